This is an optimization exercise on Yosys and OpenROAD, whose aim is small area, a short achievable clock period and few clock cycles, not a production implementation. RTL that was checked went through simulation tests only; none was proved equivalent to the original. Runs are listed by start time; runs that overlapped did not see each other's results, and the first one shown may already differ from the original design. Not every run is shown, and edits may drop behaviour that the tests do not exercise. Function not checked in runs 1 to 4, 7, 8 and 10: the RTL went through the layout flow alone. Power is estimated from default activity; no workload was simulated.

==> config.mk <==
export PLATFORM = sky130hd
export DESIGN_NAME = pot_oversample_ema_hysteresis_top
export DESIGN_NICKNAME = pot_oversample_ema_hysteresis_top
export VERILOG_FILES = /design/flow/design.v
export SDC_FILE = /design/flow/constraint.sdc
export NUM_CORES = 4
export LEC_CHECK = 0
export CAP_MARGIN = 20
export CORE_MARGIN = 2
export CORE_UTILIZATION = 40
export SLEW_MARGIN = 20
==> constraint.sdc <==
create_clock -name core_clock -period 20.0 [get_ports {clk}]
set_input_delay 4.0000 -clock core_clock [delete_from_list [all_inputs] [get_ports {clk}]]
set_output_delay 4.0000 -clock core_clock [all_outputs]
set_load 0.01 [all_outputs]
==> run.sh <==
#!/bin/bash
# synth_recipe.tcl (not shown) runs the flow's synth.tcl, then flattens the netlist and writes it again
# the make line also repeats each setting of config.mk as NAME=value (left out here)
make -C /OpenROAD-flow-scripts/flow DESIGN_CONFIG=/design/flow/config.mk WORK_HOME=/design/flow/orfs CLKGATE_MAP_FILE= SYNTH_SCRIPT=/design/flow/synth_recipe.tcl finish
==> design.v <==
`timescale 1ns / 1ps
package pot_ema_pkg;
    localparam int CHANNELS            = 8;
    localparam int SAMPLES_PER_AVERAGE = 16;
    localparam int CH_W     = 3;
    localparam int SAMPLE_W = 12;
    localparam int SUM_W    = 16;
    localparam int CNT_W    = 4;
    localparam int AVG_W    = 24;
    localparam int FRAC_W   = 8;
    localparam int LEVEL_W  = 16;
    localparam int WEIGHT_W = 8;
    localparam int THRESH_W = 16;
    localparam int CFG_W    = 16;
    localparam int CFG_IDX_W = 1;
    localparam logic [CNT_W-1:0] BLOCK_END = CNT_W'(SAMPLES_PER_AVERAGE % 16);
    localparam logic [WEIGHT_W-1:0] WEIGHT_RESET = 8'd26;
    localparam logic [THRESH_W-1:0] THRESH_RESET = 16'd328;
    localparam logic [CFG_IDX_W-1:0] REG_WEIGHT    = 1'b0;
    localparam logic [CFG_IDX_W-1:0] REG_THRESHOLD = 1'b1;
    typedef struct packed {
        logic [CH_W-1:0]     channel;
        logic [SAMPLE_W-1:0] sample;
    } in_t;
    typedef struct packed {
        logic [CH_W-1:0]    report_channel;
        logic [LEVEL_W-1:0] smoothed_level;
    } out_t;
    typedef struct packed {
        logic [WEIGHT_W-1:0] smoothing_weight;
        logic [THRESH_W-1:0] report_threshold;
    } cfg_t;
endpackage
`timescale 1ns / 1ps
module pot_ema_cfg (
    input  logic                            clk,
    input  logic                            rst_n,
    input  logic                            cfg_write,
    input  logic [pot_ema_pkg::CFG_IDX_W-1:0] cfg_index,
    input  logic [pot_ema_pkg::CFG_W-1:0]   cfg_data,
    output pot_ema_pkg::cfg_t               cfg
);
    pot_ema_pkg::cfg_t cfg_reg;
    always_ff @(posedge clk or negedge rst_n)
    begin
        if (!rst_n)
        begin
            cfg_reg.smoothing_weight <= pot_ema_pkg::WEIGHT_RESET;
            cfg_reg.report_threshold <= pot_ema_pkg::THRESH_RESET;
        end
        else if (cfg_write)
        begin
            unique case (cfg_index)
                pot_ema_pkg::REG_WEIGHT:
                    cfg_reg.smoothing_weight <= cfg_data[pot_ema_pkg::WEIGHT_W-1:0];
                pot_ema_pkg::REG_THRESHOLD:
                    cfg_reg.report_threshold <= cfg_data[pot_ema_pkg::THRESH_W-1:0];
                default:
                begin
                end
            endcase
        end
    end
    assign cfg = cfg_reg;
endmodule
`timescale 1ns / 1ps
module pot_ema_core (
    input  logic                     clk,
    input  logic                     rst_n,
    input  logic                     in_valid,
    output logic                     in_ready,
    input  pot_ema_pkg::in_t         in_req,
    input  pot_ema_pkg::cfg_t        cfg,
    input  logic                     hold,         
    output logic                     push,         
    output logic [2:0]               push_ch,
    input  logic [2:0]               rd_ch,        
    output logic [15:0]              rd_level
);
    localparam int NP = 8;
    logic [15:0] r_s [NP];
    logic [3:0]  r_n [NP];
    logic [23:0] r_a [NP];
    logic [15:0] r_l [NP];
    logic [NP-1:0] r_z;
    logic [NP-1:0] r_f;
    logic [2:0]  base;
    logic        done1, done2;
    logic        rv;
    logic [2:0]  rch;
    logic [11:0] rx;
    logic        rdy_r;
    logic        cons;
    logic        acc;
    logic        rv_n;
    logic [2:0]  rch_n;
    logic [2:0]  base_n;
    logic        cons_n;
    assign acc    = in_valid && rdy_r;
    assign base_n = base + 3'd1;
    assign rv_n   = acc || (rv && !cons);
    assign rch_n  = acc ? in_req.channel : rch;
    assign cons_n = rv_n && (rch_n == base_n);
    always_ff @(posedge clk or negedge rst_n)
    begin
        if (!rst_n)
        begin
            rv    <= 1'b0;
            rdy_r <= 1'b0;
            cons  <= 1'b0;
            base  <= '0;
        end
        else
        begin
            rv    <= rv_n;
            rdy_r <= !hold && (!rv_n || cons_n);
            cons  <= cons_n;
            base  <= base_n;
        end
    end
    always_ff @(posedge clk)
    begin
        if (acc)
        begin
            rch <= in_req.channel;
            rx  <= in_req.sample;
        end
    end
    assign in_ready = rdy_r;
    logic [15:0] s0, sum0;
    logic [3:0]  n0, cnt0;
    logic [23:0] a0;
    logic        dn0;
    logic [16:0] dh0;
    always_comb
    begin
        s0   = r_z[0] ? 16'd0 : r_s[0];
        n0   = r_z[0] ? 4'd0  : r_n[0];
        a0   = r_z[0] ? 24'd0 : r_a[0];
        sum0 = s0 + 16'(rx);
        cnt0 = n0 + 4'd1;
        dn0  = cons && (n0 == 4'd15);
        dh0  = {1'b0, sum0} - {1'b0, a0[23:8]} - 17'(a0[7:0] != 8'd0);
    end
    logic signed [24:0] d1;
    logic        [7:0]  dl1;
    logic        [31:0] acc1;
    logic        [23:0] a1;
    always_comb
    begin
        dl1  = 8'd0 - r_a[1][7:0];
        d1   = $signed({r_n[1][0], r_s[1], dl1});
        acc1 = {r_a[1], 8'd0} + 32'(d1 * $signed({1'b0, cfg.smoothing_weight})) + 32'd128;
        a1   = acc1[31:8];
    end
    logic [15:0] lvl2, dlt2;
    logic        rep2;
    always_comb
    begin
        lvl2 = r_a[2][23:8];
        dlt2 = (lvl2 > r_l[2]) ? (lvl2 - r_l[2]) : (r_l[2] - lvl2);
        rep2 = done2 && (r_f[2] || (dlt2 > cfg.report_threshold));
    end
    assign push    = rep2;
    assign push_ch = base - 3'd2;
    always_ff @(posedge clk)
    begin
        r_s[1] <= dn0 ? dh0[15:0] : (cons ? sum0 : s0);
        r_n[1] <= dn0 ? {3'd0, dh0[16]} : (cons ? cnt0 : n0);
        r_a[1] <= a0;
        r_l[1] <= r_l[0];
        r_s[2] <= done1 ? 16'd0 : r_s[1];
        r_n[2] <= done1 ? 4'd0  : r_n[1];
        r_a[2] <= done1 ? a1    : r_a[1];
        r_l[2] <= r_l[1];
        r_s[3] <= r_s[2];
        r_n[3] <= r_n[2];
        r_a[3] <= r_a[2];
        r_l[3] <= rep2 ? lvl2 : r_l[2];
        for (int i = 4; i < NP; i++)
        begin
            r_s[i] <= r_s[i-1];
            r_n[i] <= r_n[i-1];
            r_a[i] <= r_a[i-1];
            r_l[i] <= r_l[i-1];
        end
        r_s[0] <= r_s[NP-1];
        r_n[0] <= r_n[NP-1];
        r_a[0] <= r_a[NP-1];
        r_l[0] <= r_l[NP-1];
    end
    always_ff @(posedge clk or negedge rst_n)
    begin
        if (!rst_n)
        begin
            r_z   <= '1;
            r_f   <= '1;
            done1 <= 1'b0;
            done2 <= 1'b0;
        end
        else
        begin
            r_z   <= {r_z[NP-2:1], r_z[0] && !cons, r_z[NP-1]};
            r_f   <= {r_f[NP-2:3], r_f[2] && !rep2, r_f[1:0], r_f[NP-1]};
            done1 <= dn0;
            done2 <= done1;
        end
    end
    logic [2:0] rd_pos;
    assign rd_pos   = base - rd_ch;
    assign rd_level = r_l[rd_pos];
endmodule
`timescale 1ns / 1ps
module pot_ema_out (
    input  logic               clk,
    input  logic               rst_n,
    input  logic               push,
    input  logic [2:0]         push_ch,
    output logic [2:0]         rd_ch,
    input  logic [15:0]        rd_level,
    output logic               hold,
    output logic               out_valid,
    input  logic               out_ready,
    output pot_ema_pkg::out_t  out_req
);
    logic [2:0] q_ch [8];
    logic [2:0] wp, rp;
    logic [3:0] cnt;
    logic [5:0] age;
    logic       valid_reg;
    logic       pop;
    pot_ema_pkg::out_t data_reg;
    assign pop   = (cnt != 4'd0) && (!valid_reg || out_ready);
    assign rd_ch = q_ch[rp];
    assign hold  = age[5];
    always_ff @(posedge clk or negedge rst_n)
    begin
        if (!rst_n)
        begin
            wp        <= '0;
            rp        <= '0;
            cnt       <= '0;
            age       <= '0;
            valid_reg <= 1'b0;
        end
        else
        begin
            if (push)
                wp <= wp + 3'd1;
            if (pop)
                rp <= rp + 3'd1;
            cnt <= cnt + 4'(push) - 4'(pop);
            if (cnt == 4'd0)
                age <= '0;
            else if (!age[5])
                age <= age + 6'd1;
            if (!valid_reg || out_ready)
                valid_reg <= pop;
        end
    end
    always_ff @(posedge clk)
    begin
        if (push)
            q_ch[wp] <= push_ch;
        if (pop)
        begin
            data_reg.report_channel <= rd_ch;
            data_reg.smoothed_level <= rd_level;
        end
    end
    assign out_valid = valid_reg;
    assign out_req   = data_reg;
endmodule
`timescale 1ns / 1ps
module pot_oversample_ema_hysteresis_top (
    input  logic                              clk,
    input  logic                              rst_n,
    input  logic                              in_valid,
    output logic                              in_ready,
    input  logic [14:0]                       in_req,
    output logic                              out_valid,
    input  logic                              out_ready,
    output logic [18:0]                       out_req,
    input  logic                              cfg_write,
    input  logic [pot_ema_pkg::CFG_IDX_W-1:0] cfg_index,
    input  logic [pot_ema_pkg::CFG_W-1:0]     cfg_data
);
    pot_ema_pkg::cfg_t cfg;
    pot_ema_pkg::in_t  in_req_s;
    pot_ema_pkg::out_t out_req_s;
    assign in_req_s = in_req;
    assign out_req  = out_req_s;
    logic        hold;
    logic        push;
    logic [2:0]  push_ch;
    logic [2:0]  rd_ch;
    logic [15:0] rd_level;
    pot_ema_cfg u_cfg (
        .clk       (clk),
        .rst_n     (rst_n),
        .cfg_write (cfg_write),
        .cfg_index (cfg_index),
        .cfg_data  (cfg_data),
        .cfg       (cfg)
    );
    pot_ema_core u_core (
        .clk       (clk),
        .rst_n     (rst_n),
        .in_valid  (in_valid),
        .in_ready  (in_ready),
        .in_req    (in_req_s),
        .cfg       (cfg),
        .hold      (hold),
        .push      (push),
        .push_ch   (push_ch),
        .rd_ch     (rd_ch),
        .rd_level  (rd_level)
    );
    pot_ema_out u_out (
        .clk       (clk),
        .rst_n     (rst_n),
        .push      (push),
        .push_ch   (push_ch),
        .rd_ch     (rd_ch),
        .rd_level  (rd_level),
        .hold      (hold),
        .out_valid (out_valid),
        .out_ready (out_ready),
        .out_req   (out_req_s)
    );
endmodule
==> insert_results.sql, run 1 <==
INSERT INTO impl_metrics (metric_group, metric, value, unit) VALUES
('timing', 'slew_viol_final', '0', ''),
('synth', 'synth_fp_nets', '2920', ''),
('routing', 'detailroute.via_count', '17700', ''),
('synth', 'postSynthRegisterBits', '603', ''),
('layout', 'num-fill-cells', '6348', ''),
('clock_network', 'htreeDepth', '2', ''),
('routing', 'post_drt_via_cell_ratio', '4.96', ''),
('critical_path', 'critical_path_capture_point_type', 'flip-flop', ''),
('timing', 'clock_skew', '24.2', 'ps'),
('synth', 'synth-async-reset-ratio', '10.8', '%'),
('global_route', 'first_global_vias', '18300', ''),
('synth', 'yosys.cell_count.top_type', 'sky130_fd_sc_hd__dfxtp_1', ''),
('critical_path', 'ordered_cell_list_for_the_critical_path', 'inv_1 > ha_1 > nand3_1 > xnor2_1 > nand2_1 > fa_1 > inv_1 > fa_1 > inv_1 > fa_1 > inv_1 > fa_1 > fa_1 > ha_1 > a21o_1 > a21o_1 > or4_1 > o2111a_2 > o21ai_0 > o21ai_0 > xnor2_1 > mux2_2', ''),
('timing', 'achievable-frequency', '143', 'MHz'),
('clock_network', 'clk_root_buffer_cell', 'sky130_fd_sc_hd__clkbuf_16', ''),
('place', 'place.port_buffers', '57', ''),
('synth', 'netlist.area_leader.share', '34.9', '%'),
('clock_network', 'cts_hold_buffers', '0', ''),
('clock_network', 'cts.clk_slew.worst_paths', '60', 'ps'),
('synth', 'synth.cells.most_frequent', '483 x sky130_fd_sc_hd__dfxtp_1, 332 x sky130_fd_sc_hd__inv_1, 206 x sky130_fd_sc_hd__nand2_1', ''),
('synth', 'post_synthesis_cell_count', '2544', ''),
('clock_network', 'cts_sinks', '603', ''),
('global_route', 'grt_overflow', '0', ''),
('critical_path', 'cpMostUsedCell', 'sky130_fd_sc_hd__fa_1', ''),
('synth', 'synth_edf_count', '55', ''),
('timing', 'final.setup.tns', '0', 'ps'),
('routing', 'wirelength_per_cell', '17.4', 'µm'),
('routing', 'totalWireLength', '62.1', 'mm'),
('timing', 'report.final.hold_viol_count', '0', ''),
('place', 'gp_routability_congestion', '0.860', ''),
('timing', 'report.final.setup_viol', '0', ''),
('synth', 'synth_sequential_area_ratio', '46.9', '%'),
('routing', 'count_of_unresolved_drc_violations_after_routing', '0', ''),
('clock_network', 'post_cts.repair.setup_buffers', '0', ''),
('timing', 'max_slew_margin', '22.9', '%'),
('layout', 'final_area', '31300', 'µm²'),
('critical_path', 'setup.worst_path.class', 'reg2reg', ''),
('power_and_ir_drop', 'power.density_cell_area', '137', 'nW/µm²'),
('synth', 'number_of_different_library_cells_in_the_post_synthesis_netlist', '79', ''),
('global_route', 'global_route.usage.total', '17.9', '%'),
('clock_network', 'clock_insertion_delay_worst_skew', '630', 'ps'),
('floorplanning', 'fp.dieW', '267', 'µm'),
('routing', 'drt_first_iter_violations', '1030', ''),
('floorplanning', 'rows', '96', ''),
('clock_network', 'number_of_buffers_created_by_cts', '61', ''),
('layout', 'post_route_cells_drive_above_1_share', '8.38', '%'),
('critical_path', 'cpMaxStageDelayCell', 'sky130_fd_sc_hd__xnor2_1', ''),
('place', 'place_area', '29200', 'µm²'),
('layout', 'largestRegisters', 'u_core.r_a x192, u_core.r_l x128, u_core.r_s x128', ''),
('global_route', 'grt_pass1_wl', '100', 'mm'),
('synth', 'yosys_warnings', '7', ''),
('routing', 'antenna_left', '0', ''),
('timing', 'tightestPinTransition', '1160', 'ps'),
('synth', 'syn_area', '27700', 'µm²'),
('layout', 'most_flop_heavy_register', 'u_core.r_a', ''),
('timing', 'rsz0062_at_grt', 'false', ''),
('layout', 'largest_register_ffs', '192', ''),
('floorplanning', 'fp.dieH', '267', 'µm'),
('layout', 'antenna_cells', '0', ''),
('worst_hold_path', 'timing.hold.worst.class', 'reg2reg', ''),
('layout', 'area_growth_from_synthesis_to_final_layout', '13.1', '%'),
('power_and_ir_drop', 'standby_leakage_power', '0.0139', 'µW'),
('critical_path', 'critical_path.max_fanout', '9', ''),
('outcome', 'run_status', 'complete, no violations', ''),
('critical_path', 'timing.critical_path.slowest_cell_delay', '670', 'ps'),
('timing', 'fin_crit_sh', '34.9', '%'),
('synth', 'yosysTopAreaCell', 'sky130_fd_sc_hd__dfxtp_1', ''),
('floorplanning', 'fp.dieArea', '71300', 'µm²'),
('synth', 'ys.flop_type', 'sky130_fd_sc_hd__dfxtp_1', ''),
('synth', 'postSynthAreaPerCell', '10.9', 'µm²'),
('place', 'place_hpwl', '44.5', 'mm');
-- kinds of logic after synthesis --
kind of cell,Yosys count,share of synthesized area [%]
and+or+nand+nor,644,11.6
DFF,603,46.9
buffers and inverters,424,5.94
AOI/OAI and AO/OA,370,9.05
adders and majority gates,339,20.2
xor gates and xnor gates,96,3.04
muxes,68,3.33
-- power breakdown --
group	internal (µW)	switching [µW]
clock	693	484
sequential	1350	102
combinational	728	948
-- placed cells by master, fill, tap and decap left out, drive strengths merged, types with 12 or more instances in the layout --
cell type and count:
mux2i 17, o211ai 14, ha 158, inv 340, o21ai 69, edfxtp 55
nor2 87, dfstp 22, a222oi 17, and3 12, mux4 14, clkinv 13
nand2 208, fa 181, nand3 73, clkbuf 82, o21a 21, a31oi 22
nor2b 74, dfrtp 43, a21oi 94, xnor2 55, a21o 30, nor3 24
clkdlybuf4s50 56, xor2 41, mux2 37, dfxtp 483, a211oi 13, buf 16
o2111ai 25, and2 119
-- layer usage --
metal | vias to the layer above | GRT usage, % | routed length [µm]
li1 | 8465 | - | -
met1 | 8743 | 23.4 | 27700
met2 | 388 | 30.0 | 29700
met3 | 105 | 3.30 | 3000
met4 | 0 | 5.62 | 1690
met5 | - | 0 | 0
-- path summary, 6_finish.rpt --
path	slack, ps	end	startpoint	depth (start not counted)
worst max-delay path	13030	u_core.r_a[2][17]	u_core.r_a[1][0]	22
worst min-delay path	320	u_core.r_s[4][3]	u_core.r_s[3][3]	0
worst max register to register	13030	u_core.r_a[2][17]	u_core.r_a[1][0]	22
worst min register to register	320	u_core.r_s[4][3]	u_core.r_s[3][3]	0
max in group asynchronous	15850	u_core.done1	rst_n	1
min in group asynchronous	3470	u_cfg.cfg_reg[9]	rst_n	1
-- stage by stage --
step / total power (µW) / hold WS, ps / std cells / setup WS [ps] / util [%]
after floorplan: 2750 / 310 / 2544 / 13610 / -
after global placement: 3110 / 310 / 3454 / 13130 / 42.5
after detailed placement: 3140 / 312 / 3454 / 13050 / 42.5
after CTS: 4350 / 321 / 3568 / 13010 / 45.6
after global routing: 4640 / 322 / 3569 / 12430 / 45.7
final: 4300 / 319 / 3569 / 13030 / 45.7
-- area by class of cell --
| class | instances | area (µm²) | area share, % |
|---|---|---|---|
| clock inverter | 32 | 340 | 1.09 |
| multi-input combinational | 1517 | 13100 | 41.9 |
| inverter | 332 | 1250 | 3.98 |
| clock buffer | 82 | 1780 | 5.68 |
| tap | 931 | 1160 | 3.72 |
| sequential | 603 | 13000 | 41.4 |
| timing repair buffer | 72 | 688 | 2.20 |
-- worst max-delay path: cells and delay by family (launching register included) --
family | cells | cell delay, ps
compound gates | 5 | 1240
xor+xnor | 2 | 820
fa+ha+maj | 7 | 3070
buf+inv | 4 | 310
flops | 1 | 390
mux | 1 | 260
simple gates | 3 | 760
==> inputs of run 2 (changes only) <==
--- a/config.mk
+++ b/config.mk
@@ -5,7 +5,9 @@
 export SDC_FILE = /design/flow/constraint.sdc
 export NUM_CORES = 4
 export LEC_CHECK = 0
+export ABC_CLOCK_PERIOD_IN_PS = 4000
 export CAP_MARGIN = 20
 export CORE_MARGIN = 2
 export CORE_UTILIZATION = 40
+export SETUP_SLACK_MARGIN = 5
 export SLEW_MARGIN = 20
==> insert_results.sql, run 2 <==
INSERT INTO impl_metrics (metric_group, metric, value, unit) VALUES
('place', 'place_hpwl', '44.5', 'mm'),
('floorplanning', 'start_util', '40.4', '%'),
('layout', 'final_common_cell', 'sky130_fd_sc_hd__dfxtp_1', ''),
('timing', 'tightestPinTransition', '1160', 'ps'),
('synth', 'syn_area', '27700', 'µm²'),
('global_route', 'grt_use_met3', '3.30', '%'),
('worst_hold_path', 'timing.hold.worst.class', 'reg2reg', ''),
('global_route', 'top_usage_layer', 'met2', ''),
('layout', 'most_flop_heavy_register', 'u_core.r_a', ''),
('clock_network', 'cts.clk_slew.worst_paths', '60', 'ps'),
('power_and_ir_drop', 'report.power.total', '4300', 'µW'),
('floorplanning', 'design.portCount', '58', ''),
('routing', 'post_drt_via_cell_ratio', '4.96', ''),
('critical_path', 'setup.worst_path.class', 'reg2reg', ''),
('power_and_ir_drop', 'power.density_cell_area', '137', 'nW/µm²'),
('timing', 'slew_viol_final', '0', ''),
('global_route', 'global_route.usage.total', '17.9', '%'),
('timing', 'rsz0062_at_grt', 'false', ''),
('outcome', 'run_status', 'complete, no violations', ''),
('clock_network', 'post_cts.repair.setup_buffers', '0', ''),
('synth', 'synthTopCellsByArea', 'sky130_fd_sc_hd__dfxtp_1 35%, sky130_fd_sc_hd__fa_1 13%, sky130_fd_sc_hd__ha_1 7.1%, sky130_fd_sc_hd__edfxtp_1 6.0%, sky130_fd_sc_hd__inv_1 4.5%', ''),
('floorplanning', 'rows', '96', ''),
('layout', 'largest_register_ffs', '192', ''),
('layout', 'post_route_cells_drive_above_1_share', '8.38', '%'),
('clock_network', 'clock_insertion_delay_worst_skew', '630', 'ps'),
('clock_network', 'cts_hold_buffers', '0', ''),
('global_route', 'grt_max_degree', '66', ''),
('global_route', 'grt_overflow', '0', ''),
('floorplanning', 'fp.dieW', '267', 'µm'),
('routing', 'count_of_unresolved_drc_violations_after_routing', '0', ''),
('clock_network', 'number_of_buffers_on_the_longest_clock_path', '3', ''),
('layout', 'layout_common_cells', '483 x sky130_fd_sc_hd__dfxtp_1, 332 x sky130_fd_sc_hd__inv_1, 206 x sky130_fd_sc_hd__nand2_1', ''),
('layout', 'finalNetCount', '2963', ''),
('global_route', 'met1_usage', '23.4', '%'),
('floorplanning', 'fp.dieArea', '71300', 'µm²'),
('global_route', 'global_route.usage.met2', '30.0', '%'),
('synth', 'postSynthRegisterBits', '603', ''),
('synth', 'yosys_warnings', '7', ''),
('global_route', 'first_global_vias', '18300', ''),
('layout', 'area_growth_from_synthesis_to_final_layout', '13.1', '%'),
('routing', 'drt_first_iter_violations', '1030', ''),
('power_and_ir_drop', 'standby_leakage_power', '0.0139', 'µW'),
('critical_path', 'critical_path_capture_point_type', 'flip-flop', ''),
('timing', 'fin_crit', '6970', 'ps'),
('job', 'cap_violations', '0', ''),
('routing', 'drt_pre_antenna_iters', '9', ''),
('synth', 'synth-async-reset-ratio', '10.8', '%'),
('routing', 'detailroute.via_count', '17700', ''),
('synth', 'synth_edf_count', '55', ''),
('timing', 'clock_skew', '24.2', 'ps'),
('timing', 'final.setup.tns', '0', 'ps'),
('critical_path', 'critical_path.max_fanout', '9', ''),
('layout', 'antenna_cells', '0', ''),
('layout', 'largestRegisters', 'u_core.r_a x192, u_core.r_l x128, u_core.r_s x128', ''),
('floorplanning', 'fp.dieH', '267', 'µm'),
('timing', 'report.final.hold_viol_count', '0', ''),
('synth', 'synth_sequential_area_ratio', '46.9', '%'),
('clock_network', 'number_of_buffers_created_by_cts', '61', ''),
('clock_network', 'htreeDepth', '2', ''),
('place', 'gp_routability_congestion', '0.860', ''),
('synth', 'yosysTopAreaCell', 'sky130_fd_sc_hd__dfxtp_1', ''),
('timing', 'max_slew_margin', '22.9', '%'),
('routing', 'totalWireLength', '62.1', 'mm'),
('critical_path', 'worstSetupStartpointType', 'flip-flop', ''),
('routing', 'antenna_left', '0', ''),
('synth', 'synth.cells.most_frequent', '483 x sky130_fd_sc_hd__dfxtp_1, 332 x sky130_fd_sc_hd__inv_1, 206 x sky130_fd_sc_hd__nand2_1', ''),
('timing', 'fin_crit_sh', '34.9', '%'),
('critical_path', 'critical_path_required', '20510', 'ps'),
('power_and_ir_drop', 'max-vdd-ir-drop', '0.0826', 'mV'),
('place', 'place.port_buffers', '57', ''),
('synth', 'synth_fp_nets', '2920', ''),
('timing', 'achievable-frequency', '143', 'MHz'),
('global_route', 'grt_pass1_wl', '100', 'mm'),
('critical_path', 'crit-reg2reg-launch', 'u_core.r_a[1][0]', ''),
('synth', 'netlist.area_leader.share', '34.9', '%'),
('synth', 'number_of_different_library_cells_in_the_post_synthesis_netlist', '79', ''),
('critical_path', 'cp.arrival', '7480', 'ps'),
('synth', 'ys.flop_type', 'sky130_fd_sc_hd__dfxtp_1', ''),
('clock_network', 'cts_tree', 'built', ''),
('timing', 'report.final.setup_viol', '0', ''),
('worst_hold_path', 'hold_start', 'u_core.r_s[3][3]', ''),
('floorplanning', 'coreArea', '68600', 'µm²'),
('synth', 'yosys.cell_count.top_type', 'sky130_fd_sc_hd__dfxtp_1', ''),
('clock_network', 'clk_root_buffer_cell', 'sky130_fd_sc_hd__clkbuf_16', ''),
('critical_path', 'critical_path_source', 'u_core.r_a[1][0]', ''),
('global_route', 'antenna_violations_before_repair', '0', ''),
('synth', 'post_synthesis_cell_count', '2544', ''),
('clock_network', 'cts-resized-gates', '0', ''),
('clock_network', 'cts_sinks', '603', ''),
('routing', 'wirelength_per_cell', '17.4', 'µm'),
('synth', 'postSynthAreaPerCell', '10.9', 'µm²');
run 2: cell counts after synthesis:
No cell type changed its count.
run 2: final timing paths:
check	to	slack [ps]	cells past startpoint
max in group asynchronous	u_core.done1	15850	1
worst min register to register	u_core.r_s[4][3]	320	0
worst min-delay path	u_core.r_s[4][3]	320	0
min in group asynchronous	u_cfg.cfg_reg[9]	3470	1
worst max-delay path	u_core.r_a[2][17]	13030	22
worst max register to register	u_core.r_a[2][17]	13030	22
run 2: cells by family after synthesis:
logic type,synth area share (%)
simple gates,11.6
xor+xnor,3.04
flops,46.9
buf+inv,5.94
mux,3.33
compound gates,9.05
fa+ha+maj,20.2
run 2: metal layers:
metal  wire, µm  up-vias
met5          0        -
met4       1690        0
met3       3000      105
met2      29700      388
met1      27700     8743
li1           -     8465
run 2: stage by stage:
stage	util (%)	hold WS [ps]	worst slack, ps	cells	cell area, µm²
after floorplan	-	310	13610	2544	27700
after global placement	42.5	310	13130	3454	29200
after detailed placement	42.5	312	13050	3454	29200
after CTS	45.6	321	13010	3568	31300
after global routing	45.7	322	12430	3569	31300
final	45.7	319	13030	3569	31300
run 2: report_power, final:
part | internal [µW] | switching [µW] | total, µW
combinational | 728 | 948 | 1680
sequential | 1350 | 102 | 1450
clock | 693 | 484 | 1180
total | 2770 | 1530 | 4300
run 2: layout make-up:
type | count | area [µm²]
Clock inverter | 32 | 340
Tap cell | 931 | 1160
Timing Repair Buffer | 72 | 688
Clock buffer | 82 | 1780
Sequential cell | 603 | 13000
Fill cell | 6348 | 37300
Multi-Input combinational cell | 1517 | 13100
Inverter | 332 | 1250
run 2: worst max-delay path, stage by stage (launching register included):
cell	delay, ps
sky130_fd_sc_hd__dfxtp_1	390
sky130_fd_sc_hd__inv_1	160
sky130_fd_sc_hd__ha_1	200
sky130_fd_sc_hd__nand3_1	120
sky130_fd_sc_hd__xnor2_1	670
sky130_fd_sc_hd__nand2_1	180
sky130_fd_sc_hd__fa_1	570
sky130_fd_sc_hd__inv_1	50
sky130_fd_sc_hd__fa_1	500
sky130_fd_sc_hd__inv_1	50
sky130_fd_sc_hd__fa_1	470
sky130_fd_sc_hd__inv_1	50
sky130_fd_sc_hd__fa_1	500
sky130_fd_sc_hd__fa_1	490
sky130_fd_sc_hd__ha_1	340
sky130_fd_sc_hd__a21o_1	190
sky130_fd_sc_hd__a21o_1	190
sky130_fd_sc_hd__or4_1	460
sky130_fd_sc_hd__o2111a_2	320
sky130_fd_sc_hd__o21ai_0	370
sky130_fd_sc_hd__o21ai_0	170
sky130_fd_sc_hd__xnor2_1	150
sky130_fd_sc_hd__mux2_2	260
==> inputs of run 3 (changes only) <==
--- a/design.v
+++ b/design.v
@@ -85,7 +85,7 @@
     logic [NP-1:0] r_z;
     logic [NP-1:0] r_f;
     logic [2:0]  base;
-    logic        done1, done2;
+    logic        done1, done2, done3;
     logic        rv;
     logic [2:0]  rch;
     logic [11:0] rx;
@@ -140,44 +140,63 @@
         sum0 = s0 + 16'(rx);
         cnt0 = n0 + 4'd1;
         dn0  = cons && (n0 == 4'd15);
-        dh0  = {1'b0, sum0} - {1'b0, a0[23:8]} - 17'(a0[7:0] != 8'd0);
+        dh0  = {1'b0, s0} + 17'(rx) + {1'b1, ~a0[23:8]} + 17'(a0[7:0] == 8'd0);
     end
-    logic signed [24:0] d1;
-    logic        [7:0]  dl1;
-    logic        [31:0] acc1;
-    logic        [23:0] a1;
+    logic [7:0]  dl1, w1, nw1;
+    logic [24:0] d1;
+    logic [23:0] x1, y1;
+    logic        c1;
+    assign dl1 = 8'd0 - r_a[1][7:0];
+    assign d1  = {r_n[1][0], r_s[1], dl1};
+    assign w1  = cfg.smoothing_weight;
+    assign nw1 = 8'd0 - w1;
+    pot_ema_mac u_mac (
+        .d  (d1),
+        .w  (w1),
+        .nw (nw1),
+        .a  (r_a[1]),
+        .x  (x1),
+        .y  (y1),
+        .c8 (c1)
+    );
+    logic [3:0]  e2;      
+    logic        c2;
+    logic [23:0] a2;
+    assign a2 = r_a[2] + {e2, r_n[2], r_s[2]} + 24'(c2);
+    logic [15:0] lvl3, l3;
+    logic [17:0] up3, dn3;
+    logic        rep3;
     always_comb
     begin
-        dl1  = 8'd0 - r_a[1][7:0];
-        d1   = $signed({r_n[1][0], r_s[1], dl1});
-        acc1 = {r_a[1], 8'd0} + 32'(d1 * $signed({1'b0, cfg.smoothing_weight})) + 32'd128;
-        a1   = acc1[31:8];
+        lvl3 = r_a[3][23:8];
+        l3   = r_l[3];
+        up3  = {2'b00, lvl3} + {2'b11, ~l3} + {2'b11, ~cfg.report_threshold} + 18'd1;
+        dn3  = {2'b00, l3} + {2'b11, ~lvl3} + {2'b11, ~cfg.report_threshold} + 18'd1;
+        rep3 = done3 && (r_f[3] || !up3[17] || !dn3[17]);
     end
-    logic [15:0] lvl2, dlt2;
-    logic        rep2;
-    always_comb
-    begin
-        lvl2 = r_a[2][23:8];
-        dlt2 = (lvl2 > r_l[2]) ? (lvl2 - r_l[2]) : (r_l[2] - lvl2);
-        rep2 = done2 && (r_f[2] || (dlt2 > cfg.report_threshold));
-    end
-    assign push    = rep2;
-    assign push_ch = base - 3'd2;
+    assign push    = rep3;
+    assign push_ch = base - 3'd3;
     always_ff @(posedge clk)
     begin
         r_s[1] <= dn0 ? dh0[15:0] : (cons ? sum0 : s0);
         r_n[1] <= dn0 ? {3'd0, dh0[16]} : (cons ? cnt0 : n0);
         r_a[1] <= a0;
         r_l[1] <= r_l[0];
-        r_s[2] <= done1 ? 16'd0 : r_s[1];
-        r_n[2] <= done1 ? 4'd0  : r_n[1];
-        r_a[2] <= done1 ? a1    : r_a[1];
+        r_s[2] <= done1 ? y1[15:0]  : r_s[1];
+        r_n[2] <= done1 ? y1[19:16] : r_n[1];
+        r_a[2] <= done1 ? x1        : r_a[1];
         r_l[2] <= r_l[1];
-        r_s[3] <= r_s[2];
-        r_n[3] <= r_n[2];
-        r_a[3] <= r_a[2];
-        r_l[3] <= rep2 ? lvl2 : r_l[2];
-        for (int i = 4; i < NP; i++)
+        e2     <= y1[23:20];
+        c2     <= c1;
+        r_s[3] <= done2 ? 16'd0 : r_s[2];
+        r_n[3] <= done2 ? 4'd0  : r_n[2];
+        r_a[3] <= done2 ? a2    : r_a[2];
+        r_l[3] <= r_l[2];
+        r_s[4] <= r_s[3];
+        r_n[4] <= r_n[3];
+        r_a[4] <= r_a[3];
+        r_l[4] <= rep3 ? lvl3 : r_l[3];
+        for (int i = 5; i < NP; i++)
         begin
             r_s[i] <= r_s[i-1];
             r_n[i] <= r_n[i-1];
@@ -197,19 +216,376 @@
             r_f   <= '1;
             done1 <= 1'b0;
             done2 <= 1'b0;
+            done3 <= 1'b0;
         end
         else
         begin
             r_z   <= {r_z[NP-2:1], r_z[0] && !cons, r_z[NP-1]};
-            r_f   <= {r_f[NP-2:3], r_f[2] && !rep2, r_f[1:0], r_f[NP-1]};
+            r_f   <= {r_f[NP-2:4], r_f[3] && !rep3, r_f[2:0], r_f[NP-1]};
             done1 <= dn0;
             done2 <= done1;
+            done3 <= done2;
         end
     end
     logic [2:0] rd_pos;
     assign rd_pos   = base - rd_ch;
     assign rd_level = r_l[rd_pos];
 endmodule
+module pot_ema_mac (
+    input  logic [24:0] d,
+    input  logic [7:0]  w,
+    input  logic [7:0]  nw,
+    input  logic [23:0] a,
+    output logic [23:0] x,
+    output logic [23:0] y,
+    output logic        c8
+);
+    logic t1, t2, t3, t4, t5, t6, t7, t8, t9, t10, t11, t12, t13, t14, t15, t16, t17, t18, t19, t20, t21, t22, t23, t24, t25, t26, t27, t28, t29, t30, t31, t32, t33, t34, t35, t36, t37, t38, t39, t40, t41, t42, t43, t44, t45, t46, t47, t48, t49, t50, t51, t52, t53, t54, t55, t56, t57, t58, t59, t60, t61, t62, t63, t64, t65, t66, t67, t68, t69, t70, t71, t72, t73, t74, t75, t76, t77, t78, t79, t80, t81, t82, t83, t84, t85, t86, t87, t88, t89, t90, t91, t92, t93, t94, t95, t96, t97, t98, t99, t100, t101, t102, t103, t104, t105, t106, t107, t108, t109, t110, t111, t112, t113, t114, t115, t116, t117, t118, t119, t120, t121, t122, t123, t124, t125, t126, t127, t128, t129, t130, t131, t132, t133, t134, t135, t136, t137, t138, t139, t140, t141, t142, t143, t144, t145, t146, t147, t148, t149, t150, t151, t152, t153, t154, t155, t156, t157, t158, t159, t160, t161, t162, t163, t164, t165, t166, t167, t168, t169, t170, t171, t172, t173, t174, t175, t176, t177, t178, t179, t180, t181, t182, t183, t184, t185, t186, t187, t188, t189, t190, t191, t192, t193, t194, t195, t196, t197, t198, t199, t200, t201, t202, t203, t204, t205, t206, t207, t208, t209, t210, t211, t212, t213, t214, t215, t216, t217, t218, t219, t220, t221, t222, t223, t224, t225, t226, t227, t228, t229, t230, t231, t232, t233, t234, t235, t236, t237, t238, t239, t240, t241, t242, t243, t244, t245, t246, t247, t248, t249, t250, t251, t252, t253, t254, t255, t256, t257, t258, t259, t260, t261, t262, t263, t264, t265, t266, t267, t268, t269, t270, t271, t272, t273, t274, t275, t276, t277, t278, t279, t280, t281, t282, t283, t284, t285, t286, t287, t288, t289, t290, t291, t292, t293, t294, t295, t296, t297, t298, t299, t300, t301, t302, t303, t304, t305, t306, t307, t308, t309, t310, t311, t312, t313, t314, t315, t316, t317, t318, t319, t320, t321, t322, t323, t324, t325, t326, t327, t328, t329, t330, t331, t332, t333, t334, t335, t336;
+    logic [31:0] xs, ys;
+    logic [8:0]  lo;
+    assign t1 = (d[6] & w[0]) ^ (d[5] & w[1]);
+    assign t2 = (d[6] & w[0]) & (d[5] & w[1]);
+    assign t3 = (d[7] & w[0]) ^ (d[6] & w[1]) ^ (d[5] & w[2]);
+    assign t4 = ((d[7] & w[0]) & (d[6] & w[1])) | ((d[7] & w[0]) & (d[5] & w[2])) | ((d[6] & w[1]) & (d[5] & w[2]));
+    assign t5 = (d[4] & w[3]) ^ (d[3] & w[4]) ^ (d[2] & w[5]);
+    assign t6 = ((d[4] & w[3]) & (d[3] & w[4])) | ((d[4] & w[3]) & (d[2] & w[5])) | ((d[3] & w[4]) & (d[2] & w[5]));
+    assign t7 = (d[8] & w[0]) ^ (d[7] & w[1]) ^ (d[6] & w[2]);
+    assign t8 = ((d[8] & w[0]) & (d[7] & w[1])) | ((d[8] & w[0]) & (d[6] & w[2])) | ((d[7] & w[1]) & (d[6] & w[2]));
+    assign t9 = (d[5] & w[3]) ^ (d[4] & w[4]) ^ (d[3] & w[5]);
+    assign t10 = ((d[5] & w[3]) & (d[4] & w[4])) | ((d[5] & w[3]) & (d[3] & w[5])) | ((d[4] & w[4]) & (d[3] & w[5]));
+    assign t11 = (d[2] & w[6]) ^ (d[1] & w[7]);
+    assign t12 = (d[2] & w[6]) & (d[1] & w[7]);
+    assign t13 = (d[9] & w[0]) ^ (d[8] & w[1]) ^ (d[7] & w[2]);
+    assign t14 = ((d[9] & w[0]) & (d[8] & w[1])) | ((d[9] & w[0]) & (d[7] & w[2])) | ((d[8] & w[1]) & (d[7] & w[2]));
+    assign t15 = (d[6] & w[3]) ^ (d[5] & w[4]) ^ (d[4] & w[5]);
+    assign t16 = ((d[6] & w[3]) & (d[5] & w[4])) | ((d[6] & w[3]) & (d[4] & w[5])) | ((d[5] & w[4]) & (d[4] & w[5]));
+    assign t17 = (d[3] & w[6]) ^ (d[2] & w[7]) ^ a[1];
+    assign t18 = ((d[3] & w[6]) & (d[2] & w[7])) | ((d[3] & w[6]) & a[1]) | ((d[2] & w[7]) & a[1]);
+    assign t19 = (d[10] & w[0]) ^ (d[9] & w[1]) ^ (d[8] & w[2]);
+    assign t20 = ((d[10] & w[0]) & (d[9] & w[1])) | ((d[10] & w[0]) & (d[8] & w[2])) | ((d[9] & w[1]) & (d[8] & w[2]));
+    assign t21 = (d[7] & w[3]) ^ (d[6] & w[4]) ^ (d[5] & w[5]);
+    assign t22 = ((d[7] & w[3]) & (d[6] & w[4])) | ((d[7] & w[3]) & (d[5] & w[5])) | ((d[6] & w[4]) & (d[5] & w[5]));
+    assign t23 = (d[4] & w[6]) ^ (d[3] & w[7]) ^ a[2];
+    assign t24 = ((d[4] & w[6]) & (d[3] & w[7])) | ((d[4] & w[6]) & a[2]) | ((d[3] & w[7]) & a[2]);
+    assign t25 = (d[11] & w[0]) ^ (d[10] & w[1]) ^ (d[9] & w[2]);
+    assign t26 = ((d[11] & w[0]) & (d[10] & w[1])) | ((d[11] & w[0]) & (d[9] & w[2])) | ((d[10] & w[1]) & (d[9] & w[2]));
+    assign t27 = (d[8] & w[3]) ^ (d[7] & w[4]) ^ (d[6] & w[5]);
+    assign t28 = ((d[8] & w[3]) & (d[7] & w[4])) | ((d[8] & w[3]) & (d[6] & w[5])) | ((d[7] & w[4]) & (d[6] & w[5]));
+    assign t29 = (d[5] & w[6]) ^ (d[4] & w[7]) ^ a[3];
+    assign t30 = ((d[5] & w[6]) & (d[4] & w[7])) | ((d[5] & w[6]) & a[3]) | ((d[4] & w[7]) & a[3]);
+    assign t31 = (d[12] & w[0]) ^ (d[11] & w[1]) ^ (d[10] & w[2]);
+    assign t32 = ((d[12] & w[0]) & (d[11] & w[1])) | ((d[12] & w[0]) & (d[10] & w[2])) | ((d[11] & w[1]) & (d[10] & w[2]));
+    assign t33 = (d[9] & w[3]) ^ (d[8] & w[4]) ^ (d[7] & w[5]);
+    assign t34 = ((d[9] & w[3]) & (d[8] & w[4])) | ((d[9] & w[3]) & (d[7] & w[5])) | ((d[8] & w[4]) & (d[7] & w[5]));
+    assign t35 = (d[6] & w[6]) ^ (d[5] & w[7]) ^ a[4];
+    assign t36 = ((d[6] & w[6]) & (d[5] & w[7])) | ((d[6] & w[6]) & a[4]) | ((d[5] & w[7]) & a[4]);
+    assign t37 = (d[13] & w[0]) ^ (d[12] & w[1]) ^ (d[11] & w[2]);
+    assign t38 = ((d[13] & w[0]) & (d[12] & w[1])) | ((d[13] & w[0]) & (d[11] & w[2])) | ((d[12] & w[1]) & (d[11] & w[2]));
+    assign t39 = (d[10] & w[3]) ^ (d[9] & w[4]) ^ (d[8] & w[5]);
+    assign t40 = ((d[10] & w[3]) & (d[9] & w[4])) | ((d[10] & w[3]) & (d[8] & w[5])) | ((d[9] & w[4]) & (d[8] & w[5]));
+    assign t41 = (d[7] & w[6]) ^ (d[6] & w[7]) ^ a[5];
+    assign t42 = ((d[7] & w[6]) & (d[6] & w[7])) | ((d[7] & w[6]) & a[5]) | ((d[6] & w[7]) & a[5]);
+    assign t43 = (d[14] & w[0]) ^ (d[13] & w[1]) ^ (d[12] & w[2]);
+    assign t44 = ((d[14] & w[0]) & (d[13] & w[1])) | ((d[14] & w[0]) & (d[12] & w[2])) | ((d[13] & w[1]) & (d[12] & w[2]));
+    assign t45 = (d[11] & w[3]) ^ (d[10] & w[4]) ^ (d[9] & w[5]);
+    assign t46 = ((d[11] & w[3]) & (d[10] & w[4])) | ((d[11] & w[3]) & (d[9] & w[5])) | ((d[10] & w[4]) & (d[9] & w[5]));
+    assign t47 = (d[8] & w[6]) ^ (d[7] & w[7]) ^ a[6];
+    assign t48 = ((d[8] & w[6]) & (d[7] & w[7])) | ((d[8] & w[6]) & a[6]) | ((d[7] & w[7]) & a[6]);
+    assign t49 = (d[15] & w[0]) ^ (d[14] & w[1]) ^ (d[13] & w[2]);
+    assign t50 = ((d[15] & w[0]) & (d[14] & w[1])) | ((d[15] & w[0]) & (d[13] & w[2])) | ((d[14] & w[1]) & (d[13] & w[2]));
+    assign t51 = (d[12] & w[3]) ^ (d[11] & w[4]) ^ (d[10] & w[5]);
+    assign t52 = ((d[12] & w[3]) & (d[11] & w[4])) | ((d[12] & w[3]) & (d[10] & w[5])) | ((d[11] & w[4]) & (d[10] & w[5]));
+    assign t53 = (d[9] & w[6]) ^ (d[8] & w[7]) ^ a[7];
+    assign t54 = ((d[9] & w[6]) & (d[8] & w[7])) | ((d[9] & w[6]) & a[7]) | ((d[8] & w[7]) & a[7]);
+    assign t55 = (d[16] & w[0]) ^ (d[15] & w[1]) ^ (d[14] & w[2]);
+    assign t56 = ((d[16] & w[0]) & (d[15] & w[1])) | ((d[16] & w[0]) & (d[14] & w[2])) | ((d[15] & w[1]) & (d[14] & w[2]));
+    assign t57 = (d[13] & w[3]) ^ (d[12] & w[4]) ^ (d[11] & w[5]);
+    assign t58 = ((d[13] & w[3]) & (d[12] & w[4])) | ((d[13] & w[3]) & (d[11] & w[5])) | ((d[12] & w[4]) & (d[11] & w[5]));
+    assign t59 = (d[10] & w[6]) ^ (d[9] & w[7]) ^ a[8];
+    assign t60 = ((d[10] & w[6]) & (d[9] & w[7])) | ((d[10] & w[6]) & a[8]) | ((d[9] & w[7]) & a[8]);
+    assign t61 = (d[17] & w[0]) ^ (d[16] & w[1]) ^ (d[15] & w[2]);
+    assign t62 = ((d[17] & w[0]) & (d[16] & w[1])) | ((d[17] & w[0]) & (d[15] & w[2])) | ((d[16] & w[1]) & (d[15] & w[2]));
+    assign t63 = (d[14] & w[3]) ^ (d[13] & w[4]) ^ (d[12] & w[5]);
+    assign t64 = ((d[14] & w[3]) & (d[13] & w[4])) | ((d[14] & w[3]) & (d[12] & w[5])) | ((d[13] & w[4]) & (d[12] & w[5]));
+    assign t65 = (d[11] & w[6]) ^ (d[10] & w[7]) ^ a[9];
+    assign t66 = ((d[11] & w[6]) & (d[10] & w[7])) | ((d[11] & w[6]) & a[9]) | ((d[10] & w[7]) & a[9]);
+    assign t67 = (d[18] & w[0]) ^ (d[17] & w[1]) ^ (d[16] & w[2]);
+    assign t68 = ((d[18] & w[0]) & (d[17] & w[1])) | ((d[18] & w[0]) & (d[16] & w[2])) | ((d[17] & w[1]) & (d[16] & w[2]));
+    assign t69 = (d[15] & w[3]) ^ (d[14] & w[4]) ^ (d[13] & w[5]);
+    assign t70 = ((d[15] & w[3]) & (d[14] & w[4])) | ((d[15] & w[3]) & (d[13] & w[5])) | ((d[14] & w[4]) & (d[13] & w[5]));
+    assign t71 = (d[12] & w[6]) ^ (d[11] & w[7]) ^ a[10];
+    assign t72 = ((d[12] & w[6]) & (d[11] & w[7])) | ((d[12] & w[6]) & a[10]) | ((d[11] & w[7]) & a[10]);
+    assign t73 = (d[19] & w[0]) ^ (d[18] & w[1]) ^ (d[17] & w[2]);
+    assign t74 = ((d[19] & w[0]) & (d[18] & w[1])) | ((d[19] & w[0]) & (d[17] & w[2])) | ((d[18] & w[1]) & (d[17] & w[2]));
+    assign t75 = (d[16] & w[3]) ^ (d[15] & w[4]) ^ (d[14] & w[5]);
+    assign t76 = ((d[16] & w[3]) & (d[15] & w[4])) | ((d[16] & w[3]) & (d[14] & w[5])) | ((d[15] & w[4]) & (d[14] & w[5]));
+    assign t77 = (d[13] & w[6]) ^ (d[12] & w[7]) ^ a[11];
+    assign t78 = ((d[13] & w[6]) & (d[12] & w[7])) | ((d[13] & w[6]) & a[11]) | ((d[12] & w[7]) & a[11]);
+    assign t79 = (d[20] & w[0]) ^ (d[19] & w[1]) ^ (d[18] & w[2]);
+    assign t80 = ((d[20] & w[0]) & (d[19] & w[1])) | ((d[20] & w[0]) & (d[18] & w[2])) | ((d[19] & w[1]) & (d[18] & w[2]));
+    assign t81 = (d[17] & w[3]) ^ (d[16] & w[4]) ^ (d[15] & w[5]);
+    assign t82 = ((d[17] & w[3]) & (d[16] & w[4])) | ((d[17] & w[3]) & (d[15] & w[5])) | ((d[16] & w[4]) & (d[15] & w[5]));
+    assign t83 = (d[14] & w[6]) ^ (d[13] & w[7]) ^ a[12];
+    assign t84 = ((d[14] & w[6]) & (d[13] & w[7])) | ((d[14] & w[6]) & a[12]) | ((d[13] & w[7]) & a[12]);
+    assign t85 = (d[21] & w[0]) ^ (d[20] & w[1]) ^ (d[19] & w[2]);
+    assign t86 = ((d[21] & w[0]) & (d[20] & w[1])) | ((d[21] & w[0]) & (d[19] & w[2])) | ((d[20] & w[1]) & (d[19] & w[2]));
+    assign t87 = (d[18] & w[3]) ^ (d[17] & w[4]) ^ (d[16] & w[5]);
+    assign t88 = ((d[18] & w[3]) & (d[17] & w[4])) | ((d[18] & w[3]) & (d[16] & w[5])) | ((d[17] & w[4]) & (d[16] & w[5]));
+    assign t89 = (d[15] & w[6]) ^ (d[14] & w[7]) ^ a[13];
+    assign t90 = ((d[15] & w[6]) & (d[14] & w[7])) | ((d[15] & w[6]) & a[13]) | ((d[14] & w[7]) & a[13]);
+    assign t91 = (d[22] & w[0]) ^ (d[21] & w[1]) ^ (d[20] & w[2]);
+    assign t92 = ((d[22] & w[0]) & (d[21] & w[1])) | ((d[22] & w[0]) & (d[20] & w[2])) | ((d[21] & w[1]) & (d[20] & w[2]));
+    assign t93 = (d[19] & w[3]) ^ (d[18] & w[4]) ^ (d[17] & w[5]);
+    assign t94 = ((d[19] & w[3]) & (d[18] & w[4])) | ((d[19] & w[3]) & (d[17] & w[5])) | ((d[18] & w[4]) & (d[17] & w[5]));
+    assign t95 = (d[16] & w[6]) ^ (d[15] & w[7]) ^ a[14];
+    assign t96 = ((d[16] & w[6]) & (d[15] & w[7])) | ((d[16] & w[6]) & a[14]) | ((d[15] & w[7]) & a[14]);
+    assign t97 = (d[23] & w[0]) ^ (d[22] & w[1]) ^ (d[21] & w[2]);
+    assign t98 = ((d[23] & w[0]) & (d[22] & w[1])) | ((d[23] & w[0]) & (d[21] & w[2])) | ((d[22] & w[1]) & (d[21] & w[2]));
+    assign t99 = (d[20] & w[3]) ^ (d[19] & w[4]) ^ (d[18] & w[5]);
+    assign t100 = ((d[20] & w[3]) & (d[19] & w[4])) | ((d[20] & w[3]) & (d[18] & w[5])) | ((d[19] & w[4]) & (d[18] & w[5]));
+    assign t101 = (d[17] & w[6]) ^ (d[16] & w[7]) ^ a[15];
+    assign t102 = ((d[17] & w[6]) & (d[16] & w[7])) | ((d[17] & w[6]) & a[15]) | ((d[16] & w[7]) & a[15]);
+    assign t103 = (d[23] & w[1]) ^ (d[22] & w[2]) ^ (d[21] & w[3]);
+    assign t104 = ((d[23] & w[1]) & (d[22] & w[2])) | ((d[23] & w[1]) & (d[21] & w[3])) | ((d[22] & w[2]) & (d[21] & w[3]));
+    assign t105 = (d[20] & w[4]) ^ (d[19] & w[5]) ^ (d[18] & w[6]);
+    assign t106 = ((d[20] & w[4]) & (d[19] & w[5])) | ((d[20] & w[4]) & (d[18] & w[6])) | ((d[19] & w[5]) & (d[18] & w[6]));
+    assign t107 = (d[17] & w[7]) ^ (d[24] & nw[0]) ^ a[16];
+    assign t108 = ((d[17] & w[7]) & (d[24] & nw[0])) | ((d[17] & w[7]) & a[16]) | ((d[24] & nw[0]) & a[16]);
+    assign t109 = (d[23] & w[2]) ^ (d[22] & w[3]) ^ (d[21] & w[4]);
+    assign t110 = ((d[23] & w[2]) & (d[22] & w[3])) | ((d[23] & w[2]) & (d[21] & w[4])) | ((d[22] & w[3]) & (d[21] & w[4]));
+    assign t111 = (d[20] & w[5]) ^ (d[19] & w[6]) ^ (d[18] & w[7]);
+    assign t112 = ((d[20] & w[5]) & (d[19] & w[6])) | ((d[20] & w[5]) & (d[18] & w[7])) | ((d[19] & w[6]) & (d[18] & w[7]));
+    assign t113 = (d[24] & nw[1]) ^ a[17];
+    assign t114 = (d[24] & nw[1]) & a[17];
+    assign t115 = (d[23] & w[3]) ^ (d[22] & w[4]) ^ (d[21] & w[5]);
+    assign t116 = ((d[23] & w[3]) & (d[22] & w[4])) | ((d[23] & w[3]) & (d[21] & w[5])) | ((d[22] & w[4]) & (d[21] & w[5]));
+    assign t117 = (d[20] & w[6]) ^ (d[19] & w[7]) ^ (d[24] & nw[2]);
+    assign t118 = ((d[20] & w[6]) & (d[19] & w[7])) | ((d[20] & w[6]) & (d[24] & nw[2])) | ((d[19] & w[7]) & (d[24] & nw[2]));
+    assign t119 = (d[23] & w[4]) ^ (d[22] & w[5]) ^ (d[21] & w[6]);
+    assign t120 = ((d[23] & w[4]) & (d[22] & w[5])) | ((d[23] & w[4]) & (d[21] & w[6])) | ((d[22] & w[5]) & (d[21] & w[6]));
+    assign t121 = (d[4] & w[0]) ^ (d[3] & w[1]);
+    assign t122 = (d[4] & w[0]) & (d[3] & w[1]);
+    assign t123 = (d[5] & w[0]) ^ (d[4] & w[1]) ^ (d[3] & w[2]);
+    assign t124 = ((d[5] & w[0]) & (d[4] & w[1])) | ((d[5] & w[0]) & (d[3] & w[2])) | ((d[4] & w[1]) & (d[3] & w[2]));
+    assign t125 = (d[2] & w[3]) ^ (d[1] & w[4]);
+    assign t126 = (d[2] & w[3]) & (d[1] & w[4]);
+    assign t127 = t1 ^ (d[4] & w[2]) ^ (d[3] & w[3]);
+    assign t128 = (t1 & (d[4] & w[2])) | (t1 & (d[3] & w[3])) | ((d[4] & w[2]) & (d[3] & w[3]));
+    assign t129 = (d[2] & w[4]) ^ (d[1] & w[5]) ^ (d[0] & w[6]);
+    assign t130 = ((d[2] & w[4]) & (d[1] & w[5])) | ((d[2] & w[4]) & (d[0] & w[6])) | ((d[1] & w[5]) & (d[0] & w[6]));
+    assign t131 = t2 ^ t3 ^ t5;
+    assign t132 = (t2 & t3) | (t2 & t5) | (t3 & t5);
+    assign t133 = (d[1] & w[6]) ^ (d[0] & w[7]) ^ 1'b1;
+    assign t134 = ((d[1] & w[6]) & (d[0] & w[7])) | ((d[1] & w[6]) & 1'b1) | ((d[0] & w[7]) & 1'b1);
+    assign t135 = t4 ^ t6 ^ t7;
+    assign t136 = (t4 & t6) | (t4 & t7) | (t6 & t7);
+    assign t137 = t9 ^ t11 ^ a[0];
+    assign t138 = (t9 & t11) | (t9 & a[0]) | (t11 & a[0]);
+    assign t139 = t8 ^ t10 ^ t12;
+    assign t140 = (t8 & t10) | (t8 & t12) | (t10 & t12);
+    assign t141 = t13 ^ t15 ^ t17;
+    assign t142 = (t13 & t15) | (t13 & t17) | (t15 & t17);
+    assign t143 = t14 ^ t16 ^ t18;
+    assign t144 = (t14 & t16) | (t14 & t18) | (t16 & t18);
+    assign t145 = t19 ^ t21 ^ t23;
+    assign t146 = (t19 & t21) | (t19 & t23) | (t21 & t23);
+    assign t147 = t20 ^ t22 ^ t24;
+    assign t148 = (t20 & t22) | (t20 & t24) | (t22 & t24);
+    assign t149 = t25 ^ t27 ^ t29;
+    assign t150 = (t25 & t27) | (t25 & t29) | (t27 & t29);
+    assign t151 = t26 ^ t28 ^ t30;
+    assign t152 = (t26 & t28) | (t26 & t30) | (t28 & t30);
+    assign t153 = t31 ^ t33 ^ t35;
+    assign t154 = (t31 & t33) | (t31 & t35) | (t33 & t35);
+    assign t155 = t32 ^ t34 ^ t36;
+    assign t156 = (t32 & t34) | (t32 & t36) | (t34 & t36);
+    assign t157 = t37 ^ t39 ^ t41;
+    assign t158 = (t37 & t39) | (t37 & t41) | (t39 & t41);
+    assign t159 = t38 ^ t40 ^ t42;
+    assign t160 = (t38 & t40) | (t38 & t42) | (t40 & t42);
+    assign t161 = t43 ^ t45 ^ t47;
+    assign t162 = (t43 & t45) | (t43 & t47) | (t45 & t47);
+    assign t163 = t44 ^ t46 ^ t48;
+    assign t164 = (t44 & t46) | (t44 & t48) | (t46 & t48);
+    assign t165 = t49 ^ t51 ^ t53;
+    assign t166 = (t49 & t51) | (t49 & t53) | (t51 & t53);
+    assign t167 = t50 ^ t52 ^ t54;
+    assign t168 = (t50 & t52) | (t50 & t54) | (t52 & t54);
+    assign t169 = t55 ^ t57 ^ t59;
+    assign t170 = (t55 & t57) | (t55 & t59) | (t57 & t59);
+    assign t171 = t56 ^ t58 ^ t60;
+    assign t172 = (t56 & t58) | (t56 & t60) | (t58 & t60);
+    assign t173 = t61 ^ t63 ^ t65;
+    assign t174 = (t61 & t63) | (t61 & t65) | (t63 & t65);
+    assign t175 = t62 ^ t64 ^ t66;
+    assign t176 = (t62 & t64) | (t62 & t66) | (t64 & t66);
+    assign t177 = t67 ^ t69 ^ t71;
+    assign t178 = (t67 & t69) | (t67 & t71) | (t69 & t71);
+    assign t179 = t68 ^ t70 ^ t72;
+    assign t180 = (t68 & t70) | (t68 & t72) | (t70 & t72);
+    assign t181 = t73 ^ t75 ^ t77;
+    assign t182 = (t73 & t75) | (t73 & t77) | (t75 & t77);
+    assign t183 = t74 ^ t76 ^ t78;
+    assign t184 = (t74 & t76) | (t74 & t78) | (t76 & t78);
+    assign t185 = t79 ^ t81 ^ t83;
+    assign t186 = (t79 & t81) | (t79 & t83) | (t81 & t83);
+    assign t187 = t80 ^ t82 ^ t84;
+    assign t188 = (t80 & t82) | (t80 & t84) | (t82 & t84);
+    assign t189 = t85 ^ t87 ^ t89;
+    assign t190 = (t85 & t87) | (t85 & t89) | (t87 & t89);
+    assign t191 = t86 ^ t88 ^ t90;
+    assign t192 = (t86 & t88) | (t86 & t90) | (t88 & t90);
+    assign t193 = t91 ^ t93 ^ t95;
+    assign t194 = (t91 & t93) | (t91 & t95) | (t93 & t95);
+    assign t195 = t92 ^ t94 ^ t96;
+    assign t196 = (t92 & t94) | (t92 & t96) | (t94 & t96);
+    assign t197 = t97 ^ t99 ^ t101;
+    assign t198 = (t97 & t99) | (t97 & t101) | (t99 & t101);
+    assign t199 = t98 ^ t100 ^ t102;
+    assign t200 = (t98 & t100) | (t98 & t102) | (t100 & t102);
+    assign t201 = t103 ^ t105 ^ t107;
+    assign t202 = (t103 & t105) | (t103 & t107) | (t105 & t107);
+    assign t203 = t104 ^ t106 ^ t108;
+    assign t204 = (t104 & t106) | (t104 & t108) | (t106 & t108);
+    assign t205 = t109 ^ t111 ^ t113;
+    assign t206 = (t109 & t111) | (t109 & t113) | (t111 & t113);
+    assign t207 = t110 ^ t112 ^ t114;
+    assign t208 = (t110 & t112) | (t110 & t114) | (t112 & t114);
+    assign t209 = t115 ^ t117 ^ a[18];
+    assign t210 = (t115 & t117) | (t115 & a[18]) | (t117 & a[18]);
+    assign t211 = t116 ^ t118 ^ t119;
+    assign t212 = (t116 & t118) | (t116 & t119) | (t118 & t119);
+    assign t213 = (d[20] & w[7]) ^ (d[24] & nw[3]) ^ a[19];
+    assign t214 = ((d[20] & w[7]) & (d[24] & nw[3])) | ((d[20] & w[7]) & a[19]) | ((d[24] & nw[3]) & a[19]);
+    assign t215 = t120 ^ (d[23] & w[5]) ^ (d[22] & w[6]);
+    assign t216 = (t120 & (d[23] & w[5])) | (t120 & (d[22] & w[6])) | ((d[23] & w[5]) & (d[22] & w[6]));
+    assign t217 = (d[21] & w[7]) ^ (d[24] & nw[4]) ^ a[20];
+    assign t218 = ((d[21] & w[7]) & (d[24] & nw[4])) | ((d[21] & w[7]) & a[20]) | ((d[24] & nw[4]) & a[20]);
+    assign t219 = (d[23] & w[6]) ^ (d[22] & w[7]) ^ (d[24] & nw[5]);
+    assign t220 = ((d[23] & w[6]) & (d[22] & w[7])) | ((d[23] & w[6]) & (d[24] & nw[5])) | ((d[22] & w[7]) & (d[24] & nw[5]));
+    assign t221 = (d[3] & w[0]) ^ (d[2] & w[1]);
+    assign t222 = (d[3] & w[0]) & (d[2] & w[1]);
+    assign t223 = t121 ^ (d[2] & w[2]) ^ (d[1] & w[3]);
+    assign t224 = (t121 & (d[2] & w[2])) | (t121 & (d[1] & w[3])) | ((d[2] & w[2]) & (d[1] & w[3]));
+    assign t225 = t122 ^ t123 ^ t125;
+    assign t226 = (t122 & t123) | (t122 & t125) | (t123 & t125);
+    assign t227 = t124 ^ t126 ^ t127;
+    assign t228 = (t124 & t126) | (t124 & t127) | (t126 & t127);
+    assign t229 = t128 ^ t130 ^ t131;
+    assign t230 = (t128 & t130) | (t128 & t131) | (t130 & t131);
+    assign t231 = t132 ^ t134 ^ t135;
+    assign t232 = (t132 & t134) | (t132 & t135) | (t134 & t135);
+    assign t233 = t136 ^ t138 ^ t139;
+    assign t234 = (t136 & t138) | (t136 & t139) | (t138 & t139);
+    assign t235 = t140 ^ t142 ^ t143;
+    assign t236 = (t140 & t142) | (t140 & t143) | (t142 & t143);
+    assign t237 = t144 ^ t146 ^ t147;
+    assign t238 = (t144 & t146) | (t144 & t147) | (t146 & t147);
+    assign t239 = t148 ^ t150 ^ t151;
+    assign t240 = (t148 & t150) | (t148 & t151) | (t150 & t151);
+    assign t241 = t152 ^ t154 ^ t155;
+    assign t242 = (t152 & t154) | (t152 & t155) | (t154 & t155);
+    assign t243 = t156 ^ t158 ^ t159;
+    assign t244 = (t156 & t158) | (t156 & t159) | (t158 & t159);
+    assign t245 = t160 ^ t162 ^ t163;
+    assign t246 = (t160 & t162) | (t160 & t163) | (t162 & t163);
+    assign t247 = t164 ^ t166 ^ t167;
+    assign t248 = (t164 & t166) | (t164 & t167) | (t166 & t167);
+    assign t249 = t168 ^ t170 ^ t171;
+    assign t250 = (t168 & t170) | (t168 & t171) | (t170 & t171);
+    assign t251 = t172 ^ t174 ^ t175;
+    assign t252 = (t172 & t174) | (t172 & t175) | (t174 & t175);
+    assign t253 = t176 ^ t178 ^ t179;
+    assign t254 = (t176 & t178) | (t176 & t179) | (t178 & t179);
+    assign t255 = t180 ^ t182 ^ t183;
+    assign t256 = (t180 & t182) | (t180 & t183) | (t182 & t183);
+    assign t257 = t184 ^ t186 ^ t187;
+    assign t258 = (t184 & t186) | (t184 & t187) | (t186 & t187);
+    assign t259 = t188 ^ t190 ^ t191;
+    assign t260 = (t188 & t190) | (t188 & t191) | (t190 & t191);
+    assign t261 = t192 ^ t194 ^ t195;
+    assign t262 = (t192 & t194) | (t192 & t195) | (t194 & t195);
+    assign t263 = t196 ^ t198 ^ t199;
+    assign t264 = (t196 & t198) | (t196 & t199) | (t198 & t199);
+    assign t265 = t200 ^ t202 ^ t203;
+    assign t266 = (t200 & t202) | (t200 & t203) | (t202 & t203);
+    assign t267 = t204 ^ t206 ^ t207;
+    assign t268 = (t204 & t206) | (t204 & t207) | (t206 & t207);
+    assign t269 = t208 ^ t210 ^ t211;
+    assign t270 = (t208 & t210) | (t208 & t211) | (t210 & t211);
+    assign t271 = t212 ^ t214 ^ t215;
+    assign t272 = (t212 & t214) | (t212 & t215) | (t214 & t215);
+    assign t273 = t216 ^ t218 ^ t219;
+    assign t274 = (t216 & t218) | (t216 & t219) | (t218 & t219);
+    assign t275 = t220 ^ (d[23] & w[7]) ^ (d[24] & nw[6]);
+    assign t276 = (t220 & (d[23] & w[7])) | (t220 & (d[24] & nw[6])) | ((d[23] & w[7]) & (d[24] & nw[6]));
+    assign t277 = (d[2] & w[0]) ^ (d[1] & w[1]);
+    assign t278 = (d[2] & w[0]) & (d[1] & w[1]);
+    assign t279 = t221 ^ (d[1] & w[2]) ^ (d[0] & w[3]);
+    assign t280 = (t221 & (d[1] & w[2])) | (t221 & (d[0] & w[3])) | ((d[1] & w[2]) & (d[0] & w[3]));
+    assign t281 = t222 ^ t223 ^ (d[0] & w[4]);
+    assign t282 = (t222 & t223) | (t222 & (d[0] & w[4])) | (t223 & (d[0] & w[4]));
+    assign t283 = t224 ^ t225 ^ (d[0] & w[5]);
+    assign t284 = (t224 & t225) | (t224 & (d[0] & w[5])) | (t225 & (d[0] & w[5]));
+    assign t285 = t226 ^ t227 ^ t129;
+    assign t286 = (t226 & t227) | (t226 & t129) | (t227 & t129);
+    assign t287 = t228 ^ t229 ^ t133;
+    assign t288 = (t228 & t229) | (t228 & t133) | (t229 & t133);
+    assign t289 = t230 ^ t231 ^ t137;
+    assign t290 = (t230 & t231) | (t230 & t137) | (t231 & t137);
+    assign t291 = t232 ^ t233 ^ t141;
+    assign t292 = (t232 & t233) | (t232 & t141) | (t233 & t141);
+    assign t293 = t234 ^ t235 ^ t145;
+    assign t294 = (t234 & t235) | (t234 & t145) | (t235 & t145);
+    assign t295 = t236 ^ t237 ^ t149;
+    assign t296 = (t236 & t237) | (t236 & t149) | (t237 & t149);
+    assign t297 = t238 ^ t239 ^ t153;
+    assign t298 = (t238 & t239) | (t238 & t153) | (t239 & t153);
+    assign t299 = t240 ^ t241 ^ t157;
+    assign t300 = (t240 & t241) | (t240 & t157) | (t241 & t157);
+    assign t301 = t242 ^ t243 ^ t161;
+    assign t302 = (t242 & t243) | (t242 & t161) | (t243 & t161);
+    assign t303 = t244 ^ t245 ^ t165;
+    assign t304 = (t244 & t245) | (t244 & t165) | (t245 & t165);
+    assign t305 = t246 ^ t247 ^ t169;
+    assign t306 = (t246 & t247) | (t246 & t169) | (t247 & t169);
+    assign t307 = t248 ^ t249 ^ t173;
+    assign t308 = (t248 & t249) | (t248 & t173) | (t249 & t173);
+    assign t309 = t250 ^ t251 ^ t177;
+    assign t310 = (t250 & t251) | (t250 & t177) | (t251 & t177);
+    assign t311 = t252 ^ t253 ^ t181;
+    assign t312 = (t252 & t253) | (t252 & t181) | (t253 & t181);
+    assign t313 = t254 ^ t255 ^ t185;
+    assign t314 = (t254 & t255) | (t254 & t185) | (t255 & t185);
+    assign t315 = t256 ^ t257 ^ t189;
+    assign t316 = (t256 & t257) | (t256 & t189) | (t257 & t189);
+    assign t317 = t258 ^ t259 ^ t193;
+    assign t318 = (t258 & t259) | (t258 & t193) | (t259 & t193);
+    assign t319 = t260 ^ t261 ^ t197;
+    assign t320 = (t260 & t261) | (t260 & t197) | (t261 & t197);
+    assign t321 = t262 ^ t263 ^ t201;
+    assign t322 = (t262 & t263) | (t262 & t201) | (t263 & t201);
+    assign t323 = t264 ^ t265 ^ t205;
+    assign t324 = (t264 & t265) | (t264 & t205) | (t265 & t205);
+    assign t325 = t266 ^ t267 ^ t209;
+    assign t326 = (t266 & t267) | (t266 & t209) | (t267 & t209);
+    assign t327 = t268 ^ t269 ^ t213;
+    assign t328 = (t268 & t269) | (t268 & t213) | (t269 & t213);
+    assign t329 = t270 ^ t271 ^ t217;
+    assign t330 = (t270 & t271) | (t270 & t217) | (t271 & t217);
+    assign t331 = t272 ^ t273 ^ a[21];
+    assign t332 = (t272 & t273) | (t272 & a[21]) | (t273 & a[21]);
+    assign t333 = t274 ^ t275 ^ a[22];
+    assign t334 = (t274 & t275) | (t274 & a[22]) | (t275 & a[22]);
+    assign t335 = t276 ^ (d[24] & nw[7]) ^ a[23];
+    assign t336 = (t276 & (d[24] & nw[7])) | (t276 & a[23]) | ((d[24] & nw[7]) & a[23]);
+    assign xs = {t334, t332, t330, t328, t326, t324, t322, t320, t318, t316, t314, t312, t310, t308, t306, t304, t302, t300, t298, t296, t294, t292, t290, t288, t286, t284, t282, t280, t278, t277, (d[1] & w[0]), (d[0] & w[0])};
+    assign ys = {t335, t333, t331, t329, t327, t325, t323, t321, t319, t317, t315, t313, t311, t309, t307, t305, t303, t301, t299, t297, t295, t293, t291, t289, t287, t285, t283, t281, t279, (d[0] & w[2]), (d[0] & w[1]), 1'b0};
+    assign lo = {1'b0, xs[7:0]} + {1'b0, ys[7:0]};
+    assign c8 = lo[8];
+    assign x  = xs[31:8];
+    assign y  = ys[31:8];
+endmodule
 `timescale 1ns / 1ps
 module pot_ema_out (
     input  logic               clk,
--- a/config.mk
+++ b/config.mk
@@ -5,9 +5,7 @@
 export SDC_FILE = /design/flow/constraint.sdc
 export NUM_CORES = 4
 export LEC_CHECK = 0
-export ABC_CLOCK_PERIOD_IN_PS = 4000
 export CAP_MARGIN = 20
 export CORE_MARGIN = 2
-export CORE_UTILIZATION = 40
-export SETUP_SLACK_MARGIN = 5
+export CORE_UTILIZATION = 80
 export SLEW_MARGIN = 20
==> insert_results.sql, run 3 <==
INSERT INTO impl_metrics (metric_group, metric, value, unit) VALUES
('timing', 'slew_viol_final', '0', ''),
('routing', 'count_of_unresolved_drc_violations_after_routing', '0', ''),
('routing', 'post_drt_via_cell_ratio', '6.14', ''),
('critical_path', 'critical_path_capture_point_type', 'flip-flop', ''),
('place', 'place.port_buffers', '57', ''),
('layout', 'largestRegisters', 'u_core.r_a x192, u_core.r_l x128, u_core.r_s x128', ''),
('clock_network', 'htreeDepth', '2', ''),
('critical_path', 'critical_path_source', 'out_ready', ''),
('synth', 'yosysTopAreaCell', 'sky130_fd_sc_hd__dfxtp_1', ''),
('floorplanning', 'coreArea', '32700', 'µm²'),
('layout', 'post_route_cells_drive_above_1_share', '10.7', '%'),
('synth', 'ys.flop_type', 'sky130_fd_sc_hd__dfxtp_1', ''),
('synth', 'number_of_different_library_cells_in_the_post_synthesis_netlist', '64', ''),
('global_route', 'grt_pass1_wl', '104', 'mm'),
('clock_network', 'number_of_buffers_on_the_longest_clock_path', '3', ''),
('job', 'cap_violations', '0', ''),
('critical_path', 'setup.worst_path.class', 'in2reg', ''),
('power_and_ir_drop', 'standby_leakage_power', '0.0130', 'µW'),
('timing', 'final.setup.tns', '0', 'ps'),
('global_route', 'first_global_vias', '19100', ''),
('clock_network', 'clk_root_buffer_cell', 'sky130_fd_sc_hd__clkbuf_16', ''),
('routing', 'wirelength_met1', '24.8', 'mm'),
('critical_path', 'rrSetupSlack', '14830', 'ps'),
('synth', 'syn_area', '26700', 'µm²'),
('timing', 'fin_crit', '5660', 'ps'),
('synth', 'yosys.cell_count.top_type', 'sky130_fd_sc_hd__dfxtp_1', ''),
('global_route', 'global_route.usage.total', '39.0', '%'),
('critical_path', 'worstSetupStartpointType', 'primary input', ''),
('clock_network', 'cts_sinks', '609', ''),
('timing', 'clock_skew', '11.8', 'ps'),
('layout', 'layout_common_cells', '488 x sky130_fd_sc_hd__dfxtp_1, 320 x sky130_fd_sc_hd__inv_1, 206 x sky130_fd_sc_hd__fa_1', ''),
('clock_network', 'cts-resized-gates', '0', ''),
('place', 'gp_routability_congestion', '0.914', ''),
('power_and_ir_drop', 'max-vdd-ir-drop', '0.101', 'mV'),
('timing', 'max_slew_margin', '36.5', '%'),
('timing', 'report.final.setup_viol', '0', ''),
('layout', 'most_flop_heavy_register', 'u_core.r_a', ''),
('synth', 'synth_edf_count', '55', ''),
('synth', 'synthTopCellsByArea', 'sky130_fd_sc_hd__dfxtp_1 37%, sky130_fd_sc_hd__fa_1 16%, sky130_fd_sc_hd__edfxtp_1 6.2%, sky130_fd_sc_hd__ha_1 5.3%, sky130_fd_sc_hd__inv_1 4.5%', ''),
('floorplanning', 'fp.dieArea', '34800', 'µm²'),
('floorplanning', 'fp.dieH', '187', 'µm'),
('timing', 'tightestPinTransition', '939', 'ps'),
('timing', 'report.final.hold_viol_count', '0', ''),
('clock_network', 'cts.clk_slew.worst_paths', '70', 'ps'),
('critical_path', 'cp.arrival', '6190', 'ps'),
('global_route', 'antenna_violations_before_repair', '2', ''),
('layout', 'final_common_cell', 'sky130_fd_sc_hd__dfxtp_1', ''),
('timing', 'achievable-frequency', '177', 'MHz'),
('global_route', 'grt_overflow', '0', ''),
('routing', 'antenna_left', '0', ''),
('synth', 'netlist.area_leader.share', '36.6', '%'),
('floorplanning', 'rows', '66', ''),
('layout', 'area_growth_from_synthesis_to_final_layout', '10.8', '%'),
('clock_network', 'clock_insertion_delay_worst_skew', '610', 'ps'),
('critical_path', 'crit-reg2reg-launch', 'u_core.r_z[0]', ''),
('synth', 'yosys_warnings', '11', ''),
('floorplanning', 'fp.dieW', '187', 'µm'),
('synth', 'postSynthRegisterBits', '609', ''),
('synth', 'synth.cells.most_frequent', '488 x sky130_fd_sc_hd__dfxtp_1, 320 x sky130_fd_sc_hd__inv_1, 207 x sky130_fd_sc_hd__fa_1', ''),
('critical_path', 'timing.reg2reg.worst_path_depth', '16', ''),
('worst_hold_path', 'timing.hold.worst.class', 'reg2reg', ''),
('clock_network', 'number_of_buffers_created_by_cts', '56', ''),
('routing', 'drt_first_iter_violations', '1458', ''),
('routing', 'drt_pre_antenna_iters', '6', ''),
('power_and_ir_drop', 'power.density_cell_area', '122', 'nW/µm²'),
('global_route', 'grt_max_degree', '67', ''),
('synth', 'post_synthesis_cell_count', '2287', ''),
('synth', 'postSynthAreaPerCell', '11.7', 'µm²'),
('critical_path', 'critical_path_required', '20540', 'ps'),
('critical_path', 'critical_path.max_fanout', '23', ''),
('routing', 'detailroute.via_count', '17300', ''),
('routing', 'totalWireLength', '65.4', 'mm'),
('layout', 'largest_register_ffs', '192', ''),
('synth', 'synth-async-reset-ratio', '10.8', '%'),
('critical_path', 'critPathCapture', 'u_out.cnt[3]', ''),
('place', 'place_hpwl', '40.4', 'mm'),
('outcome', 'run_status', 'complete, no violations', ''),
('routing', 'met2RoutedLength', '31.6', 'mm'),
('routing', 'route.met3.wl', '5.90', 'mm'),
('synth', 'synth_fp_nets', '2644', ''),
('clock_network', 'cts_tree', 'built', ''),
('critical_path', 'critical_path.reg2reg.endpoint', 'u_core.r_n[1][0]', ''),
('clock_network', 'cts_hold_buffers', '0', ''),
('timing', 'rsz0062_at_grt', 'false', ''),
('synth', 'synth_sequential_area_ratio', '49.1', '%'),
('clock_network', 'post_cts.repair.setup_buffers', '0', ''),
('timing', 'final_critical_path_setup_slack', '14340', 'ps'),
('timing', 'fin_crit_sh', '28.3', '%'),
('routing', 'highest_signal_layer_in_the_routed_design', 'met5', ''),
('routing', 'wirelength_per_cell', '23.2', 'µm'),
('place', 'detailedPlace.worstSlack', '13780', 'ps'),
('floorplanning', 'design.portCount', '58', ''),
('layout', 'finalNetCount', '2691', ''),
('floorplanning', 'start_util', '81.6', '%');
run 3: area by class of cell:
type | instances | area [µm²]
Timing Repair Buffer | 71 | 677
Clock buffer | 75 | 1640
Fill cell | 1344 | 3150
Multi-Input combinational cell | 1275 | 12100
Inverter | 321 | 1200
Sequential cell | 609 | 13100
Antenna cell | 2 | 5.00
Clock inverter | 29 | 317
Tap cell | 442 | 553
run 3: how the worst min path moves through the flow:
stage | start | end | cells after the start
floorplan | u_core.r_a[7][0] | u_core.r_a[0][0] | 0
global placement | u_core.r_a[3][0] | u_core.r_a[4][0] | 0
detailed placement | u_core.r_a[4][20] | u_core.r_a[5][20] | 0
CTS | u_core.r_a[5][23] | u_core.r_a[6][23] | 0
global route | u_core.r_a[5][23] | u_core.r_a[6][23] | 0
finish | u_core.r_a[5][23] | u_core.r_a[6][23] | 0
run 3: logic make-up (layout without fill, tap and decap cells):
logic type,count (synthesis),in the layout,share of synthesized area [%]
DFF,609,609,49.1
and+or+nand+nor,484,484,8.96
AOI/OAI and AO/OA,252,252,5.98
other,0,2,0
muxes,146,146,6.93
adders and majority gates,320,320,20.8
xor gates and xnor gates,73,73,2.43
buffers and inverters,403,496,5.75
run 3: layer usage:
metal  global-route usage, %  up-vias
met1                    49.6     8667
li1                        -     7440
met5                       0        -
met3                    8.97      242
met2                    64.5      991
met4                    17.7        2
run 3: per-stage QoR:
stage | area, µm² | total power, µW | hold slack (ps) | util, % | instances
2_1_floorplan | 26700 | 2130 | 310 | - | 2287
3_3_place_gp | 27600 | 2340 | 310 | 84.4 | 2718
3_5_place_dp | 27600 | 2410 | 312 | 84.4 | 2718
4_1_cts | 29500 | 3580 | 320 | 90.3 | 2822
5_1_grt | 29500 | 3770 | 322 | 90.4 | 2822
6_report | 29600 | 3600 | 319 | 90.4 | 2824
run 3: worst max-delay path, cell delays in order:
cell                              delay, ps
sky130_fd_sc_hd__clkdlybuf4s50_1        470
sky130_fd_sc_hd__inv_1                   50
sky130_fd_sc_hd__a21oi_2                130
sky130_fd_sc_hd__buf_4                  330
sky130_fd_sc_hd__ha_1                   220
sky130_fd_sc_hd__inv_1                   80
sky130_fd_sc_hd__ha_1                   340
sky130_fd_sc_hd__a21o_1                 200
sky130_fd_sc_hd__a21oi_1                210
sky130_fd_sc_hd__xor2_1                 160
run 3: power breakdown:
| part | switching [µW] | internal (µW) |
|---|---|---|
| clock | 481 | 646 |
| sequential | 133 | 1370 |
| combinational | 557 | 410 |
| total | 1170 | 2420 |
==> inputs of run 4 (changes only) <==
--- a/config.mk
+++ b/config.mk
@@ -7,5 +7,5 @@
 export LEC_CHECK = 0
 export CAP_MARGIN = 20
 export CORE_MARGIN = 2
-export CORE_UTILIZATION = 80
+export CORE_UTILIZATION = 60
 export SLEW_MARGIN = 20
==> insert_results.sql, run 4 <==
INSERT INTO impl_metrics (metric_group, metric, value, unit) VALUES
('synth', 'synth_edf_count', '55', ''),
('clock_network', 'htreeDepth', '2', ''),
('synth', 'synth_fp_nets', '2644', ''),
('synth', 'synth.cells.most_frequent', '488 x sky130_fd_sc_hd__dfxtp_1, 320 x sky130_fd_sc_hd__inv_1, 207 x sky130_fd_sc_hd__fa_1', ''),
('synth', 'postSynthAreaPerCell', '11.7', 'µm²'),
('place', 'place.detailed.instances', '2869', ''),
('clock_network', 'number_of_buffers_on_the_longest_clock_path', '3', ''),
('clock_network', 'number_of_buffers_created_by_cts', '60', ''),
('synth', 'yosys_warnings', '11', ''),
('floorplanning', 'design.portCount', '58', ''),
('place', 'place_hpwl', '40.5', 'mm'),
('clock_network', 'cts.clk_slew.worst_paths', '60', 'ps'),
('power_and_ir_drop', 'standby_leakage_power', '0.0131', 'µW'),
('layout', 'finalNetCount', '2696', ''),
('critical_path', 'cpMaxStageDelayCell', 'sky130_fd_sc_hd__clkdlybuf4s50_1', ''),
('clock_network', 'cts_sinks', '609', ''),
('clock_network', 'post_cts.repair.setup_buffers', '0', ''),
('synth', 'ys.flop_type', 'sky130_fd_sc_hd__dfxtp_1', ''),
('floorplanning', 'coreArea', '44000', 'µm²'),
('routing', 'wirelength_met1', '24.8', 'mm'),
('job', 'cap_violations', '0', ''),
('timing', 'fin_crit', '5560', 'ps'),
('layout', 'final_util', '68.0', '%'),
('critical_path', 'worstSetupStartpointType', 'flip-flop', ''),
('timing', 'final_critical_path_setup_slack', '14440', 'ps'),
('clock_network', 'clock_insertion_delay_worst_skew', '650', 'ps'),
('power_and_ir_drop', 'power.density_cell_area', '119', 'nW/µm²'),
('routing', 'antenna_left', '0', ''),
('critical_path', 'worstPathBufferInverterCount', '1', ''),
('synth', 'netlist.area_leader.share', '36.6', '%'),
('place', 'gp_routability_congestion', '0.851', ''),
('layout', 'layout_common_cells', '488 x sky130_fd_sc_hd__dfxtp_1, 320 x sky130_fd_sc_hd__inv_1, 206 x sky130_fd_sc_hd__fa_1', ''),
('worst_hold_path', 'timing.hold.worst.class', 'reg2reg', ''),
('synth', 'post_synthesis_cell_count', '2287', ''),
('critical_path', 'cp.arrival', '1560', 'ps'),
('critical_path', 'critical-path-top-delay-family', 'buffers and inverters', ''),
('timing', 'slew_viol_final', '0', ''),
('power_and_ir_drop', 'power.share.sequential', '41.8', '%'),
('clock_network', 'cts-resized-gates', '0', ''),
('routing', 'drt_first_iter_violations', '853', ''),
('critical_path', 'timing.critical_path.slowest_cell_delay', '540', 'ps'),
('global_route', 'antenna_violations_before_repair', '0', ''),
('critical_path', 'critical_path.max_fanout', '3', ''),
('outcome', 'run_status', 'complete, no violations', ''),
('layout', 'layoutNonFillerInstCount', '2982', ''),
('routing', 'met2RoutedLength', '27.0', 'mm'),
('routing', 'wirelength_per_cell', '18.9', 'µm'),
('place', 'detailedPlace.worstSlack', '13810', 'ps'),
('synth', 'yosysTopAreaCell', 'sky130_fd_sc_hd__dfxtp_1', ''),
('floorplanning', 'start_util', '60.6', '%'),
('routing', 'totalWireLength', '56.4', 'mm'),
('synth', 'syn_area', '26700', 'µm²'),
('power_and_ir_drop', 'clockPowerShare', '33.3', '%'),
('routing', 'drt_pre_antenna_iters', '5', ''),
('critical_path', 'setup.worst_path.class', 'reg2out', ''),
('synth', 'synthTopCellsByArea', 'sky130_fd_sc_hd__dfxtp_1 37%, sky130_fd_sc_hd__fa_1 16%, sky130_fd_sc_hd__edfxtp_1 6.2%, sky130_fd_sc_hd__ha_1 5.3%, sky130_fd_sc_hd__inv_1 4.5%', ''),
('floorplanning', 'fp.dieW', '215', 'µm'),
('routing', 'route.met3.wl', '2.46', 'mm'),
('global_route', 'grt_pass1_wl', '92.5', 'mm'),
('timing', 'report.final.setup_viol', '0', ''),
('timing', 'max_slew_margin', '25.3', '%'),
('timing', 'tightestPinTransition', '1120', 'ps'),
('routing', 'count_of_unresolved_drc_violations_after_routing', '0', ''),
('global_route', 'first_global_vias', '17000', ''),
('floorplanning', 'fp.dieH', '215', 'µm'),
('layout', 'largest_register_ffs', '192', ''),
('layout', 'most_flop_heavy_register', 'u_core.r_a', ''),
('synth', 'synth-async-reset-ratio', '10.8', '%'),
('clock_network', 'cts_hold_buffers', '0', ''),
('floorplanning', 'fp.dieArea', '46200', 'µm²'),
('layout', 'area_growth_from_synthesis_to_final_layout', '12.3', '%'),
('routing', 'detailroute.via_count', '15700', ''),
('timing', 'rsz0062_at_grt', 'false', ''),
('clock_network', 'cts_tree', 'built', ''),
('place', 'place.port_buffers', '57', ''),
('synth', 'yosys.cell_count.top_type', 'sky130_fd_sc_hd__dfxtp_1', ''),
('layout', 'largestRegisters', 'u_core.r_a x192, u_core.r_l x128, u_core.r_s x128', ''),
('layout', 'antenna_cells', '0', ''),
('timing', 'fin_crit_sh', '27.8', '%'),
('global_route', 'global_route.usage.total', '25.8', '%'),
('routing', 'highest_signal_layer_in_the_routed_design', 'met4', ''),
('timing', 'report.final.hold_viol_count', '0', ''),
('critical_path', 'logic_depth_of_the_worst_setup_path_including_buffers', '1', ''),
('power_and_ir_drop', 'swShare', '31.0', '%'),
('global_route', 'grt_overflow', '0', ''),
('power_and_ir_drop', 'p_int', '2470', 'µW'),
('layout', 'final_common_cell', 'sky130_fd_sc_hd__dfxtp_1', ''),
('timing', 'achievable-frequency', '180', 'MHz'),
('synth', 'number_of_different_library_cells_in_the_post_synthesis_netlist', '64', ''),
('power_and_ir_drop', 'combPwrFrac', '24.9', '%'),
('synth', 'synth_sequential_area_ratio', '49.1', '%'),
('power_and_ir_drop', 'max-vdd-ir-drop', '0.113', 'mV'),
('critical_path', 'ordered_cell_list_for_the_critical_path', 'clkdlybuf4s50_1', ''),
('global_route', 'grt_max_degree', '67', ''),
('clock_network', 'clk_root_buffer_cell', 'sky130_fd_sc_hd__clkbuf_16', ''),
('layout', 'post_route_cells_drive_above_1_share', '11.1', '%'),
('critical_path', 'critical_path_required', '16000', 'ps'),
('timing', 'final.setup.tns', '0', 'ps'),
('critical_path', 'critical_path_capture_point_type', 'output port', ''),
('synth', 'postSynthRegisterBits', '609', ''),
('floorplanning', 'rows', '77', ''),
('routing', 'post_drt_via_cell_ratio', '5.26', ''),
('timing', 'clock_skew', '39.5', 'ps'),
('power_and_ir_drop', 'power_switching', '1110', 'µW'),
('critical_path', 'timing.reg2reg.worst_path_depth', '16', ''),
('worst_hold_path', 'worst_hold_path_depth', '0', '');
-- run 4: cell counts after synthesis --
Identical to the previous run, type by type.
-- run 4: logic make-up (layout without fill, tap and decap cells) --
family                   Yosys count  count (layout)  synth area share (%)
AO/OA/AOI/OAI                    252             252                  5.98
AND/OR/NAND/NOR                  484             484                  8.96
multiplexers                     146             146                  6.93
flip-flops                       609             609                  49.1
XOR/XNOR                          73              73                  2.43
adder cells (fa/ha/maj)          320             320                  20.8
buffers and inverters            403             506                  5.75
-- run 4: metrics by stage --
stage	total power (µW)	hold slack (ps)	cell area [µm²]
floorplan	2130	310	26700
global placement	2380	310	27800
detailed placement	2400	312	27800
CTS	3610	299	29900
global route	3810	319	29900
finish	3580	300	29900
-- run 4: layout make-up --
type | count | area, µm²
clock inverter | 33 | 408
tap | 592 | 741
inverter | 321 | 1200
sequential | 609 | 13100
timing repair buffer | 72 | 681
multi-input combinational | 1275 | 12100
fill | 3333 | 14100
clock buffer | 80 | 1750
-- run 4: final timing paths --
check / from / slack, ps / endpoint
worst max-delay path: u_out.valid_reg / 14440 / out_valid
worst min-delay path: u_core.r_a[4][2] / 300 / u_core.r_a[5][2]
worst max register to register: u_core.r_z[0] / 15110 / u_core.r_n[1][0]
worst min register to register: u_core.r_a[4][2] / 300 / u_core.r_a[5][2]
max in group asynchronous: rst_n / 15860 / u_core.done1
min in group asynchronous: rst_n / 3470 / u_cfg.cfg_reg[9]
-- run 4: layer usage --
metal  up-vias  track usage [%]
li1       7463                -
met1      7755             34.2
met2       335             42.5
met3       130             4.23
met4         0             10.9
met5         -                0
-- run 4: worst reg2reg max path, stage by stage, from the launching register on --
cell,delay (ps)
sky130_fd_sc_hd__dfstp_2,510
sky130_fd_sc_hd__buf_4,360
sky130_fd_sc_hd__nor2b_1,140
sky130_fd_sc_hd__nor4_1,400
sky130_fd_sc_hd__nand2_1,220
sky130_fd_sc_hd__fa_1,570
sky130_fd_sc_hd__inv_1,40
sky130_fd_sc_hd__ha_1,190
sky130_fd_sc_hd__fa_1,410
sky130_fd_sc_hd__a21o_1,210
sky130_fd_sc_hd__a21oi_1,270
sky130_fd_sc_hd__o21ai_0,160
sky130_fd_sc_hd__a221oi_1,490
sky130_fd_sc_hd__o21bai_1,160
sky130_fd_sc_hd__a221oi_1,350
sky130_fd_sc_hd__xnor2_1,170
sky130_fd_sc_hd__a21oi_1,90
-- run 4: power by group through the flow --
stage | Clock, µW | Combinational, µW | Sequential [µW]
floorplan | 0 | 699 | 1440
global placement | 0 | 860 | 1520
detailed placement | 0 | 884 | 1520
CTS | 1210 | 899 | 1490
global route | 1260 | 1030 | 1510
finish | 1190 | 892 | 1490
==> inputs of run 5 (changes only) <==
--- a/design.v
+++ b/design.v
@@ -93,14 +93,20 @@
     logic        cons;
     logic        acc;
     logic        rv_n;
-    logic [2:0]  rch_n;
     logic [2:0]  base_n;
     logic        cons_n;
+    logic        rv_h;
+    logic        cons_a, cons_h;
+    logic        rdy_a, rdy_h;
     assign acc    = in_valid && rdy_r;
     assign base_n = base + 3'd1;
-    assign rv_n   = acc || (rv && !cons);
-    assign rch_n  = acc ? in_req.channel : rch;
-    assign cons_n = rv_n && (rch_n == base_n);
+    assign rv_h   = rv && !cons;
+    assign cons_a = (in_req.channel == base_n);
+    assign cons_h = rv_h && (rch == base_n);
+    assign rdy_a  = !hold && cons_a;
+    assign rdy_h  = !hold && (!rv_h || cons_h);
+    assign rv_n   = acc || rv_h;
+    assign cons_n = acc ? cons_a : cons_h;
     always_ff @(posedge clk or negedge rst_n)
     begin
         if (!rst_n)
@@ -113,7 +119,7 @@
         else
         begin
             rv    <= rv_n;
-            rdy_r <= !hold && (!rv_n || cons_n);
+            rdy_r <= acc ? rdy_a : rdy_h;
             cons  <= cons_n;
             base  <= base_n;
         end
@@ -606,9 +612,15 @@
     logic       valid_reg;
     logic       pop;
     pot_ema_pkg::out_t data_reg;
-    assign pop   = (cnt != 4'd0) && (!valid_reg || out_ready);
-    assign rd_ch = q_ch[rp];
-    assign hold  = age[5];
+    logic       ne, free;
+    logic [3:0] cnt_pop, cnt_hold;
+    assign ne       = (cnt != 4'd0);
+    assign free     = !valid_reg || out_ready;
+    assign pop      = ne && free;
+    assign cnt_hold = cnt + 4'(push);
+    assign cnt_pop  = cnt_hold - 4'd1;
+    assign rd_ch    = q_ch[rp];
+    assign hold     = age[5];
     always_ff @(posedge clk or negedge rst_n)
     begin
         if (!rst_n)
@@ -625,13 +637,13 @@
                 wp <= wp + 3'd1;
             if (pop)
                 rp <= rp + 3'd1;
-            cnt <= cnt + 4'(push) - 4'(pop);
-            if (cnt == 4'd0)
+            cnt <= pop ? cnt_pop : cnt_hold;
+            if (!ne)
                 age <= '0;
             else if (!age[5])
                 age <= age + 6'd1;
-            if (!valid_reg || out_ready)
-                valid_reg <= pop;
+            if (free)
+                valid_reg <= ne;
         end
     end
     always_ff @(posedge clk)
--- a/config.mk
+++ b/config.mk
@@ -7,5 +7,5 @@
 export LEC_CHECK = 0
 export CAP_MARGIN = 20
 export CORE_MARGIN = 2
-export CORE_UTILIZATION = 60
+export CORE_UTILIZATION = 65
 export SLEW_MARGIN = 20
==> insert_results.sql, run 5 <==
INSERT INTO impl_metrics (metric_group, metric, value, unit) VALUES
('routing', 'antenna_left', '0', ''),
('synth', 'synth_edf_count', '58', ''),
('routing', 'detailroute.via_count', '15900', ''),
('synth', 'synth.cells.most_frequent', '485 x sky130_fd_sc_hd__dfxtp_1, 298 x sky130_fd_sc_hd__inv_1, 218 x sky130_fd_sc_hd__nand2_1', ''),
('clock_network', 'htreeDepth', '2', ''),
('synth', 'number_of_different_library_cells_in_the_post_synthesis_netlist', '61', ''),
('timing', 'rsz0062_at_grt', 'false', ''),
('synth', 'synth_fp_nets', '2645', ''),
('worst_hold_path', 'timing.hold.worst.class', 'reg2reg', ''),
('critical_path', 'ordered_cell_list_for_the_critical_path', 'clkdlybuf4s50_1', ''),
('place', 'gp_routability_congestion', '0.896', ''),
('critical_path', 'critical-path-top-delay-family', 'buffers and inverters', ''),
('floorplanning', 'coreArea', '40000', 'µm²'),
('clock_network', 'cts_sinks', '609', ''),
('synth', 'post_synthesis_cell_count', '2291', ''),
('layout', 'largest_register_ffs', '192', ''),
('synth', 'ys.flop_type', 'sky130_fd_sc_hd__dfxtp_1', ''),
('timing', 'tightestPinTransition', '1010', 'ps'),
('critical_path', 'critical_path.max_fanout', '3', ''),
('global_route', 'antenna_violations_before_repair', '0', ''),
('timing', 'final.setup.tns', '0', 'ps'),
('routing', 'count_of_unresolved_drc_violations_after_routing', '0', ''),
('timing', 'max_slew_margin', '32.5', '%'),
('critical_path', 'cpMaxStageDelayCell', 'sky130_fd_sc_hd__clkdlybuf4s50_1', ''),
('clock_network', 'clk_root_buffer_cell', 'sky130_fd_sc_hd__clkbuf_16', ''),
('critical_path', 'cp.arrival', '1590', 'ps'),
('place', 'place.port_buffers', '57', ''),
('clock_network', 'cts.clk_slew.worst_paths', '60', 'ps'),
('routing', 'wirelength_per_cell', '19.0', 'µm'),
('layout', 'layout_common_cells', '485 x sky130_fd_sc_hd__dfxtp_1, 298 x sky130_fd_sc_hd__inv_1, 218 x sky130_fd_sc_hd__nand2_1', ''),
('synth', 'postSynthAreaPerCell', '11.6', 'µm²'),
('global_route', 'grt_overflow', '0', ''),
('critical_path', 'setup.worst_path.class', 'reg2out', ''),
('critical_path', 'worstPathBufferInverterCount', '1', ''),
('critical_path', 'critical_path_required', '16000', 'ps'),
('layout', 'largestRegisters', 'u_core.r_a x192, u_core.r_l x128, u_core.r_s x128', ''),
('layout', 'final_common_cell', 'sky130_fd_sc_hd__dfxtp_1', ''),
('timing', 'fin_crit_sh', '27.9', '%'),
('power_and_ir_drop', 'max-vdd-ir-drop', '0.0856', 'mV'),
('clock_network', 'cts_hold_buffers', '0', ''),
('timing', 'fin_crit', '5590', 'ps'),
('timing', 'report.final.setup_viol', '0', ''),
('timing', 'achievable-frequency', '179', 'MHz'),
('clock_network', 'post_cts.repair.setup_buffers', '0', ''),
('synth', 'syn_area', '26500', 'µm²'),
('floorplanning', 'fp.dieH', '206', 'µm'),
('power_and_ir_drop', 'standby_leakage_power', '0.0127', 'µW'),
('synth', 'synth_sequential_area_ratio', '49.5', '%'),
('global_route', 'grt_pass1_wl', '89.0', 'mm'),
('routing', 'post_drt_via_cell_ratio', '5.44', ''),
('layout', 'area_growth_from_synthesis_to_final_layout', '11.8', '%'),
('timing', 'report.final.hold_viol_count', '0', ''),
('power_and_ir_drop', 'power.density_cell_area', '120', 'nW/µm²'),
('timing', 'clock_skew', '20.1', 'ps'),
('synth', 'synthTopCellsByArea', 'sky130_fd_sc_hd__dfxtp_1 37%, sky130_fd_sc_hd__fa_1 16%, sky130_fd_sc_hd__edfxtp_1 6.6%, sky130_fd_sc_hd__ha_1 5.2%, sky130_fd_sc_hd__inv_1 4.2%', ''),
('routing', 'drt_pre_antenna_iters', '5', ''),
('global_route', 'first_global_vias', '16600', ''),
('critical_path', 'critical_path_capture_point_type', 'output port', ''),
('synth', 'yosys_warnings', '11', ''),
('synth', 'synth-async-reset-ratio', '10.8', '%'),
('floorplanning', 'start_util', '66.3', '%'),
('outcome', 'run_status', 'complete, no violations', ''),
('synth', 'yosys.cell_count.top_type', 'sky130_fd_sc_hd__dfxtp_1', ''),
('clock_network', 'number_of_buffers_created_by_cts', '59', ''),
('synth', 'netlist.area_leader.share', '36.6', '%'),
('layout', 'finalNetCount', '2694', ''),
('global_route', 'global_route.usage.total', '27.5', '%'),
('synth', 'postSynthRegisterBits', '609', ''),
('layout', 'post_route_cells_drive_above_1_share', '10.8', '%'),
('clock_network', 'cts_tree', 'built', ''),
('routing', 'drt_first_iter_violations', '954', ''),
('floorplanning', 'rows', '73', ''),
('power_and_ir_drop', 'report.power.total', '3560', 'µW'),
('place', 'place_hpwl', '38.5', 'mm'),
('clock_network', 'clock_insertion_delay_worst_skew', '630', 'ps'),
('floorplanning', 'fp.dieW', '206', 'µm'),
('synth', 'yosysTopAreaCell', 'sky130_fd_sc_hd__dfxtp_1', ''),
('layout', 'most_flop_heavy_register', 'u_core.r_a', ''),
('global_route', 'grt_max_degree', '67', ''),
('place', 'place.detailed.instances', '2804', ''),
('floorplanning', 'fp.dieArea', '42400', 'µm²'),
('critical_path', 'worstSetupStartpointType', 'flip-flop', ''),
('clock_network', 'cts-resized-gates', '0', ''),
('timing', 'slew_viol_final', '0', ''),
('routing', 'totalWireLength', '55.3', 'mm'),
('job', 'cap_violations', '0', ''),
('layout', 'antenna_cells', '0', ''),
('critical_path', 'timing.critical_path.slowest_cell_delay', '570', 'ps'),
('clock_network', 'number_of_buffers_on_the_longest_clock_path', '3', ''),
('layout', 'final_util', '74.1', '%'),
('floorplanning', 'design.portCount', '58', ''),
('layout', 'layoutNonFillerInstCount', '2915', '');
[run 5: changes by cell type after synthesis, moves of 8 or more]
| cell | before | now |
|---|---|---|
| sky130_fd_sc_hd__mux2_2 | 89 | 80 |
| sky130_fd_sc_hd__inv_1 | 320 | 298 |
| sky130_fd_sc_hd__nand3_1 | 11 | 19 |
| sky130_fd_sc_hd__o21ai_0 | 67 | 81 |
| sky130_fd_sc_hd__nand2_1 | 196 | 218 |
| sky130_fd_sc_hd__xnor2_1 | 49 | 57 |
| sky130_fd_sc_hd__a21oi_1 | 58 | 88 |
| sky130_fd_sc_hd__mux2i_1 | 35 | 10 |
[run 5: cells by family after synthesis]
logic type / count (synthesis) / share of synthesized area (%)
AOI/OAI and AO/OA: 273 / 6.13
xor gates and xnor gates: 80 / 2.70
adders and majority gates: 317 / 20.8
buffers and inverters: 385 / 5.54
DFF: 609 / 49.5
muxes: 116 / 6.03
and+or+nand+nor: 511 / 9.29
[run 5: final cells by class]
type / instances / area, µm²
inverters: 302 / 1130
well taps: 525 / 657
multi-input cells: 1297 / 11900
repair buffers: 71 / 673
clock buffers: 84 / 1760
flip-flops and latches: 609 / 13100
fillers: 2792 / 10400
clock inverters: 27 / 334
[run 5: final timing paths]
path | startpoint | endpoint | depth (start not counted) | slack (ps)
hold / removal | u_core.r_a[5][12] | u_core.r_a[6][12] | 0 | 310
max in group asynchronous | rst_n | u_core.done2 | 1 | 15730
setup reg to reg | u_core.r_z[0] | u_core.r_s[1][11] | 15 | 15190
hold reg to reg | u_core.r_a[5][12] | u_core.r_a[6][12] | 0 | 310
min in group asynchronous | rst_n | u_cfg.cfg_reg[0] | 1 | 3540
setup / recovery | u_out.valid_reg | out_valid | 1 | 14410
[run 5: report_power, final]
part / internal (µW) / leakage [µW] / total [µW] / switching (µW)
Combinational: 407 / 0.00642 / 910 / 503
Sequential: 1380 / 0.00525 / 1490 / 119
Clock: 673 / 0.00101 / 1150 / 482
Total: 2460 / 0.0127 / 3560 / 1100
[run 5: metrics by stage]
stage / area [µm²] / setup slack, ps / hold WS, ps
after floorplan: 26500 / 14090 / 310
after global placement: 27500 / 14180 / 309
after detailed placement: 27500 / 14150 / 312
after CTS: 29600 / 14370 / 314
after global routing: 29600 / 14350 / 322
final: 29600 / 14410 / 309
[run 5: per-layer routing]
metal	GRT usage [%]	up-vias	wire length [µm]
met5	0	-	0
met1	38.3	7845	25000
met2	44.9	472	25800
met3	4.07	100	3160
met4	8.44	0	1410
li1	-	7447	-
Testbench counts for the RTL of run 5, summed over its fixed seeds: cycles 32,848.
==> inputs of run 6 (changes only) <==
==> flow/run.sh (new file) <==
#!/bin/bash
set -euo pipefail
bash standard.sh finish "BUFFER_PORTS_ARGS=-buffer_cell sky130_fd_sc_hd__buf_2" > standard_flow.log 2>&1
==> standard.sh (new file) <==
#!/bin/bash
# synth_recipe.tcl (not shown) runs the flow's synth.tcl, then flattens the netlist and writes it again
# the make line also repeats each setting of config.mk as NAME=value (left out here)
make -C /OpenROAD-flow-scripts/flow DESIGN_CONFIG=/design/flow/config.mk WORK_HOME=/design/flow/orfs CLKGATE_MAP_FILE= SYNTH_SCRIPT=/design/flow/synth_recipe.tcl "${@:-finish}"
removed: run.sh
==> insert_results.sql, run 6 <==
INSERT INTO impl_metrics (metric_group, metric, value, unit) VALUES
('timing', 'slew_viol_final', '0', ''),
('routing', 'drt_first_iter_violations', '1022', ''),
('outcome', 'run_status', 'complete, no violations', ''),
('synth', 'synth_fp_nets', '2645', ''),
('clock_network', 'cts_hold_buffers', '0', ''),
('floorplanning', 'fp.dieW', '206', 'µm'),
('worst_hold_path', 'worst_hold_path_depth', '0', ''),
('synth', 'yosys.cell_count.top_type', 'sky130_fd_sc_hd__dfxtp_1', ''),
('place', 'gp_routability_congestion', '0.875', ''),
('synth', 'syn_area', '26500', 'µm²'),
('global_route', 'first_global_vias', '16900', ''),
('clock_network', 'post_cts.repair.setup_buffers', '0', ''),
('critical_path', 'critical-path-top-delay-family', 'flip-flops', ''),
('layout', 'layout_common_cells', '485 x sky130_fd_sc_hd__dfxtp_1, 298 x sky130_fd_sc_hd__inv_1, 218 x sky130_fd_sc_hd__nand2_1', ''),
('timing', 'tightestPinTransition', '1000', 'ps'),
('layout', 'largest_register_ffs', '192', ''),
('worst_hold_path', 'hold_start', 'u_core.r_a[6][10]', ''),
('global_route', 'global_route.usage.total', '27.6', '%'),
('clock_network', 'clock_insertion_delay_worst_skew', '620', 'ps'),
('layout', 'area_growth_from_synthesis_to_final_layout', '10.2', '%'),
('critical_path', 'critical_path.reg2reg.endpoint', 'u_core.r_s[1][11]', ''),
('layout', 'storage_cell_area', '13100', 'µm²'),
('clock_network', 'number_of_buffers_on_the_longest_clock_path', '3', ''),
('layout', 'most_flop_heavy_register', 'u_core.r_a', ''),
('job', 'cap_violations', '0', ''),
('critical_path', 'worstSetupStartpointType', 'flip-flop', ''),
('routing', 'count_of_unresolved_drc_violations_after_routing', '0', ''),
('power_and_ir_drop', 'clockPowerShare', '31.6', '%'),
('critical_path', 'crit-reg2reg-launch', 'u_core.r_z[0]', ''),
('critical_path', 'worstPathBufferInverterCount', '1', ''),
('timing', 'clock_skew', '18.6', 'ps'),
('routing', 'detailroute.via_count', '15800', ''),
('floorplanning', 'start_util', '66.3', '%'),
('floorplanning', 'rows', '73', ''),
('worst_hold_path', 'endpoint_of_the_worst_hold_timing_path', 'u_core.r_a[7][10]', ''),
('layout', 'largestRegisters', 'u_core.r_a x192, u_core.r_l x128, u_core.r_s x128', ''),
('timing', 'fin_crit', '5190', 'ps'),
('synth', 'postSynthRegisterBits', '609', ''),
('routing', 'drt_pre_antenna_iters', '6', ''),
('synth', 'ys.flop_type', 'sky130_fd_sc_hd__dfxtp_1', ''),
('synth', 'number_of_different_library_cells_in_the_post_synthesis_netlist', '61', ''),
('global_route', 'grt_overflow', '0', ''),
('floorplanning', 'fp.dieArea', '42400', 'µm²'),
('timing', 'report.final.setup_viol', '0', ''),
('layout', 'final_common_cell', 'sky130_fd_sc_hd__dfxtp_1', ''),
('routing', 'totalWireLength', '55.3', 'mm'),
('power_and_ir_drop', 'standby_leakage_power', '0.0126', 'µW'),
('floorplanning', 'design.portCount', '58', ''),
('synth', 'postSynthAreaPerCell', '11.6', 'µm²'),
('routing', 'antenna_left', '0', ''),
('timing', 'achievable-frequency', '193', 'MHz'),
('place', 'place_hpwl', '38.8', 'mm'),
('synth', 'yosysTopAreaCell', 'sky130_fd_sc_hd__dfxtp_1', ''),
('worst_hold_path', 'timing.hold.worst.class', 'reg2reg', ''),
('place', 'place.detailed.instances', '2805', ''),
('place', 'place.port_buffers', '57', ''),
('critical_path', 'critical_path_required', '16000', 'ps'),
('layout', 'post_route_cells_drive_above_1_share', '12.8', '%'),
('critical_path', 'cpMaxStageDelayCell', 'sky130_fd_sc_hd__dfrtp_1', ''),
('synth', 'post_synthesis_cell_count', '2291', ''),
('timing', 'rsz0062_at_grt', 'false', ''),
('critical_path', 'critical_path_capture_point_type', 'output port', ''),
('power_and_ir_drop', 'power.density_cell_area', '119', 'nW/µm²'),
('synth', 'synth_sequential_area_ratio', '49.5', '%'),
('clock_network', 'clk_root_buffer_cell', 'sky130_fd_sc_hd__clkbuf_16', ''),
('global_route', 'grt_pass1_wl', '89.4', 'mm'),
('timing', 'final.setup.tns', '0', 'ps'),
('power_and_ir_drop', 'power_switching', '1080', 'µW'),
('timing', 'final_critical_path_setup_slack', '14810', 'ps'),
('global_route', 'antenna_violations_before_repair', '1', ''),
('global_route', 'grt_max_degree', '67', ''),
('power_and_ir_drop', 'max-vdd-ir-drop', '0.0750', 'mV'),
('clock_network', 'cts_tree', 'built', ''),
('synth', 'synth.cells.most_frequent', '485 x sky130_fd_sc_hd__dfxtp_1, 298 x sky130_fd_sc_hd__inv_1, 218 x sky130_fd_sc_hd__nand2_1', ''),
('layout', 'multi_input_comb_area', '11900', 'µm²'),
('timing', 'fin_crit_sh', '25.9', '%'),
('critical_path', 'ordered_cell_list_for_the_critical_path', 'buf_2', ''),
('floorplanning', 'coreArea', '40000', 'µm²'),
('timing', 'report.final.hold_viol_count', '0', ''),
('critical_path', 'cp.arrival', '1190', 'ps'),
('power_and_ir_drop', 'report.power.total', '3490', 'µW'),
('clock_network', 'cts.clk_slew.worst_paths', '60', 'ps'),
('power_and_ir_drop', 'combPwrFrac', '25.7', '%'),
('synth', 'netlist.area_leader.share', '36.6', '%'),
('critical_path', 'timing.reg2reg.worst_path_depth', '15', ''),
('synth', 'synthTopCellsByArea', 'sky130_fd_sc_hd__dfxtp_1 37%, sky130_fd_sc_hd__fa_1 16%, sky130_fd_sc_hd__edfxtp_1 6.6%, sky130_fd_sc_hd__ha_1 5.2%, sky130_fd_sc_hd__inv_1 4.2%', ''),
('power_and_ir_drop', 'p_int', '2410', 'µW'),
('timing', 'max_slew_margin', '33.3', '%'),
('place', 'detailedPlace.worstSlack', '14560', 'ps'),
('critical_path', 'rrSetupSlack', '15280', 'ps'),
('critical_path', 'timing.critical_path.slowest_cell_delay', '420', 'ps'),
('layout', 'antenna_cells', '0', ''),
('clock_network', 'cts_sinks', '609', ''),
('critical_path', 'critical_path.max_fanout', '3', ''),
('power_and_ir_drop', 'swShare', '31.0', '%'),
('power_and_ir_drop', 'power.share.sequential', '42.8', '%'),
('layout', 'layoutNonFillerInstCount', '2914', ''),
('layout', 'finalNetCount', '2694', ''),
('synth', 'yosys_warnings', '11', ''),
('clock_network', 'cts-resized-gates', '0', ''),
('clock_network', 'htreeDepth', '2', ''),
('synth', 'synth-async-reset-ratio', '10.8', '%'),
('clock_network', 'number_of_buffers_created_by_cts', '58', ''),
('routing', 'post_drt_via_cell_ratio', '5.42', ''),
('timing', 'hold_ws', '315', 'ps'),
('synth', 'synth_edf_count', '58', ''),
('critical_path', 'setup.worst_path.class', 'reg2out', ''),
('routing', 'wirelength_per_cell', '19.0', 'µm'),
('layout', 'num-fill-cells', '2796', ''),
('floorplanning', 'fp.dieH', '206', 'µm');
-- run 6: cell counts after synthesis --
No cell type changed its count.
-- run 6: layout make-up --
type / instances / share of cell area (%)
tap: 525 / 2.25
clock buffer: 86 / 5.88
clock inverter: 23 / 0.792
multi-input combinational: 1297 / 40.9
timing repair buffer: 72 / 1.37
sequential: 609 / 45.0
inverter: 302 / 3.88
-- run 6: worst reg2reg max path: stages, from the launching register on --
cell and delay [ps]:
sky130_fd_sc_hd__dfstp_2 520, sky130_fd_sc_hd__buf_4 360, sky130_fd_sc_hd__clkinv_1 640, sky130_fd_sc_hd__nand2_1 430
sky130_fd_sc_hd__inv_1 80, sky130_fd_sc_hd__ha_1 290, sky130_fd_sc_hd__a21o_1 180, sky130_fd_sc_hd__a21oi_1 230
sky130_fd_sc_hd__o21ai_0 150, sky130_fd_sc_hd__a2111oi_0 740, sky130_fd_sc_hd__o31ai_1 230, sky130_fd_sc_hd__nand2_1 150
sky130_fd_sc_hd__a21boi_0 120, sky130_fd_sc_hd__xor2_1 150, sky130_fd_sc_hd__a211oi_1 230, sky130_fd_sc_hd__a21oi_1 60
-- run 6: worst max path at each step --
stage	start	endpoint	slack, ps	depth (start not counted)
final	u_out.valid_reg	out_valid	14810	1
after global routing	u_core.r_z[0]	u_core.r_s[1][11]	14750	15
after CTS	u_out.valid_reg	out_valid	14780	1
after detailed placement	out_ready	u_out.rp[1]	14560	4
after global placement	out_ready	u_out.rp[1]	14590	4
after floorplan	out_ready	u_out.rp[1]	14090	3
-- run 6: power groups by stage --
| stage | Clock (µW) | Combinational, µW | Sequential (µW) |
|---|---|---|---|
| 2_1_floorplan | 0 | 721 | 1440 |
| 3_3_place_gp | 0 | 854 | 1520 |
| 3_5_place_dp | 0 | 886 | 1520 |
| 4_1_cts | 1120 | 899 | 1490 |
| 5_1_grt | 1170 | 1030 | 1510 |
| 6_report | 1100 | 896 | 1490 |
-- run 6: routing by layer --
| metal | global-route usage [%] | share of wire [%] |
|---|---|---|
| met4 | 8.72 | 2.7 |
| met2 | 44.6 | 46 |
| met1 | 37.3 | 45 |
| met5 | 0 | 0.025 |
| met3 | 6.20 | 6.2 |
-- run 6: kinds of logic (layout without fill, tap and decap cells) --
group	after synthesis	count (layout)	synth area share [%]
DFF	609	609	49.5
and+or+nand+nor	511	511	9.29
buffers and inverters	385	483	5.54
xor gates and xnor gates	80	80	2.70
AOI/OAI and AO/OA	273	273	6.13
adders and majority gates	317	317	20.8
muxes	116	116	6.03
-- run 6: through the flow --
stage          utilization [%]  instance area, µm²
2_1_floorplan                -               26500
3_3_place_gp              68.1               27300
3_5_place_dp              68.1               27300
4_1_cts                   73.0               29200
5_1_grt                   73.0               29200
6_report                  73.0               29200
==> inputs of run 7 (changes only) <==
--- a/design.v
+++ b/design.v
@@ -143,8 +143,8 @@
         s0   = r_z[0] ? 16'd0 : r_s[0];
         n0   = r_z[0] ? 4'd0  : r_n[0];
         a0   = r_z[0] ? 24'd0 : r_a[0];
-        sum0 = s0 + 16'(rx);
-        cnt0 = n0 + 4'd1;
+        sum0 = s0 + 16'(rx & {12{cons}});
+        cnt0 = n0 + 4'(cons);
         dn0  = cons && (n0 == 4'd15);
         dh0  = {1'b0, s0} + 17'(rx) + {1'b1, ~a0[23:8]} + 17'(a0[7:0] == 8'd0);
     end
@@ -154,7 +154,7 @@
     logic        c1;
     assign dl1 = 8'd0 - r_a[1][7:0];
     assign d1  = {r_n[1][0], r_s[1], dl1};
-    assign w1  = cfg.smoothing_weight;
+    assign w1  = cfg.smoothing_weight & {8{done1}};
     assign nw1 = 8'd0 - w1;
     pot_ema_mac u_mac (
         .d  (d1),
@@ -168,7 +168,7 @@
     logic [3:0]  e2;      
     logic        c2;
     logic [23:0] a2;
-    assign a2 = r_a[2] + {e2, r_n[2], r_s[2]} + 24'(c2);
+    assign a2 = r_a[2] + ({e2, r_n[2], r_s[2]} & {24{done2}}) + 24'(c2);
     logic [15:0] lvl3, l3;
     logic [17:0] up3, dn3;
     logic        rep3;
@@ -184,19 +184,19 @@
     assign push_ch = base - 3'd3;
     always_ff @(posedge clk)
     begin
-        r_s[1] <= dn0 ? dh0[15:0] : (cons ? sum0 : s0);
-        r_n[1] <= dn0 ? {3'd0, dh0[16]} : (cons ? cnt0 : n0);
+        r_s[1] <= dn0 ? dh0[15:0] : sum0;
+        r_n[1] <= dn0 ? {3'd0, dh0[16]} : cnt0;
         r_a[1] <= a0;
         r_l[1] <= r_l[0];
-        r_s[2] <= done1 ? y1[15:0]  : r_s[1];
-        r_n[2] <= done1 ? y1[19:16] : r_n[1];
-        r_a[2] <= done1 ? x1        : r_a[1];
+        r_s[2] <= done1 ? x1[15:0]  : r_s[1];
+        r_n[2] <= done1 ? x1[19:16] : r_n[1];
+        r_a[2] <= y1;
         r_l[2] <= r_l[1];
-        e2     <= y1[23:20];
+        e2     <= x1[23:20];
         c2     <= c1;
         r_s[3] <= done2 ? 16'd0 : r_s[2];
         r_n[3] <= done2 ? 4'd0  : r_n[2];
-        r_a[3] <= done2 ? a2    : r_a[2];
+        r_a[3] <= a2;
         r_l[3] <= r_l[2];
         r_s[4] <= r_s[3];
         r_n[4] <= r_n[3];
--- a/config.mk
+++ b/config.mk
@@ -8,4 +8,6 @@
 export CAP_MARGIN = 20
 export CORE_MARGIN = 2
 export CORE_UTILIZATION = 65
+export CTS_CLUSTER_DIAMETER = 100
+export CTS_CLUSTER_SIZE = 30
 export SLEW_MARGIN = 20
==> insert_results.sql, run 7 <==
INSERT INTO impl_metrics (metric_group, metric, value, unit) VALUES
('outcome', 'run_status', 'complete, no violations', ''),
('critical_path', 'crit-reg2reg-launch', 'u_core.done1', ''),
('timing', 'final.setup.tns', '0', 'ps'),
('critical_path', 'critical-path-top-delay-family', 'flip-flops', ''),
('routing', 'drt_first_iter_violations', '978', ''),
('synth', 'synth.cells.most_frequent', '485 x sky130_fd_sc_hd__dfxtp_1, 303 x sky130_fd_sc_hd__inv_1, 206 x sky130_fd_sc_hd__fa_1', ''),
('layout', 'num-fill-cells', '2921', ''),
('critical_path', 'worstSetupStartpointType', 'flip-flop', ''),
('timing', 'rsz0062_at_grt', 'false', ''),
('synth', 'yosys_warnings', '11', ''),
('clock_network', 'clk_root_buffer_cell', 'sky130_fd_sc_hd__clkbuf_16', ''),
('synth', 'synth_simple_gate_area_share', '10.4', '%'),
('place', 'place.port_buffers', '57', ''),
('clock_network', 'cts_hold_buffers', '0', ''),
('synth', 'number_of_different_library_cells_in_the_post_synthesis_netlist', '79', ''),
('synth', 'synth-adder-area-share', '20.9', '%'),
('power_and_ir_drop', 'max-vdd-ir-drop', '0.102', 'mV'),
('critical_path', 'critical_path.max_fanout', '3', ''),
('timing', 'clock_skew', '38.2', 'ps'),
('critical_path', 'setup.worst_path.class', 'reg2out', ''),
('clock_network', 'htreeDepth', '1', ''),
('synth', 'yosys.cell_count.top_type', 'sky130_fd_sc_hd__dfxtp_1', ''),
('routing', 'detailroute.via_count', '15600', ''),
('critical_path', 'critical_path_capture_point_type', 'output port', ''),
('floorplanning', 'coreArea', '39900', 'µm²'),
('power_and_ir_drop', 'swShare', '28.0', '%'),
('power_and_ir_drop', 'p_int', '1780', 'µW'),
('layout', 'finalNetCount', '2638', ''),
('routing', 'wirelength_per_cell', '19.6', 'µm'),
('place', 'detailedPlace.worstSlack', '14450', 'ps'),
('global_route', 'grt_max_degree', '65', ''),
('power_and_ir_drop', 'combPwrFrac', '16.6', '%'),
('clock_network', 'cts-resized-gates', '0', ''),
('layout', 'layout_common_cells', '485 x sky130_fd_sc_hd__dfxtp_1, 303 x sky130_fd_sc_hd__inv_1, 206 x sky130_fd_sc_hd__fa_1', ''),
('power_and_ir_drop', 'power.share.sequential', '59.4', '%'),
('place', 'place_hpwl', '40.9', 'mm'),
('layout', 'most_flop_heavy_register', 'u_core.r_a', ''),
('power_and_ir_drop', 'clockPowerShare', '24.0', '%'),
('floorplanning', 'fp.dieArea', '42300', 'µm²'),
('clock_network', 'clock_insertion_delay_worst_skew', '610', 'ps'),
('synth', 'synth_edf_count', '58', ''),
('timing', 'tightestPinTransition', '1090', 'ps'),
('power_and_ir_drop', 'power.density_cell_area', '88.6', 'nW/µm²'),
('synth', 'synth_sequential_area_ratio', '49.7', '%'),
('timing', 'slew_viol_final', '0', ''),
('timing', 'final_critical_path_setup_slack', '14790', 'ps'),
('synth', 'postSynthRegisterBits', '609', ''),
('worst_hold_path', 'endpoint_of_the_worst_hold_timing_path', 'u_core.r_s[7][12]', ''),
('timing', 'report.final.hold_viol_count', '0', ''),
('critical_path', 'worstPathBufferInverterCount', '1', ''),
('power_and_ir_drop', 'report.power.total', '2470', 'µW'),
('clock_network', 'number_of_buffers_created_by_cts', '24', ''),
('power_and_ir_drop', 'standby_leakage_power', '0.0124', 'µW'),
('layout', 'largestRegisters', 'u_core.r_a x192, u_core.r_l x128, u_core.r_s x128', ''),
('floorplanning', 'start_util', '66.2', '%'),
('clock_network', 'cts.clk_slew.worst_paths', '110', 'ps'),
('global_route', 'global_route.usage.total', '27.2', '%'),
('timing', 'max_slew_margin', '26.8', '%'),
('synth', 'synth-async-reset-ratio', '10.8', '%'),
('critical_path', 'cp.arrival', '1210', 'ps'),
('clock_network', 'cts_tree', 'built', ''),
('global_route', 'grt_overflow', '0', ''),
('routing', 'count_of_unresolved_drc_violations_after_routing', '0', ''),
('timing', 'fin_crit', '5210', 'ps'),
('timing', 'achievable-frequency', '192', 'MHz'),
('synth', 'synth_fp_nets', '2609', ''),
('critical_path', 'rrSetupSlack', '14820', 'ps'),
('synth', 'netlist.area_leader.share', '36.7', '%'),
('layout', 'area_growth_from_synthesis_to_final_layout', '5.57', '%'),
('synth', 'ys.flop_type', 'sky130_fd_sc_hd__dfxtp_1', ''),
('synth', 'synth-xor-area-share', '2.71', '%'),
('place', 'gp_routability_congestion', '0.917', ''),
('critical_path', 'ordered_cell_list_for_the_critical_path', 'buf_2', ''),
('job', 'cap_violations', '0', ''),
('critical_path', 'timing.reg2reg.worst_path_depth', '12', ''),
('synth', 'postSynthAreaPerCell', '11.7', 'µm²'),
('worst_hold_path', 'hold_start', 'u_core.r_s[6][12]', ''),
('timing', 'report.final.setup_viol', '0', ''),
('synth', 'syn_area', '26400', 'µm²'),
('power_and_ir_drop', 'power_switching', '692', 'µW'),
('routing', 'totalWireLength', '55.4', 'mm'),
('synth', 'synthTopCellsByArea', 'sky130_fd_sc_hd__dfxtp_1 37%, sky130_fd_sc_hd__fa_1 16%, sky130_fd_sc_hd__edfxtp_1 6.6%, sky130_fd_sc_hd__ha_1 5.3%, sky130_fd_sc_hd__inv_1 4.3%', ''),
('clock_network', 'cts_sinks', '609', ''),
('critical_path', 'critical_path.reg2reg.endpoint', 'u_core.r_a[2][19]', ''),
('clock_network', 'number_of_buffers_on_the_longest_clock_path', '3', ''),
('floorplanning', 'fp.dieH', '206', 'µm'),
('global_route', 'first_global_vias', '16400', ''),
('synth', 'yosysTopAreaCell', 'sky130_fd_sc_hd__dfxtp_1', ''),
('floorplanning', 'rows', '73', ''),
('place', 'place.detailed.instances', '2781', ''),
('timing', 'hold_ws', '327', 'ps'),
('layout', 'final_common_cell', 'sky130_fd_sc_hd__dfxtp_1', ''),
('critical_path', 'logic_depth_of_the_worst_setup_path_including_buffers', '1', ''),
('critical_path', 'timing.critical_path.slowest_cell_delay', '450', 'ps'),
('synth', 'synthMuxAreaShare', '5.30', '%'),
('critical_path', 'cpMaxStageDelayCell', 'sky130_fd_sc_hd__dfrtp_1', ''),
('clock_network', 'post_cts.repair.setup_buffers', '0', ''),
('routing', 'post_drt_via_cell_ratio', '5.53', ''),
('worst_hold_path', 'worst_hold_path_depth', '0', ''),
('routing', 'drt_pre_antenna_iters', '5', ''),
('worst_hold_path', 'timing.hold.worst.class', 'reg2reg', ''),
('timing', 'fin_crit_sh', '26.1', '%'),
('synth', 'post_synthesis_cell_count', '2254', ''),
('layout', 'post_route_cells_drive_above_1_share', '9.05', '%'),
('synth', 'synth_comb_area_leader', 'adder cells', ''),
('layout', 'largest_register_ffs', '192', ''),
('routing', 'antenna_left', '0', ''),
('layout', 'layoutNonFillerInstCount', '2825', ''),
('synth', 'compound_gate_fraction_of_synth_area', '5.44', '%'),
('critical_path', 'critical_path_required', '16000', 'ps'),
('global_route', 'grt_pass1_wl', '87.9', 'mm'),
('floorplanning', 'fp.dieW', '206', 'µm'),
('global_route', 'antenna_violations_before_repair', '0', ''),
('floorplanning', 'design.portCount', '58', '');
run 7: cell types whose count changed after synthesis, moves of 10 or more:
| cell | before | now |
|---|---|---|
| sky130_fd_sc_hd__and2_1 | 93 | 45 |
| sky130_fd_sc_hd__nand2_1 | 218 | 185 |
| sky130_fd_sc_hd__a21oi_1 | 88 | 51 |
| sky130_fd_sc_hd__o21ai_0 | 81 | 40 |
| sky130_fd_sc_hd__mux2i_1 | 10 | 26 |
| sky130_fd_sc_hd__nand3_1 | 19 | 29 |
| sky130_fd_sc_hd__mux2_2 | 80 | 49 |
| sky130_fd_sc_hd__clkbuf_1 | 64 | 40 |
| sky130_fd_sc_hd__and3_1 | 8 | 72 |
| sky130_fd_sc_hd__nor2_1 | 62 | 93 |
run 7: cells by family (layout without fill, tap and decap cells):
logic type / count (synthesis) / count (layout)
flops: 609 / 609
other cells: 0 / 1
simple gates: 556 / 556
buf+inv: 375 / 420
compound gates: 215 / 215
fa+ha+maj: 318 / 318
mux: 100 / 100
xor+xnor: 81 / 81
run 7: worst max-delay path by stage:
stage,slack [ps],to,start
floorplan,14090,u_out.rp[1],out_ready
global placement,14500,u_out.rp[1],out_ready
detailed placement,14450,u_out.rp[1],out_ready
CTS,14760,out_valid,u_out.valid_reg
global route,14580,u_core.r_n[1][0],u_core.r_z[0]
finish,14790,out_valid,u_out.valid_reg
run 7: final cells by class:
type	count	area (µm²)	share of cell area, %
well taps	525	657	2.35
inverters	306	1150	4.12
repair buffers	72	408	1.46
diodes	1	2.50	0.00897
clock buffers	39	657	2.35
clock inverters	3	41.3	0.148
multi-input cells	1270	11900	42.5
flip-flops and latches	609	13100	47.1
run 7: metal layers:
layer	up-vias	GRT usage, %	part of all wire [%]
met1	7756	37.0	43
met2	456	44.8	47
met3	76	5.70	7.0
met5	-	0	0
met4	0	7.22	2.4
li1	7324	-	-
run 7: stage by stage:
stage / utilization, % / area (µm²)
CTS: 69.9 / 27900
finish: 69.9 / 27900
detailed placement: 68.1 / 27200
global route: 69.9 / 27900
global placement: 68.1 / 27200
floorplan: - / 26400
run 7: power by group through the flow:
stage	combinational (µW)	clock [µW]	sequential, µW
after floorplan	334	0	1430
after global placement	392	0	1490
after detailed placement	406	0	1490
after CTS	410	607	1470
after global routing	462	649	1480
final	410	593	1470
==> inputs of run 8 (changes only) <==
==> flow/run.sh (replaced) <==
#!/bin/bash
set -euo pipefail
bash standard.sh finish "BUFFER_PORTS_ARGS=-buffer_cell sky130_fd_sc_hd__buf_2" SETUP_SLACK_MARGIN=15 > standard_flow.log 2>&1
==> insert_results.sql, run 8 <==
INSERT INTO impl_metrics (metric_group, metric, value, unit) VALUES
('outcome', 'run_status', 'complete, no violations', ''),
('floorplanning', 'fp.dieArea', '42300', 'µm²'),
('synth', 'number_of_different_library_cells_in_the_post_synthesis_netlist', '79', ''),
('synth', 'synthTopCellsByArea', 'sky130_fd_sc_hd__dfxtp_1 37%, sky130_fd_sc_hd__fa_1 16%, sky130_fd_sc_hd__edfxtp_1 6.6%, sky130_fd_sc_hd__ha_1 5.3%, sky130_fd_sc_hd__inv_1 4.3%', ''),
('synth', 'synthMuxAreaShare', '5.30', '%'),
('power_and_ir_drop', 'max-vdd-ir-drop', '0.0923', 'mV'),
('floorplanning', 'fp.dieW', '206', 'µm'),
('synth', 'synth_comb_area_leader', 'adder cells', ''),
('critical_path', 'worstPathBufferInverterCount', '1', ''),
('clock_network', 'cts_hold_buffers', '0', ''),
('floorplanning', 'design.portCount', '58', ''),
('floorplanning', 'coreArea', '39900', 'µm²'),
('place', 'gp_routability_congestion', '0.877', ''),
('synth', 'yosys_warnings', '11', ''),
('layout', 'finalNetCount', '2639', ''),
('critical_path', 'worstSetupStartpointType', 'flip-flop', ''),
('synth', 'synth-adder-area-share', '20.9', '%'),
('timing', 'rsz0062_at_grt', 'true', ''),
('critical_path', 'ordered_cell_list_for_the_critical_path', 'buf_2', ''),
('global_route', 'global_route.usage.total', '26.8', '%'),
('layout', 'largestRegisters', 'u_core.r_a x192, u_core.r_l x128, u_core.r_s x128', ''),
('clock_network', 'htreeDepth', '1', ''),
('synth', 'ys.flop_type', 'sky130_fd_sc_hd__dfxtp_1', ''),
('critical_path', 'critical_path.max_fanout', '1', ''),
('clock_network', 'clock_insertion_delay_worst_skew', '590', 'ps'),
('routing', 'post_drt_via_cell_ratio', '5.47', ''),
('timing', 'final.setup.tns', '0', 'ps'),
('synth', 'synth-async-reset-ratio', '10.8', '%'),
('global_route', 'grt_pass1_wl', '86.5', 'mm'),
('global_route', 'first_global_vias', '16300', ''),
('synth', 'synth-xor-area-share', '2.71', '%'),
('synth', 'synth_edf_count', '58', ''),
('layout', 'most_flop_heavy_register', 'u_core.r_a', ''),
('routing', 'totalWireLength', '54.4', 'mm'),
('routing', 'drt_pre_antenna_iters', '7', ''),
('timing', 'report.final.hold_viol_count', '0', ''),
('layout', 'post_route_cells_drive_above_1_share', '9.43', '%'),
('power_and_ir_drop', 'standby_leakage_power', '0.0124', 'µW'),
('synth', 'synth_sequential_area_ratio', '49.7', '%'),
('place', 'place.port_buffers', '57', ''),
('critical_path', 'timing.critical_path.slowest_cell_delay', '410', 'ps'),
('layout', 'num-fill-cells', '2911', ''),
('timing', 'clock_skew', '27.8', 'ps'),
('timing', 'fin_crit', '5150', 'ps'),
('global_route', 'grt_max_degree', '103', ''),
('critical_path', 'cp.arrival', '1150', 'ps'),
('job', 'cap_violations', '0', ''),
('layout', 'layout_common_cells', '485 x sky130_fd_sc_hd__dfxtp_1, 302 x sky130_fd_sc_hd__inv_1, 206 x sky130_fd_sc_hd__fa_1', ''),
('timing', 'slew_viol_final', '0', ''),
('timing', 'fin_crit_sh', '25.8', '%'),
('synth', 'postSynthRegisterBits', '609', ''),
('layout', 'layoutNonFillerInstCount', '2826', ''),
('timing', 'report.final.setup_viol', '0', ''),
('routing', 'antenna_left', '0', ''),
('global_route', 'antenna_violations_before_repair', '2', ''),
('clock_network', 'cts_sinks', '609', ''),
('clock_network', 'clk_root_buffer_cell', 'sky130_fd_sc_hd__clkbuf_16', ''),
('clock_network', 'number_of_buffers_created_by_cts', '24', ''),
('layout', 'final_common_cell', 'sky130_fd_sc_hd__dfxtp_1', ''),
('routing', 'count_of_unresolved_drc_violations_after_routing', '0', ''),
('critical_path', 'critical_path_required', '16000', 'ps'),
('critical_path', 'critical-path-top-delay-family', 'flip-flops', ''),
('synth', 'synth_fp_nets', '2609', ''),
('synth', 'postSynthAreaPerCell', '11.7', 'µm²'),
('worst_hold_path', 'timing.hold.worst.class', 'reg2reg', ''),
('clock_network', 'cts.clk_slew.worst_paths', '120', 'ps'),
('global_route', 'grt_overflow', '0', ''),
('layout', 'final_util', '70.0', '%'),
('clock_network', 'number_of_buffers_on_the_longest_clock_path', '3', ''),
('synth', 'yosysTopAreaCell', 'sky130_fd_sc_hd__dfxtp_1', ''),
('power_and_ir_drop', 'power.density_cell_area', '88.5', 'nW/µm²'),
('synth', 'yosys.cell_count.top_type', 'sky130_fd_sc_hd__dfxtp_1', ''),
('routing', 'wirelength_per_cell', '19.3', 'µm'),
('synth', 'netlist.area_leader.share', '36.7', '%'),
('clock_network', 'cts_tree', 'built', ''),
('critical_path', 'setup.worst_path.class', 'reg2out', ''),
('synth', 'synth_simple_gate_area_share', '10.4', '%'),
('critical_path', 'critical_path_capture_point_type', 'output port', ''),
('critical_path', 'cpMaxStageDelayCell', 'sky130_fd_sc_hd__edfxtp_1', ''),
('floorplanning', 'fp.dieH', '206', 'µm'),
('layout', 'largest_register_ffs', '192', ''),
('synth', 'syn_area', '26400', 'µm²'),
('timing', 'achievable-frequency', '194', 'MHz'),
('synth', 'synth.cells.most_frequent', '485 x sky130_fd_sc_hd__dfxtp_1, 303 x sky130_fd_sc_hd__inv_1, 206 x sky130_fd_sc_hd__fa_1', ''),
('floorplanning', 'start_util', '66.2', '%'),
('routing', 'detailroute.via_count', '15500', ''),
('floorplanning', 'rows', '73', ''),
('place', 'place.detailed.instances', '2779', ''),
('critical_path', 'rrSetupSlack', '15260', 'ps'),
('routing', 'drt_first_iter_violations', '876', ''),
('place', 'place_hpwl', '40.2', 'mm'),
('synth', 'post_synthesis_cell_count', '2254', ''),
('timing', 'tightestPinTransition', '1090', 'ps'),
('timing', 'max_slew_margin', '27.0', '%'),
('layout', 'area_growth_from_synthesis_to_final_layout', '5.68', '%'),
('synth', 'compound_gate_fraction_of_synth_area', '5.44', '%');
==> run 8: cell families (layout without fill, tap and decap cells) <==
logic type / after synthesis / after routing
AO/OA/AOI/OAI: 215 / 215
XOR/XNOR: 81 / 81
adder cells (fa/ha/maj): 318 / 318
buffers and inverters: 375 / 421
flip-flops: 609 / 609
multiplexers: 100 / 100
other: 0 / 1
AND/OR/NAND/NOR: 556 / 556
==> run 8: repair_timing <==
action / in CTS / in global routing
endpoints found under the setup margin: 22 / 30
resized for setup: 1 / 3
pin swaps: 0 / 0
setup buffers: 2 / 1
gates cloned: 0 / 0
==> run 8: area by class of cell <==
| class | instances | area (µm²) | area share (%) |
|---|---|---|---|
| multi-input cells | 1270 | 11900 | 42.5 |
| repair buffers | 73 | 412 | 1.47 |
| clock buffers | 37 | 659 | 2.36 |
| clock inverters | 5 | 43.8 | 0.157 |
| inverters | 306 | 1150 | 4.11 |
| diodes | 1 | 2.50 | 0.00896 |
| well taps | 525 | 657 | 2.35 |
| flip-flops and latches | 609 | 13100 | 47.0 |
==> run 8: worst paths after layout <==
path | from | to | cells after the start
max | u_out.data_reg[2] | out_req[2] | 1
min | u_core.r_a[4][9] | u_core.r_a[5][9] | 0
max reg2reg | u_core.r_a[1][0] | u_core.c2 | 14
min reg2reg | u_core.r_a[4][9] | u_core.r_a[5][9] | 0
max in group asynchronous | rst_n | u_cfg.cfg_reg[1] | 2
min in group asynchronous | rst_n | u_core.done1 | 1
==> run 8: through the flow <==
| step | area [µm²] | worst slack [ps] | hold WS, ps | total power [µW] |
|---|---|---|---|---|
| 3_5_place_dp | 27200 | 14520 | 312 | 1900 |
| 6_report | 27900 | 14850 | 324 | 2470 |
| 3_3_place_gp | 27200 | 14570 | 310 | 1890 |
| 5_1_grt | 27900 | 14800 | 335 | 2590 |
| 2_1_floorplan | 26400 | 14990 | 310 | 1770 |
| 4_1_cts | 27900 | 14830 | 327 | 2490 |
==> run 8: power breakdown <==
part	switching [µW]	total (µW)	internal, µW
combinational	222	409	187
clock	357	591	234
sequential	108	1470	1360
==> run 8: metal layers <==
layer,routed length (µm),global-route usage (%)
met1,24800,37.2
met2,24700,42.7
met3,3290,5.46
met4,1650,8.14
met5,0,0
==> inputs of run 9 (changes only) <==
--- a/design.v
+++ b/design.v
@@ -143,8 +143,8 @@
         s0   = r_z[0] ? 16'd0 : r_s[0];
         n0   = r_z[0] ? 4'd0  : r_n[0];
         a0   = r_z[0] ? 24'd0 : r_a[0];
-        sum0 = s0 + 16'(rx & {12{cons}});
-        cnt0 = n0 + 4'(cons);
+        sum0 = s0 + 16'(rx);
+        cnt0 = n0 + 4'd1;
         dn0  = cons && (n0 == 4'd15);
         dh0  = {1'b0, s0} + 17'(rx) + {1'b1, ~a0[23:8]} + 17'(a0[7:0] == 8'd0);
     end
@@ -154,7 +154,7 @@
     logic        c1;
     assign dl1 = 8'd0 - r_a[1][7:0];
     assign d1  = {r_n[1][0], r_s[1], dl1};
-    assign w1  = cfg.smoothing_weight & {8{done1}};
+    assign w1  = cfg.smoothing_weight;
     assign nw1 = 8'd0 - w1;
     pot_ema_mac u_mac (
         .d  (d1),
@@ -168,7 +168,7 @@
     logic [3:0]  e2;      
     logic        c2;
     logic [23:0] a2;
-    assign a2 = r_a[2] + ({e2, r_n[2], r_s[2]} & {24{done2}}) + 24'(c2);
+    assign a2 = r_a[2] + {e2, r_n[2], r_s[2]} + 24'(c2);
     logic [15:0] lvl3, l3;
     logic [17:0] up3, dn3;
     logic        rep3;
@@ -184,19 +184,19 @@
     assign push_ch = base - 3'd3;
     always_ff @(posedge clk)
     begin
-        r_s[1] <= dn0 ? dh0[15:0] : sum0;
-        r_n[1] <= dn0 ? {3'd0, dh0[16]} : cnt0;
+        r_s[1] <= dn0 ? dh0[15:0] : (cons ? sum0 : s0);
+        r_n[1] <= dn0 ? {3'd0, dh0[16]} : (cons ? cnt0 : n0);
         r_a[1] <= a0;
         r_l[1] <= r_l[0];
-        r_s[2] <= done1 ? x1[15:0]  : r_s[1];
-        r_n[2] <= done1 ? x1[19:16] : r_n[1];
-        r_a[2] <= y1;
+        r_s[2] <= done1 ? y1[15:0]  : r_s[1];
+        r_n[2] <= done1 ? y1[19:16] : r_n[1];
+        r_a[2] <= done1 ? x1        : r_a[1];
         r_l[2] <= r_l[1];
-        e2     <= x1[23:20];
+        e2     <= y1[23:20];
         c2     <= c1;
         r_s[3] <= done2 ? 16'd0 : r_s[2];
         r_n[3] <= done2 ? 4'd0  : r_n[2];
-        r_a[3] <= a2;
+        r_a[3] <= done2 ? a2    : r_a[2];
         r_l[3] <= r_l[2];
         r_s[4] <= r_s[3];
         r_n[4] <= r_n[3];
==> flow/run.sh (replaced) <==
#!/bin/bash
set -euo pipefail
bash standard.sh finish "BUFFER_PORTS_ARGS=-buffer_cell sky130_fd_sc_hd__buf_2" > standard_flow.log 2>&1
==> insert_results.sql, run 9 <==
INSERT INTO impl_metrics (metric_group, metric, value, unit) VALUES
('critical_path', 'crit-reg2reg-launch', 'u_core.r_z[0]', ''),
('synth', 'postSynthRegisterBits', '609', ''),
('clock_network', 'clk_root_buffer_cell', 'sky130_fd_sc_hd__clkbuf_16', ''),
('clock_network', 'clock_insertion_delay_worst_skew', '590', 'ps'),
('critical_path', 'cp.arrival', '1180', 'ps'),
('global_route', 'grt_overflow', '0', ''),
('timing', 'clock_skew', '14.1', 'ps'),
('timing', 'report.final.setup_viol', '0', ''),
('critical_path', 'critical_path.max_fanout', '3', ''),
('layout', 'finalNetCount', '2660', ''),
('clock_network', 'cts_tree', 'built', ''),
('routing', 'antenna_left', '0', ''),
('routing', 'highest_signal_layer_in_the_routed_design', 'met5', ''),
('routing', 'post_drt_via_cell_ratio', '5.46', ''),
('floorplanning', 'fp.dieW', '206', 'µm'),
('synth', 'number_of_different_library_cells_in_the_post_synthesis_netlist', '61', ''),
('routing', 'met2RoutedLength', '24.9', 'mm'),
('power_and_ir_drop', 'standby_leakage_power', '0.0120', 'µW'),
('synth', 'synth-async-reset-ratio', '10.8', '%'),
('routing', 'drt_pre_antenna_iters', '7', ''),
('critical_path', 'critical_path_capture_point_type', 'output port', ''),
('layout', 'largest_register_ffs', '192', ''),
('synth', 'netlist.area_leader.share', '36.6', '%'),
('layout', 'most_flop_heavy_register', 'u_core.r_a', ''),
('critical_path', 'worstSetupStartpointType', 'flip-flop', ''),
('critical_path', 'ordered_cell_list_for_the_critical_path', 'buf_2', ''),
('layout', 'num-fill-cells', '2967', ''),
('job', 'cap_violations', '0', ''),
('routing', 'detailroute.via_count', '15500', ''),
('critical_path', 'critical_path.reg2reg.endpoint', 'u_core.r_s[1][11]', ''),
('place', 'place_hpwl', '38.8', 'mm'),
('timing', 'slew_viol_final', '0', ''),
('routing', 'count_of_unresolved_drc_violations_after_routing', '0', ''),
('synth', 'post_synthesis_cell_count', '2291', ''),
('timing', 'rsz0062_at_grt', 'false', ''),
('worst_hold_path', 'endpoint_of_the_worst_hold_timing_path', 'u_core.r_s[7][13]', ''),
('layout', 'final_area', '28000', 'µm²'),
('outcome', 'run_status', 'complete, no violations', ''),
('layout', 'final_common_cell', 'sky130_fd_sc_hd__dfxtp_1', ''),
('floorplanning', 'coreArea', '40000', 'µm²'),
('worst_hold_path', 'timing.hold.worst.class', 'reg2reg', ''),
('global_route', 'grt_pass1_wl', '87.3', 'mm'),
('floorplanning', 'start_util', '66.3', '%'),
('clock_network', 'cts_sinks', '609', ''),
('routing', 'wirelength_met1', '24.4', 'mm'),
('synth', 'synth_sequential_area_ratio', '49.5', '%'),
('layout', 'antenna_cells', '0', ''),
('routing', 'totalWireLength', '53.8', 'mm'),
('clock_network', 'htreeDepth', '1', ''),
('timing', 'final.setup.tns', '0', 'ps'),
('synth', 'syn_area', '26500', 'µm²'),
('layout', 'post_route_cells_drive_above_1_share', '10.3', '%'),
('critical_path', 'rrSetupSlack', '15250', 'ps'),
('power_and_ir_drop', 'max-vdd-ir-drop', '0.0763', 'mV'),
('floorplanning', 'design.portCount', '58', ''),
('layout', 'area_growth_from_synthesis_to_final_layout', '5.46', '%'),
('floorplanning', 'fp.dieArea', '42400', 'µm²'),
('worst_hold_path', 'hold_start', 'u_core.r_s[6][13]', ''),
('routing', 'wirelength_per_cell', '18.9', 'µm'),
('clock_network', 'number_of_buffers_created_by_cts', '24', ''),
('floorplanning', 'rows', '73', ''),
('synth', 'yosys_warnings', '11', ''),
('synth', 'synth.cells.most_frequent', '485 x sky130_fd_sc_hd__dfxtp_1, 298 x sky130_fd_sc_hd__inv_1, 218 x sky130_fd_sc_hd__nand2_1', ''),
('clock_network', 'cts-resized-gates', '0', ''),
('synth', 'postSynthAreaPerCell', '11.6', 'µm²'),
('critical_path', 'timing.reg2reg.worst_path_depth', '15', ''),
('critical_path', 'timing.critical_path.slowest_cell_delay', '430', 'ps'),
('global_route', 'first_global_vias', '16400', ''),
('clock_network', 'cts_hold_buffers', '0', ''),
('layout', 'layout_common_cells', '485 x sky130_fd_sc_hd__dfxtp_1, 298 x sky130_fd_sc_hd__inv_1, 218 x sky130_fd_sc_hd__nand2_1', ''),
('synth', 'synthTopCellsByArea', 'sky130_fd_sc_hd__dfxtp_1 37%, sky130_fd_sc_hd__fa_1 16%, sky130_fd_sc_hd__edfxtp_1 6.6%, sky130_fd_sc_hd__ha_1 5.2%, sky130_fd_sc_hd__inv_1 4.2%', ''),
('critical_path', 'setup.worst_path.class', 'reg2out', ''),
('critical_path', 'cpMaxStageDelayCell', 'sky130_fd_sc_hd__dfrtp_1', ''),
('layout', 'largestRegisters', 'u_core.r_a x192, u_core.r_l x128, u_core.r_s x128', ''),
('critical_path', 'critical_path_required', '16000', 'ps'),
('timing', 'fin_crit_sh', '25.9', '%'),
('place', 'place.port_buffers', '57', ''),
('timing', 'achievable-frequency', '193', 'MHz'),
('critical_path', 'critical-path-top-delay-family', 'flip-flops', ''),
('clock_network', 'number_of_buffers_on_the_longest_clock_path', '3', ''),
('worst_hold_path', 'worst_hold_path_depth', '0', ''),
('synth', 'yosys.cell_count.top_type', 'sky130_fd_sc_hd__dfxtp_1', ''),
('synth', 'yosysTopAreaCell', 'sky130_fd_sc_hd__dfxtp_1', ''),
('place', 'gp_routability_congestion', '0.875', ''),
('routing', 'drt_first_iter_violations', '820', ''),
('timing', 'report.final.hold_viol_count', '0', ''),
('timing', 'max_slew_margin', '34.5', '%'),
('clock_network', 'cts.clk_slew.worst_paths', '110', 'ps'),
('critical_path', 'worstPathBufferInverterCount', '1', ''),
('global_route', 'global_route.usage.total', '26.8', '%'),
('synth', 'ys.flop_type', 'sky130_fd_sc_hd__dfxtp_1', ''),
('synth', 'synth_edf_count', '58', ''),
('timing', 'fin_crit', '5180', 'ps'),
('global_route', 'antenna_violations_before_repair', '1', ''),
('timing', 'tightestPinTransition', '983', 'ps'),
('place', 'place_area', '27300', 'µm²'),
('clock_network', 'post_cts.repair.setup_buffers', '0', ''),
('synth', 'synth_fp_nets', '2645', ''),
('global_route', 'grt_max_degree', '67', ''),
('floorplanning', 'fp.dieH', '206', 'µm'),
('routing', 'route.met3.wl', '2.98', 'mm'),
('power_and_ir_drop', 'power.density_cell_area', '107', 'nW/µm²');
==> run 9: cell count changes in the layout (fill, tap and decap cells not counted), moves of 10 or more <==
cell,previous run,this run
sky130_fd_sc_hd__and2_1,43,93
sky130_fd_sc_hd__mux2i_1,26,10
sky130_fd_sc_hd__o21ai_0,40,81
sky130_fd_sc_hd__nor2_1,93,62
sky130_fd_sc_hd__nand2_1,185,218
sky130_fd_sc_hd__a21oi_1,50,87
sky130_fd_sc_hd__and3_1,72,8
sky130_fd_sc_hd__mux2_2,48,80
sky130_fd_sc_hd__nand3_1,29,19
==> run 9: cell type report <==
type	count	area, µm²	share of cell area (%)
timing repair buffer	72	400	1.43
multi-input combinational	1297	11900	42.7
sequential	609	13100	47.0
clock buffer	37	671	2.40
tap	525	657	2.35
clock inverter	3	30.0	0.107
inverter	302	1130	4.05
==> run 9: per-stage QoR <==
stage / worst slack (ps) / cells / power [µW] / hold slack [ps] / util (%)
2_1_floorplan: 14090 / 2291 / 2160 / 310 / -
3_3_place_gp: 14590 / 2805 / 2370 / 310 / 68.1
3_5_place_dp: 14560 / 2805 / 2400 / 312 / 68.1
4_1_cts: 14790 / 2845 / 3000 / 331 / 69.9
5_1_grt: 14750 / 2845 / 3190 / 335 / 69.9
6_report: 14820 / 2845 / 2980 / 326 / 69.9
==> run 9: worst max-delay path by stage <==
stage,startpoint,endpoint,depth (start not counted)
floorplan,out_ready,u_out.rp[1],3
global placement,out_ready,u_out.rp[1],4
detailed placement,out_ready,u_out.rp[1],4
CTS,u_out.valid_reg,out_valid,1
global route,u_core.r_z[0],u_core.r_s[1][11],15
finish,u_out.valid_reg,out_valid,1
==> run 9: per-layer routing <==
metal / vias up / GRT usage [%]
met5: - / 0
met4: 2 / 8.09
met3: 105 / 4.27
met2: 389 / 43.6
met1: 7705 / 37.3
li1: 7343 / -
==> run 9: logic make-up after synthesis <==
family,count (synthesis),share of synthesized area (%)
compound gates,273,6.13
fa+ha+maj,317,20.8
buf+inv,385,5.54
simple gates,511,9.29
xor+xnor,80,2.70
mux,116,6.03
flops,609,49.5
==> run 9: where the power goes <==
| part | leakage [µW] | internal [µW] | total [µW] | switching, µW |
|---|---|---|---|---|
| clock network | 0.000337 | 237 | 602 | 365 |
| logic | 0.00640 | 395 | 890 | 496 |
| registers | 0.00525 | 1370 | 1490 | 116 |
| total | 0.0120 | 2010 | 2980 | 976 |
==> run 9: worst reg2reg max path: stages (launching register included) <==
cell and delay, ps:
sky130_fd_sc_hd__dfstp_2 530, sky130_fd_sc_hd__buf_4 350, sky130_fd_sc_hd__clkinv_1 640, sky130_fd_sc_hd__nand2_1 430
sky130_fd_sc_hd__inv_1 80, sky130_fd_sc_hd__ha_1 290, sky130_fd_sc_hd__a21o_1 180, sky130_fd_sc_hd__a21oi_1 240
sky130_fd_sc_hd__o21ai_0 150, sky130_fd_sc_hd__a2111oi_0 760, sky130_fd_sc_hd__o31ai_1 240, sky130_fd_sc_hd__nand2_1 150
sky130_fd_sc_hd__a21boi_0 120, sky130_fd_sc_hd__xor2_1 150, sky130_fd_sc_hd__a211oi_1 230, sky130_fd_sc_hd__a21oi_1 60
Testbench counts for the RTL of run 9, summed over its fixed seeds: cycles 32,848.
==> inputs of run 10 (changes only) <==
==> design.v (replaced) <==
`timescale 1ns / 1ps
package pot_ema_pkg;
    localparam int CHANNELS            = 8;
    localparam int SAMPLES_PER_AVERAGE = 16;
    localparam int CH_W     = 3;
    localparam int SAMPLE_W = 12;
    localparam int SUM_W    = 16;
    localparam int CNT_W    = 4;
    localparam int AVG_W    = 24;
    localparam int FRAC_W   = 8;
    localparam int LEVEL_W  = 16;
    localparam int WEIGHT_W = 8;
    localparam int THRESH_W = 16;
    localparam int CFG_W    = 16;
    localparam int CFG_IDX_W = 1;
    localparam logic [CNT_W-1:0] BLOCK_END = CNT_W'(SAMPLES_PER_AVERAGE % 16);
    localparam logic [WEIGHT_W-1:0] WEIGHT_RESET = 8'd26;
    localparam logic [THRESH_W-1:0] THRESH_RESET = 16'd328;
    localparam logic [CFG_IDX_W-1:0] REG_WEIGHT    = 1'b0;
    localparam logic [CFG_IDX_W-1:0] REG_THRESHOLD = 1'b1;
    typedef struct packed {
        logic [CH_W-1:0]     channel;
        logic [SAMPLE_W-1:0] sample;
    } in_t;
    typedef struct packed {
        logic [CH_W-1:0]    report_channel;
        logic [LEVEL_W-1:0] smoothed_level;
    } out_t;
    typedef struct packed {
        logic [WEIGHT_W-1:0] smoothing_weight;
        logic [THRESH_W-1:0] report_threshold;
    } cfg_t;
endpackage
`timescale 1ns / 1ps
module pot_ema_cfg (
    input  logic                            clk,
    input  logic                            rst_n,
    input  logic                            cfg_write,
    input  logic [pot_ema_pkg::CFG_IDX_W-1:0] cfg_index,
    input  logic [pot_ema_pkg::CFG_W-1:0]   cfg_data,
    output pot_ema_pkg::cfg_t               cfg
);
    pot_ema_pkg::cfg_t cfg_reg;
    always_ff @(posedge clk or negedge rst_n)
    begin
        if (!rst_n)
        begin
            cfg_reg.smoothing_weight <= pot_ema_pkg::WEIGHT_RESET;
            cfg_reg.report_threshold <= pot_ema_pkg::THRESH_RESET;
        end
        else if (cfg_write)
        begin
            unique case (cfg_index)
                pot_ema_pkg::REG_WEIGHT:
                    cfg_reg.smoothing_weight <= cfg_data[pot_ema_pkg::WEIGHT_W-1:0];
                pot_ema_pkg::REG_THRESHOLD:
                    cfg_reg.report_threshold <= cfg_data[pot_ema_pkg::THRESH_W-1:0];
                default:
                begin
                end
            endcase
        end
    end
    assign cfg = cfg_reg;
endmodule
`timescale 1ns / 1ps
module pot_ema_core (
    input  logic                     clk,
    input  logic                     rst_n,
    input  logic                     in_valid,
    output logic                     in_ready,
    input  pot_ema_pkg::in_t         in_req,
    input  pot_ema_pkg::cfg_t        cfg,
    input  logic                     hold,         
    output logic                     push,         
    output logic [2:0]               push_ch,
    input  logic [2:0]               rd_ch,        
    output logic [15:0]              rd_level
);
    localparam int NP = 8;
    logic [15:0] r_s [NP];
    logic [3:0]  r_n [NP];
    logic [23:0] r_a [NP];
    logic [15:0] r_l [NP];
    logic [NP-1:0] r_z;
    logic [NP-1:0] r_f;
    logic [2:0]  base;
    logic        done1, done2, done3;
    logic        rv;
    logic [2:0]  rch;
    logic [11:0] rx;
    logic        rdy_r;
    logic        cons;
    logic        acc;
    logic        rv_n;
    logic [2:0]  base_n;
    logic        cons_n;
    logic        rv_h;
    logic        cons_a, cons_h;
    logic        rdy_a, rdy_h;
    assign acc    = in_valid && rdy_r;
    assign base_n = base + 3'd1;
    assign rv_h   = rv && !cons;
    assign cons_a = (in_req.channel == base_n);
    assign cons_h = rv_h && (rch == base_n);
    assign rdy_a  = !hold && cons_a;
    assign rdy_h  = !hold && (!rv_h || cons_h);
    assign rv_n   = acc || rv_h;
    assign cons_n = acc ? cons_a : cons_h;
    always_ff @(posedge clk or negedge rst_n)
    begin
        if (!rst_n)
        begin
            rv    <= 1'b0;
            rdy_r <= 1'b0;
            cons  <= 1'b0;
            base  <= '0;
        end
        else
        begin
            rv    <= rv_n;
            rdy_r <= acc ? rdy_a : rdy_h;
            cons  <= cons_n;
            base  <= base_n;
        end
    end
    always_ff @(posedge clk)
    begin
        if (acc)
        begin
            rch <= in_req.channel;
            rx  <= in_req.sample;
        end
    end
    assign in_ready = rdy_r;
    logic [15:0] s0, sum0;
    logic [3:0]  n0, cnt0;
    logic [23:0] a0;
    logic        dn0;
    logic [16:0] dh0;
    always_comb
    begin
        s0   = r_z[0] ? 16'd0 : r_s[0];
        n0   = r_z[0] ? 4'd0  : r_n[0];
        a0   = r_z[0] ? 24'd0 : r_a[0];
        sum0 = s0 + 16'(rx);
        cnt0 = n0 + 4'd1;
        dn0  = cons && (n0 == 4'd15);
        dh0  = {1'b0, s0} + 17'(rx) + {1'b1, ~a0[23:8]} + 17'(a0[7:0] == 8'd0);
    end
    logic [7:0]  dl1, w1, nw1;
    logic [24:0] d1;
    logic [23:0] x1, y1;
    logic        c1;
    assign dl1 = 8'd0 - r_a[1][7:0];
    assign d1  = {r_n[1][0], r_s[1], dl1};
    assign w1  = cfg.smoothing_weight;
    assign nw1 = 8'd0 - w1;
    pot_ema_mac u_mac (
        .d  (d1),
        .w  (w1),
        .nw (nw1),
        .a  (r_a[1]),
        .x  (x1),
        .y  (y1),
        .c8 (c1)
    );
    logic [3:0]  e2;      
    logic        c2;
    logic [23:0] a2;
    assign a2 = r_a[2] + {e2, r_n[2], r_s[2]} + 24'(c2);
    logic [15:0] lvl3, l3;
    logic [17:0] up3, dn3;
    logic        rep3;
    always_comb
    begin
        lvl3 = r_a[3][23:8];
        l3   = r_l[3];
        up3  = {2'b00, lvl3} + {2'b11, ~l3} + {2'b11, ~cfg.report_threshold} + 18'd1;
        dn3  = {2'b00, l3} + {2'b11, ~lvl3} + {2'b11, ~cfg.report_threshold} + 18'd1;
        rep3 = done3 && (r_f[3] || !up3[17] || !dn3[17]);
    end
    assign push    = rep3;
    assign push_ch = base - 3'd3;
    always_ff @(posedge clk)
    begin
        r_s[1] <= dn0 ? dh0[15:0] : (cons ? sum0 : s0);
        r_n[1] <= dn0 ? {3'd0, dh0[16]} : (cons ? cnt0 : n0);
        r_a[1] <= a0;
        r_l[1] <= r_l[0];
        r_s[2] <= done1 ? y1[15:0]  : r_s[1];
        r_n[2] <= done1 ? y1[19:16] : r_n[1];
        r_a[2] <= done1 ? x1        : r_a[1];
        r_l[2] <= r_l[1];
        e2     <= y1[23:20];
        c2     <= c1;
        r_s[3] <= done2 ? 16'd0 : r_s[2];
        r_n[3] <= done2 ? 4'd0  : r_n[2];
        r_a[3] <= done2 ? a2    : r_a[2];
        r_l[3] <= r_l[2];
        r_s[4] <= r_s[3];
        r_n[4] <= r_n[3];
        r_a[4] <= r_a[3];
        r_l[4] <= rep3 ? lvl3 : r_l[3];
        for (int i = 5; i < NP; i++)
        begin
            r_s[i] <= r_s[i-1];
            r_n[i] <= r_n[i-1];
            r_a[i] <= r_a[i-1];
            r_l[i] <= r_l[i-1];
        end
        r_s[0] <= r_s[NP-1];
        r_n[0] <= r_n[NP-1];
        r_a[0] <= r_a[NP-1];
        r_l[0] <= r_l[NP-1];
    end
    always_ff @(posedge clk or negedge rst_n)
    begin
        if (!rst_n)
        begin
            r_z   <= '1;
            r_f   <= '1;
            done1 <= 1'b0;
            done2 <= 1'b0;
            done3 <= 1'b0;
        end
        else
        begin
            r_z   <= {r_z[NP-2:1], r_z[0] && !cons, r_z[NP-1]};
            r_f   <= {r_f[NP-2:4], r_f[3] && !rep3, r_f[2:0], r_f[NP-1]};
            done1 <= dn0;
            done2 <= done1;
            done3 <= done2;
        end
    end
    logic [2:0] rd_pos;
    assign rd_pos   = base - rd_ch;
    assign rd_level = r_l[rd_pos];
endmodule
module pot_ema_mac (
    input  logic [24:0] d,
    input  logic [7:0]  w,
    input  logic [7:0]  nw,
    input  logic [23:0] a,
    output logic [23:0] x,
    output logic [23:0] y,
    output logic        c8
);
    logic t1, t2, t3, t4, t5, t6, t7, t8, t9, t10, t11, t12, t13, t14, t15, t16, t17, t18, t19, t20, t21, t22, t23, t24, t25, t26, t27, t28, t29, t30, t31, t32, t33, t34, t35, t36, t37, t38, t39, t40, t41, t42, t43, t44, t45, t46, t47, t48, t49, t50, t51, t52, t53, t54, t55, t56, t57, t58, t59, t60, t61, t62, t63, t64, t65, t66, t67, t68, t69, t70, t71, t72, t73, t74, t75, t76, t77, t78, t79, t80, t81, t82, t83, t84, t85, t86, t87, t88, t89, t90, t91, t92, t93, t94, t95, t96, t97, t98, t99, t100, t101, t102, t103, t104, t105, t106, t107, t108, t109, t110, t111, t112, t113, t114, t115, t116, t117, t118, t119, t120, t121, t122, t123, t124, t125, t126, t127, t128, t129, t130, t131, t132, t133, t134, t135, t136, t137, t138, t139, t140, t141, t142, t143, t144, t145, t146, t147, t148, t149, t150, t151, t152, t153, t154, t155, t156, t157, t158, t159, t160, t161, t162, t163, t164, t165, t166, t167, t168, t169, t170, t171, t172, t173, t174, t175, t176, t177, t178, t179, t180, t181, t182, t183, t184, t185, t186, t187, t188, t189, t190, t191, t192, t193, t194;
    logic [31:0] xs, ys;
    logic [8:0]  lo;
    logic [9:0]  m1, m2, m3;
    logic p0_0, p0_1, p0_2, p0_3, p0_4, p0_5, p0_6, p0_7, p0_8, p0_9, p1_0, p1_1, p1_2, p1_3, p1_4, p1_5, p1_6, p1_7, p1_8, p1_9, p2_0, p2_1, p2_2, p2_3, p2_4, p2_5, p2_6, p2_7, p2_8, p2_9, p3_0, p3_1, p3_2, p3_3, p3_4, p3_5, p3_6, p3_7, p3_8, p3_9, p4_0, p4_1, p4_2, p4_3, p4_4, p4_5, p4_6, p4_7, p4_8, p4_9, p5_0, p5_1, p5_2, p5_3, p5_4, p5_5, p5_6, p5_7, p5_8, p5_9, p6_0, p6_1, p6_2, p6_3, p6_4, p6_5, p6_6, p6_7, p6_8, p6_9, p7_0, p7_1, p7_2, p7_3, p7_4, p7_5, p7_6, p7_7, p7_8, p7_9, p8_0, p8_1, p8_2, p8_3, p8_4, p8_5, p8_6, p8_7, p8_8, p8_9, p9_0, p9_1, p9_2, p9_3, p9_4, p9_5, p9_6, p9_7, p9_8, p9_9, p10_0, p10_1, p10_2, p10_3, p10_4, p10_5, p10_6, p10_7, p10_8, p10_9, p11_0, p11_1, p11_2, p11_3, p11_4, p11_5, p11_6, p11_7, p11_8, p11_9;
    assign m1 = {2'b00, w};
    assign m2 = {1'b0, w, 1'b0};
    assign m3 = m1 + m2;
    assign p0_0 = (d[0] & ~d[1] & m1[0]) | (~d[0] & d[1] & m2[0]) | (d[0] & d[1] & m3[0]);
    assign p0_1 = (d[0] & ~d[1] & m1[1]) | (~d[0] & d[1] & m2[1]) | (d[0] & d[1] & m3[1]);
    assign p0_2 = (d[0] & ~d[1] & m1[2]) | (~d[0] & d[1] & m2[2]) | (d[0] & d[1] & m3[2]);
    assign p0_3 = (d[0] & ~d[1] & m1[3]) | (~d[0] & d[1] & m2[3]) | (d[0] & d[1] & m3[3]);
    assign p0_4 = (d[0] & ~d[1] & m1[4]) | (~d[0] & d[1] & m2[4]) | (d[0] & d[1] & m3[4]);
    assign p0_5 = (d[0] & ~d[1] & m1[5]) | (~d[0] & d[1] & m2[5]) | (d[0] & d[1] & m3[5]);
    assign p0_6 = (d[0] & ~d[1] & m1[6]) | (~d[0] & d[1] & m2[6]) | (d[0] & d[1] & m3[6]);
    assign p0_7 = (d[0] & ~d[1] & m1[7]) | (~d[0] & d[1] & m2[7]) | (d[0] & d[1] & m3[7]);
    assign p0_8 = (d[0] & ~d[1] & m1[8]) | (~d[0] & d[1] & m2[8]) | (d[0] & d[1] & m3[8]);
    assign p0_9 = (d[0] & ~d[1] & m1[9]) | (~d[0] & d[1] & m2[9]) | (d[0] & d[1] & m3[9]);
    assign p1_0 = (d[2] & ~d[3] & m1[0]) | (~d[2] & d[3] & m2[0]) | (d[2] & d[3] & m3[0]);
    assign p1_1 = (d[2] & ~d[3] & m1[1]) | (~d[2] & d[3] & m2[1]) | (d[2] & d[3] & m3[1]);
    assign p1_2 = (d[2] & ~d[3] & m1[2]) | (~d[2] & d[3] & m2[2]) | (d[2] & d[3] & m3[2]);
    assign p1_3 = (d[2] & ~d[3] & m1[3]) | (~d[2] & d[3] & m2[3]) | (d[2] & d[3] & m3[3]);
    assign p1_4 = (d[2] & ~d[3] & m1[4]) | (~d[2] & d[3] & m2[4]) | (d[2] & d[3] & m3[4]);
    assign p1_5 = (d[2] & ~d[3] & m1[5]) | (~d[2] & d[3] & m2[5]) | (d[2] & d[3] & m3[5]);
    assign p1_6 = (d[2] & ~d[3] & m1[6]) | (~d[2] & d[3] & m2[6]) | (d[2] & d[3] & m3[6]);
    assign p1_7 = (d[2] & ~d[3] & m1[7]) | (~d[2] & d[3] & m2[7]) | (d[2] & d[3] & m3[7]);
    assign p1_8 = (d[2] & ~d[3] & m1[8]) | (~d[2] & d[3] & m2[8]) | (d[2] & d[3] & m3[8]);
    assign p1_9 = (d[2] & ~d[3] & m1[9]) | (~d[2] & d[3] & m2[9]) | (d[2] & d[3] & m3[9]);
    assign p2_0 = (d[4] & ~d[5] & m1[0]) | (~d[4] & d[5] & m2[0]) | (d[4] & d[5] & m3[0]);
    assign p2_1 = (d[4] & ~d[5] & m1[1]) | (~d[4] & d[5] & m2[1]) | (d[4] & d[5] & m3[1]);
    assign p2_2 = (d[4] & ~d[5] & m1[2]) | (~d[4] & d[5] & m2[2]) | (d[4] & d[5] & m3[2]);
    assign p2_3 = (d[4] & ~d[5] & m1[3]) | (~d[4] & d[5] & m2[3]) | (d[4] & d[5] & m3[3]);
    assign p2_4 = (d[4] & ~d[5] & m1[4]) | (~d[4] & d[5] & m2[4]) | (d[4] & d[5] & m3[4]);
    assign p2_5 = (d[4] & ~d[5] & m1[5]) | (~d[4] & d[5] & m2[5]) | (d[4] & d[5] & m3[5]);
    assign p2_6 = (d[4] & ~d[5] & m1[6]) | (~d[4] & d[5] & m2[6]) | (d[4] & d[5] & m3[6]);
    assign p2_7 = (d[4] & ~d[5] & m1[7]) | (~d[4] & d[5] & m2[7]) | (d[4] & d[5] & m3[7]);
    assign p2_8 = (d[4] & ~d[5] & m1[8]) | (~d[4] & d[5] & m2[8]) | (d[4] & d[5] & m3[8]);
    assign p2_9 = (d[4] & ~d[5] & m1[9]) | (~d[4] & d[5] & m2[9]) | (d[4] & d[5] & m3[9]);
    assign p3_0 = (d[6] & ~d[7] & m1[0]) | (~d[6] & d[7] & m2[0]) | (d[6] & d[7] & m3[0]);
    assign p3_1 = (d[6] & ~d[7] & m1[1]) | (~d[6] & d[7] & m2[1]) | (d[6] & d[7] & m3[1]);
    assign p3_2 = (d[6] & ~d[7] & m1[2]) | (~d[6] & d[7] & m2[2]) | (d[6] & d[7] & m3[2]);
    assign p3_3 = (d[6] & ~d[7] & m1[3]) | (~d[6] & d[7] & m2[3]) | (d[6] & d[7] & m3[3]);
    assign p3_4 = (d[6] & ~d[7] & m1[4]) | (~d[6] & d[7] & m2[4]) | (d[6] & d[7] & m3[4]);
    assign p3_5 = (d[6] & ~d[7] & m1[5]) | (~d[6] & d[7] & m2[5]) | (d[6] & d[7] & m3[5]);
    assign p3_6 = (d[6] & ~d[7] & m1[6]) | (~d[6] & d[7] & m2[6]) | (d[6] & d[7] & m3[6]);
    assign p3_7 = (d[6] & ~d[7] & m1[7]) | (~d[6] & d[7] & m2[7]) | (d[6] & d[7] & m3[7]);
    assign p3_8 = (d[6] & ~d[7] & m1[8]) | (~d[6] & d[7] & m2[8]) | (d[6] & d[7] & m3[8]);
    assign p3_9 = (d[6] & ~d[7] & m1[9]) | (~d[6] & d[7] & m2[9]) | (d[6] & d[7] & m3[9]);
    assign p4_0 = (d[8] & ~d[9] & m1[0]) | (~d[8] & d[9] & m2[0]) | (d[8] & d[9] & m3[0]);
    assign p4_1 = (d[8] & ~d[9] & m1[1]) | (~d[8] & d[9] & m2[1]) | (d[8] & d[9] & m3[1]);
    assign p4_2 = (d[8] & ~d[9] & m1[2]) | (~d[8] & d[9] & m2[2]) | (d[8] & d[9] & m3[2]);
    assign p4_3 = (d[8] & ~d[9] & m1[3]) | (~d[8] & d[9] & m2[3]) | (d[8] & d[9] & m3[3]);
    assign p4_4 = (d[8] & ~d[9] & m1[4]) | (~d[8] & d[9] & m2[4]) | (d[8] & d[9] & m3[4]);
    assign p4_5 = (d[8] & ~d[9] & m1[5]) | (~d[8] & d[9] & m2[5]) | (d[8] & d[9] & m3[5]);
    assign p4_6 = (d[8] & ~d[9] & m1[6]) | (~d[8] & d[9] & m2[6]) | (d[8] & d[9] & m3[6]);
    assign p4_7 = (d[8] & ~d[9] & m1[7]) | (~d[8] & d[9] & m2[7]) | (d[8] & d[9] & m3[7]);
    assign p4_8 = (d[8] & ~d[9] & m1[8]) | (~d[8] & d[9] & m2[8]) | (d[8] & d[9] & m3[8]);
    assign p4_9 = (d[8] & ~d[9] & m1[9]) | (~d[8] & d[9] & m2[9]) | (d[8] & d[9] & m3[9]);
    assign p5_0 = (d[10] & ~d[11] & m1[0]) | (~d[10] & d[11] & m2[0]) | (d[10] & d[11] & m3[0]);
    assign p5_1 = (d[10] & ~d[11] & m1[1]) | (~d[10] & d[11] & m2[1]) | (d[10] & d[11] & m3[1]);
    assign p5_2 = (d[10] & ~d[11] & m1[2]) | (~d[10] & d[11] & m2[2]) | (d[10] & d[11] & m3[2]);
    assign p5_3 = (d[10] & ~d[11] & m1[3]) | (~d[10] & d[11] & m2[3]) | (d[10] & d[11] & m3[3]);
    assign p5_4 = (d[10] & ~d[11] & m1[4]) | (~d[10] & d[11] & m2[4]) | (d[10] & d[11] & m3[4]);
    assign p5_5 = (d[10] & ~d[11] & m1[5]) | (~d[10] & d[11] & m2[5]) | (d[10] & d[11] & m3[5]);
    assign p5_6 = (d[10] & ~d[11] & m1[6]) | (~d[10] & d[11] & m2[6]) | (d[10] & d[11] & m3[6]);
    assign p5_7 = (d[10] & ~d[11] & m1[7]) | (~d[10] & d[11] & m2[7]) | (d[10] & d[11] & m3[7]);
    assign p5_8 = (d[10] & ~d[11] & m1[8]) | (~d[10] & d[11] & m2[8]) | (d[10] & d[11] & m3[8]);
    assign p5_9 = (d[10] & ~d[11] & m1[9]) | (~d[10] & d[11] & m2[9]) | (d[10] & d[11] & m3[9]);
    assign p6_0 = (d[12] & ~d[13] & m1[0]) | (~d[12] & d[13] & m2[0]) | (d[12] & d[13] & m3[0]);
    assign p6_1 = (d[12] & ~d[13] & m1[1]) | (~d[12] & d[13] & m2[1]) | (d[12] & d[13] & m3[1]);
    assign p6_2 = (d[12] & ~d[13] & m1[2]) | (~d[12] & d[13] & m2[2]) | (d[12] & d[13] & m3[2]);
    assign p6_3 = (d[12] & ~d[13] & m1[3]) | (~d[12] & d[13] & m2[3]) | (d[12] & d[13] & m3[3]);
    assign p6_4 = (d[12] & ~d[13] & m1[4]) | (~d[12] & d[13] & m2[4]) | (d[12] & d[13] & m3[4]);
    assign p6_5 = (d[12] & ~d[13] & m1[5]) | (~d[12] & d[13] & m2[5]) | (d[12] & d[13] & m3[5]);
    assign p6_6 = (d[12] & ~d[13] & m1[6]) | (~d[12] & d[13] & m2[6]) | (d[12] & d[13] & m3[6]);
    assign p6_7 = (d[12] & ~d[13] & m1[7]) | (~d[12] & d[13] & m2[7]) | (d[12] & d[13] & m3[7]);
    assign p6_8 = (d[12] & ~d[13] & m1[8]) | (~d[12] & d[13] & m2[8]) | (d[12] & d[13] & m3[8]);
    assign p6_9 = (d[12] & ~d[13] & m1[9]) | (~d[12] & d[13] & m2[9]) | (d[12] & d[13] & m3[9]);
    assign p7_0 = (d[14] & ~d[15] & m1[0]) | (~d[14] & d[15] & m2[0]) | (d[14] & d[15] & m3[0]);
    assign p7_1 = (d[14] & ~d[15] & m1[1]) | (~d[14] & d[15] & m2[1]) | (d[14] & d[15] & m3[1]);
    assign p7_2 = (d[14] & ~d[15] & m1[2]) | (~d[14] & d[15] & m2[2]) | (d[14] & d[15] & m3[2]);
    assign p7_3 = (d[14] & ~d[15] & m1[3]) | (~d[14] & d[15] & m2[3]) | (d[14] & d[15] & m3[3]);
    assign p7_4 = (d[14] & ~d[15] & m1[4]) | (~d[14] & d[15] & m2[4]) | (d[14] & d[15] & m3[4]);
    assign p7_5 = (d[14] & ~d[15] & m1[5]) | (~d[14] & d[15] & m2[5]) | (d[14] & d[15] & m3[5]);
    assign p7_6 = (d[14] & ~d[15] & m1[6]) | (~d[14] & d[15] & m2[6]) | (d[14] & d[15] & m3[6]);
    assign p7_7 = (d[14] & ~d[15] & m1[7]) | (~d[14] & d[15] & m2[7]) | (d[14] & d[15] & m3[7]);
    assign p7_8 = (d[14] & ~d[15] & m1[8]) | (~d[14] & d[15] & m2[8]) | (d[14] & d[15] & m3[8]);
    assign p7_9 = (d[14] & ~d[15] & m1[9]) | (~d[14] & d[15] & m2[9]) | (d[14] & d[15] & m3[9]);
    assign p8_0 = (d[16] & ~d[17] & m1[0]) | (~d[16] & d[17] & m2[0]) | (d[16] & d[17] & m3[0]);
    assign p8_1 = (d[16] & ~d[17] & m1[1]) | (~d[16] & d[17] & m2[1]) | (d[16] & d[17] & m3[1]);
    assign p8_2 = (d[16] & ~d[17] & m1[2]) | (~d[16] & d[17] & m2[2]) | (d[16] & d[17] & m3[2]);
    assign p8_3 = (d[16] & ~d[17] & m1[3]) | (~d[16] & d[17] & m2[3]) | (d[16] & d[17] & m3[3]);
    assign p8_4 = (d[16] & ~d[17] & m1[4]) | (~d[16] & d[17] & m2[4]) | (d[16] & d[17] & m3[4]);
    assign p8_5 = (d[16] & ~d[17] & m1[5]) | (~d[16] & d[17] & m2[5]) | (d[16] & d[17] & m3[5]);
    assign p8_6 = (d[16] & ~d[17] & m1[6]) | (~d[16] & d[17] & m2[6]) | (d[16] & d[17] & m3[6]);
    assign p8_7 = (d[16] & ~d[17] & m1[7]) | (~d[16] & d[17] & m2[7]) | (d[16] & d[17] & m3[7]);
    assign p8_8 = (d[16] & ~d[17] & m1[8]) | (~d[16] & d[17] & m2[8]) | (d[16] & d[17] & m3[8]);
    assign p8_9 = (d[16] & ~d[17] & m1[9]) | (~d[16] & d[17] & m2[9]) | (d[16] & d[17] & m3[9]);
    assign p9_0 = (d[18] & ~d[19] & m1[0]) | (~d[18] & d[19] & m2[0]) | (d[18] & d[19] & m3[0]);
    assign p9_1 = (d[18] & ~d[19] & m1[1]) | (~d[18] & d[19] & m2[1]) | (d[18] & d[19] & m3[1]);
    assign p9_2 = (d[18] & ~d[19] & m1[2]) | (~d[18] & d[19] & m2[2]) | (d[18] & d[19] & m3[2]);
    assign p9_3 = (d[18] & ~d[19] & m1[3]) | (~d[18] & d[19] & m2[3]) | (d[18] & d[19] & m3[3]);
    assign p9_4 = (d[18] & ~d[19] & m1[4]) | (~d[18] & d[19] & m2[4]) | (d[18] & d[19] & m3[4]);
    assign p9_5 = (d[18] & ~d[19] & m1[5]) | (~d[18] & d[19] & m2[5]) | (d[18] & d[19] & m3[5]);
    assign p9_6 = (d[18] & ~d[19] & m1[6]) | (~d[18] & d[19] & m2[6]) | (d[18] & d[19] & m3[6]);
    assign p9_7 = (d[18] & ~d[19] & m1[7]) | (~d[18] & d[19] & m2[7]) | (d[18] & d[19] & m3[7]);
    assign p9_8 = (d[18] & ~d[19] & m1[8]) | (~d[18] & d[19] & m2[8]) | (d[18] & d[19] & m3[8]);
    assign p9_9 = (d[18] & ~d[19] & m1[9]) | (~d[18] & d[19] & m2[9]) | (d[18] & d[19] & m3[9]);
    assign p10_0 = (d[20] & ~d[21] & m1[0]) | (~d[20] & d[21] & m2[0]) | (d[20] & d[21] & m3[0]);
    assign p10_1 = (d[20] & ~d[21] & m1[1]) | (~d[20] & d[21] & m2[1]) | (d[20] & d[21] & m3[1]);
    assign p10_2 = (d[20] & ~d[21] & m1[2]) | (~d[20] & d[21] & m2[2]) | (d[20] & d[21] & m3[2]);
    assign p10_3 = (d[20] & ~d[21] & m1[3]) | (~d[20] & d[21] & m2[3]) | (d[20] & d[21] & m3[3]);
    assign p10_4 = (d[20] & ~d[21] & m1[4]) | (~d[20] & d[21] & m2[4]) | (d[20] & d[21] & m3[4]);
    assign p10_5 = (d[20] & ~d[21] & m1[5]) | (~d[20] & d[21] & m2[5]) | (d[20] & d[21] & m3[5]);
    assign p10_6 = (d[20] & ~d[21] & m1[6]) | (~d[20] & d[21] & m2[6]) | (d[20] & d[21] & m3[6]);
    assign p10_7 = (d[20] & ~d[21] & m1[7]) | (~d[20] & d[21] & m2[7]) | (d[20] & d[21] & m3[7]);
    assign p10_8 = (d[20] & ~d[21] & m1[8]) | (~d[20] & d[21] & m2[8]) | (d[20] & d[21] & m3[8]);
    assign p10_9 = (d[20] & ~d[21] & m1[9]) | (~d[20] & d[21] & m2[9]) | (d[20] & d[21] & m3[9]);
    assign p11_0 = (d[22] & ~d[23] & m1[0]) | (~d[22] & d[23] & m2[0]) | (d[22] & d[23] & m3[0]);
    assign p11_1 = (d[22] & ~d[23] & m1[1]) | (~d[22] & d[23] & m2[1]) | (d[22] & d[23] & m3[1]);
    assign p11_2 = (d[22] & ~d[23] & m1[2]) | (~d[22] & d[23] & m2[2]) | (d[22] & d[23] & m3[2]);
    assign p11_3 = (d[22] & ~d[23] & m1[3]) | (~d[22] & d[23] & m2[3]) | (d[22] & d[23] & m3[3]);
    assign p11_4 = (d[22] & ~d[23] & m1[4]) | (~d[22] & d[23] & m2[4]) | (d[22] & d[23] & m3[4]);
    assign p11_5 = (d[22] & ~d[23] & m1[5]) | (~d[22] & d[23] & m2[5]) | (d[22] & d[23] & m3[5]);
    assign p11_6 = (d[22] & ~d[23] & m1[6]) | (~d[22] & d[23] & m2[6]) | (d[22] & d[23] & m3[6]);
    assign p11_7 = (d[22] & ~d[23] & m1[7]) | (~d[22] & d[23] & m2[7]) | (d[22] & d[23] & m3[7]);
    assign p11_8 = (d[22] & ~d[23] & m1[8]) | (~d[22] & d[23] & m2[8]) | (d[22] & d[23] & m3[8]);
    assign p11_9 = (d[22] & ~d[23] & m1[9]) | (~d[22] & d[23] & m2[9]) | (d[22] & d[23] & m3[9]);
    assign t1 = p0_7 ^ p1_5;
    assign t2 = p0_7 & p1_5;
    assign t3 = p0_8 ^ p1_6 ^ p2_4;
    assign t4 = (p0_8 & p1_6) | (p0_8 & p2_4) | (p1_6 & p2_4);
    assign t5 = p3_2 ^ p4_0;
    assign t6 = p3_2 & p4_0;
    assign t7 = p0_9 ^ p1_7 ^ p2_5;
    assign t8 = (p0_9 & p1_7) | (p0_9 & p2_5) | (p1_7 & p2_5);
    assign t9 = p3_3 ^ p4_1 ^ a[1];
    assign t10 = (p3_3 & p4_1) | (p3_3 & a[1]) | (p4_1 & a[1]);
    assign t11 = p1_8 ^ p2_6 ^ p3_4;
    assign t12 = (p1_8 & p2_6) | (p1_8 & p3_4) | (p2_6 & p3_4);
    assign t13 = p4_2 ^ p5_0 ^ a[2];
    assign t14 = (p4_2 & p5_0) | (p4_2 & a[2]) | (p5_0 & a[2]);
    assign t15 = p1_9 ^ p2_7 ^ p3_5;
    assign t16 = (p1_9 & p2_7) | (p1_9 & p3_5) | (p2_7 & p3_5);
    assign t17 = p4_3 ^ p5_1 ^ a[3];
    assign t18 = (p4_3 & p5_1) | (p4_3 & a[3]) | (p5_1 & a[3]);
    assign t19 = p2_8 ^ p3_6 ^ p4_4;
    assign t20 = (p2_8 & p3_6) | (p2_8 & p4_4) | (p3_6 & p4_4);
    assign t21 = p5_2 ^ p6_0 ^ a[4];
    assign t22 = (p5_2 & p6_0) | (p5_2 & a[4]) | (p6_0 & a[4]);
    assign t23 = p2_9 ^ p3_7 ^ p4_5;
    assign t24 = (p2_9 & p3_7) | (p2_9 & p4_5) | (p3_7 & p4_5);
    assign t25 = p5_3 ^ p6_1 ^ a[5];
    assign t26 = (p5_3 & p6_1) | (p5_3 & a[5]) | (p6_1 & a[5]);
    assign t27 = p3_8 ^ p4_6 ^ p5_4;
    assign t28 = (p3_8 & p4_6) | (p3_8 & p5_4) | (p4_6 & p5_4);
    assign t29 = p6_2 ^ p7_0 ^ a[6];
    assign t30 = (p6_2 & p7_0) | (p6_2 & a[6]) | (p7_0 & a[6]);
    assign t31 = p3_9 ^ p4_7 ^ p5_5;
    assign t32 = (p3_9 & p4_7) | (p3_9 & p5_5) | (p4_7 & p5_5);
    assign t33 = p6_3 ^ p7_1 ^ a[7];
    assign t34 = (p6_3 & p7_1) | (p6_3 & a[7]) | (p7_1 & a[7]);
    assign t35 = p4_8 ^ p5_6 ^ p6_4;
    assign t36 = (p4_8 & p5_6) | (p4_8 & p6_4) | (p5_6 & p6_4);
    assign t37 = p7_2 ^ p8_0 ^ a[8];
    assign t38 = (p7_2 & p8_0) | (p7_2 & a[8]) | (p8_0 & a[8]);
    assign t39 = p4_9 ^ p5_7 ^ p6_5;
    assign t40 = (p4_9 & p5_7) | (p4_9 & p6_5) | (p5_7 & p6_5);
    assign t41 = p7_3 ^ p8_1 ^ a[9];
    assign t42 = (p7_3 & p8_1) | (p7_3 & a[9]) | (p8_1 & a[9]);
    assign t43 = p5_8 ^ p6_6 ^ p7_4;
    assign t44 = (p5_8 & p6_6) | (p5_8 & p7_4) | (p6_6 & p7_4);
    assign t45 = p8_2 ^ p9_0 ^ a[10];
    assign t46 = (p8_2 & p9_0) | (p8_2 & a[10]) | (p9_0 & a[10]);
    assign t47 = p5_9 ^ p6_7 ^ p7_5;
    assign t48 = (p5_9 & p6_7) | (p5_9 & p7_5) | (p6_7 & p7_5);
    assign t49 = p8_3 ^ p9_1 ^ a[11];
    assign t50 = (p8_3 & p9_1) | (p8_3 & a[11]) | (p9_1 & a[11]);
    assign t51 = p6_8 ^ p7_6 ^ p8_4;
    assign t52 = (p6_8 & p7_6) | (p6_8 & p8_4) | (p7_6 & p8_4);
    assign t53 = p9_2 ^ p10_0 ^ a[12];
    assign t54 = (p9_2 & p10_0) | (p9_2 & a[12]) | (p10_0 & a[12]);
    assign t55 = p6_9 ^ p7_7 ^ p8_5;
    assign t56 = (p6_9 & p7_7) | (p6_9 & p8_5) | (p7_7 & p8_5);
    assign t57 = p9_3 ^ p10_1 ^ a[13];
    assign t58 = (p9_3 & p10_1) | (p9_3 & a[13]) | (p10_1 & a[13]);
    assign t59 = p7_8 ^ p8_6 ^ p9_4;
    assign t60 = (p7_8 & p8_6) | (p7_8 & p9_4) | (p8_6 & p9_4);
    assign t61 = p10_2 ^ p11_0 ^ a[14];
    assign t62 = (p10_2 & p11_0) | (p10_2 & a[14]) | (p11_0 & a[14]);
    assign t63 = p7_9 ^ p8_7 ^ p9_5;
    assign t64 = (p7_9 & p8_7) | (p7_9 & p9_5) | (p8_7 & p9_5);
    assign t65 = p10_3 ^ p11_1 ^ a[15];
    assign t66 = (p10_3 & p11_1) | (p10_3 & a[15]) | (p11_1 & a[15]);
    assign t67 = p8_8 ^ p9_6 ^ p10_4;
    assign t68 = (p8_8 & p9_6) | (p8_8 & p10_4) | (p9_6 & p10_4);
    assign t69 = p11_2 ^ (d[24] & nw[0]) ^ a[16];
    assign t70 = (p11_2 & (d[24] & nw[0])) | (p11_2 & a[16]) | ((d[24] & nw[0]) & a[16]);
    assign t71 = p8_9 ^ p9_7 ^ p10_5;
    assign t72 = (p8_9 & p9_7) | (p8_9 & p10_5) | (p9_7 & p10_5);
    assign t73 = p11_3 ^ (d[24] & nw[1]) ^ a[17];
    assign t74 = (p11_3 & (d[24] & nw[1])) | (p11_3 & a[17]) | ((d[24] & nw[1]) & a[17]);
    assign t75 = p9_8 ^ p10_6 ^ p11_4;
    assign t76 = (p9_8 & p10_6) | (p9_8 & p11_4) | (p10_6 & p11_4);
    assign t77 = (d[24] & nw[2]) ^ a[18];
    assign t78 = (d[24] & nw[2]) & a[18];
    assign t79 = p9_9 ^ p10_7 ^ p11_5;
    assign t80 = (p9_9 & p10_7) | (p9_9 & p11_5) | (p10_7 & p11_5);
    assign t81 = (d[24] & nw[3]) ^ a[19];
    assign t82 = (d[24] & nw[3]) & a[19];
    assign t83 = p10_8 ^ p11_6 ^ (d[24] & nw[4]);
    assign t84 = (p10_8 & p11_6) | (p10_8 & (d[24] & nw[4])) | (p11_6 & (d[24] & nw[4]));
    assign t85 = p10_9 ^ p11_7;
    assign t86 = p10_9 & p11_7;
    assign t87 = p0_6 ^ p1_4;
    assign t88 = p0_6 & p1_4;
    assign t89 = t1 ^ p2_3 ^ p3_1;
    assign t90 = (t1 & p2_3) | (t1 & p3_1) | (p2_3 & p3_1);
    assign t91 = t2 ^ t3 ^ t5;
    assign t92 = (t2 & t3) | (t2 & t5) | (t3 & t5);
    assign t93 = t4 ^ t6 ^ t7;
    assign t94 = (t4 & t6) | (t4 & t7) | (t6 & t7);
    assign t95 = t8 ^ t10 ^ t11;
    assign t96 = (t8 & t10) | (t8 & t11) | (t10 & t11);
    assign t97 = t12 ^ t14 ^ t15;
    assign t98 = (t12 & t14) | (t12 & t15) | (t14 & t15);
    assign t99 = t16 ^ t18 ^ t19;
    assign t100 = (t16 & t18) | (t16 & t19) | (t18 & t19);
    assign t101 = t20 ^ t22 ^ t23;
    assign t102 = (t20 & t22) | (t20 & t23) | (t22 & t23);
    assign t103 = t24 ^ t26 ^ t27;
    assign t104 = (t24 & t26) | (t24 & t27) | (t26 & t27);
    assign t105 = t28 ^ t30 ^ t31;
    assign t106 = (t28 & t30) | (t28 & t31) | (t30 & t31);
    assign t107 = t32 ^ t34 ^ t35;
    assign t108 = (t32 & t34) | (t32 & t35) | (t34 & t35);
    assign t109 = t36 ^ t38 ^ t39;
    assign t110 = (t36 & t38) | (t36 & t39) | (t38 & t39);
    assign t111 = t40 ^ t42 ^ t43;
    assign t112 = (t40 & t42) | (t40 & t43) | (t42 & t43);
    assign t113 = t44 ^ t46 ^ t47;
    assign t114 = (t44 & t46) | (t44 & t47) | (t46 & t47);
    assign t115 = t48 ^ t50 ^ t51;
    assign t116 = (t48 & t50) | (t48 & t51) | (t50 & t51);
    assign t117 = t52 ^ t54 ^ t55;
    assign t118 = (t52 & t54) | (t52 & t55) | (t54 & t55);
    assign t119 = t56 ^ t58 ^ t59;
    assign t120 = (t56 & t58) | (t56 & t59) | (t58 & t59);
    assign t121 = t60 ^ t62 ^ t63;
    assign t122 = (t60 & t62) | (t60 & t63) | (t62 & t63);
    assign t123 = t64 ^ t66 ^ t67;
    assign t124 = (t64 & t66) | (t64 & t67) | (t66 & t67);
    assign t125 = t68 ^ t70 ^ t71;
    assign t126 = (t68 & t70) | (t68 & t71) | (t70 & t71);
    assign t127 = t72 ^ t74 ^ t75;
    assign t128 = (t72 & t74) | (t72 & t75) | (t74 & t75);
    assign t129 = t76 ^ t78 ^ t79;
    assign t130 = (t76 & t78) | (t76 & t79) | (t78 & t79);
    assign t131 = t80 ^ t82 ^ t83;
    assign t132 = (t80 & t82) | (t80 & t83) | (t82 & t83);
    assign t133 = t84 ^ t85 ^ (d[24] & nw[5]);
    assign t134 = (t84 & t85) | (t84 & (d[24] & nw[5])) | (t85 & (d[24] & nw[5]));
    assign t135 = t86 ^ p11_8 ^ (d[24] & nw[6]);
    assign t136 = (t86 & p11_8) | (t86 & (d[24] & nw[6])) | (p11_8 & (d[24] & nw[6]));
    assign t137 = p11_9 ^ (d[24] & nw[7]);
    assign t138 = p11_9 & (d[24] & nw[7]);
    assign t139 = p0_4 ^ p1_2;
    assign t140 = p0_4 & p1_2;
    assign t141 = p0_5 ^ p1_3 ^ p2_1;
    assign t142 = (p0_5 & p1_3) | (p0_5 & p2_1) | (p1_3 & p2_1);
    assign t143 = t87 ^ p2_2 ^ p3_0;
    assign t144 = (t87 & p2_2) | (t87 & p3_0) | (p2_2 & p3_0);
    assign t145 = t88 ^ t89 ^ 1'b1;
    assign t146 = (t88 & t89) | (t88 & 1'b1) | (t89 & 1'b1);
    assign t147 = t90 ^ t91 ^ a[0];
    assign t148 = (t90 & t91) | (t90 & a[0]) | (t91 & a[0]);
    assign t149 = t92 ^ t93 ^ t9;
    assign t150 = (t92 & t93) | (t92 & t9) | (t93 & t9);
    assign t151 = t94 ^ t95 ^ t13;
    assign t152 = (t94 & t95) | (t94 & t13) | (t95 & t13);
    assign t153 = t96 ^ t97 ^ t17;
    assign t154 = (t96 & t97) | (t96 & t17) | (t97 & t17);
    assign t155 = t98 ^ t99 ^ t21;
    assign t156 = (t98 & t99) | (t98 & t21) | (t99 & t21);
    assign t157 = t100 ^ t101 ^ t25;
    assign t158 = (t100 & t101) | (t100 & t25) | (t101 & t25);
    assign t159 = t102 ^ t103 ^ t29;
    assign t160 = (t102 & t103) | (t102 & t29) | (t103 & t29);
    assign t161 = t104 ^ t105 ^ t33;
    assign t162 = (t104 & t105) | (t104 & t33) | (t105 & t33);
    assign t163 = t106 ^ t107 ^ t37;
    assign t164 = (t106 & t107) | (t106 & t37) | (t107 & t37);
    assign t165 = t108 ^ t109 ^ t41;
    assign t166 = (t108 & t109) | (t108 & t41) | (t109 & t41);
    assign t167 = t110 ^ t111 ^ t45;
    assign t168 = (t110 & t111) | (t110 & t45) | (t111 & t45);
    assign t169 = t112 ^ t113 ^ t49;
    assign t170 = (t112 & t113) | (t112 & t49) | (t113 & t49);
    assign t171 = t114 ^ t115 ^ t53;
    assign t172 = (t114 & t115) | (t114 & t53) | (t115 & t53);
    assign t173 = t116 ^ t117 ^ t57;
    assign t174 = (t116 & t117) | (t116 & t57) | (t117 & t57);
    assign t175 = t118 ^ t119 ^ t61;
    assign t176 = (t118 & t119) | (t118 & t61) | (t119 & t61);
    assign t177 = t120 ^ t121 ^ t65;
    assign t178 = (t120 & t121) | (t120 & t65) | (t121 & t65);
    assign t179 = t122 ^ t123 ^ t69;
    assign t180 = (t122 & t123) | (t122 & t69) | (t123 & t69);
    assign t181 = t124 ^ t125 ^ t73;
    assign t182 = (t124 & t125) | (t124 & t73) | (t125 & t73);
    assign t183 = t126 ^ t127 ^ t77;
    assign t184 = (t126 & t127) | (t126 & t77) | (t127 & t77);
    assign t185 = t128 ^ t129 ^ t81;
    assign t186 = (t128 & t129) | (t128 & t81) | (t129 & t81);
    assign t187 = t130 ^ t131 ^ a[20];
    assign t188 = (t130 & t131) | (t130 & a[20]) | (t131 & a[20]);
    assign t189 = t132 ^ t133 ^ a[21];
    assign t190 = (t132 & t133) | (t132 & a[21]) | (t133 & a[21]);
    assign t191 = t134 ^ t135 ^ a[22];
    assign t192 = (t134 & t135) | (t134 & a[22]) | (t135 & a[22]);
    assign t193 = t136 ^ t137 ^ a[23];
    assign t194 = (t136 & t137) | (t136 & a[23]) | (t137 & a[23]);
    assign xs = {t192, t190, t188, t186, t184, t182, t180, t178, t176, t174, t172, t170, t168, t166, t164, t162, t160, t158, t156, t154, t152, t150, t148, t146, t144, t142, t140, t139, p0_3, p0_2, p0_1, p0_0};
    assign ys = {t193, t191, t189, t187, t185, t183, t181, t179, t177, t175, t173, t171, t169, t167, t165, t163, t161, t159, t157, t155, t153, t151, t149, t147, t145, t143, t141, p2_0, p1_1, p1_0, 1'b0, 1'b0};
    assign lo = {1'b0, xs[7:0]} + {1'b0, ys[7:0]};
    assign c8 = lo[8];
    assign x  = xs[31:8];
    assign y  = ys[31:8];
endmodule
`timescale 1ns / 1ps
module pot_ema_out (
    input  logic               clk,
    input  logic               rst_n,
    input  logic               push,
    input  logic [2:0]         push_ch,
    output logic [2:0]         rd_ch,
    input  logic [15:0]        rd_level,
    output logic               hold,
    output logic               out_valid,
    input  logic               out_ready,
    output pot_ema_pkg::out_t  out_req
);
    logic [2:0] q_ch [8];
    logic [2:0] wp, rp;
    logic [3:0] cnt;
    logic [5:0] age;
    logic       valid_reg;
    logic       pop;
    pot_ema_pkg::out_t data_reg;
    logic       ne, free;
    logic [3:0] cnt_pop, cnt_hold;
    assign ne       = (cnt != 4'd0);
    assign free     = !valid_reg || out_ready;
    assign pop      = ne && free;
    assign cnt_hold = cnt + 4'(push);
    assign cnt_pop  = cnt_hold - 4'd1;
    assign rd_ch    = q_ch[rp];
    assign hold     = age[5];
    always_ff @(posedge clk or negedge rst_n)
    begin
        if (!rst_n)
        begin
            wp        <= '0;
            rp        <= '0;
            cnt       <= '0;
            age       <= '0;
            valid_reg <= 1'b0;
        end
        else
        begin
            if (push)
                wp <= wp + 3'd1;
            if (pop)
                rp <= rp + 3'd1;
            cnt <= pop ? cnt_pop : cnt_hold;
            if (!ne)
                age <= '0;
            else if (!age[5])
                age <= age + 6'd1;
            if (free)
                valid_reg <= ne;
        end
    end
    always_ff @(posedge clk)
    begin
        if (push)
            q_ch[wp] <= push_ch;
        if (pop)
        begin
            data_reg.report_channel <= rd_ch;
            data_reg.smoothed_level <= rd_level;
        end
    end
    assign out_valid = valid_reg;
    assign out_req   = data_reg;
endmodule
`timescale 1ns / 1ps
module pot_oversample_ema_hysteresis_top (
    input  logic                              clk,
    input  logic                              rst_n,
    input  logic                              in_valid,
    output logic                              in_ready,
    input  logic [14:0]                       in_req,
    output logic                              out_valid,
    input  logic                              out_ready,
    output logic [18:0]                       out_req,
    input  logic                              cfg_write,
    input  logic [pot_ema_pkg::CFG_IDX_W-1:0] cfg_index,
    input  logic [pot_ema_pkg::CFG_W-1:0]     cfg_data
);
    pot_ema_pkg::cfg_t cfg;
    pot_ema_pkg::in_t  in_req_s;
    pot_ema_pkg::out_t out_req_s;
    assign in_req_s = in_req;
    assign out_req  = out_req_s;
    logic        hold;
    logic        push;
    logic [2:0]  push_ch;
    logic [2:0]  rd_ch;
    logic [15:0] rd_level;
    pot_ema_cfg u_cfg (
        .clk       (clk),
        .rst_n     (rst_n),
        .cfg_write (cfg_write),
        .cfg_index (cfg_index),
        .cfg_data  (cfg_data),
        .cfg       (cfg)
    );
    pot_ema_core u_core (
        .clk       (clk),
        .rst_n     (rst_n),
        .in_valid  (in_valid),
        .in_ready  (in_ready),
        .in_req    (in_req_s),
        .cfg       (cfg),
        .hold      (hold),
        .push      (push),
        .push_ch   (push_ch),
        .rd_ch     (rd_ch),
        .rd_level  (rd_level)
    );
    pot_ema_out u_out (
        .clk       (clk),
        .rst_n     (rst_n),
        .push      (push),
        .push_ch   (push_ch),
        .rd_ch     (rd_ch),
        .rd_level  (rd_level),
        .hold      (hold),
        .out_valid (out_valid),
        .out_ready (out_ready),
        .out_req   (out_req_s)
    );
endmodule
==> insert_results.sql, run 10 <==
INSERT INTO impl_metrics (metric_group, metric, value, unit) VALUES
('outcome', 'run_status', 'complete, no violations', ''),
('synth', 'yosys_warnings', '11', ''),
('routing', 'totalWireLength', '57.1', 'mm'),
('routing', 'antenna_left', '0', ''),
('routing', 'wirelength_per_cell', '19.6', 'µm'),
('critical_path', 'cp.arrival', '6250', 'ps'),
('clock_network', 'cts.clk_slew.worst_paths', '120', 'ps'),
('floorplanning', 'rows', '73', ''),
('synth', 'postSynthAreaPerCell', '11.1', 'µm²'),
('clock_network', 'number_of_buffers_created_by_cts', '24', ''),
('layout', 'most_flop_heavy_register', 'u_core.r_a', ''),
('synth', 'yosys.cell_count.top_type', 'sky130_fd_sc_hd__dfxtp_1', ''),
('floorplanning', 'coreArea', '39800', 'µm²'),
('clock_network', 'cts_sinks', '609', ''),
('clock_network', 'cts_hold_buffers', '0', ''),
('global_route', 'grt_max_degree', '67', ''),
('timing', 'tightestPinTransition', '1060', 'ps'),
('critical_path', 'critical_path_required', '20490', 'ps'),
('timing', 'rsz0062_at_grt', 'false', ''),
('floorplanning', 'design.portCount', '58', ''),
('layout', 'largest_register_ffs', '192', ''),
('critical_path', 'critical_path.max_fanout', '25', ''),
('critical_path', 'worstSetupStartpointType', 'flip-flop', ''),
('synth', 'synthTopCellsByArea', 'sky130_fd_sc_hd__dfxtp_1 37%, sky130_fd_sc_hd__fa_1 10%, sky130_fd_sc_hd__edfxtp_1 6.6%, sky130_fd_sc_hd__ha_1 5.8%, sky130_fd_sc_hd__dfrtp_1 4.2%', ''),
('layout', 'antenna_cells', '0', ''),
('layout', 'area_growth_from_synthesis_to_final_layout', '5.32', '%'),
('routing', 'drt_first_iter_violations', '1139', ''),
('synth', 'synth.cells.most_frequent', '485 x sky130_fd_sc_hd__dfxtp_1, 241 x sky130_fd_sc_hd__inv_1, 192 x sky130_fd_sc_hd__nand2_1', ''),
('layout', 'largestRegisters', 'u_core.r_a x192, u_core.r_l x128, u_core.r_s x128', ''),
('power_and_ir_drop', 'standby_leakage_power', '0.0117', 'µW'),
('routing', 'post_drt_via_cell_ratio', '5.70', ''),
('synth', 'postSynthRegisterBits', '609', ''),
('global_route', 'antenna_violations_before_repair', '1', ''),
('synth', 'synth_edf_count', '58', ''),
('timing', 'final_critical_path_setup_slack', '14240', 'ps'),
('layout', 'num-fill-cells', '3015', ''),
('critical_path', 'setup.worst_path.class', 'reg2reg', ''),
('global_route', 'grt_overflow', '0', ''),
('place', 'place_hpwl', '41.5', 'mm'),
('timing', 'achievable-frequency', '174', 'MHz'),
('timing', 'fin_crit', '5760', 'ps'),
('timing', 'clock_skew', '21.1', 'ps'),
('place', 'detailedPlace.worstSlack', '14330', 'ps'),
('synth', 'synth-async-reset-ratio', '10.8', '%'),
('floorplanning', 'start_util', '65.9', '%'),
('floorplanning', 'fp.dieW', '205', 'µm'),
('global_route', 'first_global_vias', '17100', ''),
('clock_network', 'post_cts.repair.setup_buffers', '0', ''),
('routing', 'drt_pre_antenna_iters', '5', ''),
('floorplanning', 'fp.dieArea', '42000', 'µm²'),
('place', 'gp_routability_congestion', '0.926', ''),
('critical_path', 'timing.reg2reg.worst_path_depth', '16', ''),
('synth', 'yosysTopAreaCell', 'sky130_fd_sc_hd__dfxtp_1', ''),
('synth', 'number_of_different_library_cells_in_the_post_synthesis_netlist', '77', ''),
('synth', 'ys.flop_type', 'sky130_fd_sc_hd__dfxtp_1', ''),
('layout', 'layout_common_cells', '485 x sky130_fd_sc_hd__dfxtp_1, 241 x sky130_fd_sc_hd__inv_1, 192 x sky130_fd_sc_hd__nand2_1', ''),
('timing', 'max_slew_margin', '29.3', '%'),
('routing', 'count_of_unresolved_drc_violations_after_routing', '0', ''),
('layout', 'final_common_cell', 'sky130_fd_sc_hd__dfxtp_1', ''),
('place', 'place.port_buffers', '57', ''),
('job', 'cap_violations', '0', ''),
('synth', 'synth_sequential_area_ratio', '50.0', '%'),
('power_and_ir_drop', 'max-vdd-ir-drop', '0.0756', 'mV'),
('clock_network', 'clock_insertion_delay_worst_skew', '590', 'ps'),
('synth', 'netlist.area_leader.share', '37.0', '%'),
('timing', 'report.final.setup_viol', '0', ''),
('power_and_ir_drop', 'power.density_cell_area', '108', 'nW/µm²'),
('layout', 'post_route_cells_drive_above_1_share', '9.83', '%'),
('global_route', 'grt_pass1_wl', '91.0', 'mm'),
('clock_network', 'clk_root_buffer_cell', 'sky130_fd_sc_hd__clkbuf_16', ''),
('worst_hold_path', 'timing.hold.worst.class', 'reg2reg', ''),
('critical_path', 'critical_path_capture_point_type', 'flip-flop', ''),
('global_route', 'global_route.usage.total', '27.9', '%'),
('floorplanning', 'fp.dieH', '205', 'µm'),
('worst_hold_path', 'worst_hold_path_depth', '0', ''),
('timing', 'report.final.hold_viol_count', '0', ''),
('timing', 'slew_viol_final', '0', ''),
('synth', 'post_synthesis_cell_count', '2375', ''),
('synth', 'synth_fp_nets', '2669', ''),
('synth', 'syn_area', '26300', 'µm²'),
('routing', 'detailroute.via_count', '16600', ''),
('timing', 'final.setup.tns', '0', 'ps'),
('clock_network', 'cts_tree', 'built', ''),
('clock_network', 'cts-resized-gates', '0', ''),
('layout', 'finalNetCount', '2656', ''),
('clock_network', 'number_of_buffers_on_the_longest_clock_path', '3', ''),
('timing', 'fin_crit_sh', '28.8', '%'),
('clock_network', 'htreeDepth', '1', '');
-- run 10: worst paths after layout --
check,startpoint,endpoint,slack [ps]
hold reg to reg,u_core.r_a[6][13],u_core.r_a[7][13],320
hold / removal,u_core.r_a[6][13],u_core.r_a[7][13],320
max in group asynchronous,rst_n,u_cfg.cfg_reg[14],16000
setup / recovery,u_cfg.cfg_reg[18],u_core.r_s[2][6],14240
setup reg to reg,u_cfg.cfg_reg[18],u_core.r_s[2][6],14240
min in group asynchronous,rst_n,u_core.done1,3430
-- run 10: cells by family (layout without fill, tap and decap cells) --
logic type               Yosys count  in the layout  share of synthesized area [%]
buffers and inverters            355            360                           5.12
adder cells (fa/ha/maj)          259            259                           16.2
multiplexers                     122            122                           5.79
AND/OR/NAND/NOR                  484            484                           8.72
flip-flops                       609            609                           50.0
AO/OA/AOI/OAI                    449            449                           10.9
XOR/XNOR                          97             97                           3.24
-- run 10: routing by layer --
metal | wire, µm | part of all wire, % | vias to the layer above | track usage [%]
met5 | 0 | 0 | - | 0
met4 | 1640 | 2.9 | 0 | 8.07
met3 | 3210 | 5.6 | 89 | 3.79
met2 | 26600 | 47 | 438 | 46.3
met1 | 25600 | 45 | 8150 | 38.5
li1 | - | - | 7886 | -
-- run 10: critical path, stage by stage (launching register included) --
cell and delay (ps):
sky130_fd_sc_hd__dfrtp_1 970, sky130_fd_sc_hd__inv_1 260, sky130_fd_sc_hd__ha_1 340, sky130_fd_sc_hd__a21o_1 160, sky130_fd_sc_hd__a21oi_1 300, sky130_fd_sc_hd__o21bai_1 100
sky130_fd_sc_hd__a21oi_1 310, sky130_fd_sc_hd__o21bai_1 100, sky130_fd_sc_hd__a21o_1 450, sky130_fd_sc_hd__maj3_1 470, sky130_fd_sc_hd__a211oi_1 260, sky130_fd_sc_hd__a31oi_1 100
sky130_fd_sc_hd__fa_1 540, sky130_fd_sc_hd__fa_1 500, sky130_fd_sc_hd__inv_1 60, sky130_fd_sc_hd__fa_1 450, sky130_fd_sc_hd__mux2_2 270
-- run 10: layout make-up --
type / instances / area, µm² / share of cell area [%]
clock inverters: 2 / 22.5 / 0.0814
multi-input cells: 1411 / 11800 / 42.8
inverters: 242 / 908 / 3.28
repair buffers: 74 / 419 / 1.52
well taps: 525 / 657 / 2.38
clock buffers: 42 / 689 / 2.49
flip-flops and latches: 609 / 13100 / 47.5
-- run 10: through the flow --
stage                     total power, µW  area [µm²]  hold slack (ps)  instances  util (%)
after floorplan                      2140       26300              310       2375         -
after global placement               2360       26900              310       2861      67.6
after detailed placement             2390       26900              312       2861      67.6
after CTS                            2990       27600              324       2905      69.4
after global routing                 3160       27700              332       2905      69.4
final                                2980       27700              324       2905      69.4
-- run 10: power breakdown --
part / switching [µW] / internal [µW]
Clock: 363 / 241
Sequential: 127 / 1380
Combinational: 499 / 375
==> inputs of run 11 (changes only) <==
==> design.v: back to that of run 5 <==
==> flow/run.sh (replaced) <==
#!/bin/bash
set -euo pipefail
bash standard.sh finish "BUFFER_PORTS_ARGS=-buffer_cell sky130_fd_sc_hd__buf_2" \
  "CTS_ARGS=-sink_clustering_enable -repair_clock_nets -sink_clustering_size 30 -sink_clustering_max_diameter 100 -distance_between_buffers 400 -branching_point_buffers_distance 400" \
  > standard_flow.log 2>&1
==> insert_results.sql, run 11 <==
INSERT INTO impl_metrics (metric_group, metric, value, unit) VALUES
('outcome', 'run_status', 'complete, no violations', ''),
('place', 'gp_routability_congestion', '0.875', ''),
('clock_network', 'cts.clk_slew.worst_paths', '110', 'ps'),
('routing', 'totalWireLength', '53.8', 'mm'),
('clock_network', 'cts-resized-gates', '0', ''),
('floorplanning', 'design.portCount', '58', ''),
('critical_path', 'setup.worst_path.class', 'reg2out', ''),
('layout', 'num-fill-cells', '2967', ''),
('power_and_ir_drop', 'standby_leakage_power', '0.0120', 'µW'),
('synth', 'syn_area', '26500', 'µm²'),
('critical_path', 'crit-reg2reg-launch', 'u_core.r_z[0]', ''),
('timing', 'fin_crit_sh', '25.9', '%'),
('critical_path', 'cp.arrival', '1180', 'ps'),
('timing', 'slew_viol_final', '0', ''),
('layout', 'post_route_cells_drive_above_1_share', '10.3', '%'),
('power_and_ir_drop', 'max-vdd-ir-drop', '0.0763', 'mV'),
('floorplanning', 'fp.dieArea', '42400', 'µm²'),
('layout', 'most_flop_heavy_register', 'u_core.r_a', ''),
('critical_path', 'timing.critical_path.slowest_cell_delay', '430', 'ps'),
('synth', 'synth.cells.most_frequent', '485 x sky130_fd_sc_hd__dfxtp_1, 298 x sky130_fd_sc_hd__inv_1, 218 x sky130_fd_sc_hd__nand2_1', ''),
('power_and_ir_drop', 'power.density_cell_area', '107', 'nW/µm²'),
('synth', 'postSynthAreaPerCell', '11.6', 'µm²'),
('place', 'place_area', '27300', 'µm²'),
('critical_path', 'worstPathBufferInverterCount', '1', ''),
('worst_hold_path', 'hold_start', 'u_core.r_s[6][13]', ''),
('floorplanning', 'fp.dieH', '206', 'µm'),
('place', 'place.port_buffers', '57', ''),
('layout', 'layout_common_cells', '485 x sky130_fd_sc_hd__dfxtp_1, 298 x sky130_fd_sc_hd__inv_1, 218 x sky130_fd_sc_hd__nand2_1', ''),
('critical_path', 'critical_path.max_fanout', '3', ''),
('synth', 'yosysTopAreaCell', 'sky130_fd_sc_hd__dfxtp_1', ''),
('synth', 'postSynthRegisterBits', '609', ''),
('synth', 'post_synthesis_cell_count', '2291', ''),
('layout', 'area_growth_from_synthesis_to_final_layout', '5.46', '%'),
('floorplanning', 'start_util', '66.3', '%'),
('global_route', 'antenna_violations_before_repair', '1', ''),
('routing', 'antenna_left', '0', ''),
('synth', 'yosys_warnings', '11', ''),
('floorplanning', 'fp.dieW', '206', 'µm'),
('layout', 'final_area', '28000', 'µm²'),
('layout', 'finalNetCount', '2660', ''),
('floorplanning', 'rows', '73', ''),
('synth', 'synth_fp_nets', '2645', ''),
('clock_network', 'clk_root_buffer_cell', 'sky130_fd_sc_hd__clkbuf_16', ''),
('layout', 'final_common_cell', 'sky130_fd_sc_hd__dfxtp_1', ''),
('synth', 'synthTopCellsByArea', 'sky130_fd_sc_hd__dfxtp_1 37%, sky130_fd_sc_hd__fa_1 16%, sky130_fd_sc_hd__edfxtp_1 6.6%, sky130_fd_sc_hd__ha_1 5.2%, sky130_fd_sc_hd__inv_1 4.2%', ''),
('global_route', 'grt_overflow', '0', ''),
('layout', 'largest_register_ffs', '192', ''),
('critical_path', 'worstSetupStartpointType', 'flip-flop', ''),
('floorplanning', 'coreArea', '40000', 'µm²'),
('layout', 'largestRegisters', 'u_core.r_a x192, u_core.r_l x128, u_core.r_s x128', ''),
('critical_path', 'rrSetupSlack', '15250', 'ps'),
('global_route', 'first_global_vias', '16400', ''),
('routing', 'count_of_unresolved_drc_violations_after_routing', '0', ''),
('clock_network', 'cts_tree', 'built', ''),
('place', 'place_hpwl', '38.8', 'mm'),
('worst_hold_path', 'endpoint_of_the_worst_hold_timing_path', 'u_core.r_s[7][13]', ''),
('routing', 'wirelength_per_cell', '18.9', 'µm'),
('synth', 'netlist.area_leader.share', '36.6', '%'),
('job', 'cap_violations', '0', ''),
('timing', 'rsz0062_at_grt', 'false', ''),
('clock_network', 'htreeDepth', '1', ''),
('clock_network', 'cts_hold_buffers', '0', ''),
('critical_path', 'critical_path.reg2reg.endpoint', 'u_core.r_s[1][11]', ''),
('layout', 'antenna_cells', '0', ''),
('global_route', 'global_route.usage.total', '26.8', '%'),
('critical_path', 'critical-path-top-delay-family', 'flip-flops', ''),
('global_route', 'grt_pass1_wl', '87.3', 'mm'),
('critical_path', 'ordered_cell_list_for_the_critical_path', 'buf_2', ''),
('synth', 'synth_sequential_area_ratio', '49.5', '%'),
('critical_path', 'timing.reg2reg.worst_path_depth', '15', ''),
('critical_path', 'critical_path_capture_point_type', 'output port', ''),
('critical_path', 'critical_path_required', '16000', 'ps'),
('routing', 'detailroute.via_count', '15500', ''),
('clock_network', 'clock_insertion_delay_worst_skew', '590', 'ps'),
('synth', 'number_of_different_library_cells_in_the_post_synthesis_netlist', '61', ''),
('timing', 'clock_skew', '14.1', 'ps'),
('worst_hold_path', 'worst_hold_path_depth', '0', ''),
('synth', 'synth_edf_count', '58', ''),
('clock_network', 'number_of_buffers_created_by_cts', '24', ''),
('worst_hold_path', 'timing.hold.worst.class', 'reg2reg', ''),
('timing', 'report.final.hold_viol_count', '0', ''),
('timing', 'final.setup.tns', '0', 'ps'),
('routing', 'drt_first_iter_violations', '820', ''),
('critical_path', 'cpMaxStageDelayCell', 'sky130_fd_sc_hd__dfrtp_1', ''),
('synth', 'synth-async-reset-ratio', '10.8', '%'),
('timing', 'achievable-frequency', '193', 'MHz'),
('timing', 'fin_crit', '5180', 'ps'),
('clock_network', 'number_of_buffers_on_the_longest_clock_path', '3', ''),
('global_route', 'grt_max_degree', '67', ''),
('timing', 'max_slew_margin', '34.5', '%'),
('synth', 'yosys.cell_count.top_type', 'sky130_fd_sc_hd__dfxtp_1', ''),
('synth', 'ys.flop_type', 'sky130_fd_sc_hd__dfxtp_1', ''),
('clock_network', 'post_cts.repair.setup_buffers', '0', ''),
('routing', 'drt_pre_antenna_iters', '7', ''),
('timing', 'tightestPinTransition', '983', 'ps'),
('timing', 'report.final.setup_viol', '0', ''),
('routing', 'post_drt_via_cell_ratio', '5.46', ''),
('clock_network', 'cts_sinks', '609', '');
==> run 11: cell count changes after synthesis, sizes merged, moves of 19 or more <==
| cell | before | now |
|---|---|---|
| fa | 135 | 206 |
| inv | 241 | 300 |
| a22oi | 42 | 0 |
| o21ai | 144 | 86 |
| and2 | 20 | 93 |
| nand2 | 192 | 219 |
| a22o | 30 | 1 |
| mux2i | 30 | 11 |
| nor2 | 88 | 62 |
| clkbuf | 92 | 64 |
==> run 11: how the worst max path moves through the flow <==
stage	startpoint	depth (start not counted)	slack [ps]	endpoint
4_1_cts	u_out.valid_reg	1	14790	out_valid
3_5_place_dp	out_ready	4	14560	u_out.rp[1]
3_3_place_gp	out_ready	4	14590	u_out.rp[1]
6_report	u_out.valid_reg	1	14820	out_valid
5_1_grt	u_core.r_z[0]	15	14750	u_core.r_s[1][11]
2_1_floorplan	out_ready	3	14090	u_out.rp[1]
==> run 11: logic make-up after synthesis <==
family                   count (synthesis)  share of synthesized area (%)
AO/OA/AOI/OAI                          273                           6.13
XOR/XNOR                                80                           2.70
adder cells (fa/ha/maj)                317                           20.8
buffers and inverters                  385                           5.54
flip-flops                             609                           49.5
multiplexers                           116                           6.03
AND/OR/NAND/NOR                        511                           9.29
==> run 11: cell type report <==
| type | instances | area, µm² | area share [%] |
|---|---|---|---|
| flip-flops and latches | 609 | 13100 | 47.0 |
| multi-input cells | 1297 | 11900 | 42.7 |
| inverters | 302 | 1130 | 4.05 |
| clock buffers | 37 | 671 | 2.40 |
| well taps | 525 | 657 | 2.35 |
| repair buffers | 72 | 400 | 1.43 |
| clock inverters | 3 | 30.0 | 0.107 |
==> run 11: routing by layer <==
layer / up-vias / global-route usage, % / share of wire (%)
li1: 7343 / - / -
met1: 7705 / 37.3 / 45
met2: 389 / 43.6 / 46
met3: 105 / 4.27 / 5.5
met4: 2 / 8.09 / 2.8
met5: - / 0 / 0.024
==> run 11: metrics by stage <==
stage,power [µW],util [%],cells,hold WS [ps],setup WS [ps]
2_1_floorplan,2160,-,2291,310,14090
3_3_place_gp,2370,68.1,2805,310,14590
3_5_place_dp,2400,68.1,2805,312,14560
4_1_cts,3000,69.9,2845,331,14790
5_1_grt,3190,69.9,2845,335,14750
6_report,2980,69.9,2845,326,14820
==> run 11: power by group <==
| part | switching, µW | total, µW | internal, µW |
|---|---|---|---|
| Sequential | 116 | 1490 | 1370 |
| Clock | 365 | 602 | 237 |
| Combinational | 496 | 890 | 395 |
| Total | 976 | 2980 | 2010 |
Testbench counts for the RTL of run 11, summed over its fixed seeds: cycles 32,848.
==> inputs of run 12 (changes only) <==
==> flow/run.sh (replaced) <==
#!/bin/bash
set -euo pipefail
bash standard.sh finish "BUFFER_PORTS_ARGS=-buffer_cell sky130_fd_sc_hd__buf_2" > standard_flow.log 2>&1
--- a/config.mk
+++ b/config.mk
@@ -7,7 +7,7 @@
 export LEC_CHECK = 0
 export CAP_MARGIN = 20
 export CORE_MARGIN = 2
-export CORE_UTILIZATION = 65
+export CORE_UTILIZATION = 75
 export CTS_CLUSTER_DIAMETER = 100
 export CTS_CLUSTER_SIZE = 30
 export SLEW_MARGIN = 20
==> insert_results.sql, run 12 <==
INSERT INTO impl_metrics (metric_group, metric, value, unit) VALUES
('layout', 'multi_input_comb_area', '11900', 'µm²'),
('critical_path', 'critical_path.max_fanout', '3', ''),
('critical_path', 'crit-reg2reg-launch', 'u_core.r_z[0]', ''),
('critical_path', 'critical_path.reg2reg.endpoint', 'u_core.r_n[1][0]', ''),
('critical_path', 'worstSetupStartpointType', 'flip-flop', ''),
('routing', 'route.met3.wl', '3.90', 'mm'),
('power_and_ir_drop', 'standby_leakage_power', '0.0120', 'µW'),
('timing', 'fin_crit_sh', '25.8', '%'),
('layout', 'largestRegisters', 'u_core.r_a x192, u_core.r_l x128, u_core.r_s x128', ''),
('timing', 'tightestPinTransition', '966', 'ps'),
('synth', 'post_synthesis_cell_count', '2291', ''),
('critical_path', 'rrSetupSlack', '15400', 'ps'),
('floorplanning', 'fp.dieArea', '36900', 'µm²'),
('timing', 'achievable-frequency', '194', 'MHz'),
('layout', 'most_flop_heavy_register', 'u_core.r_a', ''),
('place', 'place.detailed.instances', '2736', ''),
('synth', 'synthTopCellsByArea', 'sky130_fd_sc_hd__dfxtp_1 37%, sky130_fd_sc_hd__fa_1 16%, sky130_fd_sc_hd__edfxtp_1 6.6%, sky130_fd_sc_hd__ha_1 5.2%, sky130_fd_sc_hd__inv_1 4.2%', ''),
('synth', 'yosysTopAreaCell', 'sky130_fd_sc_hd__dfxtp_1', ''),
('synth', 'postSynthRegisterBits', '609', ''),
('clock_network', 'htreeDepth', '1', ''),
('synth', 'synth-async-reset-ratio', '10.8', '%'),
('outcome', 'run_status', 'complete, no violations', ''),
('critical_path', 'worstPathBufferInverterCount', '1', ''),
('global_route', 'first_global_vias', '16900', ''),
('synth', 'synth_fp_nets', '2645', ''),
('timing', 'final_critical_path_setup_slack', '14850', 'ps'),
('synth', 'synth_sequential_area_ratio', '49.5', '%'),
('synth', 'syn_area', '26500', 'µm²'),
('routing', 'wirelength_per_cell', '19.3', 'µm'),
('layout', 'storage_cell_area', '13100', 'µm²'),
('place', 'gp_routability_congestion', '0.895', ''),
('timing', 'hold_ws', '328', 'ps'),
('clock_network', 'number_of_buffers_on_the_longest_clock_path', '3', ''),
('clock_network', 'cts_sinks', '609', ''),
('clock_network', 'post_cts.repair.setup_buffers', '0', ''),
('critical_path', 'critical_path_required', '16000', 'ps'),
('clock_network', 'cts-resized-gates', '0', ''),
('critical_path', 'timing.reg2reg.worst_path_depth', '19', ''),
('timing', 'report.final.hold_viol_count', '0', ''),
('critical_path', 'critical_path_source', 'u_out.valid_reg', ''),
('global_route', 'grt_overflow', '0', ''),
('critical_path', 'critical-path-top-delay-family', 'flip-flops', ''),
('floorplanning', 'start_util', '76.4', '%'),
('power_and_ir_drop', 'max-vdd-ir-drop', '0.0888', 'mV'),
('layout', 'finalNetCount', '2661', ''),
('routing', 'met2RoutedLength', '25.8', 'mm'),
('layout', 'num-fill-cells', '2150', ''),
('floorplanning', 'design.portCount', '58', ''),
('synth', 'ys.flop_type', 'sky130_fd_sc_hd__dfxtp_1', ''),
('timing', 'slew_viol_final', '0', ''),
('critical_path', 'cp.arrival', '1150', 'ps'),
('clock_network', 'cts.clk_slew.worst_paths', '110', 'ps'),
('job', 'cap_violations', '0', ''),
('routing', 'drt_first_iter_violations', '1057', ''),
('critical_path', 'setup.worst_path.class', 'reg2out', ''),
('global_route', 'global_route.usage.total', '30.7', '%'),
('layout', 'area_growth_from_synthesis_to_final_layout', '5.06', '%'),
('synth', 'postSynthAreaPerCell', '11.6', 'µm²'),
('place', 'detailedPlace.worstSlack', '14640', 'ps'),
('synth', 'synth_edf_count', '58', ''),
('routing', 'totalWireLength', '53.6', 'mm'),
('clock_network', 'clk_root_buffer_cell', 'sky130_fd_sc_hd__clkbuf_16', ''),
('critical_path', 'logic_depth_of_the_worst_setup_path_including_buffers', '1', ''),
('synth', 'netlist.area_leader.share', '36.6', '%'),
('global_route', 'antenna_violations_before_repair', '1', ''),
('layout', 'post_route_cells_drive_above_1_share', '10.3', '%'),
('clock_network', 'clock_insertion_delay_worst_skew', '600', 'ps'),
('routing', 'highest_signal_layer_in_the_routed_design', 'met4', ''),
('floorplanning', 'rows', '68', ''),
('clock_network', 'number_of_buffers_created_by_cts', '24', ''),
('routing', 'wirelength_met1', '22.4', 'mm'),
('synth', 'yosys_warnings', '11', ''),
('worst_hold_path', 'hold_start', 'u_core.r_s[5][13]', ''),
('layout', 'antenna_cells', '0', ''),
('layout', 'largest_register_ffs', '192', ''),
('routing', 'detailroute.via_count', '15800', ''),
('global_route', 'grt_pass1_wl', '87.0', 'mm'),
('layout', 'final_common_cell', 'sky130_fd_sc_hd__dfxtp_1', ''),
('floorplanning', 'coreArea', '34700', 'µm²'),
('layout', 'layoutNonFillerInstCount', '2774', ''),
('timing', 'final.setup.tns', '0', 'ps'),
('critical_path', 'critical_path_capture_point_type', 'output port', ''),
('synth', 'yosys.cell_count.top_type', 'sky130_fd_sc_hd__dfxtp_1', ''),
('routing', 'count_of_unresolved_drc_violations_after_routing', '0', ''),
('synth', 'number_of_different_library_cells_in_the_post_synthesis_netlist', '61', ''),
('routing', 'drt_pre_antenna_iters', '11', ''),
('routing', 'antenna_left', '0', ''),
('worst_hold_path', 'timing.hold.worst.class', 'reg2reg', ''),
('power_and_ir_drop', 'power.density_cell_area', '107', 'nW/µm²'),
('synth', 'synth.cells.most_frequent', '485 x sky130_fd_sc_hd__dfxtp_1, 298 x sky130_fd_sc_hd__inv_1, 218 x sky130_fd_sc_hd__nand2_1', ''),
('critical_path', 'cpMaxStageDelayCell', 'sky130_fd_sc_hd__dfrtp_1', ''),
('global_route', 'grt_max_degree', '67', ''),
('timing', 'fin_crit', '5150', 'ps'),
('floorplanning', 'fp.dieW', '192', 'µm'),
('critical_path', 'critPathCapture', 'out_valid', ''),
('place', 'place.port_buffers', '57', ''),
('routing', 'post_drt_via_cell_ratio', '5.71', ''),
('timing', 'report.final.setup_viol', '0', ''),
('critical_path', 'ordered_cell_list_for_the_critical_path', 'buf_2', ''),
('floorplanning', 'fp.dieH', '192', 'µm'),
('clock_network', 'cts_tree', 'built', ''),
('timing', 'max_slew_margin', '35.2', '%'),
('timing', 'clock_skew', '36.7', 'ps'),
('clock_network', 'cts_hold_buffers', '0', ''),
('place', 'place_hpwl', '39.1', 'mm'),
('critical_path', 'timing.critical_path.slowest_cell_delay', '420', 'ps'),
('timing', 'rsz0062_at_grt', 'false', ''),
('layout', 'layout_common_cells', '485 x sky130_fd_sc_hd__dfxtp_1, 298 x sky130_fd_sc_hd__inv_1, 218 x sky130_fd_sc_hd__nand2_1', '');
run 12: cell count changes in the layout (fill, tap and decap cells not counted):
cell,previous run,this run
sky130_fd_sc_hd__clkinv_2,1,0
sky130_fd_sc_hd__buf_4,16,17
sky130_fd_sc_hd__clkinv_4,1,0
sky130_fd_sc_hd__a21oi_2,0,1
sky130_fd_sc_hd__clkbuf_16,25,24
sky130_fd_sc_hd__inv_16,0,1
sky130_fd_sc_hd__a21oi_4,1,0
run 12: cell families after synthesis:
logic type / Yosys count / share of synthesized area [%]
XOR/XNOR: 80 / 2.70
adder cells (fa/ha/maj): 317 / 20.8
buffers and inverters: 385 / 5.54
AND/OR/NAND/NOR: 511 / 9.29
AO/OA/AOI/OAI: 273 / 6.13
flip-flops: 609 / 49.5
multiplexers: 116 / 6.03
run 12: worst min-delay path by stage:
stage | endpoint | slack (ps) | depth (start not counted)
4_1_cts | u_core.r_n[0][3] | 330 | 0
3_5_place_dp | u_core.r_a[0][17] | 310 | 0
3_3_place_gp | u_core.r_a[5][0] | 310 | 0
2_1_floorplan | u_core.r_a[0][0] | 310 | 0
6_report | u_core.r_s[6][13] | 330 | 0
5_1_grt | u_core.r_s[6][13] | 330 | 0
run 12: routing by layer:
layer	track usage, %	up-vias
met5	0	-
met4	9.51	0
met3	5.99	125
met2	51.3	546
met1	41.0	7833
li1	-	7330
run 12: area by class of cell:
class	instances	area share (%)
repair buffers	73	1.46
well taps	455	2.04
clock buffers	36	2.32
clock inverters	2	0.130
inverters	302	4.07
flip-flops and latches	609	47.1
multi-input cells	1297	42.8
run 12: where the power goes:
part / total [µW] / switching (µW) / internal [µW]
Sequential: 1490 / 117 / 1370
Combinational: 909 / 510 / 399
Clock: 588 / 358 / 230
Total: 2990 / 985 / 2000
run 12: metrics by stage:
stage,utilization (%),cell area (µm²),total power [µW]
3_3_place_gp,78.3,27200,2360
5_1_grt,80.2,27900,3180
3_5_place_dp,78.3,27200,2410
4_1_cts,80.2,27900,2990
2_1_floorplan,-,26500,2160
6_report,80.2,27900,2990

[re-timing with driven ports]
The results above use ideal ports. As a check the final layouts listed here were re-extracted and re-timed, cells and wires unchanged.
Step 1 assumes that a clkbuf_16 drives the clock port and a buf_2 every other input.
Step 2 moves the port delays by t, midway between the first and last clock arrival at a register: inputs arrive t later, outputs are due t later. That takes back most of the time a late clock gives input paths.
a / b / c = no drivers / after step 1 / after step 2; a / b = the first two.
run	shift t [ns]	setup slack, ns	worst setup path after step 2	slew at the worst register clock pin (ns)
run 1	0.682	13.025 / 13.025 / 13.025	register to register	0.07 / 0.07
run 2	0.682	13.025 / 13.025 / 13.025	register to register	0.07 / 0.07
run 3	0.657	14.343 / 14.302 / 13.715	input to register	0.07 / 0.07
run 4	0.688	14.438 / 14.380 / 13.835	input to register	0.07 / 0.07
run 5	0.672	14.410 / 14.354 / 14.190	input to register	0.07 / 0.07
run 6	0.665	14.813 / 14.757 / 14.586	input to register	0.07 / 0.07
run 7	0.644	14.788 / 14.729 / 14.481	input to register	0.12 / 0.12
run 8	0.639	14.847 / 14.789 / 14.538	input to register	0.12 / 0.12
run 9	0.646	14.822 / 14.763 / 14.594	input to register	0.11 / 0.11
run 10	0.633	14.238 / 14.238 / 14.238	register to register	0.12 / 0.12
run 11	0.646	14.822 / 14.763 / 14.594	input to register	0.11 / 0.11
run 12	0.633	14.846 / 14.792 / 14.586	input to register	0.12 / 0.12
After both steps setup and hold are still met in every run listed. The setup slack of run 3, which loses most, moves by -0.041 ns with the drivers and by -0.628 ns with both steps.
